From an optimization exercise on the open Yosys and OpenROAD flow, aimed at small area, a short achievable clock period and few clock cycles per item; shortcuts taken in it are not production practice. Where RTL was checked, it was by simulation tests only, not by an equivalence proof against the original. Runs are listed by start time; runs that overlapped did not see each other's results, and the first one shown may already differ from the original design. The series may have gaps, and a smaller design here may also do less where the tests do not look. The RTL of runs 5 to 10, 17 and 31 was laid out without a check of its function. Power figures rest on the tool's default switching activity, not on a simulated workload.

===== flow/config.mk =====
export PLATFORM = sky130hd
export DESIGN_NAME = sm3_expnd_top
export DESIGN_NICKNAME = sm3_expnd_top
export VERILOG_FILES = /design/flow/design.v
export SDC_FILE = /design/flow/constraint.sdc
export NUM_CORES = 4
export LEC_CHECK = 0
export CAP_MARGIN = 20
export CORE_MARGIN = 2
export CORE_UTILIZATION = 40
export SLEW_MARGIN = 20

===== flow/constraint.sdc =====
create_clock -name core_clock -period 3.5 [get_ports {clk}]
set_input_delay 0.7000 -clock core_clock [delete_from_list [all_inputs] [get_ports {clk}]]
set_output_delay 0.7000 -clock core_clock [all_outputs]
set_load 0.01 [all_outputs]

===== flow/design.v =====
package sm3_expnd_pkg;
    typedef logic [32-1:0] sm3_word_t;
    typedef logic [$clog2(16)-1:0] blk_idx_t;
    typedef logic [$clog2(52+1)-1:0] exp_cnt_t;   
    typedef logic [$clog2(4+1)-1:0] pre_cnt_t;    
    typedef enum logic [2:0] {
        st_idle,
        st_load_head,    
        st_stream,       
        st_expand,       
        st_expand_pre,   
        st_expand_fin,   
        st_wait_pre,     
        st_rapid_load    
    } expnd_state_e;
endpackage
`timescale 1ns/1ps
module sm3_expnd_ctrl (
    input  logic     clk,
    input  logic     rst_n,
    input  logic     pad_vld_i,
    input  logic     pad_lst_i,
    input  sm3_expnd_pkg::pre_cnt_t pre_cnt_i,
    output logic     pad_rdy_o,
    output logic     win_shift_o,
    output logic     win_sel_exp_o,
    output logic     win_rpd_o,
    output logic     pre_push_o,
    output logic     pre_clr_o,
    output logic     expnd_vld_o,
    output logic     expnd_lst_o
);
    localparam sm3_expnd_pkg::blk_idx_t HEAD_LAST = sm3_expnd_pkg::blk_idx_t'(5 - 1);
    localparam sm3_expnd_pkg::blk_idx_t BLK_LAST  = sm3_expnd_pkg::blk_idx_t'(16 - 1);
    localparam sm3_expnd_pkg::pre_cnt_t PRE_LAST  = sm3_expnd_pkg::pre_cnt_t'(4 - 1);
    localparam sm3_expnd_pkg::exp_cnt_t PRE_OPEN = sm3_expnd_pkg::exp_cnt_t'(64 - 16
                                               + 5 - 4 - 1);
    localparam sm3_expnd_pkg::exp_cnt_t EXP_LAST = sm3_expnd_pkg::exp_cnt_t'(52 - 1);
    sm3_expnd_pkg::expnd_state_e state_q;
    sm3_expnd_pkg::expnd_state_e state_d;
    sm3_expnd_pkg::blk_idx_t     idx_q;         
    sm3_expnd_pkg::exp_cnt_t     exp_cnt_q;
    logic         lst_flg_q;     
    logic         lst_nxt_q;     
    logic         pad_acc;
    logic         in_block;
    logic         exp_push;
    assign pad_rdy_o = (state_q != sm3_expnd_pkg::st_expand);   
    assign pad_acc   = pad_vld_i & pad_rdy_o;
    assign in_block = (state_q == sm3_expnd_pkg::st_idle) || (state_q == sm3_expnd_pkg::st_load_head)
                   || (state_q == sm3_expnd_pkg::st_stream);
    assign exp_push = (state_q == sm3_expnd_pkg::st_expand) || (state_q == sm3_expnd_pkg::st_expand_pre);
    assign win_shift_o   = (in_block && pad_acc) || exp_push;
    assign win_sel_exp_o = exp_push;
    assign win_rpd_o     = (state_q == sm3_expnd_pkg::st_rapid_load) && pad_acc;
    assign pre_push_o = pad_acc && ((state_q == sm3_expnd_pkg::st_expand_pre)
                                 || (state_q == sm3_expnd_pkg::st_expand_fin)
                                 || (state_q == sm3_expnd_pkg::st_wait_pre));
    assign pre_clr_o  = win_rpd_o;
    assign expnd_vld_o = ((state_q == sm3_expnd_pkg::st_stream) && pad_acc) || exp_push
                      || (state_q == sm3_expnd_pkg::st_expand_fin);
    assign expnd_lst_o = lst_flg_q && (state_q == sm3_expnd_pkg::st_expand_fin);
    always_comb begin
        state_d = state_q;
        case (state_q)
            sm3_expnd_pkg::st_idle: begin
                if (pad_acc) state_d = sm3_expnd_pkg::st_load_head;
            end
            sm3_expnd_pkg::st_load_head: begin
                if (pad_acc && idx_q == HEAD_LAST) state_d = sm3_expnd_pkg::st_stream;
            end
            sm3_expnd_pkg::st_stream: begin
                if (pad_acc && idx_q == BLK_LAST) state_d = sm3_expnd_pkg::st_expand;
            end
            sm3_expnd_pkg::st_expand: begin
                if (exp_cnt_q == PRE_OPEN) state_d = sm3_expnd_pkg::st_expand_pre;
            end
            sm3_expnd_pkg::st_expand_pre: begin
                if (exp_cnt_q == EXP_LAST) state_d = sm3_expnd_pkg::st_expand_fin;
            end
            sm3_expnd_pkg::st_expand_fin: begin
                if (pre_cnt_i == '0 && !pad_acc) begin
                    state_d = sm3_expnd_pkg::st_idle;                  
                end else if (pre_cnt_i == PRE_LAST && pad_acc) begin
                    state_d = sm3_expnd_pkg::st_rapid_load;
                end else begin
                    state_d = sm3_expnd_pkg::st_wait_pre;
                end
            end
            sm3_expnd_pkg::st_wait_pre: begin
                if (pre_cnt_i == PRE_LAST && pad_acc) state_d = sm3_expnd_pkg::st_rapid_load;
            end
            sm3_expnd_pkg::st_rapid_load: begin
                if (pad_acc) state_d = sm3_expnd_pkg::st_stream;       
            end
            default: begin
                state_d = sm3_expnd_pkg::st_idle;
            end
        endcase
    end
    always_ff @(posedge clk or negedge rst_n) begin
        if (!rst_n) begin
            state_q <= sm3_expnd_pkg::st_idle;
        end else begin
            state_q <= state_d;
        end
    end
    always_ff @(posedge clk or negedge rst_n) begin
        if (!rst_n) begin
            idx_q <= '0;
        end else if (pad_acc) begin
            idx_q <= idx_q + 1'b1;   
        end
    end
    always_ff @(posedge clk or negedge rst_n) begin
        if (!rst_n) begin
            exp_cnt_q <= '0;
        end else if (state_q == sm3_expnd_pkg::st_expand_fin) begin
            exp_cnt_q <= '0;
        end else if (exp_push) begin
            exp_cnt_q <= exp_cnt_q + 1'b1;
        end
    end
    always_ff @(posedge clk or negedge rst_n) begin
        if (!rst_n) begin
            lst_flg_q <= 1'b0;
            lst_nxt_q <= 1'b0;
        end else if (state_q == sm3_expnd_pkg::st_expand_fin) begin
            lst_flg_q <= lst_nxt_q | (pad_acc & pad_lst_i);
            lst_nxt_q <= 1'b0;
        end else if (pad_acc && pad_lst_i) begin
            if (state_q == sm3_expnd_pkg::st_expand_pre) begin
                lst_nxt_q <= 1'b1;
            end else begin
                lst_flg_q <= 1'b1;
            end
        end
    end
endmodule
`timescale 1ns/1ps
module sm3_word_window (
    input  logic                          clk,
    input  logic                          rst_n,
    input  logic                          win_shift_i,
    input  logic                          win_sel_exp_i,
    input  logic                          win_rpd_i,
    input  sm3_expnd_pkg::sm3_word_t                     pad_d_i,
    input  sm3_expnd_pkg::sm3_word_t [4-1:0] pre_words_i,
    output sm3_expnd_pkg::sm3_word_t                     wj_o,
    output sm3_expnd_pkg::sm3_word_t                     wjj_o
);
    localparam int NEWEST = 16 - 1;
    localparam int TAP_J16 = NEWEST - 15;
    localparam int TAP_J13 = NEWEST - 12;
    localparam int TAP_J9  = NEWEST - 8;
    localparam int TAP_J6  = NEWEST - 5;
    localparam int TAP_J3  = NEWEST - 2;
    localparam int OUT_TAP  = NEWEST - 4;                 
    localparam int RPD_BASE = NEWEST - 4;    
    sm3_expnd_pkg::sm3_word_t win_q [16];
    sm3_expnd_pkg::sm3_word_t mix_word;
    sm3_expnd_pkg::sm3_word_t exp_word;
    sm3_expnd_pkg::sm3_word_t push_word;
    function automatic sm3_expnd_pkg::sm3_word_t rotl(input sm3_expnd_pkg::sm3_word_t x, input int unsigned n);
        rotl = (x << n) | (x >> (32 - n));
    endfunction
    function automatic sm3_expnd_pkg::sm3_word_t p1(input sm3_expnd_pkg::sm3_word_t x);
        p1 = x ^ rotl(x, 15) ^ rotl(x, 23);
    endfunction
    assign mix_word = win_q[TAP_J16] ^ win_q[TAP_J9] ^ rotl(win_q[TAP_J3], 15);
    assign exp_word = p1(mix_word) ^ rotl(win_q[TAP_J13], 7) ^ win_q[TAP_J6];
    assign push_word = win_sel_exp_i ? exp_word : pad_d_i;
    always_ff @(posedge clk or negedge rst_n) begin
        if (!rst_n) begin
            for (int i = 0; i < 16; i++) begin
                win_q[i] <= '0;
            end
        end else if (win_shift_i) begin
            for (int i = 0; i < NEWEST; i++) begin
                win_q[i] <= win_q[i + 1];
            end
            win_q[NEWEST] <= push_word;
        end else if (win_rpd_i) begin
            for (int i = 0; i < 4; i++) begin
                win_q[RPD_BASE + i] <= pre_words_i[i];
            end
            win_q[NEWEST] <= pad_d_i;
        end
    end
    assign wj_o  = win_q[OUT_TAP];
    assign wjj_o = win_q[OUT_TAP] ^ win_q[NEWEST];   
endmodule
`timescale 1ns/1ps
module sm3_prefetch_buf (
    input  logic                          clk,
    input  logic                          rst_n,
    input  logic                          pre_push_i,
    input  logic                          pre_clr_i,
    input  sm3_expnd_pkg::sm3_word_t                     pad_d_i,
    output sm3_expnd_pkg::sm3_word_t [4-1:0] pre_words_o,
    output sm3_expnd_pkg::pre_cnt_t                      pre_cnt_o
);
    sm3_expnd_pkg::sm3_word_t [4-1:0] buf_q;   
    sm3_expnd_pkg::pre_cnt_t                      cnt_q;
    always_ff @(posedge clk) begin
        if (pre_push_i) begin
            buf_q <= {pad_d_i, buf_q[4-1:1]};
        end
    end
    always_ff @(posedge clk or negedge rst_n) begin
        if (!rst_n) begin
            cnt_q <= '0;
        end else if (pre_clr_i) begin
            cnt_q <= '0;
        end else if (pre_push_i) begin
            cnt_q <= cnt_q + 1'b1;
        end
    end
    assign pre_words_o = buf_q;
    assign pre_cnt_o   = cnt_q;
endmodule
`timescale 1ns/1ps
module sm3_expnd_top (
    input  logic      clk,
    input  logic      rst_n,
    input  sm3_expnd_pkg::sm3_word_t pad_d_i,
    input  logic      pad_vld_i,
    input  logic      pad_lst_i,
    output logic      pad_rdy_o,
    output sm3_expnd_pkg::sm3_word_t wj_o,
    output sm3_expnd_pkg::sm3_word_t wjj_o,
    output logic      expnd_vld_o,
    output logic      expnd_lst_o
);
    logic                          win_shift;
    logic                          win_sel_exp;
    logic                          win_rpd;
    logic                          pre_push;
    logic                          pre_clr;
    sm3_expnd_pkg::pre_cnt_t                      pre_cnt;
    sm3_expnd_pkg::sm3_word_t [4-1:0] pre_words;
    sm3_expnd_ctrl u_ctrl (
        .clk           (clk),
        .rst_n         (rst_n),
        .pad_vld_i     (pad_vld_i),
        .pad_lst_i     (pad_lst_i),
        .pre_cnt_i     (pre_cnt),
        .pad_rdy_o     (pad_rdy_o),
        .win_shift_o   (win_shift),
        .win_sel_exp_o (win_sel_exp),
        .win_rpd_o     (win_rpd),
        .pre_push_o    (pre_push),
        .pre_clr_o     (pre_clr),
        .expnd_vld_o   (expnd_vld_o),
        .expnd_lst_o   (expnd_lst_o)
    );
    sm3_word_window u_window (
        .clk           (clk),
        .rst_n         (rst_n),
        .win_shift_i   (win_shift),
        .win_sel_exp_i (win_sel_exp),
        .win_rpd_i     (win_rpd),
        .pad_d_i       (pad_d_i),
        .pre_words_i   (pre_words),
        .wj_o          (wj_o),
        .wjj_o         (wjj_o)
    );
    sm3_prefetch_buf u_prefetch (
        .clk         (clk),
        .rst_n       (rst_n),
        .pre_push_i  (pre_push),
        .pre_clr_i   (pre_clr),
        .pad_d_i     (pad_d_i),
        .pre_words_o (pre_words),
        .pre_cnt_o   (pre_cnt)
    );
endmodule

===== flow/run.sh =====
#!/bin/bash
# synth_recipe.tcl (not shown) runs the flow's synth.tcl, then flattens the netlist and writes it again
# the make line also repeats each setting of config.mk as NAME=value (left out here)
make -C /OpenROAD-flow-scripts/flow DESIGN_CONFIG=/design/flow/config.mk WORK_HOME=/design/flow/orfs CLKGATE_MAP_FILE= SYNTH_SCRIPT=/design/flow/synth_recipe.tcl finish

==> results of run 1 <==
registers in the layout, indices dropped and copies added (netlist names):
name              count
u_prefetch.buf_q    128
u_prefetch.cnt_q      3
u_window.win_q      512
u_ctrl.exp_cnt_q      6
u_ctrl.idx_q          4
u_ctrl.lst_flg_q      1
u_ctrl.lst_nxt_q      1
u_ctrl.state_q        3
kinds of logic (layout without fill, tap and decap cells):
group,after synthesis,after routing,synth area share
buffers and inverters,111,287,0.02326
adder cells (fa/ha/maj),7,7,0.003263
XOR/XNOR,195,195,0.08004
flip-flops,658,658,0.6373
AO/OA/AOI/OAI,224,224,0.05524
multiplexers,353,353,0.1481
AND/OR/NAND/NOR,365,365,0.05282
worst reg2reg max path, stage by stage (launching register included):
cell and delay [ns]:
dfrtp_1 0.62, nand2b_1 0.34, o22ai_4 0.41, buf_12 0.26, buf_12 0.31, mux2_2 0.43
synth_stat cells (8+ instances only):
master,instances
dfrtp_1,530
nand2_1,309
mux2_2,280
a22oi_1,128
edfxtp_1,128
xnor2_1,99
mux2_1,72
a21oi_1,69
xor2_1,64
buf_2,52
nor2_1,37
xnor3_1,32
buf_4,22
clkbuf_1,15
o21ai_0,14
inv_1,10
buf_6,8
area by class of cell:
cell class / count / area, um2 / area share
Timing Repair Buffer: 151 / 1669 / 0.05326
Sequential cell: 658 / 17110 / 0.5458
Multi-Input combinational cell: 1144 / 9141 / 0.2917
Inverter: 10 / 41.29 / 0.001317
Clock inverter: 28 / 322.8 / 0.01030
Tap cell: 864 / 1081 / 0.03449
Clock buffer: 98 / 1978 / 0.06312
routing by layer:
metal / up-vias / share of wire / track usage
met2: 261 / 0.49 / 0.2866
met3: 73 / 0.036 / 0.02666
met5: - / 0 / 0
met4: 0 / 0.015 / 0.04371
li1: 6941 / - / -
met1: 7762 / 0.46 / 0.2474
worst paths after layout:
check | startpoint | slack [ns] | cells after the start | to
worst max register to register | u_ctrl.state_q[2] | 0.99 | 5 | u_window.win_q[8][15]
max in group asynchronous | rst_n | 2.38 | 2 | u_ctrl.state_q[2]
worst min register to register | u_prefetch.buf_q[110] | 0.44 | 0 | u_prefetch.buf_q[78]
worst min-delay path | rst_n | 0.17 | 1 | u_window.win_q[12][22]
worst max-delay path | u_ctrl.state_q[2] | 0.40 | 4 | expnd_lst_o
min in group core_clock | u_prefetch.buf_q[110] | 0.44 | 0 | u_prefetch.buf_q[78]
per-stage QoR:
step	setup slack (ns)	instances	instance area (um2)	hold WS, ns	utilization
after floorplan	0.1914	1913	26840	0.4044	-
after detailed placement	0.4799	2827	29040	0.4340	0.4393
final	0.3971	2953	31340	0.1651	0.4741
after CTS	0.3449	2953	31340	0.1733	0.4741
after global placement	0.5196	2827	29040	0.4282	0.4393
after global routing	0.2282	2953	31340	0.2021	0.4741
==> results.py, run 1 <==
metrics = {
    "cts": {
        "tritoncts": "built",
        "clock-sinks": 658,
        "cts_root_buf": "clkbuf_16",
        "path_clk_slew_ns": 0.06,
        "cts_made_buffers": 69,
        "cts_max_level": 3,
        "hold_buffers": 0,
        "clock_latency_ns": 0.61,
        "postCtsSetupRepairBufs": 0,
        "ctsResizeCount": 0,
        "cts_buffer_depth": 3,
    },
    "die": {
        "rows": 94,
        "die_y_um": 263.0,
        "die_w_um": 263.0,
        "initial_core_util": 0.4061,
        "design.die.area_um2": 69190,
        "core_area_um2": 66100,
        "ios": 103,
    },
    "synthesis": {
        "netlist_area_um2": 26840,
        "synth_edf_count": 128,
        "syn_area_per_cell_um2": 14.03,
        "netlist_instances": 1913,
        "ys_warn_count": 4,
        "synth_cell_types": 44,
        "ys_ff_latch": 658,
        "yosys.area.top_type_share": 0.4941,
        "synth_area_leaders": "dfrtp_1 (49%), edfxtp_1 (14%), mux2_2 (12%), nand2_1 (4.3%), a22oi_1 (3.6%)",
        "ys_seq_area_frac": 0.6373,
        "yosys.area.top_type": "dfrtp_1",
        "async_flop_share": 0.8055,
        "synth_fp_nets": 1956,
        "synth_ff_type": "dfrtp_1",
    },
    "setup_path": {
        "worstSetupEndpointType": "output port",
        "cp_data_arrival_time_ns": 2.40,
        "cp_cell_sequence": "inv_1 > nor2_1 > and3_1 > clkdlybuf4s50_1",
        "critical_path.max_fanout": 14,
        "cp-start-kind": "register",
        "slowest_delay_ns": 0.62,
        "cp_top_family": "buffers and inverters",
        "required_ns": 2.80,
        "path_buf_inv": 2,
        "slowest_stage": "dfrtp_1",
        "critPathKind": "reg2out",
    },
    "status": {
        "status": "timing/DRC/antenna clean",
    },
    "place": {
        "dp_hpwl_um": 40360,
        "gp_congestion": 0.7734,
        "io_buffers": 102,
    },
    "cells_and_area": {
        "final_common_cell": "dfrtp_1",
        "drive_above_1_share": 0.2106,
        "fillers": 5841,
        "area_growth_pct": 16.76,
        "n_antenna_cell": 0,
        "nets": 2077,
        "mostFrequentLayoutCells": "dfrtp_1 (530), nand2_1 (309), mux2_2 (280)",
    },
    "sta": {
        "finalCriticalPeriod_ns": 3.103,
        "min_period_over_period": 0.8866,
        "finalHoldViolCount": 0,
        "tightest_slew_ns": 0.8564,
        "slew_headroom": 0.4291,
        "rsz0062_at_grt": "false",
        "fmax_ghz": 0.3223,
        "finalSetupViolCount": 0,
        "fin_tns_setup_ns": 0,
        "slew_violations": 0,
        "skew_ns": 0.02909,
    },
    "grt": {
        "grt_overflow_total": 0,
        "grt_pass1_wl_um": 94200,
        "grt_antenna_before_repair": 2,
        "grt_use_total": 0.1757,
        "grt_max_degree": 89,
        "grt_pass1_vias": 15760,
    },
    "route": {
        "route.detailed.drc": 0,
        "vias": 15040,
        "antenna_left": 0,
        "routed_wirelength_um": 59320,
        "dr.pass1.iters": 5,
        "routed_via_density": 5.092,
        "wire_per_inst_um": 20.09,
        "drt_iter0_markers": 1045,
    },
    "worst_hold_path": {
        "hold_path_class": "in2async",
    },
    "job": {
        "cap_violations": 0,
    },
}
Testbench counts, summed over its fixed seeds: cycles 6,272, items 6,144.
Power of run 1 is not shown: the default activity estimate is doubtful for this run.
==> run 2, diff against run 1 <==
==> flow/design.v (replaced) <==
package sm3_expnd_pkg;
    typedef logic [32-1:0] sm3_word_t;
endpackage
`timescale 1ns/1ps
module sm3_expnd_ctrl (
    input  logic clk,
    input  logic rst_n,
    input  logic pad_vld_i,
    input  logic pad_lst_i,
    output logic pad_rdy_o,
    output logic sel_exp_o,      
    output logic sel_pad_o,      
    output logic expnd_vld_o,
    output logic expnd_lst_o
);
    logic [6:0] idx_q;       
    logic [3:0] dbt_q;       
    logic       done_q;      
    logic       fin_q;       
    logic       lst_q;       
    logic       lsto_q;
    logic loading;
    logic aligned;
    logic pad_acc;
    logic str_vld;
    assign loading = (idx_q[6:4] == 3'd0);
    assign aligned = loading && (dbt_q == 4'd0);
    assign pad_rdy_o = aligned;
    assign pad_acc   = pad_vld_i && aligned;
    assign str_vld = aligned && !done_q && (idx_q >= 7'(5));
    assign sel_exp_o   = !loading;
    assign sel_pad_o   = aligned;
    assign expnd_vld_o = !loading || fin_q || str_vld;
    assign expnd_lst_o = lsto_q;
    always_ff @(posedge clk or negedge rst_n) begin
        if (!rst_n) begin
            idx_q  <= '0;
            dbt_q  <= '0;
            done_q <= 1'b0;
            fin_q  <= 1'b0;
            lst_q  <= 1'b0;
            lsto_q <= 1'b0;
        end else begin
            fin_q  <= 1'b0;
            lsto_q <= 1'b0;
            if (!loading) begin
                if (idx_q == 7'(67)) begin
                    idx_q  <= '0;
                    fin_q  <= 1'b1;
                    lsto_q <= lst_q;
                end else begin
                    idx_q <= idx_q + 7'd1;
                end
            end else if (pad_acc) begin
                idx_q  <= idx_q + 7'd1;
                done_q <= 1'b0;
                lst_q  <= (lst_q && idx_q != 7'd0) || pad_lst_i;
            end else if (idx_q != 7'd0) begin
                dbt_q  <= dbt_q + 4'd1;
                done_q <= done_q || str_vld;
            end
        end
    end
endmodule
`timescale 1ns/1ps
module sm3_word_window (
    input  logic                     clk,
    input  logic                     sel_exp_i,
    input  logic                     sel_pad_i,
    input  sm3_expnd_pkg::sm3_word_t pad_d_i,
    output sm3_expnd_pkg::sm3_word_t wj_o,
    output sm3_expnd_pkg::sm3_word_t wjj_o
);
    localparam int NEWEST = 16 - 1;
    sm3_expnd_pkg::sm3_word_t win_q [16];
    sm3_expnd_pkg::sm3_word_t mix_word;
    sm3_expnd_pkg::sm3_word_t exp_word;
    sm3_expnd_pkg::sm3_word_t push_word;
    function automatic sm3_expnd_pkg::sm3_word_t rotl(input sm3_expnd_pkg::sm3_word_t x, input int unsigned n);
        rotl = (x << n) | (x >> (32 - n));
    endfunction
    function automatic sm3_expnd_pkg::sm3_word_t p1(input sm3_expnd_pkg::sm3_word_t x);
        p1 = x ^ rotl(x, 15) ^ rotl(x, 23);
    endfunction
    assign mix_word = win_q[0] ^ win_q[7] ^ rotl(win_q[13], 15);
    assign exp_word = p1(mix_word) ^ rotl(win_q[3], 7) ^ win_q[10];
    assign push_word = sel_exp_i ? exp_word : (sel_pad_i ? pad_d_i : win_q[0]);
    always_ff @(posedge clk) begin
        for (int i = 0; i < NEWEST; i++) begin
            win_q[i] <= win_q[i + 1];
        end
        win_q[NEWEST] <= push_word;
    end
    assign wj_o  = win_q[NEWEST - 4];
    assign wjj_o = win_q[NEWEST - 4] ^ win_q[NEWEST];   
endmodule
`timescale 1ns/1ps
module sm3_expnd_top (
    input  logic      clk,
    input  logic      rst_n,
    input  sm3_expnd_pkg::sm3_word_t pad_d_i,
    input  logic      pad_vld_i,
    input  logic      pad_lst_i,
    output logic      pad_rdy_o,
    output sm3_expnd_pkg::sm3_word_t wj_o,
    output sm3_expnd_pkg::sm3_word_t wjj_o,
    output logic      expnd_vld_o,
    output logic      expnd_lst_o
);
    logic sel_exp;
    logic sel_pad;
    sm3_expnd_ctrl u_ctrl (
        .clk         (clk),
        .rst_n       (rst_n),
        .pad_vld_i   (pad_vld_i),
        .pad_lst_i   (pad_lst_i),
        .pad_rdy_o   (pad_rdy_o),
        .sel_exp_o   (sel_exp),
        .sel_pad_o   (sel_pad),
        .expnd_vld_o (expnd_vld_o),
        .expnd_lst_o (expnd_lst_o)
    );
    sm3_word_window u_window (
        .clk       (clk),
        .sel_exp_i (sel_exp),
        .sel_pad_i (sel_pad),
        .pad_d_i   (pad_d_i),
        .wj_o      (wj_o),
        .wjj_o     (wjj_o)
    );
endmodule
==> results.py, run 2 <==
metrics = {
    "sta": {
        "finalSetupViolCount": 0,
        "worst_slack_ns": 0.2038,
        "fmax_ghz": 0.3034,
        "min_period_over_period": 0.9418,
        "tightest_slew_ns": 0.7507,
        "skew_ns": 0.02026,
        "slew_violations": 0,
        "finalCriticalPeriod_ns": 3.296,
        "fin_tns_setup_ns": 0,
        "rsz0062_at_grt": "false",
        "finalHoldViolCount": 0,
        "slew_headroom": 0.4996,
    },
    "synthesis": {
        "ys_ff_latch": 527,
        "syn_area_per_cell_um2": 15.69,
        "synth_cell_types": 33,
        "synthTopCellsByCount": "dfxtp_1 (512), xnor2_1 (132), xor2_1 (35), nand2_1 (34), mux2_2 (33)",
        "ys_seq_area_frac": 0.7660,
        "netlist_area_um2": 13870,
        "netlist_instances": 884,
        "synth_fp_nets": 925,
        "yosys.area.top_type": "dfxtp_1",
        "synth_area_leaders": "dfxtp_1 (74%), xnor2_1 (8.3%), xnor3_1 (5.2%), dfrtp_1 (2.7%), mux2_2 (2.7%)",
        "yosys.area.top_type_share": 0.7390,
        "synth_ff_type": "dfxtp_1",
        "synth.most_common_cell": "dfxtp_1",
        "ys_warn_count": 3,
        "async_flop_share": 0.02846,
        "synth_edf_count": 0,
    },
    "cts": {
        "cts_max_level": 2,
        "cts_root_buf": "clkbuf_16",
        "tritoncts": "built",
        "hold_buffers": 0,
        "clock-sinks": 527,
        "cts_made_buffers": 49,
        "postCtsSetupRepairBufs": 0,
        "path_clk_slew_ns": 0.06,
        "clock_latency_ns": 0.54,
        "cts_buffer_depth": 3,
        "ctsResizeCount": 0,
    },
    "cells_and_area": {
        "fillers": 2976,
        "top_regs": "u_window.win_q: 512 flops, u_ctrl.idx_q: 7 flops, u_ctrl.dbt_q: 4 flops",
        "design_area_um2": 16980,
        "drive_above_1_share": 0.1044,
        "area_growth_pct": 22.40,
        "nets": 1069,
        "mostFrequentLayoutCells": "dfxtp_1 (512), xnor2_1 (132), clkdlybuf4s50_1 (102)",
        "final_common_cell": "dfxtp_1",
        "largest_reg_flops": 512,
        "n_antenna_cell": 0,
        "regMostFlops": "u_window.win_q",
    },
    "route": {
        "routed_via_density": 4.094,
        "routed_wirelength_um": 22860,
        "antenna_left": 0,
        "dr.pass1.iters": 4,
        "drt_iter0_markers": 190,
        "wire_per_inst_um": 15.06,
        "route.detailed.drc": 0,
        "vias": 6215,
    },
    "job": {
        "cap_violations": 0,
    },
    "grt": {
        "grt_max_degree": 67,
        "grt_pass1_wl_um": 35210,
        "grt_use_total": 0.1283,
        "grt_antenna_before_repair": 0,
        "grt_overflow_total": 0,
        "grt_pass1_vias": 6332,
    },
    "setup_path": {
        "path_buf_inv": 2,
        "slowest_stage": "clkdlybuf4s50_1",
        "critPathKind": "reg2out",
        "worstSetupEndpointType": "output port",
        "rr_worst_depth": 7,
        "path_depth": 7,
        "cp_top_family": "simple AND/OR/NAND/NOR gates",
        "r2r_setup_slack_ns": 1.35,
        "required_ns": 2.80,
        "cp_data_arrival_time_ns": 2.60,
        "cp_common_cell": "or3_1",
        "cp_cell_sequence": "inv_1 > ha_1 > or3_1 > a21oi_1 > nor3b_1 > or3_1 > clkdlybuf4s50_1",
        "cp-start-kind": "register",
        "slowest_delay_ns": 0.48,
        "critical_path.max_fanout": 6,
    },
    "die": {
        "ios": 103,
        "design.die.area_um2": 36180,
        "die_y_um": 190.2,
        "rows": 68,
        "die_w_um": 190.2,
        "core_area_um2": 34370,
        "initial_core_util": 0.4035,
    },
    "place": {
        "preCtsSetupSlack_ns": 0.7313,
        "gp_congestion": 0.7250,
        "place_area_um2": 15420,
        "dp_hpwl_um": 15310,
        "io_buffers": 102,
    },
    "status": {
        "status": "timing/DRC/antenna clean",
    },
    "worst_hold_path": {
        "hold_path_class": "reg2reg",
        "worstHoldPathCells": 0,
    },
}
==> run 2: changes by cell type in the layout (fill, tap and decap cells not counted), sizes merged, moves of 20 or more <==
cell	delta
nor2	-30
dfrtp	-515
xor2	-29
buf	-48
clkbuf	-28
a21oi	-66
edfxtp	-128
mux2	-319
xnor2	+33
dfxtp	+512
nand2	-275
o21ai	+20
a22oi	-128
==> run 2: worst paths after layout <==
| path | start | end |
|---|---|---|
| setup / recovery | u_ctrl.idx_q[1] | expnd_vld_o |
| hold / removal | u_window.win_q[8][24] | u_window.win_q[7][24] |
| setup reg to reg | u_ctrl.dbt_q[0] | u_window.win_q[15][27] |
| hold reg to reg | u_window.win_q[8][24] | u_window.win_q[7][24] |
| max in group asynchronous | rst_n | u_ctrl.idx_q[3] |
| min in group asynchronous | rst_n | u_ctrl.idx_q[2] |
==> run 2: final cells by class <==
cell class	instances	area [um2]	area share
clock inverter	16	195.2	0.01150
timing repair buffer	104	1036	0.06102
sequential	527	10630	0.6258
multi-input combinational	341	3168	0.1866
tap	455	569.3	0.03353
clock buffer	70	1365	0.08040
inverter	5	18.77	0.001105
==> run 2: routing by layer <==
layer | wire length, um | GRT usage | part of all wire | up-vias
met4 | 459 | 0.04264 | 0.020 | 0
met1 | 11370 | 0.1814 | 0.50 | 2925
li1 | - | - | - | 3131
met3 | 1021 | 0.02705 | 0.045 | 42
met2 | 10010 | 0.1967 | 0.44 | 117
met5 | 0 | 0 | 0 | -
==> run 2: cell families (layout without fill, tap and decap cells) <==
logic type | after synthesis | in the layout | synth area share
compound gates | 43 | 43 | 0.01777
simple gates | 61 | 61 | 0.02111
buf+inv | 16 | 195 | 0.006404
mux | 33 | 33 | 0.02679
xor+xnor | 199 | 199 | 0.1574
fa+ha+maj | 5 | 5 | 0.004510
flops | 527 | 527 | 0.7660
==> run 2: per-stage QoR <==
| step | hold WS, ns | utilization | cells |
|---|---|---|---|
| 2_1_floorplan | 0.3096 | - | 884 |
| 3_5_place_dp | 0.3121 | 0.4485 | 1432 |
| 6_report | 0.3077 | 0.4939 | 1518 |
| 3_3_place_gp | 0.3096 | 0.4485 | 1432 |
| 5_1_grt | 0.3244 | 0.4939 | 1518 |
| 4_1_cts | 0.3169 | 0.4939 | 1518 |
Testbench counts for the RTL of run 2, summed over its fixed seeds: cycles 6,536, items 6,144.
Power of run 2 is not shown: the default activity estimate is doubtful for this run.
==> run 3, diff against run 2 <==
--- a/flow/design.v
+++ b/flow/design.v
@@ -18,18 +18,37 @@
     logic       done_q;      
-    logic       fin_q;       
     logic       lst_q;       
     logic       lsto_q;
-    logic loading;
-    logic aligned;
-    logic pad_acc;
-    logic str_vld;
-    assign loading = (idx_q[6:4] == 3'd0);
-    assign aligned = loading && (dbt_q == 4'd0);
-    assign pad_rdy_o = aligned;
-    assign pad_acc   = pad_vld_i && aligned;
-    assign str_vld = aligned && !done_q && (idx_q >= 7'(5));
-    assign sel_exp_o   = !loading;
-    assign sel_pad_o   = aligned;
-    assign expnd_vld_o = !loading || fin_q || str_vld;
-    assign expnd_lst_o = lsto_q;
+    logic       rdy_q;       
+    logic       exp_q;       
+    logic       vld_q;
+    logic [6:0] idx_d;
+    logic [3:0] dbt_d;
+    logic       done_d;
+    logic       fin_d;
+    logic       rdy_d;
+    logic       exp_d;
+    logic       pad_acc;
+    assign pad_acc = pad_vld_i && rdy_q;
+    always_comb begin
+        idx_d  = idx_q;
+        dbt_d  = dbt_q;
+        done_d = done_q;
+        fin_d  = 1'b0;
+        if (exp_q) begin
+            if (idx_q == 7'(67)) begin
+                idx_d = '0;
+                fin_d = 1'b1;
+            end else begin
+                idx_d = idx_q + 7'd1;
+            end
+        end else if (pad_acc) begin
+            idx_d  = idx_q + 7'd1;
+            done_d = 1'b0;
+        end else if (idx_q != 7'd0) begin
+            dbt_d  = dbt_q + 4'd1;
+            done_d = done_q || (vld_q && rdy_q);
+        end
+        exp_d = (idx_d[6:4] != 3'd0);
+        rdy_d = !exp_d && (dbt_d == 4'd0);
+    end
     always_ff @(posedge clk or negedge rst_n) begin
@@ -39,23 +58,18 @@
             done_q <= 1'b0;
-            fin_q  <= 1'b0;
             lst_q  <= 1'b0;
             lsto_q <= 1'b0;
+            rdy_q  <= 1'b1;
+            exp_q  <= 1'b0;
+            vld_q  <= 1'b0;
         end else begin
-            fin_q  <= 1'b0;
-            lsto_q <= 1'b0;
-            if (!loading) begin
-                if (idx_q == 7'(67)) begin
-                    idx_q  <= '0;
-                    fin_q  <= 1'b1;
-                    lsto_q <= lst_q;
-                end else begin
-                    idx_q <= idx_q + 7'd1;
-                end
-            end else if (pad_acc) begin
-                idx_q  <= idx_q + 7'd1;
-                done_q <= 1'b0;
-                lst_q  <= (lst_q && idx_q != 7'd0) || pad_lst_i;
-            end else if (idx_q != 7'd0) begin
-                dbt_q  <= dbt_q + 4'd1;
-                done_q <= done_q || str_vld;
+            idx_q  <= idx_d;
+            dbt_q  <= dbt_d;
+            done_q <= done_d;
+            rdy_q  <= rdy_d;
+            exp_q  <= exp_d;
+            lsto_q <= fin_d && lst_q;
+            vld_q  <= exp_d || fin_d
+                   || (rdy_d && !done_d && (idx_d >= 7'(5)));
+            if (pad_acc) begin
+                lst_q <= (lst_q && idx_q != 7'd0) || pad_lst_i;
             end
@@ -63,2 +77,7 @@
     end
+    assign pad_rdy_o   = rdy_q;
+    assign sel_exp_o   = exp_q;
+    assign sel_pad_o   = rdy_q;
+    assign expnd_vld_o = vld_q;
+    assign expnd_lst_o = lsto_q;
 endmodule
@@ -75,3 +94,6 @@
     sm3_expnd_pkg::sm3_word_t win_q [16];
-    sm3_expnd_pkg::sm3_word_t mix_word;
+    sm3_expnd_pkg::sm3_word_t part_q;    
+    sm3_expnd_pkg::sm3_word_t wjj_q;
+    sm3_expnd_pkg::sm3_word_t old_mix;
+    sm3_expnd_pkg::sm3_word_t part_d;
     sm3_expnd_pkg::sm3_word_t exp_word;
@@ -84,4 +106,5 @@
     endfunction
-    assign mix_word = win_q[0] ^ win_q[7] ^ rotl(win_q[13], 15);
-    assign exp_word = p1(mix_word) ^ rotl(win_q[3], 7) ^ win_q[10];
+    assign old_mix = win_q[1] ^ win_q[8];
+    assign part_d  = p1(old_mix) ^ rotl(win_q[4], 7) ^ win_q[11];
+    assign exp_word = part_q ^ rotl(win_q[13], 15) ^ rotl(win_q[13], 30) ^ rotl(win_q[13], 6);
     assign push_word = sel_exp_i ? exp_word : (sel_pad_i ? pad_d_i : win_q[0]);
@@ -92,5 +115,7 @@
         win_q[NEWEST] <= push_word;
+        part_q        <= part_d;
+        wjj_q         <= win_q[NEWEST - 3] ^ push_word;
     end
     assign wj_o  = win_q[NEWEST - 4];
-    assign wjj_o = win_q[NEWEST - 4] ^ win_q[NEWEST];   
+    assign wjj_o = wjj_q;   
 endmodule
==> results.py, run 3 <==
metrics = {
    "status": {
        "status": "timing/DRC/antenna clean",
    },
    "job": {
        "cap_violations": 0,
    },
    "cells_and_area": {
        "drive_above_1_share": 0.08533,
        "fin_util": 0.4987,
        "nets": 1250,
        "final_common_cell": "dfxtp_1",
        "n_antenna_cell": 0,
        "area_growth_pct": 22.85,
        "regMostFlops": "u_window.win_q",
        "top_regs": "u_window.win_q: 512 flops, u_window.part_q: 32 flops, u_window.wjj_q: 32 flops",
        "largest_reg_flops": 512,
        "mostFrequentLayoutCells": "dfxtp_1 (576), xnor2_1 (206), clkdlybuf4s50_1 (102)",
    },
    "route": {
        "routed_wirelength_um": 28090,
        "wire_per_inst_um": 15.85,
        "vias": 7266,
        "routed_via_density": 4.100,
        "drt_iter0_markers": 264,
        "antenna_left": 0,
        "dr.pass1.iters": 4,
        "route.detailed.drc": 0,
    },
    "setup_path": {
        "cp_cell_sequence": "clkdlybuf4s50_1",
        "worstSetupEndpointType": "output port",
        "path_buf_inv": 1,
        "timing.rr.start": "u_ctrl.rdy_q",
        "slowest_delay_ns": 0.54,
        "critPathKind": "reg2out",
        "r2r_setup_slack_ns": 1.53,
        "slowest_stage": "dfstp_2",
        "r2r_end": "u_ctrl.vld_q",
        "cp-start-kind": "register",
        "critical_path.max_fanout": 3,
        "cp_top_family": "flip-flops",
        "cp_data_arrival_time_ns": 1.64,
        "rr_worst_depth": 6,
        "required_ns": 2.80,
    },
    "cts": {
        "cts_buffer_depth": 3,
        "cts_made_buffers": 55,
        "path_clk_slew_ns": 0.06,
        "clock_latency_ns": 0.58,
        "tritoncts": "built",
        "postCtsSetupRepairBufs": 0,
        "hold_buffers": 0,
        "cts_max_level": 2,
        "clock-sinks": 593,
        "ctsResizeCount": 0,
        "cts_root_buf": "clkbuf_16",
    },
    "sta": {
        "slew_violations": 0,
        "rsz0062_at_grt": "false",
        "slew_headroom": 0.4754,
        "finalCriticalPeriod_ns": 2.342,
        "skew_ns": 0.01035,
        "tightest_slew_ns": 0.7844,
        "min_period_over_period": 0.6692,
        "finalSetupViolCount": 0,
        "fmax_ghz": 0.4270,
        "fin_tns_setup_ns": 0,
        "finalHoldViolCount": 0,
    },
    "place": {
        "io_buffers": 102,
        "dp_hpwl_um": 18850,
        "gp_congestion": 0.7714,
    },
    "grt": {
        "grt_util_met1": 0.1975,
        "grt_pass1_vias": 7566,
        "grt_antenna_before_repair": 0,
        "grt_pass1_wl_um": 43630,
        "grt_use_total": 0.1414,
        "grt_max_degree": 38,
        "global_route.usage.met2": 0.2155,
        "gr-usage-met3": 0.03289,
        "grt_overflow_total": 0,
        "top_usage_layer": "met2",
    },
    "die": {
        "core_area_um2": 38650,
        "die_y_um": 202.1,
        "ios": 103,
        "rows": 72,
        "initial_core_util": 0.4060,
        "die_w_um": 202.1,
        "design.die.area_um2": 40830,
    },
    "worst_hold_path": {
        "worstHoldPathCells": 0,
        "hold_path_class": "reg2reg",
        "holdCritStartpoint": "u_window.win_q[9][9]",
        "worstHoldEndpoint": "u_window.win_q[8][9]",
    },
    "synthesis": {
        "synth.most_common_cell": "dfxtp_1",
        "async_flop_share": 0.02867,
        "synth_ff_type": "dfxtp_1",
        "ys_warn_count": 3,
        "ys_ff_latch": 593,
        "synthTopCellsByCount": "dfxtp_1 (576), xnor2_1 (206), xor2_1 (91), nand2_1 (42)",
        "synth_fp_nets": 1099,
        "synth_edf_count": 0,
        "netlist_instances": 1060,
        "synth_cell_types": 42,
        "synth_area_leaders": "dfxtp_1 (73%), xnor2_1 (11%), xor2_1 (5.1%), dfrtp_1 (2.6%), mux2i_1 (2.1%)",
        "yosys.area.top_type_share": 0.7349,
        "yosys.area.top_type": "dfxtp_1",
        "netlist_area_um2": 15690,
        "ys_seq_area_frac": 0.7621,
        "syn_area_per_cell_um2": 14.80,
    },
    "power_and_ir_drop": {
        "p_leak_nw": 7.653,
        "ir_worst_vdd_mv": 0.6647,
        "power_density_nw_per_um2": 1090,
    },
}
==> run 3: cell count changes after synthesis, moves of 3 or more <==
cell and delta:
xor2_1 +56, mux2i_1 +33, buf_4 +3, nand2_1 +8, inv_1 -3, xnor3_1 -32, xnor2_1 +74, o21ai_1 -24
nor2_1 -3, mux2_2 -32, dfxtp_1 +64, o21ai_0 +23
==> run 3: final cells by class <==
cell class	count	area, um2
Inverter	2	7.507
Clock inverter	23	376.6
Sequential cell	593	11960
Multi-Input combinational cell	453	3641
Fill cell	3274	19370
Clock buffer	77	1592
Timing Repair Buffer	106	1051
Tap cell	518	648.1
==> run 3: worst max-delay path by stage <==
stage	from	to	slack [ns]	cells after the start
CTS	u_ctrl.rdy_q	pad_rdy_o	1.10	1
detailed placement	pad_vld_i	u_ctrl.vld_q	1.11	6
global placement	pad_vld_i	u_ctrl.vld_q	1.15	6
floorplan	u_ctrl.rdy_q	u_ctrl.vld_q	1.83	6
finish	u_ctrl.rdy_q	pad_rdy_o	1.16	1
global route	u_window.win_q[11][22]	wj_o[22]	1.09	1
==> run 3: metal layers <==
layer,wire (um),up-vias
met1,13770,3426
met2,12490,143
met5,0,-
li1,-,3660
met4,514,0
met3,1319,37
==> run 3: power breakdown <==
group / internal, mW / switching [mW] / total [mW] / leakage [nW]
combinational: 2.41 / 2.10 / 4.50 / 1.71
sequential: 9.15 / 1.00 / 10.2 / 4.97
clock: 3.90 / 2.45 / 6.35 / 0.970
==> run 3: kinds of logic (layout without fill, tap and decap cells) <==
group,count (synthesis),count (layout),share of synthesized area
xor gates and xnor gates,297,297,0.1658
and+or+nand+nor,71,71,0.02273
adders and majority gates,3,3,0.002393
buffers and inverters,14,208,0.005822
AOI/OAI and AO/OA,48,48,0.01938
muxes,34,34,0.02177
DFF,593,593,0.7621
==> run 3: metrics by stage <==
step,hold WS (ns),std cells,setup WS (ns),area (um2),total power [mW]
after floorplan,0.3096,1060,1.826,15690,13.30
after global placement,0.3096,1672,1.151,17310,14.77
after detailed placement,0.3121,1672,1.114,17310,14.85
after CTS,0.3186,1772,1.105,19270,21.29
after global routing,0.3267,1772,1.094,19270,22.18
final,0.3188,1772,1.158,19270,21.01
Testbench counts for the RTL of run 3, summed over its fixed seeds: cycles 6,536, items 6,144.
==> run 4, diff against run 3 <==
--- a/flow/design.v
+++ b/flow/design.v
@@ -94,6 +94,3 @@
     sm3_expnd_pkg::sm3_word_t win_q [16];
-    sm3_expnd_pkg::sm3_word_t part_q;    
-    sm3_expnd_pkg::sm3_word_t wjj_q;
-    sm3_expnd_pkg::sm3_word_t old_mix;
-    sm3_expnd_pkg::sm3_word_t part_d;
+    sm3_expnd_pkg::sm3_word_t mix_word;
     sm3_expnd_pkg::sm3_word_t exp_word;
@@ -106,5 +103,4 @@
     endfunction
-    assign old_mix = win_q[1] ^ win_q[8];
-    assign part_d  = p1(old_mix) ^ rotl(win_q[4], 7) ^ win_q[11];
-    assign exp_word = part_q ^ rotl(win_q[13], 15) ^ rotl(win_q[13], 30) ^ rotl(win_q[13], 6);
+    assign mix_word = win_q[0] ^ win_q[7] ^ rotl(win_q[13], 15);
+    assign exp_word = p1(mix_word) ^ rotl(win_q[3], 7) ^ win_q[10];
     assign push_word = sel_exp_i ? exp_word : (sel_pad_i ? pad_d_i : win_q[0]);
@@ -115,7 +111,5 @@
         win_q[NEWEST] <= push_word;
-        part_q        <= part_d;
-        wjj_q         <= win_q[NEWEST - 3] ^ push_word;
     end
     assign wj_o  = win_q[NEWEST - 4];
-    assign wjj_o = wjj_q;   
+    assign wjj_o = win_q[NEWEST - 4] ^ win_q[NEWEST];   
 endmodule
==> results.py, run 4 <==
metrics = {
    "cells_and_area": {
        "area_growth_pct": 23.66,
        "n_antenna_cell": 0,
        "multi_input_area_um2": 3184,
        "regMostFlops": "u_window.win_q",
        "mostFrequentLayoutCells": "dfxtp_1 (512), clkdlybuf4s50_1 (102), xnor2_1 (99)",
        "largest_reg_flops": 512,
        "drive_above_1_share": 0.08905,
        "fillers": 2986,
        "nets": 1081,
        "final_common_cell": "dfxtp_1",
        "final-seq-area_um2": 10680,
        "top_regs": "u_window.win_q: 512 flops, u_ctrl.idx_q: 7 flops, u_ctrl.dbt_q: 4 flops",
    },
    "grt": {
        "grt_overflow_total": 0,
        "grt_use_total": 0.1333,
        "grt_pass1_wl_um": 36600,
        "grt_pass1_vias": 6447,
        "grt_antenna_before_repair": 0,
        "grt_max_degree": 66,
    },
    "synthesis": {
        "yosys.area.top_type_share": 0.7362,
        "ys_warn_count": 3,
        "async_flop_share": 0.03214,
        "ys_seq_area_frac": 0.7669,
        "syn_area_per_cell_um2": 15.50,
        "synth_edf_count": 0,
        "synthTopCellsByCount": "dfxtp_1 (512), xnor2_1 (99), xor2_1 (66), nand2_1 (41), o21ai_1 (34)",
        "yosys.area.top_type": "dfxtp_1",
        "synth_area_leaders": "dfxtp_1 (74%), xnor2_1 (6.2%), xnor3_1 (5.2%), xor2_1 (4.2%), dfrtp_1 (2.9%)",
        "synth.most_common_cell": "dfxtp_1",
        "synth_cell_types": 39,
        "synth_ff_type": "dfxtp_1",
        "netlist_area_um2": 13920,
        "synth_fp_nets": 937,
        "ys_ff_latch": 529,
        "netlist_instances": 898,
    },
    "sta": {
        "slew_violations": 0,
        "fin_tns_setup_ns": 0,
        "tightest_slew_ns": 0.8143,
        "finalCriticalPeriod_ns": 2.395,
        "fmax_ghz": 0.4175,
        "min_period_over_period": 0.6843,
        "rsz0062_at_grt": "false",
        "finalHoldViolCount": 0,
        "finalSetupViolCount": 0,
        "skew_ns": 0.01333,
        "slew_headroom": 0.4571,
    },
    "worst_hold_path": {
        "hold_path_class": "reg2reg",
        "worstHoldPathCells": 0,
    },
    "place": {
        "dp_hpwl_um": 15640,
        "io_buffers": 102,
        "gp_congestion": 0.7809,
    },
    "setup_path": {
        "cp-start-kind": "register",
        "worstSetupEndpointType": "output port",
        "critical_path.max_fanout": 3,
        "cp_data_arrival_time_ns": 1.70,
        "required_ns": 2.80,
        "critPathKind": "reg2out",
        "rr_worst_depth": 5,
    },
    "route": {
        "drt_iter0_markers": 227,
        "vias": 6335,
        "dr.pass1.iters": 4,
        "routed_via_density": 4.132,
        "route.detailed.drc": 0,
        "antenna_left": 0,
        "wire_per_inst_um": 15.34,
        "routed_wirelength_um": 23520,
    },
    "cts": {
        "tritoncts": "built",
        "path_clk_slew_ns": 0.06,
        "hold_buffers": 0,
        "cts_root_buf": "clkbuf_16",
        "cts_max_level": 2,
        "postCtsSetupRepairBufs": 0,
        "ctsResizeCount": 0,
        "clock-sinks": 529,
        "cts_made_buffers": 49,
        "clock_latency_ns": 0.54,
        "cts_buffer_depth": 3,
    },
    "die": {
        "rows": 68,
        "core_area_um2": 34370,
        "die_y_um": 190.6,
        "initial_core_util": 0.4050,
        "ios": 103,
        "design.die.area_um2": 36310,
        "die_w_um": 190.6,
    },
    "status": {
        "status": "timing/DRC/antenna clean",
    },
    "job": {
        "cap_violations": 0,
    },
}
==> run 4: kinds of logic after synthesis <==
kind of cell	count (synthesis)	synth area share
flops	529	0.7669
xor+xnor	197	0.1556
simple gates	65	0.02301
compound gates	54	0.02292
mux	34	0.02454
buf+inv	16	0.004404
fa+ha+maj	3	0.002696
==> run 4: worst max-delay path, stage by stage (launching register included) <==
cell and delay, ns:
dfxtp_1 0.39, xor2_1 0.21, clkdlybuf4s50_1 0.56
==> run 4: stage by stage <==
step / setup WS (ns) / instances / hold slack, ns / cell area, um2 / util
final: 1.105 / 1533 / 0.3144 / 17220 / 0.5009
after global routing: 1.016 / 1533 / 0.3247 / 17220 / 0.5009
after CTS: 1.027 / 1533 / 0.3135 / 17220 / 0.5009
after detailed placement: 1.001 / 1446 / 0.3121 / 15490 / 0.4505
after global placement: 1.090 / 1446 / 0.3097 / 15490 / 0.4505
after floorplan: 1.700 / 898 / 0.3096 / 13920 / -
==> run 4: area by class of cell <==
class,instances,area share
multi-input combinational,353,0.1850
sequential,529,0.6202
tap,455,0.03307
clock buffer,67,0.08387
timing repair buffer,104,0.06017
inverter,5,0.001090
clock inverter,20,0.01664
==> run 4: path summary, 6_finish.rpt <==
path	from	end	slack, ns
setup / recovery	u_window.win_q[11][16]	wjj_o[16]	1.10
hold / removal	u_window.win_q[5][25]	u_window.win_q[4][25]	0.31
setup reg to reg	u_ctrl.rdy_q	u_ctrl.rdy_q	1.41
hold reg to reg	u_window.win_q[5][25]	u_window.win_q[4][25]	0.31
max in group asynchronous	rst_n	u_ctrl.exp_q	2.35
min in group asynchronous	rst_n	u_ctrl.idx_q[2]	0.62
==> run 4: layer usage <==
layer	part of all wire	GRT usage	vias to the layer above
li1	-	-	3204
met1	0.50	0.1913	2968
met2	0.44	0.1997	126
met3	0.043	0.03055	37
met4	0.019	0.04174	0
met5	0	0	-
Testbench counts for the RTL of run 4, summed over its fixed seeds: cycles 6,536, items 6,144.
Power of run 4 is not shown: the default activity estimate is doubtful for this run.
==> run 5, diff against run 4 <==
--- a/flow/design.v
+++ b/flow/design.v
@@ -60,3 +60,3 @@
             lsto_q <= 1'b0;
-            rdy_q  <= 1'b1;
+            rdy_q  <= 1'b0;   
             exp_q  <= 1'b0;
--- a/flow/config.mk
+++ b/flow/config.mk
@@ -10,2 +10,3 @@
 export CORE_UTILIZATION = 40
+export SETUP_SLACK_MARGIN = 1.0
 export SLEW_MARGIN = 20
==> results.py, run 5 <==
metrics = {
    "route": {
        "vias": 6303,
        "drt_iter0_markers": 242,
        "antenna_left": 0,
        "dr.pass1.iters": 4,
        "wire_per_inst_um": 15.32,
        "routed_via_density": 4.112,
        "routed_wirelength_um": 23480,
        "route.detailed.drc": 0,
    },
    "die": {
        "initial_core_util": 0.4050,
        "design.die.area_um2": 36310,
        "rows": 68,
        "ios": 103,
        "die_w_um": 190.6,
        "core_area_um2": 34370,
        "die_y_um": 190.6,
    },
    "setup_path": {
        "cp_data_arrival_time_ns": 1.72,
        "slowest_delay_ns": 0.57,
        "cp_top_family": "buffers and inverters",
        "required_ns": 2.80,
        "critPathKind": "reg2out",
        "slowest_stage": "clkdlybuf4s50_1",
        "path_buf_inv": 1,
        "worstSetupEndpointType": "output port",
        "critical_path.max_fanout": 3,
        "cp_cell_sequence": "xor2_2 > clkdlybuf4s50_1",
        "cp-start-kind": "register",
    },
    "cells_and_area": {
        "final_common_cell": "dfxtp_1",
        "nets": 1083,
        "mostFrequentLayoutCells": "dfxtp_1 (512), clkdlybuf4s50_1 (101), xnor2_1 (99)",
        "area_growth_pct": 23.15,
        "top_regs": "u_window.win_q: 512 flops, u_ctrl.idx_q: 7 flops, u_ctrl.dbt_q: 4 flops",
        "regMostFlops": "u_window.win_q",
        "fillers": 2962,
        "n_antenna_cell": 0,
        "largest_reg_flops": 512,
        "drive_above_1_share": 0.08349,
    },
    "cts": {
        "cts_made_buffers": 51,
        "clock_latency_ns": 0.56,
        "tritoncts": "built",
        "cts_buffer_depth": 3,
        "path_clk_slew_ns": 0.06,
        "cts_root_buf": "clkbuf_16",
        "cts_max_level": 2,
        "postCtsSetupRepairBufs": 0,
        "clock-sinks": 529,
    },
    "synthesis": {
        "synth_cell_types": 38,
        "ys_warn_count": 3,
        "netlist_area_um2": 13920,
        "async_flop_share": 0.03214,
        "synth_fp_nets": 937,
        "synth.most_common_cell": "dfxtp_1",
        "yosys.area.top_type": "dfxtp_1",
        "yosys.area.top_type_share": 0.7363,
        "synth_edf_count": 0,
        "syn_area_per_cell_um2": 15.50,
        "synthTopCellsByCount": "dfxtp_1 (512), xnor2_1 (99), xor2_1 (66), nand2_1 (41), o21ai_1 (34)",
        "synth_area_leaders": "dfxtp_1 (74%), xnor2_1 (6.2%), xnor3_1 (5.2%), xor2_1 (4.2%), dfrtp_1 (3.1%)",
        "synth_ff_type": "dfxtp_1",
        "ys_ff_latch": 529,
        "netlist_instances": 898,
        "ys_seq_area_frac": 0.7669,
    },
    "place": {
        "dp_hpwl_um": 15600,
        "gp_congestion": 0.7611,
        "io_buffers": 102,
    },
    "sta": {
        "fin_tns_setup_ns": 0,
        "finalSetupViolCount": 0,
        "rsz0062_at_grt": "false",
        "finalCriticalPeriod_ns": 2.416,
        "slew_headroom": 0.4626,
        "fmax_ghz": 0.4138,
        "finalHoldViolCount": 0,
        "slew_violations": 0,
        "min_period_over_period": 0.6904,
        "tightest_slew_ns": 0.8060,
        "skew_ns": 0.02590,
    },
    "job": {
        "cap_violations": 0,
    },
    "status": {
        "status": "timing/DRC/antenna clean",
    },
    "grt": {
        "grt_max_degree": 68,
        "grt_antenna_before_repair": 0,
        "grt_pass1_wl_um": 36490,
        "grt_overflow_total": 0,
        "grt_use_total": 0.1333,
        "grt_pass1_vias": 6536,
    },
    "worst_hold_path": {
        "hold_path_class": "reg2reg",
    },
}
==> run 5: per-layer routing <==
layer,global-route usage,vias to the layer above,share of wire
met4,0.04174,0,0.023
li1,-,3192,-
met5,0,-,0
met2,0.2020,130,0.43
met1,0.1868,2935,0.49
met3,0.03478,46,0.051
==> run 5: cells by family after synthesis <==
logic type,count (synthesis),share of synthesized area
flip-flops,529,0.7669
XOR/XNOR,197,0.1556
AND/OR/NAND/NOR,65,0.02301
AO/OA/AOI/OAI,54,0.02292
multiplexers,34,0.02454
buffers and inverters,16,0.004404
adder cells (fa/ha/maj),3,0.002697
==> run 5: final cells by class <==
type	instances	area (um2)	share of cell area
clock buffer	72	1465	0.08546
timing repair buffer	104	1039	0.06058
clock inverter	15	182.7	0.01066
tap	455	569.3	0.03321
multi-input combinational	353	3192	0.1862
sequential	529	10680	0.6228
inverter	5	18.77	0.001095
==> run 5: metrics by stage <==
stage | instances | worst slack (ns) | instance area [um2] | hold WS [ns] | util
after global placement | 1446 | 1.062 | 15490 | 0.3098 | 0.4505
after global routing | 1533 | 1.006 | 17140 | 0.3154 | 0.4988
after floorplan | 898 | 1.727 | 13920 | 0.3096 | -
final | 1533 | 1.084 | 17140 | 0.3123 | 0.4988
after CTS | 1533 | 1.008 | 17140 | 0.2988 | 0.4987
after detailed placement | 1446 | 1.021 | 15490 | 0.3121 | 0.4505
==> run 5: path summary, 6_finish.rpt <==
check	startpoint	end	slack, ns	depth (start not counted)
max	u_window.win_q[11][17]	wjj_o[17]	1.08	2
min	u_window.win_q[8][2]	u_window.win_q[7][2]	0.31	0
min in group asynchronous	rst_n	u_ctrl.dbt_q[2]	0.62	1
min reg2reg	u_window.win_q[8][2]	u_window.win_q[7][2]	0.31	0
max in group asynchronous	rst_n	u_ctrl.exp_q	2.34	1
max reg2reg	u_ctrl.idx_q[3]	u_ctrl.rdy_q	1.60	5
==> run 5: what timing repair did <==
action / in CTS / in global routing
hold buffers: 0 / 0
setup endpoints to repair: 1 / 1
gates resized for setup: 1 / 1
Power of run 5 is not shown: the default activity estimate is doubtful for this run.
==> run 6, diff against run 5 <==
--- a/flow/config.mk
+++ b/flow/config.mk
@@ -10,3 +10,3 @@
 export CORE_UTILIZATION = 40
-export SETUP_SLACK_MARGIN = 1.0
+export SETUP_SLACK_MARGIN = 2.0
 export SLEW_MARGIN = 20
==> results.py, run 6 <==
metrics = {
    "cells_and_area": {
        "regMostFlops": "u_window.win_q",
        "final_common_cell": "dfxtp_1",
        "multi_input_area_um2": 3729,
        "mostFrequentLayoutCells": "dfxtp_1 (420), xnor2_1 (75), dfxtp_2 (70)",
        "nets": 1123,
        "drive_above_1_share": 0.3562,
        "n_antenna_cell": 0,
        "fillers": 2865,
        "area_growth_pct": 30.51,
        "largest_reg_flops": 512,
        "final-seq-area_um2": 10850,
        "top_regs": "u_window.win_q: 512 flops, u_ctrl.idx_q: 7 flops, u_ctrl.dbt_q: 4 flops",
    },
    "sta": {
        "rsz0062_at_grt": "true",
        "finalSetupViolCount": 0,
        "fin_tns_setup_ns": 0,
        "min_period_over_period": 0.5508,
        "finalHoldViolCount": 0,
        "slew_violations": 0,
        "tightest_slew_ns": 0.7864,
        "finalCriticalPeriod_ns": 1.928,
        "fmax_ghz": 0.5188,
        "slew_headroom": 0.4741,
        "skew_ns": 0.02385,
    },
    "grt": {
        "grt_util_met1": 0.1897,
        "grt_use_total": 0.1351,
        "gr-usage-met3": 0.02816,
        "grt_overflow_total": 0,
        "grt_pass1_wl_um": 36850,
        "grt_max_degree": 65,
        "grt_antenna_before_repair": 0,
        "grt_pass1_vias": 6501,
        "top_usage_layer": "met2",
        "global_route.usage.met2": 0.2081,
    },
    "die": {
        "core_area_um2": 34370,
        "ios": 103,
        "initial_core_util": 0.4050,
        "die_w_um": 190.6,
        "rows": 68,
        "die_y_um": 190.6,
        "design.die.area_um2": 36310,
    },
    "synthesis": {
        "async_flop_share": 0.03214,
        "synth.most_common_cell": "dfxtp_1",
        "synthTopCellsByCount": "dfxtp_1 (512), xnor2_1 (99), xor2_1 (66), nand2_1 (41), o21ai_1 (34)",
        "yosys.area.top_type": "dfxtp_1",
        "ys_seq_area_frac": 0.7669,
        "syn_area_per_cell_um2": 15.50,
        "yosys.area.top_type_share": 0.7363,
        "synth_area_leaders": "dfxtp_1 (74%), xnor2_1 (6.2%), xnor3_1 (5.2%), xor2_1 (4.2%), dfrtp_1 (3.1%)",
        "synth_edf_count": 0,
        "synth_ff_type": "dfxtp_1",
        "netlist_instances": 898,
        "synth_fp_nets": 937,
        "ys_warn_count": 3,
        "ys_ff_latch": 529,
        "netlist_area_um2": 13920,
        "synth_cell_types": 38,
    },
    "status": {
        "status": "timing/DRC/antenna clean",
    },
    "cts": {
        "cts_max_level": 2,
        "clock_latency_ns": 0.57,
        "hold_buffers": 0,
        "path_clk_slew_ns": 0.06,
        "cts_made_buffers": 50,
        "clock-sinks": 529,
        "tritoncts": "built",
        "cts_buffer_depth": 3,
        "cts_root_buf": "clkbuf_16",
    },
    "setup_path": {
        "cp_cell_sequence": "xor2_1 > buf_2",
        "cp_top_family": "flip-flops",
        "critical_path.max_fanout": 3,
        "critPathKind": "reg2out",
        "cp-start-kind": "register",
        "slowest_delay_ns": 0.36,
        "required_ns": 2.80,
        "worstSetupEndpointType": "output port",
        "cp_data_arrival_time_ns": 1.23,
        "slowest_stage": "dfxtp_4",
        "path_buf_inv": 1,
    },
    "worst_hold_path": {
        "hold_path_class": "reg2reg",
    },
    "place": {
        "io_buffers": 102,
        "gp_congestion": 0.7997,
        "dp_hpwl_um": 15560,
    },
    "route": {
        "route.detailed.drc": 0,
        "dr.pass1.iters": 4,
        "drt_iter0_markers": 276,
        "wire_per_inst_um": 15.51,
        "vias": 6522,
        "routed_wirelength_um": 24480,
        "routed_via_density": 4.133,
        "antenna_left": 0,
    },
    "job": {
        "cap_violations": 0,
    },
}
run 6: logic make-up (layout without fill, tap and decap cells):
logic type                 after synthesis  in the layout  share of synthesized area
AOI/OAI and AO/OA                       54             54                    0.02292
buffers and inverters                   16            241                   0.004404
DFF                                    529            529                     0.7669
and+or+nand+nor                         65             65                    0.02301
xor gates and xnor gates               197            197                     0.1556
adders and majority gates                3              3                   0.002697
muxes                                   34             34                    0.02454
run 6: stage by stage:
step / cell area [um2] / utilization / instances / hold slack [ns] / setup slack, ns
after detailed placement: 15520 / 0.4515 / 1446 / 0.3121 / 1.100
after global routing: 18170 / 0.5286 / 1578 / 0.3201 / 1.491
after CTS: 17460 / 0.5079 / 1555 / 0.3095 / 1.539
after global placement: 15520 / 0.4515 / 1446 / 0.3097 / 1.179
after floorplan: 13950 / - / 898 / 0.3096 / 1.782
final: 18170 / 0.5286 / 1578 / 0.3162 / 1.572
run 6: area by class of cell:
type | instances | share of cell area
Sequential cell | 529 | 0.5974
Multi-Input combinational cell | 353 | 0.2052
Clock buffer | 68 | 0.07589
Timing Repair Buffer | 145 | 0.07183
Tap cell | 455 | 0.03133
Clock inverter | 23 | 0.01729
Inverter | 5 | 0.001033
run 6: worst paths after layout:
path / from / to / slack, ns / cells past startpoint
max in group asynchronous: rst_n / u_ctrl.exp_q / 2.36 / 1
min reg2reg: u_window.win_q[5][2] / u_window.win_q[4][2] / 0.32 / 0
max: u_window.win_q[11][20] / wjj_o[20] / 1.57 / 2
min in group asynchronous: rst_n / u_ctrl.done_q / 0.60 / 1
max reg2reg: u_ctrl.idx_q[3] / u_ctrl.rdy_q / 1.70 / 5
min: u_window.win_q[5][2] / u_window.win_q[4][2] / 0.32 / 0
run 6: timing repair:
item                       CTS  global route
setup buffers               18            23
pin swaps                   47           100
setup endpoints to repair  110           109
gates resized for setup    418           133
run 6: metal layers:
layer | up-vias | wire length (um)
li1 | 3259 | -
met1 | 3088 | 12080
met2 | 128 | 10920
met3 | 47 | 955
met4 | 0 | 529
met5 | - | 0
run 6: worst register-to-register path: stages (launching register included):
cell and delay (ns):
dfrtp_2 0.42, or4_4 0.57, o2bb2ai_4 0.16, a221oi_4 0.09, or3_4 0.39, nor2_2 0.10
Power of run 6 is not shown: the default activity estimate is doubtful for this run.
==> run 7, diff against run 6 <==
--- a/flow/config.mk
+++ b/flow/config.mk
@@ -10,3 +10,3 @@
 export CORE_UTILIZATION = 40
-export SETUP_SLACK_MARGIN = 2.0
+export SETUP_SLACK_MARGIN = 3.0
 export SLEW_MARGIN = 20
==> results.py, run 7 <==
metrics = {
    "synthesis": {
        "netlist_instances": 898,
        "synth_area_leaders": "dfxtp_1 (74%), xnor2_1 (6.2%), xnor3_1 (5.2%), xor2_1 (4.2%), dfrtp_1 (3.1%)",
        "ys_seq_area_frac": 0.7669,
        "synth_ff_type": "dfxtp_1",
        "netlist_area_um2": 13920,
        "synth_edf_count": 0,
        "async_flop_share": 0.03214,
        "ys_ff_latch": 529,
        "syn_area_per_cell_um2": 15.50,
        "yosys.area.top_type": "dfxtp_1",
        "synth_cell_types": 38,
        "yosys.area.top_type_share": 0.7363,
        "synthTopCellsByCount": "dfxtp_1 (512), xnor2_1 (99), xor2_1 (66), nand2_1 (41), o21ai_1 (34)",
        "synth_fp_nets": 937,
        "synth.most_common_cell": "dfxtp_1",
        "ys_warn_count": 3,
    },
    "cells_and_area": {
        "drive_above_1_share": 0.4100,
        "nets": 1141,
        "final_common_cell": "dfxtp_1",
        "fin_util": 0.5441,
        "n_antenna_cell": 0,
        "area_growth_pct": 34.34,
        "mostFrequentLayoutCells": "dfxtp_1 (405), dfxtp_2 (72), buf_6 (71)",
        "regMostFlops": "u_window.win_q",
        "top_regs": "u_window.win_q: 512 flops, u_ctrl.idx_q: 7 flops, u_ctrl.dbt_q: 4 flops",
        "largest_reg_flops": 512,
        "final-seq-area_um2": 10900,
        "multi_input_area_um2": 4035,
        "fillers": 2790,
    },
    "worst_hold_path": {
        "hold_path_class": "in2async",
    },
    "job": {
        "cap_violations": 0,
    },
    "die": {
        "die_w_um": 190.6,
        "core_area_um2": 34370,
        "die_y_um": 190.6,
        "rows": 68,
        "initial_core_util": 0.4050,
        "design.die.area_um2": 36310,
        "ios": 103,
    },
    "cts": {
        "clock-sinks": 529,
        "path_clk_slew_ns": 0.06,
        "clock_latency_ns": 0.55,
        "cts_root_buf": "clkbuf_16",
        "cts_made_buffers": 50,
        "cts_buffer_depth": 3,
        "cts_max_level": 2,
        "tritoncts": "built",
        "hold_buffers": 0,
    },
    "setup_path": {
        "critical_path.max_fanout": 2,
        "critPathKind": "reg2out",
        "cp-startpoint": "u_window.win_q[11][4]",
        "cp-start-kind": "register",
        "worstSetupEndpointType": "output port",
        "timing.rr.start": "u_ctrl.idx_q[4]",
        "cp_data_arrival_time_ns": 1.24,
        "required_ns": 2.80,
    },
    "sta": {
        "slew_headroom": 0.6134,
        "skew_ns": 0.009054,
        "hold_ws_ns": 0.07580,
        "fmax_ghz": 0.5146,
        "finalCriticalPeriod_ns": 1.943,
        "rsz0062_at_grt": "true",
        "finalSetupViolCount": 0,
        "tightest_slew_ns": 0.5799,
        "finalHoldViolCount": 0,
        "min_period_over_period": 0.5552,
        "fin_tns_setup_ns": 0,
        "slew_violations": 0,
    },
    "place": {
        "io_buffers": 102,
        "gp_congestion": 0.7562,
        "dp_hpwl_um": 15550,
    },
    "route": {
        "routed_wirelength_um": 25040,
        "dr.pass1.iters": 6,
        "wire_per_inst_um": 15.66,
        "routed_via_density": 4.123,
        "route.detailed.drc": 0,
        "vias": 6592,
        "drt_iter0_markers": 229,
        "antenna_left": 0,
    },
    "grt": {
        "grt_use_total": 0.1394,
        "grt_max_degree": 65,
        "grt_pass1_wl_um": 38290,
        "grt_antenna_before_repair": 0,
        "grt_pass1_vias": 6757,
        "grt_overflow_total": 0,
    },
    "status": {
        "status": "timing/DRC/antenna clean",
    },
}
## run 7: cell types whose count changed in the layout (fill, tap and decap cells not counted), moves of 7 or more
cell	before	now
buf_6	54	71
dfxtp_1	420	405
dfxtp_4	22	35
clkinv_2	12	5
xor2_1	48	18
xor2_2	18	46
## run 7: logic make-up (layout without fill, tap and decap cells)
kind of cell,Yosys count,count (layout),share of synthesized area
flip-flops,529,529,0.7669
XOR/XNOR,197,197,0.1556
AND/OR/NAND/NOR,65,65,0.02301
AO/OA/AOI/OAI,54,54,0.02292
multiplexers,34,34,0.02454
buffers and inverters,16,262,0.004404
adder cells (fa/ha/maj),3,3,0.002697
## run 7: critical path, cell delays in order (launching register included)
cell and delay, ns:
dfxtp_4 0.37, xor2_4 0.20, buf_6 0.13
## run 7: stage by stage
step	setup slack, ns	area [um2]	instances
2_1_floorplan	1.782	14330	898
3_5_place_dp	1.109	15890	1446
3_3_place_gp	1.138	15890	1446
5_1_grt	1.512	18700	1599
6_report	1.557	18700	1599
4_1_cts	1.490	18240	1574
## run 7: path summary, 6_finish.rpt
check	to	slack, ns	depth (start not counted)
worst min register to register	u_window.win_q[8][30]	0.32	0
max in group asynchronous	u_ctrl.idx_q[2]	3.10	1
worst min-delay path	u_ctrl.lsto_q	0.08	1
min in group core_clock	u_window.win_q[8][30]	0.32	0
worst max register to register	u_ctrl.rdy_q	1.70	5
worst max-delay path	wjj_o[4]	1.56	2
## run 7: layout make-up
cell class / instances / share of cell area
clock buffers: 75 / 0.07674
clock inverters: 19 / 0.01191
inverters: 5 / 0.001004
multi-input cells: 353 / 0.2158
flip-flops and latches: 529 / 0.5831
well taps: 455 / 0.03044
repair buffers: 163 / 0.08109
## run 7: timing repair
| action | CTS | global route |
|---|---|---|
| endpoints found under the setup margin | 137 | 147 |
| gates resized for setup | 477 | 72 |
| endpoints found under the hold margin | 0 | 0 |
| setup buffers | 34 | 25 |
| pin swaps | 123 | 53 |
| gates cloned | 0 | 0 |
## run 7: per-layer routing
layer	vias up	wire (um)	share of wire	GRT usage
li1	3273	-	-	-
met1	3145	12190	0.49	0.1950
met2	128	11310	0.45	0.2165
met3	46	1047	0.042	0.03055
met4	0	493	0.020	0.04323
met5	-	0	0	0
Power of run 7 is not shown: the default activity estimate is doubtful for this run.
==> run 8, diff against run 7 <==
--- a/flow/config.mk
+++ b/flow/config.mk
@@ -10,3 +10,3 @@
 export CORE_UTILIZATION = 40
-export SETUP_SLACK_MARGIN = 3.0
+export SETUP_SLACK_MARGIN = 2.5
 export SLEW_MARGIN = 20
==> results.py, run 8 <==
metrics = {
    "status": {
        "status": "timing/DRC/antenna clean",
    },
    "grt": {
        "grt_antenna_before_repair": 0,
        "grt_pass1_wl_um": 38300,
        "grt_overflow_total": 0,
        "grt_pass1_vias": 6760,
        "grt_use_total": 0.1394,
        "grt_max_degree": 65,
    },
    "synthesis": {
        "synth_cell_types": 38,
        "synthTopCellsByCount": "dfxtp_1 (512), xnor2_1 (99), xor2_1 (66), nand2_1 (41), o21ai_1 (34)",
        "synth_area_leaders": "dfxtp_1 (74%), xnor2_1 (6.2%), xnor3_1 (5.2%), xor2_1 (4.2%), dfrtp_1 (3.1%)",
        "syn_area_per_cell_um2": 15.50,
        "synth_fp_nets": 937,
        "synth.most_common_cell": "dfxtp_1",
        "yosys.area.top_type_share": 0.7363,
        "netlist_instances": 898,
        "ys_ff_latch": 529,
        "yosys.area.top_type": "dfxtp_1",
        "synth_ff_type": "dfxtp_1",
        "ys_seq_area_frac": 0.7669,
        "synth_edf_count": 0,
        "ys_warn_count": 3,
        "netlist_area_um2": 13920,
        "async_flop_share": 0.03214,
    },
    "die": {
        "initial_core_util": 0.4050,
        "core_area_um2": 34370,
        "ios": 103,
        "die_y_um": 190.6,
        "design.die.area_um2": 36310,
        "die_w_um": 190.6,
        "rows": 68,
    },
    "sta": {
        "finalSetupViolCount": 0,
        "fmax_ghz": 0.5152,
        "finalCriticalPeriod_ns": 1.941,
        "slew_violations": 0,
        "finalHoldViolCount": 0,
        "rsz0062_at_grt": "true",
        "fin_tns_setup_ns": 0,
        "skew_ns": 0.009597,
        "tightest_slew_ns": 0.8211,
        "slew_headroom": 0.4526,
        "min_period_over_period": 0.5546,
        "hold_ws_ns": 0.3190,
    },
    "cells_and_area": {
        "top_regs": "u_window.win_q: 512 flops, u_ctrl.idx_q: 7 flops, u_ctrl.dbt_q: 4 flops",
        "final_common_cell": "dfxtp_1",
        "design_area_um2": 18660,
        "drive_above_1_share": 0.4068,
        "largest_reg_flops": 512,
        "regMostFlops": "u_window.win_q",
        "n_antenna_cell": 0,
        "fin_util": 0.5427,
        "nets": 1140,
        "fillers": 2792,
        "area_growth_pct": 34.01,
        "mostFrequentLayoutCells": "dfxtp_1 (407), xnor2_1 (70), dfxtp_2 (70)",
    },
    "setup_path": {
        "cp_cell_sequence": "xor2_4 > buf_6",
        "r2r_end": "u_ctrl.rdy_q",
        "critPathKind": "reg2out",
        "slowest_delay_ns": 0.38,
        "critical_path.max_fanout": 2,
        "timing.rr.start": "u_ctrl.idx_q[4]",
        "worstSetupEndpointType": "output port",
        "path_buf_inv": 1,
        "required_ns": 2.80,
        "slowest_stage": "dfxtp_4",
        "cp-start-kind": "register",
        "cp_data_arrival_time_ns": 1.24,
        "cp_top_family": "flip-flops",
        "r2r_setup_slack_ns": 1.69,
        "rr_worst_depth": 5,
    },
    "route": {
        "vias": 6581,
        "routed_wirelength_um": 25010,
        "routed-wl-met3_um": 1049,
        "wire_per_inst_um": 15.65,
        "route.detailed.drc": 0,
        "routed_via_density": 4.118,
        "dr.max_layer_used": "met4",
        "antenna_left": 0,
        "wirelength_met1_um": 12190,
        "drt_iter0_markers": 232,
        "wl_met2_um": 11280,
        "dr.pass1.iters": 4,
    },
    "place": {
        "dp_hpwl_um": 15550,
        "place_area_um2": 15890,
        "gp_congestion": 0.7562,
        "io_buffers": 102,
    },
    "cts": {
        "hold_buffers": 0,
        "cts_made_buffers": 50,
        "cts_buffer_depth": 3,
        "clock_latency_ns": 0.55,
        "clock-sinks": 529,
        "cts_root_buf": "clkbuf_16",
        "path_clk_slew_ns": 0.06,
        "tritoncts": "built",
        "cts_max_level": 2,
    },
    "job": {
        "cap_violations": 0,
    },
    "worst_hold_path": {
        "hold_path_class": "in2async",
    },
}
run 8: cell counts after synthesis:
Identical to the previous run, type by type.
run 8: routing by layer:
metal	GRT usage	up-vias
met3	0.03055	46
met2	0.2166	126
li1	-	3273
met5	0	-
met1	0.1950	3136
met4	0.04323	0
run 8: worst max path at each step:
| stage | cells after the start | end | slack, ns | start |
|---|---|---|---|---|
| final | 2 | wjj_o[4] | 1.56 | u_window.win_q[11][4] |
| after global routing | 2 | wjj_o[24] | 1.51 | u_window.win_q[11][24] |
| after CTS | 2 | wjj_o[24] | 1.49 | u_window.win_q[11][24] |
| after detailed placement | 6 | u_ctrl.vld_q | 1.11 | pad_vld_i |
| after global placement | 6 | u_ctrl.vld_q | 1.14 | pad_vld_i |
| after floorplan | 5 | u_ctrl.rdy_q | 1.78 | u_ctrl.idx_q[3] |
run 8: what timing repair did:
item	4_1_cts	5_1_grt
gates cloned	0	0
pin swaps	123	53
setup buffers	34	24
setup endpoints to repair	133	122
gates resized for setup	473	60
run 8: area by class of cell:
class | instances | area (um2) | share of cell area
flip-flops and latches | 529 | 10900 | 0.5844
multi-input cells | 353 | 4035 | 0.2163
repair buffers | 162 | 1473 | 0.07894
clock buffers | 75 | 1435 | 0.07693
well taps | 455 | 569.3 | 0.03052
clock inverters | 19 | 222.7 | 0.01194
inverters | 5 | 18.77 | 0.001006
run 8: cells by family after synthesis:
group / after synthesis / share of synthesized area
xor gates and xnor gates: 197 / 0.1556
adders and majority gates: 3 / 0.002697
AOI/OAI and AO/OA: 54 / 0.02292
and+or+nand+nor: 65 / 0.02301
buffers and inverters: 16 / 0.004404
muxes: 34 / 0.02454
DFF: 529 / 0.7669
run 8: per-stage QoR:
stage | setup slack [ns] | cells
after CTS | 1.490 | 1574
after detailed placement | 1.109 | 1446
after floorplan | 1.782 | 898
final | 1.559 | 1598
after global placement | 1.138 | 1446
after global routing | 1.512 | 1598
Power of run 8 is not shown: the default activity estimate is doubtful for this run.
==> run 9, diff against run 8 <==
--- a/flow/design.v
+++ b/flow/design.v
@@ -23,2 +23,8 @@
     logic       vld_q;
+    logic       f_end_q;     
+    logic       f_w15_q;     
+    logic       f_idx0_q;    
+    logic       f_ge4_q;     
+    logic       f_ge5_q;     
+    logic       f_dbt15_q;   
     logic [6:0] idx_d;
@@ -26,5 +32,5 @@
     logic       done_d;
-    logic       fin_d;
     logic       rdy_d;
     logic       exp_d;
+    logic       vld_d;
     logic       pad_acc;
@@ -35,19 +41,33 @@
         done_d = done_q;
-        fin_d  = 1'b0;
         if (exp_q) begin
-            if (idx_q == 7'(67)) begin
-                idx_d = '0;
-                fin_d = 1'b1;
+            idx_d  = f_end_q ? 7'd0 : idx_q + 7'd1;
+            exp_d  = !f_end_q;
+            rdy_d  = f_end_q;
+            vld_d  = 1'b1;                       
+        end else if (rdy_q) begin
+            if (pad_vld_i) begin
+                idx_d  = idx_q + 7'd1;
+                done_d = 1'b0;
+                exp_d  = f_w15_q;
+                rdy_d  = !f_w15_q;
+                vld_d  = f_ge4_q;
             end else begin
-                idx_d = idx_q + 7'd1;
+                if (!f_idx0_q) begin
+                    dbt_d  = dbt_q + 4'd1;
+                    done_d = done_q || vld_q;
+                end
+                exp_d  = 1'b0;
+                rdy_d  = f_idx0_q;
+                vld_d  = 1'b0;
             end
-        end else if (pad_acc) begin
-            idx_d  = idx_q + 7'd1;
-            done_d = 1'b0;
-        end else if (idx_q != 7'd0) begin
-            dbt_d  = dbt_q + 4'd1;
-            done_d = done_q || (vld_q && rdy_q);
+        end else if (f_idx0_q) begin
+            exp_d = 1'b0;                        
+            rdy_d = 1'b1;
+            vld_d = 1'b0;
+        end else begin
+            dbt_d = dbt_q + 4'd1;
+            exp_d = 1'b0;
+            rdy_d = f_dbt15_q;
+            vld_d = f_dbt15_q && f_ge5_q && !done_q;
         end
-        exp_d = (idx_d[6:4] != 3'd0);
-        rdy_d = !exp_d && (dbt_d == 4'd0);
     end
@@ -55,21 +75,32 @@
         if (!rst_n) begin
-            idx_q  <= '0;
-            dbt_q  <= '0;
-            done_q <= 1'b0;
-            lst_q  <= 1'b0;
-            lsto_q <= 1'b0;
-            rdy_q  <= 1'b0;   
-            exp_q  <= 1'b0;
-            vld_q  <= 1'b0;
+            idx_q     <= '0;
+            dbt_q     <= '0;
+            done_q    <= 1'b0;
+            lst_q     <= 1'b0;
+            lsto_q    <= 1'b0;
+            rdy_q     <= 1'b0;    
+            exp_q     <= 1'b0;
+            vld_q     <= 1'b0;
+            f_end_q   <= 1'b0;
+            f_w15_q   <= 1'b0;
+            f_idx0_q  <= 1'b1;
+            f_ge4_q   <= 1'b0;
+            f_ge5_q   <= 1'b0;
+            f_dbt15_q <= 1'b0;
         end else begin
-            idx_q  <= idx_d;
-            dbt_q  <= dbt_d;
-            done_q <= done_d;
-            rdy_q  <= rdy_d;
-            exp_q  <= exp_d;
-            lsto_q <= fin_d && lst_q;
-            vld_q  <= exp_d || fin_d
-                   || (rdy_d && !done_d && (idx_d >= 7'(5)));
+            idx_q     <= idx_d;
+            dbt_q     <= dbt_d;
+            done_q    <= done_d;
+            rdy_q     <= rdy_d;
+            exp_q     <= exp_d;
+            vld_q     <= vld_d;
+            lsto_q    <= exp_q && f_end_q && lst_q;
+            f_end_q   <= (idx_d == 7'(67));
+            f_w15_q   <= (idx_d == 7'd15);
+            f_idx0_q  <= (idx_d == 7'd0);
+            f_ge4_q   <= (idx_d >= 7'd4);
+            f_ge5_q   <= (idx_d >= 7'(5));
+            f_dbt15_q <= (dbt_d == 4'd15);
             if (pad_acc) begin
-                lst_q <= (lst_q && idx_q != 7'd0) || pad_lst_i;
+                lst_q <= (lst_q && !f_idx0_q) || pad_lst_i;
             end
@@ -94,5 +125,6 @@
     sm3_expnd_pkg::sm3_word_t win_q [16];
+    sm3_expnd_pkg::sm3_word_t wjj_q;
     sm3_expnd_pkg::sm3_word_t mix_word;
     sm3_expnd_pkg::sm3_word_t exp_word;
-    sm3_expnd_pkg::sm3_word_t push_word;
+    sm3_expnd_pkg::sm3_word_t in_word;
     function automatic sm3_expnd_pkg::sm3_word_t rotl(input sm3_expnd_pkg::sm3_word_t x, input int unsigned n);
@@ -105,3 +137,3 @@
     assign exp_word = p1(mix_word) ^ rotl(win_q[3], 7) ^ win_q[10];
-    assign push_word = sel_exp_i ? exp_word : (sel_pad_i ? pad_d_i : win_q[0]);
+    assign in_word = sel_pad_i ? pad_d_i : win_q[0];
     always_ff @(posedge clk) begin
@@ -110,6 +142,8 @@
         end
-        win_q[NEWEST] <= push_word;
+        win_q[NEWEST] <= sel_exp_i ? exp_word : in_word;
+        wjj_q         <= sel_exp_i ? (win_q[NEWEST - 3] ^ exp_word)
+                                   : (win_q[NEWEST - 3] ^ in_word);
     end
     assign wj_o  = win_q[NEWEST - 4];
-    assign wjj_o = win_q[NEWEST - 4] ^ win_q[NEWEST];   
+    assign wjj_o = wjj_q;   
 endmodule
--- a/flow/config.mk
+++ b/flow/config.mk
@@ -10,3 +10,3 @@
 export CORE_UTILIZATION = 40
-export SETUP_SLACK_MARGIN = 2.5
+export SETUP_SLACK_MARGIN = 2.2
 export SLEW_MARGIN = 20
==> results.py, run 9 <==
metrics = {
    "cells_and_area": {
        "largest_reg_flops": 512,
        "regMostFlops": "u_window.win_q",
        "n_antenna_cell": 0,
        "drive_above_1_share": 0.4118,
        "nets": 1204,
        "top_regs": "u_window.win_q: 512 flops, u_window.wjj_q: 32 flops, u_ctrl.idx_q: 7 flops",
        "final_common_cell": "dfxtp_1",
        "fillers": 2933,
        "mostFrequentLayoutCells": "dfxtp_1 (471), xnor2_1 (85), dfxtp_2 (68)",
        "area_growth_pct": 33.98,
    },
    "route": {
        "wire_per_inst_um": 17.70,
        "antenna_left": 0,
        "routed_wirelength_um": 29560,
        "vias": 7278,
        "dr.pass1.iters": 5,
        "route.detailed.drc": 0,
        "drt_iter0_markers": 267,
        "routed_via_density": 4.358,
    },
    "sta": {
        "min_period_over_period": 0.5632,
        "slew_headroom": 0.6370,
        "tightest_slew_ns": 0.5445,
        "finalHoldViolCount": 0,
        "fmax_ghz": 0.5073,
        "slew_violations": 0,
        "finalSetupViolCount": 0,
        "fin_tns_setup_ns": 0,
        "finalCriticalPeriod_ns": 1.971,
        "skew_ns": 0.01454,
        "rsz0062_at_grt": "true",
    },
    "synthesis": {
        "async_flop_share": 0.04056,
        "syn_area_per_cell_um2": 15.66,
        "synth_ff_type": "dfxtp_1",
        "synth_area_leaders": "dfxtp_1 (73%), xnor2_1 (7.6%), xnor3_1 (4.8%), dfrtp_1 (3.7%), xor2_1 (1.9%)",
        "synthTopCellsByCount": "dfxtp_1 (544), xnor2_1 (130), a211oi_1 (33), nor2b_1 (33), xor2_1 (33)",
        "ys_warn_count": 3,
        "ys_seq_area_frac": 0.7657,
        "yosys.area.top_type_share": 0.7272,
        "synth_cell_types": 55,
        "yosys.area.top_type": "dfxtp_1",
        "synth.most_common_cell": "dfxtp_1",
        "netlist_area_um2": 14980,
        "synth_fp_nets": 994,
        "netlist_instances": 956,
        "ys_ff_latch": 567,
        "synth_edf_count": 0,
    },
    "setup_path": {
        "cp-start-kind": "register",
        "timing.rr.start": "u_ctrl.rdy_q",
        "cp_cell_sequence": "buf_12 > buf_8 > nand4b_1 > o311ai_4 > or3_4 > a311oi_2 > nand2_1",
        "rr_worst_depth": 7,
        "critPathKind": "reg2reg",
        "required_ns": 3.95,
        "worstSetupEndpointType": "register",
        "slowest_stage": "dfrtp_4",
        "cp_data_arrival_time_ns": 2.42,
        "critical_path.max_fanout": 5,
        "slowest_delay_ns": 0.50,
        "r2r_end": "u_ctrl.f_ge5_q",
        "r2r_setup_slack_ns": 1.53,
    },
    "cts": {
        "cts_max_level": 2,
        "cts_buffer_depth": 3,
        "tritoncts": "built",
        "cts_made_buffers": 54,
        "clock-sinks": 567,
        "hold_buffers": 0,
        "path_clk_slew_ns": 0.07,
        "cts_root_buf": "clkbuf_16",
        "clock_latency_ns": 0.58,
    },
    "grt": {
        "grt_pass1_vias": 7358,
        "grt_pass1_wl_um": 43040,
        "grt_use_total": 0.1490,
        "grt_overflow_total": 0,
        "grt_max_degree": 30,
        "grt_antenna_before_repair": 0,
    },
    "place": {
        "dp_hpwl_um": 16970,
        "gp_congestion": 0.7471,
        "io_buffers": 102,
    },
    "die": {
        "ios": 103,
        "die_w_um": 197.5,
        "die_y_um": 197.5,
        "rows": 70,
        "core_area_um2": 36700,
        "design.die.area_um2": 39000,
        "initial_core_util": 0.4081,
    },
    "worst_hold_path": {
        "hold_path_class": "in2async",
    },
    "job": {
        "cap_violations": 0,
    },
    "status": {
        "status": "timing/DRC/antenna clean",
    },
}
run 9: per-stage QoR:
stage                     hold slack (ns)    util  cell area, um2  std cells  setup slack [ns]
final                              0.1031  0.5467           20060       1670             1.529
after global routing               0.1139  0.5467           20060       1670             1.490
after CTS                          0.3150  0.5257           19290       1639             1.534
after detailed placement           0.3121  0.4550           16700       1507            0.7671
after global placement             0.3096  0.4550           16700       1507            0.8431
after floorplan                    0.3096       -           15230        956             1.476
run 9: repair_timing:
item	CTS	global route
endpoints found under the setup margin	176	152
pin swaps	61	45
setup buffers	37	28
resized for setup	479	104
cloned	3	3
run 9: metal layers:
metal  vias up  GRT usage  routed length, um
li1       3550          -                  -
met1      3514     0.2074              14300
met2       146     0.2297              13190
met3        68    0.02766               1171
met4         0    0.06015                900
met5         -          0                  0
run 9: logic make-up (layout without fill, tap and decap cells):
family,after synthesis,in the layout,synth area share
AOI/OAI and AO/OA,97,97,0.05289
xor gates and xnor gates,195,195,0.1435
adders and majority gates,2,2,0.001671
buffers and inverters,24,270,0.007853
DFF,567,567,0.7657
muxes,1,1,0.0007519
and+or+nand+nor,70,70,0.02766
run 9: worst max-delay path: cells and delay by family (launching register included):
kind | cells | cell delay [ns]
and+or+nand+nor | 3 | 0.65
AOI/OAI and AO/OA | 2 | 0.42
DFF | 1 | 0.50
buffers and inverters | 2 | 0.25
run 9: layout make-up:
cell class	count	area, um2	area share
inverter	3	11.26	0.0005612
timing repair buffer	175	1851	0.09223
tap	468	585.6	0.02918
sequential	567	11580	0.5772
clock buffer	77	1551	0.07733
multi-input combinational	365	4300	0.2143
clock inverter	15	183.9	0.009167
run 9: worst max-delay path by stage:
stage,from,endpoint,cells after the start
2_1_floorplan,pad_vld_i,u_ctrl.f_ge4_q,6
3_3_place_gp,pad_vld_i,u_ctrl.f_ge4_q,6
3_5_place_dp,pad_vld_i,u_ctrl.f_ge4_q,6
4_1_cts,u_ctrl.rdy_q,u_ctrl.f_ge4_q,6
5_1_grt,u_ctrl.rdy_q,u_ctrl.f_ge5_q,7
6_report,u_ctrl.rdy_q,u_ctrl.f_ge5_q,7
Power of run 9 is not shown: the default activity estimate is doubtful for this run.
==> run 10, diff against run 9 <==
--- a/flow/config.mk
+++ b/flow/config.mk
@@ -10,3 +10,3 @@
 export CORE_UTILIZATION = 40
-export SETUP_SLACK_MARGIN = 2.2
+export SETUP_SLACK_MARGIN = 1.8
 export SLEW_MARGIN = 20
==> results.py, run 10 <==
metrics = {
    "place": {
        "dp_cells": 1508,
        "gp_congestion": 0.7744,
        "dp_hpwl_um": 16970,
        "io_buffers": 102,
    },
    "sta": {
        "finalCriticalPeriod_ns": 1.918,
        "finalSetupViolCount": 0,
        "tightest_slew_ns": 0.4021,
        "slew_headroom": 0.7319,
        "rsz0062_at_grt": "true",
        "slew_violations": 0,
        "skew_ns": 0.01492,
        "finalHoldViolCount": 0,
        "fin_tns_setup_ns": 0,
        "min_period_over_period": 0.5479,
        "fmax_ghz": 0.5215,
    },
    "grt": {
        "grt_overflow_total": 0,
        "grt_use_total": 0.1399,
        "grt_pass1_wl_um": 40920,
        "grt_antenna_before_repair": 0,
        "grt_max_degree": 41,
        "grt_pass1_vias": 7214,
    },
    "synthesis": {
        "netlist_area_um2": 14980,
        "synth_edf_count": 0,
        "yosys.area.top_type": "dfxtp_1",
        "ys_warn_count": 3,
        "synth_fp_nets": 994,
        "ys_seq_area_frac": 0.7657,
        "synth.most_common_cell": "dfxtp_1",
        "async_flop_share": 0.04056,
        "yosys.area.top_type_share": 0.7272,
        "synth_ff_type": "dfxtp_1",
        "syn_area_per_cell_um2": 15.66,
        "netlist_instances": 956,
        "ys_ff_latch": 567,
        "synth_cell_types": 55,
        "synthTopCellsByCount": "dfxtp_1 (544), xnor2_1 (130), a211oi_1 (33), nor2b_1 (33), xor2_1 (33)",
        "synth_area_leaders": "dfxtp_1 (73%), xnor2_1 (7.6%), xnor3_1 (4.8%), dfrtp_1 (3.7%), xor2_1 (1.9%)",
    },
    "die": {
        "ios": 103,
        "design.die.area_um2": 39000,
        "rows": 70,
        "core_area_um2": 36700,
        "die_w_um": 197.5,
        "die_y_um": 197.5,
        "initial_core_util": 0.4081,
    },
    "cts": {
        "tritoncts": "built",
        "hold_buffers": 0,
        "cts_buffer_depth": 3,
        "cts_max_level": 2,
        "cts_root_buf": "clkbuf_16",
        "clock_latency_ns": 0.57,
        "path_clk_slew_ns": 0.07,
        "clock-sinks": 567,
        "cts_made_buffers": 53,
    },
    "route": {
        "dr.pass1.iters": 4,
        "routed_wirelength_um": 27150,
        "drt_iter0_markers": 183,
        "vias": 7079,
        "routed_via_density": 4.314,
        "wire_per_inst_um": 16.54,
        "route.detailed.drc": 0,
        "antenna_left": 0,
    },
    "cells_and_area": {
        "fin_util": 0.5261,
        "top_regs": "u_window.win_q: 512 flops, u_window.wjj_q: 32 flops, u_ctrl.idx_q: 7 flops",
        "nets": 1169,
        "largest_reg_flops": 512,
        "mostFrequentLayoutCells": "dfxtp_1 (486), xnor2_1 (99), dfxtp_2 (57)",
        "area_growth_pct": 28.92,
        "regMostFlops": "u_window.win_q",
        "n_antenna_cell": 0,
        "drive_above_1_share": 0.3282,
        "final_cells": 1641,
        "final_common_cell": "dfxtp_1",
    },
    "worst_hold_path": {
        "holdCritStartpoint": "u_window.win_q[9][3]",
        "hold_path_class": "reg2reg",
        "worstHoldPathCells": 0,
    },
    "setup_path": {
        "worstSetupEndpointType": "register",
        "timing.rr.start": "u_ctrl.rdy_q",
        "rr_worst_depth": 6,
        "required_ns": 3.95,
        "critPathKind": "reg2reg",
        "cp-start-kind": "register",
        "cp-startpoint": "u_ctrl.rdy_q",
        "cp_data_arrival_time_ns": 2.37,
        "critical_path.max_fanout": 7,
    },
    "status": {
        "status": "timing/DRC/antenna clean",
    },
    "job": {
        "cap_violations": 0,
    },
}
run 10: cell types whose count changed in the layout (fill, tap and decap cells not counted), sizes merged:
cell and change:
buf -32, bufinv +2, clkbuf -4, clkdlybuf4s50 +1, clkinv +2, clkinvlp +2
run 10: cell type report:
class	count	area (um2)
inverters	3	11.26
repair buffers	141	1413
fillers	3014	17390
clock buffers	76	1545
clock inverters	21	309.0
multi-input cells	365	3890
well taps	468	585.6
flip-flops and latches	567	11550
run 10: worst paths after layout:
path / to / slack [ns]
setup / recovery: u_ctrl.f_ge4_q / 1.58
hold / removal: u_window.win_q[8][3] / 0.32
setup reg to reg: u_ctrl.f_ge4_q / 1.58
hold reg to reg: u_window.win_q[8][3] / 0.32
max in group asynchronous: u_ctrl.f_idx0_q / 2.72
min in group asynchronous: u_ctrl.dbt_q[0] / 0.50
run 10: timing repair:
action / in CTS / in global routing
setup buffers: 22 / 13
setup endpoints to repair: 125 / 105
gates resized for setup: 384 / 115
pin swaps: 6 / 58
cloned: 1 / 0
run 10: cells by family (layout without fill, tap and decap cells):
group	count (synthesis)	count (layout)	synth area share
buf+inv	24	241	0.007853
xor+xnor	195	195	0.1435
simple gates	70	70	0.02766
compound gates	97	97	0.05289
mux	1	1	0.0007519
fa+ha+maj	2	2	0.001671
flops	567	567	0.7657
run 10: critical path: stages, from the launching register on:
cell and delay, ns:
dfrtp_4 0.50, buf_12 0.14, a21o_4 0.24, a21oi_2 0.14
a311oi_2 0.07, or3_4 0.40, or3_1 0.30
run 10: through the flow:
| stage | setup WS [ns] | area, um2 | hold WS, ns |
|---|---|---|---|
| after floorplan | 1.476 | 15020 | 0.3096 |
| after global placement | 0.8382 | 16540 | 0.3098 |
| after detailed placement | 0.8087 | 16540 | 0.3121 |
| after CTS | 1.591 | 18720 | 0.3232 |
| after global routing | 1.506 | 19310 | 0.3239 |
| final | 1.582 | 19310 | 0.3192 |
run 10: layer usage:
metal | GRT usage | vias up | share of wire
li1 | - | 3490 | -
met1 | 0.1900 | 3385 | 0.47
met2 | 0.2175 | 150 | 0.46
met3 | 0.03432 | 54 | 0.049
met4 | 0.05040 | 0 | 0.022
met5 | 0 | - | 0
Power of run 10 is not shown: the default activity estimate is doubtful for this run.
==> run 11, diff against run 10 <==
--- a/flow/design.v
+++ b/flow/design.v
@@ -23,2 +23,3 @@
     logic       vld_q;
+    logic       selp_q;      
     logic       f_end_q;     
@@ -29,5 +30,6 @@
     logic       f_dbt15_q;   
-    logic [6:0] idx_d;
-    logic [3:0] dbt_d;
-    logic       done_d;
+    logic       pad_acc;
+    logic       inc;         
+    logic       wrap;        
+    logic       turn;        
     logic       rdy_d;
@@ -35,37 +37,18 @@
     logic       vld_d;
-    logic       pad_acc;
     assign pad_acc = pad_vld_i && rdy_q;
+    assign inc     = exp_q || pad_acc;
+    assign wrap    = exp_q && f_end_q;
+    assign turn    = !exp_q && !pad_acc && !f_idx0_q;
     always_comb begin
-        idx_d  = idx_q;
-        dbt_d  = dbt_q;
-        done_d = done_q;
         if (exp_q) begin
-            idx_d  = f_end_q ? 7'd0 : idx_q + 7'd1;
-            exp_d  = !f_end_q;
-            rdy_d  = f_end_q;
-            vld_d  = 1'b1;                       
+            exp_d = !f_end_q;
+            rdy_d = f_end_q;
+            vld_d = 1'b1;                        
         end else if (rdy_q) begin
-            if (pad_vld_i) begin
-                idx_d  = idx_q + 7'd1;
-                done_d = 1'b0;
-                exp_d  = f_w15_q;
-                rdy_d  = !f_w15_q;
-                vld_d  = f_ge4_q;
-            end else begin
-                if (!f_idx0_q) begin
-                    dbt_d  = dbt_q + 4'd1;
-                    done_d = done_q || vld_q;
-                end
-                exp_d  = 1'b0;
-                rdy_d  = f_idx0_q;
-                vld_d  = 1'b0;
-            end
-        end else if (f_idx0_q) begin
-            exp_d = 1'b0;                        
-            rdy_d = 1'b1;
-            vld_d = 1'b0;
+            exp_d = pad_vld_i && f_w15_q;
+            rdy_d = pad_vld_i ? !f_w15_q : f_idx0_q;
+            vld_d = pad_vld_i && f_ge4_q;
         end else begin
-            dbt_d = dbt_q + 4'd1;
             exp_d = 1'b0;
-            rdy_d = f_dbt15_q;
+            rdy_d = f_idx0_q || f_dbt15_q;       
             vld_d = f_dbt15_q && f_ge5_q && !done_q;
@@ -81,2 +64,3 @@
             rdy_q     <= 1'b0;    
+            selp_q    <= 1'b0;
             exp_q     <= 1'b0;
@@ -90,17 +74,24 @@
         end else begin
-            idx_q     <= idx_d;
-            dbt_q     <= dbt_d;
-            done_q    <= done_d;
-            rdy_q     <= rdy_d;
-            exp_q     <= exp_d;
-            vld_q     <= vld_d;
-            lsto_q    <= exp_q && f_end_q && lst_q;
-            f_end_q   <= (idx_d == 7'(67));
-            f_w15_q   <= (idx_d == 7'd15);
-            f_idx0_q  <= (idx_d == 7'd0);
-            f_ge4_q   <= (idx_d >= 7'd4);
-            f_ge5_q   <= (idx_d >= 7'(5));
-            f_dbt15_q <= (dbt_d == 4'd15);
+            rdy_q  <= rdy_d;
+            selp_q <= rdy_d || exp_d;
+            exp_q  <= exp_d;
+            vld_q  <= vld_d;
+            lsto_q <= wrap && lst_q;
+            if (inc) begin
+                idx_q     <= wrap ? 7'd0 : idx_q + 7'd1;
+                f_end_q   <= (idx_q == 7'(67 - 1));
+                f_w15_q   <= (idx_q == 7'd14);
+                f_idx0_q  <= wrap;
+                f_ge4_q   <= !wrap && (idx_q >= 7'd3);
+                f_ge5_q   <= !wrap && (idx_q >= 7'(5 - 1));
+            end
+            if (turn) begin
+                dbt_q     <= dbt_q + 4'd1;
+                f_dbt15_q <= (dbt_q == 4'd14);
+            end
             if (pad_acc) begin
-                lst_q <= (lst_q && !f_idx0_q) || pad_lst_i;
+                done_q <= 1'b0;
+                lst_q  <= (lst_q && !f_idx0_q) || pad_lst_i;
+            end else if (turn) begin
+                done_q <= done_q || vld_q;
             end
@@ -110,3 +101,3 @@
     assign sel_exp_o   = exp_q;
-    assign sel_pad_o   = rdy_q;
+    assign sel_pad_o   = selp_q;
     assign expnd_vld_o = vld_q;
==> results.py, run 11 <==
metrics = {
    "status": {
        "status": "timing/DRC/antenna clean",
    },
    "setup_path": {
        "path_buf_inv": 1,
        "required_ns": 2.80,
        "cp_top_family": "flip-flops",
        "cp_cell_sequence": "buf_2",
        "path_depth": 1,
        "cp_data_arrival_time_ns": 1.11,
        "slowest_delay_ns": 0.41,
        "r2r_setup_slack_ns": 1.83,
        "cp-start-kind": "register",
        "rr_worst_depth": 5,
        "slowest_stage": "dfrtp_1",
        "worstSetupEndpointType": "output port",
        "critical_path.max_fanout": 2,
        "critPathKind": "reg2out",
    },
    "synthesis": {
        "synth_xor_area_frac": 0.1480,
        "muxShareOfSynthArea": 0.0006727,
        "synth.most_common_cell": "dfxtp_1",
        "syn_area_per_cell_um2": 15.70,
        "synth_ff_type": "dfxtp_1",
        "yosys.area.top_type_share": 0.7319,
        "synthTopCellsByCount": "dfxtp_1 (544), xnor2_1 (131), xor2_1 (37), a211oi_1 (33)",
        "synth_cell_types": 32,
        "yosys.area.top_type": "dfxtp_1",
        "synth_area_leaders": "dfxtp_1 (73%), xnor2_1 (7.7%), dfrtp_1 (3.9%), xnor3_1 (3.6%), xor2_1 (2.2%)",
        "ys_seq_area_frac": 0.7723,
        "ys_ff_latch": 568,
        "synth_edf_count": 0,
        "yosys.area_share.simple": 0.02531,
        "ys_warn_count": 3,
        "synth_fa_ha_area_frac": 0.004204,
        "netlist_area_um2": 14880,
        "synth_compound_area_frac": 0.04339,
        "netlist_instances": 948,
        "synth_fp_nets": 989,
        "async_flop_share": 0.04225,
        "synth_comb_area_leader": "XOR/XNOR gates",
    },
    "cells_and_area": {
        "regMostFlops": "u_window.win_q",
        "fin_util": 0.5126,
        "n_antenna_cell": 0,
        "final_common_cell": "dfxtp_1",
        "largest_reg_flops": 512,
        "fillers": 3070,
        "nets": 1148,
        "final_cells": 1614,
        "drive_above_1_share": 0.2932,
        "mostFrequentLayoutCells": "dfxtp_1 (479), xnor2_1 (97), dfxtp_2 (58)",
        "top_regs": "u_window.win_q: 512 flops, u_window.wjj_q: 32 flops, u_ctrl.idx_q: 7 flops",
        "area_growth_pct": 26.12,
    },
    "route": {
        "wirelength_met1_um": 12940,
        "route.detailed.drc": 0,
        "vias": 6816,
        "routed_via_density": 4.223,
        "routed_wirelength_um": 26680,
        "dr.pass1.iters": 5,
        "wire_per_inst_um": 16.53,
        "antenna_left": 0,
        "routed-wl-met3_um": 1037,
        "drt_iter0_markers": 160,
        "wl_met2_um": 12080,
        "dr.max_layer_used": "met4",
    },
    "grt": {
        "grt_pass1_vias": 7072,
        "grt_antenna_before_repair": 0,
        "grt_overflow_total": 0,
        "grt_pass1_wl_um": 40380,
        "grt_max_degree": 33,
        "grt_use_total": 0.1394,
    },
    "sta": {
        "skew_ns": 0.01674,
        "finalCriticalPeriod_ns": 1.813,
        "slew_headroom": 0.6856,
        "finalHoldViolCount": 0,
        "min_period_over_period": 0.5181,
        "hold_ws_ns": 0.3197,
        "tightest_slew_ns": 0.4702,
        "slew_violations": 0,
        "fmax_ghz": 0.5515,
        "rsz0062_at_grt": "true",
        "finalSetupViolCount": 0,
        "fin_tns_setup_ns": 0,
    },
    "place": {
        "dp_hpwl_um": 16730,
        "dp_cells": 1502,
        "gp_congestion": 0.7307,
        "io_buffers": 102,
    },
    "die": {
        "design.die.area_um2": 38760,
        "ios": 103,
        "core_area_um2": 36610,
        "rows": 70,
        "initial_core_util": 0.4065,
        "die_w_um": 196.9,
        "die_y_um": 196.9,
    },
    "worst_hold_path": {
        "hold_path_class": "reg2reg",
        "worstHoldPathCells": 0,
    },
    "job": {
        "cap_violations": 0,
    },
    "cts": {
        "clock-sinks": 568,
        "cts_root_buf": "clkbuf_16",
        "cts_max_level": 2,
        "hold_buffers": 0,
        "clock_latency_ns": 0.56,
        "cts_made_buffers": 53,
        "path_clk_slew_ns": 0.06,
        "tritoncts": "built",
        "cts_buffer_depth": 3,
    },
}
## run 11: changes by cell type after synthesis, sizes merged, moves of 3 or more
cell and delta:
ha +3, nor3 -4, nand4 +5, nor2 +5, or3 -3, clkbuf +5, a21oi -3, xor2 +4
buf -7
## run 11: through the flow
stage	worst slack, ns	instance area (um2)
3_3_place_gp	1.117	16450
4_1_cts	1.645	18340
3_5_place_dp	1.050	16450
6_report	1.687	18770
5_1_grt	1.657	18770
2_1_floorplan	1.800	14880
## run 11: what timing repair did
item                                    4_1_cts  5_1_grt
endpoints found under the setup margin      120       92
setup buffers                                11        7
pin swaps                                     3       37
gates resized for setup                     379       83
## run 11: worst paths after layout
path,start,endpoint
setup reg to reg,u_window.win_q[13][14],u_window.wjj_q[12]
max in group asynchronous,rst_n,u_ctrl.f_idx0_q
setup / recovery,u_ctrl.vld_q,expnd_vld_o
hold reg to reg,u_window.win_q[5][28],u_window.win_q[4][28]
min in group asynchronous,rst_n,u_ctrl.lsto_q
hold / removal,u_window.win_q[5][28],u_window.win_q[4][28]
## run 11: area by class of cell
cell class | count | area [um2] | share of cell area
Clock buffer | 77 | 1548 | 0.08247
Clock inverter | 17 | 152.6 | 0.008134
Inverter | 4 | 15.01 | 0.0008001
Multi-Input combinational cell | 357 | 3611 | 0.1924
Sequential cell | 568 | 11600 | 0.6181
Tap cell | 468 | 585.6 | 0.03120
Timing Repair Buffer | 123 | 1255 | 0.06687
## run 11: logic make-up after synthesis
family	after synthesis
xor+xnor	200
mux	1
flops	568
compound gates	83
fa+ha+maj	5
buf+inv	23
simple gates	68
## run 11: layer usage
layer | vias up | global-route usage
li1 | 3401 | -
met3 | 55 | 0.02909
met2 | 124 | 0.2184
met4 | 0 | 0.04177
met1 | 3236 | 0.1950
met5 | - | 0
Testbench counts for the RTL of run 11, summed over its fixed seeds: cycles 6,536, items 6,144.
Power of run 11 is not shown: default switching activity piles up to over one toggle a cycle in this logic, so the estimate is an artifact.
==> run 12, diff against run 11 <==
--- a/flow/config.mk
+++ b/flow/config.mk
@@ -10,3 +10,3 @@
 export CORE_UTILIZATION = 40
-export SETUP_SLACK_MARGIN = 1.8
+export SETUP_SLACK_MARGIN = 2.2
 export SLEW_MARGIN = 20
==> results.py, run 12 <==
metrics = {
    "sta": {
        "min_period_over_period": 0.5102,
        "skew_ns": 0.01214,
        "fmax_ghz": 0.5601,
        "rsz0062_at_grt": "true",
        "fin_tns_setup_ns": 0,
        "finalCriticalPeriod_ns": 1.786,
        "finalHoldViolCount": 0,
        "finalSetupViolCount": 0,
        "slew_violations": 0,
        "worst_slack_ns": 1.714,
        "slew_headroom": 0.5268,
        "tightest_slew_ns": 0.7086,
    },
    "grt": {
        "grt_overflow_total": 0,
        "grt_antenna_before_repair": 0,
        "grt_pass1_wl_um": 41500,
        "grt_pass1_vias": 7210,
        "grt_use_total": 0.1427,
        "grt_max_degree": 41,
    },
    "synthesis": {
        "synth_ff_type": "dfxtp_1",
        "async_flop_share": 0.04225,
        "yosys.area.top_type_share": 0.7319,
        "synthTopCellsByCount": "dfxtp_1 (544), xnor2_1 (131), xor2_1 (37), a211oi_1 (33)",
        "netlist_instances": 948,
        "synth.most_common_cell": "dfxtp_1",
        "ys_seq_area_frac": 0.7723,
        "netlist_area_um2": 14880,
        "synth_area_leaders": "dfxtp_1 (73%), xnor2_1 (7.7%), dfrtp_1 (3.9%), xnor3_1 (3.6%), xor2_1 (2.2%)",
        "syn_area_per_cell_um2": 15.70,
        "ys_warn_count": 3,
        "ys_ff_latch": 568,
        "yosys.area.top_type": "dfxtp_1",
        "synth_edf_count": 0,
        "synth_fp_nets": 989,
        "synth_cell_types": 32,
    },
    "die": {
        "rows": 70,
        "die_w_um": 196.9,
        "core_area_um2": 36610,
        "ios": 103,
        "initial_core_util": 0.4065,
        "design.die.area_um2": 38760,
        "die_y_um": 196.9,
    },
    "status": {
        "status": "timing/DRC/antenna clean",
    },
    "setup_path": {
        "worstSetupEndpointType": "output port",
        "slowest_stage": "dfrtp_2",
        "cp_cell_sequence": "buf_6",
        "path_buf_inv": 1,
        "slowest_delay_ns": 0.42,
        "critPathKind": "reg2out",
        "cp_top_family": "flip-flops",
        "required_ns": 2.80,
        "cp-start-kind": "register",
        "cp_data_arrival_time_ns": 1.09,
        "critical_path.max_fanout": 2,
    },
    "cells_and_area": {
        "area_growth_pct": 30.79,
        "top_regs": "u_window.win_q: 512 flops, u_window.wjj_q: 32 flops, u_ctrl.idx_q: 7 flops",
        "final_common_cell": "dfxtp_1",
        "mostFrequentLayoutCells": "dfxtp_1 (448), dfxtp_2 (92), xnor2_2 (66)",
        "n_antenna_cell": 0,
        "drive_above_1_share": 0.3849,
        "regMostFlops": "u_window.win_q",
        "largest_reg_flops": 512,
        "fillers": 3008,
        "design_area_um2": 19460,
        "nets": 1179,
    },
    "route": {
        "antenna_left": 0,
        "routed_wirelength_um": 27540,
        "drt_iter0_markers": 206,
        "routed_via_density": 4.266,
        "vias": 7018,
        "dr.pass1.iters": 4,
        "route.detailed.drc": 0,
        "wire_per_inst_um": 16.74,
    },
    "place": {
        "place_area_um2": 16660,
        "io_buffers": 102,
        "gp_congestion": 0.7663,
        "preCtsSetupSlack_ns": 1.325,
        "dp_hpwl_um": 16890,
    },
    "worst_hold_path": {
        "hold_path_class": "in2async",
    },
    "cts": {
        "cts_root_buf": "clkbuf_16",
        "clock-sinks": 568,
        "cts_made_buffers": 52,
        "cts_max_level": 2,
        "hold_buffers": 0,
        "tritoncts": "built",
        "cts_buffer_depth": 3,
        "clock_latency_ns": 0.55,
        "path_clk_slew_ns": 0.06,
    },
    "job": {
        "cap_violations": 0,
    },
}
-- run 12: cell counts after synthesis --
No cell type changed its count.
-- run 12: path summary, 6_finish.rpt --
kind | end | cells past startpoint | slack [ns] | start
max | pad_rdy_o | 1 | 1.71 | u_ctrl.rdy_q
min | u_ctrl.idx_q[2] | 1 | 0.20 | rst_n
max reg2reg | u_window.wjj_q[14] | 5 | 1.80 | u_window.win_q[13][8]
min reg2reg | u_window.win_q[8][26] | 0 | 0.32 | u_window.win_q[9][26]
max in group asynchronous | u_ctrl.f_idx0_q | 2 | 2.61 | rst_n
min in group core_clock | u_window.win_q[8][26] | 0 | 0.32 | u_window.win_q[9][26]
-- run 12: logic make-up after synthesis --
| group | count (synthesis) | synth area share |
|---|---|---|
| AO/OA/AOI/OAI | 83 | 0.04339 |
| XOR/XNOR | 200 | 0.1480 |
| adder cells (fa/ha/maj) | 5 | 0.004204 |
| buffers and inverters | 23 | 0.006138 |
| flip-flops | 568 | 0.7723 |
| multiplexers | 1 | 0.0006727 |
| AND/OR/NAND/NOR | 68 | 0.02531 |
-- run 12: area by class of cell --
| class | count | area [um2] | area share |
|---|---|---|---|
| multi-input cells | 358 | 4001 | 0.2056 |
| inverters | 4 | 15.01 | 0.0007715 |
| well taps | 468 | 585.6 | 0.03009 |
| repair buffers | 154 | 1546 | 0.07946 |
| flip-flops and latches | 568 | 11630 | 0.5975 |
| clock buffers | 75 | 1480 | 0.07605 |
| clock inverters | 18 | 205.2 | 0.01054 |
-- run 12: metal layers --
layer  up-vias  track usage  part of all wire  wire length, um
met5         -            0                 0                0
met4         0      0.04149             0.019              531
met3        47      0.02704             0.038             1045
met2       137       0.2256              0.45            12490
met1      3360       0.2003              0.49            13480
li1       3474            -                 -                -
-- run 12: through the flow --
stage	utilization	hold slack, ns	cells
after floorplan	-	0.3096	948
after detailed placement	0.4552	0.3121	1504
after global placement	0.4552	0.3098	1504
final	0.5316	0.1961	1645
after global routing	0.5316	0.2389	1645
after CTS	0.5238	0.3160	1636
-- run 12: timing repair --
| item | CTS | global route |
|---|---|---|
| gates cloned | 3 | 0 |
| setup buffers | 36 | 9 |
| pin swaps | 88 | 72 |
| resized for setup | 468 | 55 |
| setup endpoints to repair | 154 | 159 |
Power of run 12 is left out for the same reason.
==> run 13, diff against run 12 <==
--- a/flow/config.mk
+++ b/flow/config.mk
@@ -10,3 +10,4 @@
 export CORE_UTILIZATION = 40
-export SETUP_SLACK_MARGIN = 2.2
+export CTS_BUF_LIST = sky130_fd_sc_hd__clkbuf_8
+export SETUP_SLACK_MARGIN = 1.8
 export SLEW_MARGIN = 20
==> results.py, run 13 <==
metrics = {
    "cts": {
        "cts_root_buf": "clkbuf_8",
        "hold_buffers": 0,
        "path_clk_slew_ns": 0.06,
        "cts_max_level": 3,
        "cts_made_buffers": 85,
        "tritoncts": "built",
        "clock-sinks": 568,
        "cts_buffer_depth": 3,
        "clock_latency_ns": 0.61,
    },
    "sta": {
        "tightest_slew_ns": 0.4739,
        "min_period_over_period": 0.5353,
        "fin_tns_setup_ns": 0,
        "slew_violations": 0,
        "skew_ns": 0.02326,
        "slew_headroom": 0.6831,
        "finalCriticalPeriod_ns": 1.874,
        "rsz0062_at_grt": "true",
        "fmax_ghz": 0.5338,
        "finalSetupViolCount": 0,
        "finalHoldViolCount": 0,
    },
    "cells_and_area": {
        "area_growth_pct": 26.33,
        "final_common_cell": "dfxtp_1",
        "mostFrequentLayoutCells": "dfxtp_1 (479), clkbuf_8 (115), xnor2_1 (99)",
        "nets": 1177,
        "regMostFlops": "u_window.win_q",
        "largest_reg_flops": 512,
        "drive_above_1_share": 0.3139,
        "top_regs": "u_window.win_q: 512 flops, u_window.wjj_q: 32 flops, u_ctrl.idx_q: 7 flops",
    },
    "place": {
        "dp_hpwl_um": 16730,
        "io_buffers": 102,
        "gp_congestion": 0.7307,
    },
    "grt": {
        "grt_antenna_before_repair": 0,
        "grt_use_total": 0.1413,
        "grt_pass1_vias": 7278,
        "grt_pass1_wl_um": 40850,
        "grt_overflow_total": 0,
        "grt_max_degree": 33,
    },
    "setup_path": {
        "critPathKind": "reg2out",
        "required_ns": 2.80,
        "cp_top_family": "flip-flops",
        "critical_path.max_fanout": 2,
        "cp-start-kind": "register",
        "slowest_stage": "dfrtp_1",
        "path_buf_inv": 1,
        "cp_data_arrival_time_ns": 1.17,
        "cp_cell_sequence": "buf_2",
        "slowest_delay_ns": 0.41,
        "worstSetupEndpointType": "output port",
    },
    "synthesis": {
        "netlist_area_um2": 14880,
        "netlist_instances": 948,
        "synth.most_common_cell": "dfxtp_1",
        "yosys.area.top_type_share": 0.7319,
        "synth_fp_nets": 989,
        "yosys.area.top_type": "dfxtp_1",
        "ys_seq_area_frac": 0.7723,
        "synth_edf_count": 0,
        "synth_cell_types": 32,
        "ys_warn_count": 3,
        "synthTopCellsByCount": "dfxtp_1 (544), xnor2_1 (131), xor2_1 (37), a211oi_1 (33)",
        "syn_area_per_cell_um2": 15.70,
        "synth_area_leaders": "dfxtp_1 (73%), xnor2_1 (7.7%), dfrtp_1 (3.9%), xnor3_1 (3.6%), xor2_1 (2.2%)",
        "ys_ff_latch": 568,
        "async_flop_share": 0.04225,
        "synth_ff_type": "dfxtp_1",
    },
    "status": {
        "status": "timing/DRC/antenna clean",
    },
    "die": {
        "design.die.area_um2": 38760,
        "core_area_um2": 36610,
        "ios": 103,
        "rows": 70,
        "die_y_um": 196.9,
        "die_w_um": 196.9,
        "initial_core_util": 0.4065,
    },
    "route": {
        "wire_per_inst_um": 16.01,
        "routed_wirelength_um": 26740,
        "dr.pass1.iters": 4,
        "route.detailed.drc": 0,
        "routed_via_density": 4.177,
        "drt_iter0_markers": 196,
        "antenna_left": 0,
        "vias": 6976,
    },
    "job": {
        "cap_violations": 0,
    },
    "worst_hold_path": {
        "hold_path_class": "reg2reg",
    },
}
[run 13: cell counts after synthesis]
No cell type changed its count.
[run 13: final timing paths]
check | from | endpoint | slack, ns | cells past startpoint
hold / removal | u_window.win_q[9][21] | u_window.win_q[8][21] | 0.30 | 0
setup reg to reg | u_window.win_q[13][24] | u_window.wjj_q[22] | 1.84 | 5
min in group asynchronous | rst_n | u_ctrl.idx_q[2] | 0.42 | 1
hold reg to reg | u_window.win_q[9][21] | u_window.win_q[8][21] | 0.30 | 0
setup / recovery | u_ctrl.vld_q | expnd_vld_o | 1.63 | 1
max in group asynchronous | rst_n | u_ctrl.f_idx0_q | 2.44 | 2
[run 13: kinds of logic after synthesis]
| group | Yosys count | synth area share |
|---|---|---|
| simple gates | 68 | 0.02531 |
| fa+ha+maj | 5 | 0.004204 |
| buf+inv | 23 | 0.006138 |
| mux | 1 | 0.0006727 |
| xor+xnor | 200 | 0.1480 |
| flops | 568 | 0.7723 |
| compound gates | 83 | 0.04339 |
[run 13: per-stage QoR]
| step | hold slack (ns) | util | worst slack (ns) | std cells | area, um2 |
|---|---|---|---|---|---|
| CTS | 0.3091 | 0.5025 | 1.572 | 1662 | 18400 |
| finish | 0.3048 | 0.5135 | 1.626 | 1670 | 18800 |
| global route | 0.3202 | 0.5134 | 1.584 | 1669 | 18800 |
| global placement | 0.3095 | 0.4494 | 1.117 | 1502 | 16450 |
| detailed placement | 0.3121 | 0.4494 | 1.050 | 1502 | 16450 |
| floorplan | 0.3096 | - | 1.800 | 948 | 14880 |
[run 13: layer usage]
metal | GRT usage | up-vias | wire (um)
li1 | - | 3479 | -
met1 | 0.1926 | 3308 | 13030
met2 | 0.2161 | 139 | 12050
met3 | 0.03747 | 50 | 1118
met4 | 0.05319 | 0 | 544
met5 | 0 | - | 0
[run 13: area by class of cell]
| type | instances | area (um2) |
|---|---|---|
| antenna | 1 | 2.502 |
| clock buffer | 115 | 1583 |
| clock inverter | 37 | 192.7 |
| fill | 3100 | 17810 |
| inverter | 4 | 15.01 |
| multi-input combinational | 357 | 3595 |
| sequential | 568 | 11590 |
| tap | 468 | 585.6 |
| timing repair buffer | 120 | 1230 |
[run 13: timing repair]
| action | in CTS | in global routing |
|---|---|---|
| setup buffers | 8 | 7 |
| pin swaps | 1 | 34 |
| endpoints found under the setup margin | 121 | 90 |
| gates resized for setup | 379 | 77 |
Power of run 13 is left out for the same reason.
==> run 14, diff against run 13 <==
--- a/flow/config.mk
+++ b/flow/config.mk
@@ -10,3 +10,4 @@
 export CORE_UTILIZATION = 40
-export CTS_BUF_LIST = sky130_fd_sc_hd__clkbuf_8
+export CTS_CLUSTER_DIAMETER = 60
+export CTS_CLUSTER_SIZE = 24
 export SETUP_SLACK_MARGIN = 1.8
==> results.py, run 14 <==
metrics = {
    "status": {
        "status": "timing/DRC/antenna clean",
    },
    "sta": {
        "tightest_slew_ns": 0.4678,
        "fmax_ghz": 0.5418,
        "finalHoldViolCount": 0,
        "skew_ns": 0.02360,
        "rsz0062_at_grt": "true",
        "slew_violations": 0,
        "finalSetupViolCount": 0,
        "slew_headroom": 0.6872,
        "finalCriticalPeriod_ns": 1.846,
        "min_period_over_period": 0.5274,
        "fin_tns_setup_ns": 0,
    },
    "synthesis": {
        "netlist_area_um2": 14880,
        "syn_area_per_cell_um2": 15.70,
        "yosys.area.top_type_share": 0.7319,
        "synth_fp_nets": 989,
        "synth_cell_types": 32,
        "synth_ff_type": "dfxtp_1",
        "ys_seq_area_frac": 0.7723,
        "synthTopCellsByCount": "dfxtp_1 (544), xnor2_1 (131), xor2_1 (37), a211oi_1 (33)",
        "synth_edf_count": 0,
        "synth.most_common_cell": "dfxtp_1",
        "yosys.area.top_type": "dfxtp_1",
        "ys_warn_count": 3,
        "ys_ff_latch": 568,
        "netlist_instances": 948,
        "synth_area_leaders": "dfxtp_1 (73%), xnor2_1 (7.7%), dfrtp_1 (3.9%), xnor3_1 (3.6%), xor2_1 (2.2%)",
        "async_flop_share": 0.04225,
    },
    "cts": {
        "cts_root_buf": "clkbuf_16",
        "clock_latency_ns": 0.58,
        "cts_buffer_depth": 3,
        "cts_max_level": 1,
        "path_clk_slew_ns": 0.08,
        "clock-sinks": 568,
        "hold_buffers": 0,
        "tritoncts": "built",
        "cts_made_buffers": 31,
    },
    "setup_path": {
        "r2r_setup_slack_ns": 1.85,
        "cp_cell_sequence": "buf_2",
        "path_depth": 1,
        "slowest_stage": "dfrtp_1",
        "slowest_delay_ns": 0.42,
        "timing.rr.start": "u_window.win_q[7][12]",
        "r2r_end": "u_window.wjj_q[12]",
        "path_buf_inv": 1,
        "critPathKind": "reg2out",
        "required_ns": 2.80,
        "endpoint": "expnd_vld_o",
        "cp-start-kind": "register",
        "rr_worst_depth": 5,
        "cp-startpoint": "u_ctrl.vld_q",
        "worstSetupEndpointType": "output port",
        "cp_top_family": "flip-flops",
        "critical_path.max_fanout": 2,
        "cp_data_arrival_time_ns": 1.15,
    },
    "die": {
        "initial_core_util": 0.4065,
        "design.die.area_um2": 38760,
        "core_area_um2": 36610,
        "ios": 103,
        "rows": 70,
        "die_y_um": 196.9,
        "die_w_um": 196.9,
    },
    "route": {
        "drt_iter0_markers": 207,
        "route.detailed.drc": 0,
        "routed_via_density": 4.204,
        "antenna_left": 0,
        "dr.pass1.iters": 4,
        "routed_wirelength_um": 25760,
        "vias": 6583,
        "wire_per_inst_um": 16.45,
    },
    "grt": {
        "grt_max_degree": 33,
        "grt_overflow_total": 0,
        "grt_pass1_vias": 6739,
        "grt_antenna_before_repair": 0,
        "grt_use_total": 0.1339,
        "grt_pass1_wl_um": 39240,
    },
    "job": {
        "cap_violations": 0,
    },
    "cells_and_area": {
        "drive_above_1_share": 0.2769,
        "mostFrequentLayoutCells": "dfxtp_1 (477), xnor2_1 (94), dfxtp_2 (61)",
        "fin_util": 0.4937,
        "area_growth_pct": 21.47,
        "largest_reg_flops": 512,
        "nets": 1124,
        "fillers": 3116,
        "final_common_cell": "dfxtp_1",
        "n_antenna_cell": 0,
        "regMostFlops": "u_window.win_q",
        "top_regs": "u_window.win_q: 512 flops, u_window.wjj_q: 32 flops, u_ctrl.idx_q: 7 flops",
    },
    "place": {
        "dp_hpwl_um": 16730,
        "gp_congestion": 0.7307,
        "io_buffers": 102,
    },
    "worst_hold_path": {
        "hold_path_class": "reg2reg",
    },
}
## run 14: metal layers
layer  vias to the layer above  GRT usage  wire, um
met5                         -          0         0
met4                         0    0.02868       456
met3                        30    0.02139       835
met2                        92     0.2120     11590
met1                      3128     0.1941     12890
li1                       3333          -         -
## run 14: cell type report
cell class	instances	area [um2]	area share
tap	468	585.6	0.03239
sequential	568	11600	0.6417
clock inverter	14	210.2	0.01163
clock buffer	34	807.0	0.04465
timing repair buffer	120	1230	0.06804
multi-input combinational	358	3628	0.2007
inverter	4	15.01	0.0008306
## run 14: repair_timing
item,CTS,global route
pin swaps,3,47
gates cloned,0,1
setup buffers,8,7
resized for setup,379,85
setup endpoints to repair,126,93
## run 14: kinds of logic after synthesis
| family | share of synthesized area |
|---|---|
| compound gates | 0.04339 |
| xor+xnor | 0.1480 |
| fa+ha+maj | 0.004204 |
| buf+inv | 0.006138 |
| flops | 0.7723 |
| mux | 0.0006727 |
| simple gates | 0.02531 |
## run 14: worst min path at each step
stage | from | end | cells after the start
after CTS | u_window.win_q[8][6] | u_window.win_q[7][6] | 0
after global routing | u_window.win_q[14][14] | u_window.win_q[13][14] | 0
after detailed placement | u_window.win_q[4][31] | u_window.win_q[3][31] | 0
after floorplan | u_window.win_q[1][0] | u_window.win_q[0][0] | 0
final | u_window.win_q[14][14] | u_window.win_q[13][14] | 0
after global placement | u_window.win_q[15][4] | u_window.win_q[14][4] | 0
## run 14: through the flow
step           setup slack, ns  instances  hold WS [ns]  area [um2]
6_report                 1.654       1566        0.3178       18080
5_1_grt                  1.603       1566        0.3231       18080
4_1_cts                  1.595       1558        0.3187       17640
3_5_place_dp             1.050       1502        0.3121       16450
3_3_place_gp             1.117       1502        0.3095       16450
2_1_floorplan            1.800        948        0.3096       14880
Power of run 14 is left out for the same reason.
==> run 15, diff against run 14 <==
--- a/flow/config.mk
+++ b/flow/config.mk
@@ -10,4 +10,4 @@
 export CORE_UTILIZATION = 40
-export CTS_CLUSTER_DIAMETER = 60
-export CTS_CLUSTER_SIZE = 24
+export CTS_CLUSTER_DIAMETER = 80
+export CTS_CLUSTER_SIZE = 30
 export SETUP_SLACK_MARGIN = 1.8
==> results.py, run 15 <==
metrics = {
    "route": {
        "antenna_left": 0,
        "routed_via_density": 4.233,
        "wire_per_inst_um": 16.43,
        "routed_wirelength_um": 25390,
        "vias": 6540,
        "dr.pass1.iters": 4,
        "route.detailed.drc": 0,
        "drt_iter0_markers": 233,
    },
    "sta": {
        "finalCriticalPeriod_ns": 1.840,
        "slew_violations": 0,
        "finalSetupViolCount": 0,
        "rsz0062_at_grt": "true",
        "fin_tns_setup_ns": 0,
        "skew_ns": 0.03539,
        "tightest_slew_ns": 0.4691,
        "finalHoldViolCount": 0,
        "slew_headroom": 0.6863,
        "fmax_ghz": 0.5435,
        "min_period_over_period": 0.5257,
    },
    "die": {
        "core_area_um2": 36610,
        "design.die.area_um2": 38760,
        "initial_core_util": 0.4065,
        "rows": 70,
        "ios": 103,
        "die_w_um": 196.9,
        "die_y_um": 196.9,
    },
    "job": {
        "cap_violations": 0,
    },
    "setup_path": {
        "required_ns": 2.80,
        "cp_data_arrival_time_ns": 1.14,
        "path_buf_inv": 1,
        "critPathKind": "reg2out",
        "cp-start-kind": "register",
        "cp_cell_sequence": "buf_2",
        "cp_top_family": "flip-flops",
        "critical_path.max_fanout": 2,
        "worstSetupEndpointType": "output port",
        "slowest_stage": "dfrtp_1",
        "slowest_delay_ns": 0.43,
    },
    "synthesis": {
        "synth_ff_type": "dfxtp_1",
        "ys_warn_count": 3,
        "yosys.area.top_type_share": 0.7319,
        "ys_seq_area_frac": 0.7723,
        "async_flop_share": 0.04225,
        "ys_ff_latch": 568,
        "synthTopCellsByCount": "dfxtp_1 (544), xnor2_1 (131), xor2_1 (37), a211oi_1 (33)",
        "synth.most_common_cell": "dfxtp_1",
        "synth_area_leaders": "dfxtp_1 (73%), xnor2_1 (7.7%), dfrtp_1 (3.9%), xnor3_1 (3.6%), xor2_1 (2.2%)",
        "yosys.area.top_type": "dfxtp_1",
        "synth_cell_types": 32,
        "synth_edf_count": 0,
        "netlist_instances": 948,
        "synth_fp_nets": 989,
        "syn_area_per_cell_um2": 15.70,
        "netlist_area_um2": 14880,
    },
    "cells_and_area": {
        "regMostFlops": "u_window.win_q",
        "drive_above_1_share": 0.2656,
        "top_regs": "u_window.win_q: 512 flops, u_window.wjj_q: 32 flops, u_ctrl.idx_q: 7 flops",
        "multi_input_area_um2": 3633,
        "fillers": 3148,
        "final_common_cell": "dfxtp_1",
        "mostFrequentLayoutCells": "dfxtp_1 (474), xnor2_1 (94), dfxtp_2 (63)",
        "largest_reg_flops": 512,
        "design_area_um2": 17720,
        "final-seq-area_um2": 11610,
        "area_growth_pct": 19.05,
        "n_antenna_cell": 0,
        "nets": 1117,
    },
    "cts": {
        "path_clk_slew_ns": 0.11,
        "cts_buffer_depth": 3,
        "clock-sinks": 568,
        "hold_buffers": 0,
        "cts_max_level": 1,
        "cts_root_buf": "clkbuf_16",
        "cts_made_buffers": 23,
        "clock_latency_ns": 0.55,
        "tritoncts": "built",
    },
    "grt": {
        "grt_use_total": 0.1323,
        "gr-usage-met3": 0.01951,
        "grt_util_met1": 0.1933,
        "grt_overflow_total": 0,
        "grt_pass1_wl_um": 38570,
        "top_usage_layer": "met2",
        "grt_max_degree": 33,
        "global_route.usage.met2": 0.2094,
        "grt_pass1_vias": 6598,
        "grt_antenna_before_repair": 0,
    },
    "worst_hold_path": {
        "hold_path_class": "reg2reg",
    },
    "place": {
        "io_buffers": 102,
        "place_area_um2": 16450,
        "dp_hpwl_um": 16730,
        "gp_congestion": 0.7307,
    },
    "status": {
        "status": "timing/DRC/antenna clean",
    },
}
## run 15: final timing paths
path                                             start                    to  slack [ns]  cells after the start
worst max-delay path                      u_ctrl.vld_q           expnd_vld_o        1.66                      1
worst min-delay path              u_window.win_q[5][5]  u_window.win_q[4][5]        0.29                      0
worst max register to register  u_window.win_q[13][24]    u_window.wjj_q[22]        1.83                      5
worst min register to register    u_window.win_q[5][5]  u_window.win_q[4][5]        0.29                      0
max in group asynchronous                        rst_n       u_ctrl.f_idx0_q        2.41                      2
min in group asynchronous                        rst_n       u_ctrl.idx_q[2]        0.45                      1
## run 15: what timing repair did
action                     in CTS  in global routing
setup endpoints to repair     125                 95
setup buffers                   7                 10
gates cloned                    0                  0
resized for setup             381                 88
pin swaps                       3                 44
## run 15: final cells by class
type	count	share of cell area
sequential	568	0.6551
multi-input combinational	357	0.2051
timing repair buffer	122	0.07098
tap	468	0.03305
clock buffer	24	0.03270
clock inverter	2	0.002189
inverter	4	0.0008475
## run 15: metal layers
metal | vias to the layer above | share of wire | wire, um
li1 | 3296 | - | -
met1 | 3126 | 0.50 | 12770
met2 | 89 | 0.45 | 11380
met3 | 29 | 0.030 | 765
met4 | 0 | 0.019 | 471
met5 | - | 0 | 0
## run 15: cell families (layout without fill, tap and decap cells)
| kind of cell | count (synthesis) | after routing | synth area share |
|---|---|---|---|
| DFF | 568 | 568 | 0.7723 |
| muxes | 1 | 1 | 0.0006727 |
| and+or+nand+nor | 68 | 68 | 0.02531 |
| xor gates and xnor gates | 200 | 200 | 0.1480 |
| buffers and inverters | 23 | 152 | 0.006138 |
| adders and majority gates | 5 | 5 | 0.004204 |
| AOI/OAI and AO/OA | 83 | 83 | 0.04339 |
## run 15: stage by stage
stage	setup WS [ns]	hold slack (ns)	std cells	util
6_report	1.660	0.2906	1545	0.4839
3_5_place_dp	1.050	0.3121	1502	0.4494
3_3_place_gp	1.117	0.3095	1502	0.4494
4_1_cts	1.620	0.2877	1535	0.4707
2_1_floorplan	1.800	0.3096	948	-
5_1_grt	1.620	0.2901	1545	0.4839
Power of run 15 is left out for the same reason.
==> run 16, diff against run 15 <==
--- a/flow/config.mk
+++ b/flow/config.mk
@@ -12,3 +12,3 @@
 export CTS_CLUSTER_SIZE = 30
-export SETUP_SLACK_MARGIN = 1.8
+export SETUP_SLACK_MARGIN = 1.5
 export SLEW_MARGIN = 20
==> results.py, run 16 <==
metrics = {
    "cells_and_area": {
        "fillers": 3286,
        "largest_reg_flops": 512,
        "fin_util": 0.4661,
        "regMostFlops": "u_window.win_q",
        "final_cells": 1533,
        "final_common_cell": "dfxtp_1",
        "top_regs": "u_window.win_q: 512 flops, u_window.wjj_q: 32 flops, u_ctrl.idx_q: 7 flops",
        "drive_above_1_share": 0.07895,
        "nets": 1102,
        "area_growth_pct": 14.67,
        "mostFrequentLayoutCells": "dfxtp_1 (537), xnor2_1 (131), dlygate4sd2_1 (65)",
    },
    "worst_hold_path": {
        "worstHoldEndpoint": "u_window.win_q[0][31]",
        "hold_path_class": "reg2reg",
        "worstHoldPathCells": 0,
        "holdCritStartpoint": "u_window.win_q[1][31]",
    },
    "sta": {
        "fin_tns_setup_ns": 0,
        "finalCriticalPeriod_ns": 1.939,
        "slew_headroom": 0.4983,
        "skew_ns": 0.01874,
        "min_period_over_period": 0.5539,
        "slew_violations": 0,
        "rsz0062_at_grt": "false",
        "finalSetupViolCount": 0,
        "tightest_slew_ns": 0.7503,
        "finalHoldViolCount": 0,
        "fmax_ghz": 0.5159,
        "hold_ws_ns": 0.3309,
    },
    "cts": {
        "clock-sinks": 568,
        "hold_buffers": 0,
        "cts_made_buffers": 23,
        "path_clk_slew_ns": 0.11,
        "cts_root_buf": "clkbuf_16",
        "cts_max_level": 1,
        "clock_latency_ns": 0.55,
        "cts_buffer_depth": 3,
        "tritoncts": "built",
    },
    "die": {
        "initial_core_util": 0.4065,
        "design.die.area_um2": 38760,
        "die_y_um": 196.9,
        "die_w_um": 196.9,
        "ios": 103,
        "rows": 70,
        "core_area_um2": 36610,
    },
    "route": {
        "dr.pass1.iters": 4,
        "routed_wirelength_um": 24280,
        "antenna_left": 0,
        "drt_iter0_markers": 218,
        "wire_per_inst_um": 15.84,
        "vias": 6405,
        "route.detailed.drc": 0,
        "routed_via_density": 4.178,
    },
    "setup_path": {
        "timing.rr.start": "u_window.win_q[0][16]",
        "cp_top_family": "flip-flops",
        "rr_worst_depth": 5,
        "cp_data_arrival_time_ns": 1.24,
        "critical_path.max_fanout": 2,
        "worstSetupEndpointType": "output port",
        "cp-start-kind": "register",
        "r2r_end": "u_window.wjj_q[7]",
        "cp_cell_sequence": "dlygate4sd2_1",
        "critPathKind": "reg2out",
        "slowest_stage": "dfxtp_1",
        "r2r_setup_slack_ns": 1.65,
        "path_buf_inv": 1,
        "required_ns": 2.80,
        "slowest_delay_ns": 0.40,
    },
    "synthesis": {
        "synth.most_common_cell": "dfxtp_1",
        "ys_warn_count": 3,
        "yosys.area.top_type": "dfxtp_1",
        "synth_ff_type": "dfxtp_1",
        "ys_seq_area_frac": 0.7723,
        "ys_ff_latch": 568,
        "netlist_area_um2": 14880,
        "synth_fp_nets": 989,
        "syn_area_per_cell_um2": 15.70,
        "async_flop_share": 0.04225,
        "synth_cell_types": 32,
        "yosys.area.top_type_share": 0.7319,
        "synthTopCellsByCount": "dfxtp_1 (544), xnor2_1 (131), xor2_1 (37), a211oi_1 (33)",
        "netlist_instances": 948,
        "synth_edf_count": 0,
        "synth_area_leaders": "dfxtp_1 (73%), xnor2_1 (7.7%), dfrtp_1 (3.9%), xnor3_1 (3.6%), xor2_1 (2.2%)",
    },
    "job": {
        "cap_violations": 0,
    },
    "status": {
        "status": "timing/DRC/antenna clean",
    },
    "place": {
        "dp_hpwl_um": 16570,
        "dp_cells": 1502,
        "gp_congestion": 0.7493,
        "io_buffers": 102,
    },
    "grt": {
        "grt_use_total": 0.1238,
        "grt_pass1_vias": 6421,
        "grt_antenna_before_repair": 0,
        "grt_overflow_total": 0,
        "grt_max_degree": 44,
        "grt_pass1_wl_um": 36630,
    },
}
==> run 16: cell counts after synthesis <==
No cell type changed its count.
==> run 16: cell type report <==
cell class / count / area, um2 / area share
diodes: 1 / 2.502 / 0.0001466
well taps: 468 / 585.6 / 0.03432
inverters: 4 / 15.01 / 0.0008799
repair buffers: 107 / 1002 / 0.05873
flip-flops and latches: 568 / 11510 / 0.6745
clock buffers: 24 / 579.3 / 0.03395
clock inverters: 4 / 65.06 / 0.003813
multi-input cells: 357 / 3304 / 0.1936
==> run 16: worst max path at each step <==
stage	start	end	slack, ns	cells past startpoint
after floorplan	pad_vld_i	u_ctrl.dbt_q[3]	1.71	6
after global placement	pad_vld_i	u_ctrl.dbt_q[3]	0.96	6
after detailed placement	pad_vld_i	u_ctrl.dbt_q[3]	0.88	6
after CTS	u_ctrl.rdy_q	pad_rdy_o	1.47	1
after global routing	u_ctrl.rdy_q	pad_rdy_o	1.50	1
final	u_window.win_q[11][21]	wj_o[21]	1.56	1
==> run 16: kinds of logic (layout without fill, tap and decap cells) <==
kind of cell / after synthesis / count (layout) / share of synthesized area
DFF: 568 / 568 / 0.7723
buffers and inverters: 23 / 139 / 0.006138
AOI/OAI and AO/OA: 83 / 83 / 0.04339
other: 0 / 1 / 0
xor gates and xnor gates: 200 / 200 / 0.1480
and+or+nand+nor: 68 / 68 / 0.02531
adders and majority gates: 5 / 5 / 0.004204
muxes: 1 / 1 / 0.0006727
==> run 16: worst register-to-register path, stage by stage, from the launching register on <==
cell and delay, ns:
dfxtp_1 0.35, xnor3_1 0.52, xnor2_1 0.39, xnor2_1 0.16, a21oi_2 0.21, xor2_1 0.15
==> run 16: stage by stage <==
stage | cell area [um2] | setup slack [ns]
5_1_grt | 17060 | 1.503
6_report | 17060 | 1.561
3_5_place_dp | 16450 | 0.8807
2_1_floorplan | 14880 | 1.713
3_3_place_gp | 16450 | 0.9606
4_1_cts | 17030 | 1.471
==> run 16: what timing repair did <==
action,CTS,global route
gates resized for setup,77,3
setup endpoints to repair,73,21
setup buffers,1,1
==> run 16: routing by layer <==
| layer | track usage | vias up | wire, um |
|---|---|---|---|
| li1 | - | 3259 | - |
| met5 | 0 | - | 0 |
| met2 | 0.1921 | 88 | 10360 |
| met1 | 0.1823 | 3026 | 12520 |
| met3 | 0.01882 | 32 | 860 |
| met4 | 0.02952 | 0 | 535 |
Power of run 16 is left out for the same reason.
==> run 17, diff against run 16 <==
--- a/flow/design.v
+++ b/flow/design.v
@@ -120,2 +120,3 @@
     sm3_expnd_pkg::sm3_word_t in_word;
+    sm3_expnd_pkg::sm3_word_t push_word;
     function automatic sm3_expnd_pkg::sm3_word_t rotl(input sm3_expnd_pkg::sm3_word_t x, input int unsigned n);
@@ -128,3 +129,4 @@
     assign exp_word = p1(mix_word) ^ rotl(win_q[3], 7) ^ win_q[10];
-    assign in_word = sel_pad_i ? pad_d_i : win_q[0];
+    assign in_word   = sel_pad_i ? pad_d_i : win_q[0];
+    assign push_word = sel_exp_i ? exp_word : in_word;
     always_ff @(posedge clk) begin
@@ -133,5 +135,4 @@
         end
-        win_q[NEWEST] <= sel_exp_i ? exp_word : in_word;
-        wjj_q         <= sel_exp_i ? (win_q[NEWEST - 3] ^ exp_word)
-                                   : (win_q[NEWEST - 3] ^ in_word);
+        win_q[NEWEST] <= push_word;
+        wjj_q         <= win_q[NEWEST - 3] ^ push_word;
     end
--- a/flow/config.mk
+++ b/flow/config.mk
@@ -12,3 +12,3 @@
 export CTS_CLUSTER_SIZE = 30
-export SETUP_SLACK_MARGIN = 1.5
+export SETUP_SLACK_MARGIN = 1.8
 export SLEW_MARGIN = 20
==> results.py, run 17 <==
metrics = {
    "cells_and_area": {
        "n_antenna_cell": 0,
        "top_regs": "u_window.win_q: 512 flops, u_window.wjj_q: 32 flops, u_ctrl.idx_q: 7 flops",
        "area_growth_pct": 19.73,
        "drive_above_1_share": 0.2748,
        "fillers": 3133,
        "nets": 1114,
        "final-seq-area_um2": 11600,
        "multi_input_area_um2": 3715,
        "final_common_cell": "dfxtp_1",
        "mostFrequentLayoutCells": "dfxtp_1 (474), xnor2_1 (85), dfxtp_2 (64)",
        "regMostFlops": "u_window.win_q",
        "fin_util": 0.4867,
        "largest_reg_flops": 512,
    },
    "setup_path": {
        "worstSetupEndpointType": "output port",
        "path_buf_inv": 1,
        "timing.rr.start": "u_window.win_q[13][1]",
        "r2r_end": "u_window.wjj_q[31]",
        "cp_data_arrival_time_ns": 1.13,
        "slowest_delay_ns": 0.43,
        "critical_path.max_fanout": 2,
        "r2r_setup_slack_ns": 1.78,
        "slowest_stage": "dfrtp_1",
        "rr_worst_depth": 6,
        "cp-start-kind": "register",
        "critPathKind": "reg2out",
        "required_ns": 2.80,
        "cp_cell_sequence": "buf_2",
        "cp_top_family": "flip-flops",
    },
    "job": {
        "cap_violations": 0,
    },
    "synthesis": {
        "synth_cell_types": 32,
        "synth_ff_type": "dfxtp_1",
        "netlist_area_um2": 14880,
        "netlist_instances": 948,
        "synth_area_leaders": "dfxtp_1 (73%), xnor2_1 (7.7%), dfrtp_1 (3.9%), xnor3_1 (3.6%), xor2_1 (2.2%)",
        "synth_edf_count": 0,
        "async_flop_share": 0.04225,
        "yosys.area.top_type": "dfxtp_1",
        "synth_fp_nets": 989,
        "syn_area_per_cell_um2": 15.70,
        "synth.most_common_cell": "dfxtp_1",
        "ys_warn_count": 3,
        "yosys.area.top_type_share": 0.7319,
        "ys_seq_area_frac": 0.7723,
        "synthTopCellsByCount": "dfxtp_1 (544), xnor2_1 (131), xor2_1 (37), a211oi_1 (33)",
        "ys_ff_latch": 568,
    },
    "grt": {
        "grt_overflow_total": 0,
        "grt_use_total": 0.1324,
        "grt_max_degree": 33,
        "grt_antenna_before_repair": 0,
        "grt_pass1_wl_um": 38750,
        "grt_pass1_vias": 6594,
    },
    "sta": {
        "slew_headroom": 0.6834,
        "finalSetupViolCount": 0,
        "skew_ns": 0.01932,
        "rsz0062_at_grt": "true",
        "fmax_ghz": 0.5454,
        "finalHoldViolCount": 0,
        "tightest_slew_ns": 0.4734,
        "slew_violations": 0,
        "fin_tns_setup_ns": 0,
        "finalCriticalPeriod_ns": 1.833,
        "min_period_over_period": 0.5238,
    },
    "route": {
        "wire_per_inst_um": 16.46,
        "antenna_left": 0,
        "drt_iter0_markers": 235,
        "routed_via_density": 4.256,
        "routed_wirelength_um": 25430,
        "dr.pass1.iters": 4,
        "vias": 6575,
        "route.detailed.drc": 0,
    },
    "die": {
        "ios": 103,
        "initial_core_util": 0.4065,
        "die_w_um": 196.9,
        "design.die.area_um2": 38760,
        "rows": 70,
        "core_area_um2": 36610,
        "die_y_um": 196.9,
    },
    "worst_hold_path": {
        "worstHoldPathCells": 0,
        "holdCritStartpoint": "u_window.win_q[8][10]",
        "worstHoldEndpoint": "u_window.win_q[7][10]",
        "hold_path_class": "reg2reg",
    },
    "cts": {
        "cts_buffer_depth": 3,
        "clock-sinks": 568,
        "hold_buffers": 0,
        "clock_latency_ns": 0.55,
        "cts_root_buf": "clkbuf_16",
        "path_clk_slew_ns": 0.11,
        "cts_made_buffers": 23,
        "tritoncts": "built",
        "cts_max_level": 1,
    },
    "status": {
        "status": "timing/DRC/antenna clean",
    },
    "place": {
        "gp_congestion": 0.7304,
        "io_buffers": 102,
        "dp_hpwl_um": 16710,
    },
}
## run 17: repair_timing
item                                    in CTS  in global routing
pin swaps                                    1                 49
gates resized for setup                    384                 96
endpoints found under the setup margin     125                 97
setup buffers                                6                  8
## run 17: cell families after synthesis
| kind of cell | share of synthesized area |
|---|---|
| XOR/XNOR | 0.1480 |
| flip-flops | 0.7723 |
| buffers and inverters | 0.006138 |
| AO/OA/AOI/OAI | 0.04339 |
| adder cells (fa/ha/maj) | 0.004204 |
| multiplexers | 0.0006727 |
| AND/OR/NAND/NOR | 0.02531 |
## run 17: worst max path at each step
| stage | startpoint | to | slack, ns | depth (start not counted) |
|---|---|---|---|---|
| final | u_ctrl.vld_q | expnd_vld_o | 1.67 | 1 |
| after global routing | u_ctrl.vld_q | expnd_vld_o | 1.62 | 1 |
| after CTS | u_ctrl.vld_q | expnd_vld_o | 1.63 | 1 |
| after detailed placement | pad_vld_i | u_ctrl.dbt_q[3] | 1.03 | 6 |
| after global placement | pad_vld_i | u_ctrl.dbt_q[3] | 1.11 | 6 |
| after floorplan | pad_vld_i | u_ctrl.f_end_q | 1.80 | 6 |
## run 17: final cells by class
type / count / share of cell area
Sequential cell: 568 / 0.6513
Multi-Input combinational cell: 357 / 0.2085
Timing Repair Buffer: 119 / 0.06917
Clock buffer: 26 / 0.03413
Tap cell: 468 / 0.03287
Clock inverter: 3 / 0.003230
Inverter: 4 / 0.0008427
## run 17: through the flow
step / area, um2 / hold WS, ns / setup WS, ns / cells
after floorplan: 14880 / 0.3096 / 1.800 / 948
after global placement: 16450 / 0.3095 / 1.113 / 1502
after detailed placement: 16450 / 0.3121 / 1.030 / 1502
after CTS: 17290 / 0.3168 / 1.625 / 1537
after global routing: 17820 / 0.3190 / 1.623 / 1545
final: 17820 / 0.3205 / 1.667 / 1545
## run 17: layer usage
layer / share of wire / up-vias / global-route usage
met1: 0.49 / 3148 / 0.1937
li1: - / 3296 / -
met5: 0 / - / 0
met3: 0.038 / 31 / 0.01951
met4: 0.018 / 0 / 0.02868
met2: 0.45 / 100 / 0.2089
Power of run 17 is left out for the same reason.
==> run 18, diff against run 17 <==
--- a/flow/design.v
+++ b/flow/design.v
@@ -120,3 +120,2 @@
     sm3_expnd_pkg::sm3_word_t in_word;
-    sm3_expnd_pkg::sm3_word_t push_word;
     function automatic sm3_expnd_pkg::sm3_word_t rotl(input sm3_expnd_pkg::sm3_word_t x, input int unsigned n);
@@ -129,4 +128,3 @@
     assign exp_word = p1(mix_word) ^ rotl(win_q[3], 7) ^ win_q[10];
-    assign in_word   = sel_pad_i ? pad_d_i : win_q[0];
-    assign push_word = sel_exp_i ? exp_word : in_word;
+    assign in_word = sel_pad_i ? pad_d_i : win_q[0];
     always_ff @(posedge clk) begin
@@ -135,4 +133,5 @@
         end
-        win_q[NEWEST] <= push_word;
-        wjj_q         <= win_q[NEWEST - 3] ^ push_word;
+        win_q[NEWEST] <= sel_exp_i ? exp_word : in_word;
+        wjj_q         <= sel_exp_i ? (win_q[NEWEST - 3] ^ exp_word)
+                                   : (win_q[NEWEST - 3] ^ in_word);
     end
==> flow/flow/run.sh (new file) <==
#!/bin/bash
# The standard layout, with every port buffered by a buf_2 instead of the
# buffer buffer_ports picks by itself.
set -euo pipefail
export BUFFER_PORTS_ARGS="-buffer_cell sky130_fd_sc_hd__buf_2"
bash standard.sh finish > standard.log 2>&1
==> flow/standard.sh (new file) <==
#!/bin/bash
# synth_recipe.tcl (not shown) runs the flow's synth.tcl, then flattens the netlist and writes it again
# the make line also repeats each setting of config.mk as NAME=value (left out here)
make -C /OpenROAD-flow-scripts/flow DESIGN_CONFIG=/design/flow/config.mk WORK_HOME=/design/flow/orfs CLKGATE_MAP_FILE= SYNTH_SCRIPT=/design/flow/synth_recipe.tcl "${@:-finish}"
--- a/flow/config.mk
+++ b/flow/config.mk
@@ -12,3 +12,3 @@
 export CTS_CLUSTER_SIZE = 30
-export SETUP_SLACK_MARGIN = 1.8
+export SETUP_SLACK_MARGIN = 1.5
 export SLEW_MARGIN = 20
removed: flow/run.sh
==> results.py, run 18 <==
metrics = {
    "synthesis": {
        "synth_edf_count": 0,
        "ys_warn_count": 3,
        "yosys.area.top_type_share": 0.7319,
        "async_flop_share": 0.04225,
        "ys_ff_latch": 568,
        "synth_area_leaders": "dfxtp_1 (73%), xnor2_1 (7.7%), dfrtp_1 (3.9%), xnor3_1 (3.6%), xor2_1 (2.2%)",
        "synth_fp_nets": 989,
        "synth_cell_types": 32,
        "syn_area_per_cell_um2": 15.70,
        "synthTopCellsByCount": "dfxtp_1 (544), xnor2_1 (131), xor2_1 (37), a211oi_1 (33)",
        "netlist_area_um2": 14880,
        "synth_ff_type": "dfxtp_1",
        "netlist_instances": 948,
        "ys_seq_area_frac": 0.7723,
        "synth.most_common_cell": "dfxtp_1",
        "yosys.area.top_type": "dfxtp_1",
    },
    "grt": {
        "grt_max_degree": 65,
        "grt_antenna_before_repair": 0,
        "grt_pass1_wl_um": 37210,
        "grt_pass1_vias": 6377,
        "grt_use_total": 0.1265,
        "grt_overflow_total": 0,
    },
    "route": {
        "routed_wirelength_um": 24220,
        "drt_iter0_markers": 234,
        "routed_via_density": 4.169,
        "route.detailed.drc": 0,
        "wire_per_inst_um": 15.82,
        "dr.pass1.iters": 4,
        "vias": 6383,
        "antenna_left": 0,
    },
    "die": {
        "rows": 70,
        "design.die.area_um2": 38760,
        "die_y_um": 196.9,
        "core_area_um2": 36610,
        "initial_core_util": 0.4065,
        "ios": 103,
        "die_w_um": 196.9,
    },
    "sta": {
        "skew_ns": 0.01511,
        "finalHoldViolCount": 0,
        "slew_violations": 0,
        "hold_ws_ns": 0.1244,
        "finalCriticalPeriod_ns": 1.893,
        "fin_tns_setup_ns": 0,
        "fmax_ghz": 0.5283,
        "tightest_slew_ns": 0.8076,
        "rsz0062_at_grt": "false",
        "finalSetupViolCount": 0,
        "slew_headroom": 0.4616,
        "min_period_over_period": 0.5408,
    },
    "setup_path": {
        "cp-start-kind": "register",
        "worstSetupEndpointType": "output port",
        "rr_worst_depth": 4,
        "critical_path.max_fanout": 11,
        "required_ns": 2.80,
        "cp_data_arrival_time_ns": 1.19,
        "cp_top_family": "flip-flops",
        "slowest_stage": "dfrtp_2",
        "critPathKind": "reg2out",
        "path_buf_inv": 1,
        "cp_cell_sequence": "buf_2",
        "path_depth": 1,
        "slowest_delay_ns": 0.49,
    },
    "cts": {
        "cts_buffer_depth": 3,
        "cts_max_level": 1,
        "postCtsSetupRepairBufs": 0,
        "tritoncts": "built",
        "clock_latency_ns": 0.54,
        "path_clk_slew_ns": 0.11,
        "cts_made_buffers": 23,
        "clock-sinks": 568,
        "hold_buffers": 0,
        "cts_root_buf": "clkbuf_16",
    },
    "cells_and_area": {
        "area_growth_pct": 11.36,
        "regMostFlops": "u_window.win_q",
        "mostFrequentLayoutCells": "dfxtp_1 (544), xnor2_1 (131), buf_2 (102)",
        "largest_reg_flops": 512,
        "nets": 1099,
        "top_regs": "u_window.win_q: 512 flops, u_window.wjj_q: 32 flops, u_ctrl.idx_q: 7 flops",
        "final_common_cell": "dfxtp_1",
        "drive_above_1_share": 0.1656,
        "n_antenna_cell": 0,
        "fin_util": 0.4526,
    },
    "job": {
        "cap_violations": 0,
    },
    "place": {
        "io_buffers": 102,
        "gp_congestion": 0.7479,
        "dp_hpwl_um": 16730,
    },
    "worst_hold_path": {
        "hold_path_class": "in2async",
    },
    "status": {
        "status": "timing/DRC/antenna clean",
    },
}
==> run 18: cell counts after synthesis <==
No cell type changed its count.
==> run 18: through the flow <==
step	area [um2]	setup WS [ns]	cells
after detailed placement	15920	1.350	1501
after CTS	16560	1.514	1531
after global routing	16570	1.546	1531
after floorplan	14880	1.713	948
after global placement	15920	1.404	1501
final	16570	1.607	1531
==> run 18: worst paths after layout <==
kind,start,end,slack [ns]
max,u_ctrl.rdy_q,pad_rdy_o,1.61
min,rst_n,u_ctrl.idx_q[0],0.12
max reg2reg,u_ctrl.exp_q,u_window.wjj_q[0],1.70
min reg2reg,u_window.win_q[2][0],u_window.win_q[1][0],0.33
max in group asynchronous,rst_n,u_ctrl.exp_q,2.97
min in group core_clock,u_window.win_q[2][0],u_window.win_q[1][0],0.33
==> run 18: final cells by class <==
type	instances	area [um2]
fillers	3265	20040
flip-flops and latches	568	11500
multi-input cells	357	3304
clock buffers	27	600.6
well taps	468	585.6
repair buffers	104	529.3
clock inverters	3	37.54
inverters	4	15.01
==> run 18: cells by family after synthesis <==
kind of cell | share of synthesized area
buffers and inverters | 0.006138
muxes | 0.0006727
and+or+nand+nor | 0.02531
AOI/OAI and AO/OA | 0.04339
DFF | 0.7723
xor gates and xnor gates | 0.1480
adders and majority gates | 0.004204
==> run 18: what timing repair did <==
action / in CTS / in global routing
hold endpoints to repair: 0 / 0
setup endpoints to repair: 4 / 19
resized for setup: 2 / 2
==> run 18: layer usage <==
metal  GRT usage  vias to the layer above  wire length (um)
met2      0.1971                       90             10500
met3     0.01951                       28               745
met5           0                        -                 0
met1      0.1878                     3003             12550
met4     0.02423                        0               424
li1            -                     3262                 -
Testbench counts for the RTL of run 18, summed over its fixed seeds: cycles 6,536, items 6,144.
Power of run 18 is left out for the same reason.
==> run 19, diff against run 18 <==
--- a/flow/config.mk
+++ b/flow/config.mk
@@ -12,3 +12,3 @@
 export CTS_CLUSTER_SIZE = 30
-export SETUP_SLACK_MARGIN = 1.5
+export SETUP_SLACK_MARGIN = 1.7
 export SLEW_MARGIN = 20
==> results.py, run 19 <==
metrics = {
    "cells_and_area": {
        "nets": 1101,
        "fin_util": 0.4551,
        "drive_above_1_share": 0.1840,
        "top_regs": "u_window.win_q: 512 flops, u_window.wjj_q: 32 flops, u_ctrl.idx_q: 7 flops",
        "final_common_cell": "dfxtp_1",
        "regMostFlops": "u_window.win_q",
        "fillers": 3252,
        "mostFrequentLayoutCells": "dfxtp_1 (531), xnor2_1 (129), buf_2 (98)",
        "area_growth_pct": 11.97,
        "final_cells": 1533,
        "largest_reg_flops": 512,
        "multi_input_area_um2": 3324,
        "design_area_um2": 16660,
        "final-seq-area_um2": 11520,
        "n_antenna_cell": 0,
    },
    "setup_path": {
        "slowest_stage": "dfrtp_1",
        "path_buf_inv": 1,
        "timing.rr.start": "u_window.win_q[0][4]",
        "slowest_delay_ns": 0.43,
        "required_ns": 2.80,
        "r2r_setup_slack_ns": 1.78,
        "rr_worst_depth": 5,
        "cp_data_arrival_time_ns": 1.11,
        "cp_cell_sequence": "buf_6",
        "cp_top_family": "flip-flops",
        "worstSetupEndpointType": "output port",
        "cp-start-kind": "register",
        "critPathKind": "reg2out",
        "r2r_end": "u_window.wjj_q[4]",
        "critical_path.max_fanout": 2,
    },
    "die": {
        "rows": 70,
        "die_w_um": 196.9,
        "core_area_um2": 36610,
        "ios": 103,
        "design.die.area_um2": 38760,
        "die_y_um": 196.9,
        "initial_core_util": 0.4065,
    },
    "route": {
        "routed_wirelength_um": 24600,
        "drt_iter0_markers": 253,
        "dr.max_layer_used": "met4",
        "wirelength_met1_um": 12550,
        "antenna_left": 0,
        "wire_per_inst_um": 16.04,
        "route.detailed.drc": 0,
        "routed_via_density": 4.177,
        "vias": 6404,
        "dr.pass1.iters": 4,
        "wl_met2_um": 10660,
        "routed-wl-met3_um": 961,
    },
    "sta": {
        "rsz0062_at_grt": "true",
        "finalCriticalPeriod_ns": 1.805,
        "slew_violations": 0,
        "finalHoldViolCount": 0,
        "tightest_slew_ns": 0.5853,
        "skew_ns": 0.01554,
        "fmax_ghz": 0.5540,
        "finalSetupViolCount": 0,
        "fin_tns_setup_ns": 0,
        "min_period_over_period": 0.5157,
        "slew_headroom": 0.6098,
    },
    "synthesis": {
        "synth_fp_nets": 989,
        "async_flop_share": 0.04225,
        "ys_ff_latch": 568,
        "synth_ff_type": "dfxtp_1",
        "muxShareOfSynthArea": 0.0006727,
        "synth_fa_ha_area_frac": 0.004204,
        "synth.most_common_cell": "dfxtp_1",
        "yosys.area_share.simple": 0.02531,
        "yosys.area.top_type": "dfxtp_1",
        "yosys.area.top_type_share": 0.7319,
        "synthTopCellsByCount": "dfxtp_1 (544), xnor2_1 (131), xor2_1 (37), a211oi_1 (33)",
        "syn_area_per_cell_um2": 15.70,
        "netlist_area_um2": 14880,
        "synth_xor_area_frac": 0.1480,
        "synth_cell_types": 32,
        "synth_area_leaders": "dfxtp_1 (73%), xnor2_1 (7.7%), dfrtp_1 (3.9%), xnor3_1 (3.6%), xor2_1 (2.2%)",
        "ys_warn_count": 3,
        "synth_comb_area_leader": "XOR/XNOR gates",
        "ys_seq_area_frac": 0.7723,
        "netlist_instances": 948,
        "synth_compound_area_frac": 0.04339,
        "synth_edf_count": 0,
    },
    "grt": {
        "grt_pass1_wl_um": 37730,
        "grt_pass1_vias": 6416,
        "grt_use_total": 0.1287,
        "grt_max_degree": 65,
        "grt_overflow_total": 0,
        "grt_antenna_before_repair": 0,
    },
    "cts": {
        "cts_made_buffers": 23,
        "tritoncts": "built",
        "cts_buffer_depth": 3,
        "cts_max_level": 1,
        "clock-sinks": 568,
        "clock_latency_ns": 0.54,
        "cts_root_buf": "clkbuf_16",
        "path_clk_slew_ns": 0.11,
    },
    "worst_hold_path": {
        "hold_path_class": "in2async",
    },
    "job": {
        "cap_violations": 0,
    },
    "place": {
        "gp_congestion": 0.7479,
        "dp_hpwl_um": 16730,
        "dp_cells": 1501,
        "io_buffers": 102,
        "place_area_um2": 15920,
    },
    "status": {
        "status": "timing/DRC/antenna clean",
    },
}
## run 19: cell counts after synthesis
No cell type changed its count.
## run 19: worst max-delay path by stage
stage	startpoint	endpoint	slack (ns)	cells past startpoint
after floorplan	pad_vld_i	u_ctrl.dbt_q[3]	1.71	6
after global placement	pad_vld_i	u_ctrl.dbt_q[3]	1.40	6
after detailed placement	pad_vld_i	u_ctrl.dbt_q[3]	1.35	6
after CTS	u_ctrl.vld_q	expnd_vld_o	1.66	1
after global routing	u_ctrl.vld_q	expnd_vld_o	1.65	1
final	u_ctrl.vld_q	expnd_vld_o	1.69	1
## run 19: layout make-up
cell class	instances	area share
Tap cell	468	0.03514
Multi-Input combinational cell	357	0.1995
Clock buffer	27	0.03604
Inverter	4	0.0009011
Clock inverter	3	0.002253
Sequential cell	568	0.6912
Timing Repair Buffer	106	0.03492
## run 19: per-stage QoR
step | hold WS (ns) | setup slack [ns]
CTS | 0.1186 | 1.656
detailed placement | 0.3121 | 1.350
finish | 0.1206 | 1.695
global placement | 0.3099 | 1.404
global route | 0.1427 | 1.647
floorplan | 0.3096 | 1.713
## run 19: routing by layer
metal,track usage,vias to the layer above
met5,0,-
met4,0.02423,0
met3,0.01951,28
met2,0.2017,100
met1,0.1904,3016
li1,-,3260
## run 19: cells by family (layout without fill, tap and decap cells)
| kind of cell | count (synthesis) | after routing |
|---|---|---|
| buf+inv | 23 | 140 |
| mux | 1 | 1 |
| fa+ha+maj | 5 | 5 |
| xor+xnor | 200 | 200 |
| compound gates | 83 | 83 |
| simple gates | 68 | 68 |
| flops | 568 | 568 |
## run 19: timing repair
action / in CTS / in global routing
hold buffers: 0 / 0
resized for setup: 16 / 14
setup buffers: 2 / 0
pin swaps: 0 / 2
endpoints found under the setup margin: 39 / 14
Power of run 19 is left out for the same reason.
==> run 20, diff against run 19 <==
--- a/flow/design.v
+++ b/flow/design.v
@@ -11,2 +11,3 @@
     output logic sel_exp_o,      
+    output logic sel_wexp_o,     
     output logic sel_pad_o,      
@@ -19,2 +20,3 @@
     logic       lst_q;       
+    logic       tlst_q;      
     logic       lsto_q;
@@ -22,4 +24,6 @@
     logic       exp_q;       
+    logic       wexp_q;      
     logic       vld_q;
     logic       selp_q;      
+    logic [3:0] tail_q;      
     logic       f_end_q;     
@@ -37,2 +41,3 @@
     logic       vld_d;
+    logic [3:0] tail_d;
     assign pad_acc = pad_vld_i && rdy_q;
@@ -41,2 +46,3 @@
     assign turn    = !exp_q && !pad_acc && !f_idx0_q;
+    assign tail_d  = {tail_q[2:0], wrap};
     always_comb begin
@@ -62,2 +68,3 @@
             lst_q     <= 1'b0;
+            tlst_q    <= 1'b0;
             lsto_q    <= 1'b0;
@@ -66,3 +73,5 @@
             exp_q     <= 1'b0;
+            wexp_q    <= 1'b0;
             vld_q     <= 1'b0;
+            tail_q    <= '0;
             f_end_q   <= 1'b0;
@@ -77,7 +86,12 @@
             exp_q  <= exp_d;
-            vld_q  <= vld_d;
-            lsto_q <= wrap && lst_q;
+            wexp_q <= exp_d || (tail_d[2:0] != 3'd0);
+            vld_q  <= vld_d || (tail_d[3:1] != 3'd0);
+            tail_q <= tail_d;
+            lsto_q <= tail_q[2] && tlst_q;
+            if (wrap) begin
+                tlst_q <= lst_q;
+            end
             if (inc) begin
                 idx_q     <= wrap ? 7'd0 : idx_q + 7'd1;
-                f_end_q   <= (idx_q == 7'(67 - 1));
+                f_end_q   <= (idx_q == 7'(64 - 1));
                 f_w15_q   <= (idx_q == 7'd14);
@@ -101,2 +115,3 @@
     assign sel_exp_o   = exp_q;
+    assign sel_wexp_o  = wexp_q;
     assign sel_pad_o   = selp_q;
@@ -109,2 +124,3 @@
     input  logic                     sel_exp_i,
+    input  logic                     sel_wexp_i,
     input  logic                     sel_pad_i,
@@ -134,4 +150,4 @@
         win_q[NEWEST] <= sel_exp_i ? exp_word : in_word;
-        wjj_q         <= sel_exp_i ? (win_q[NEWEST - 3] ^ exp_word)
-                                   : (win_q[NEWEST - 3] ^ in_word);
+        wjj_q         <= sel_wexp_i ? (win_q[NEWEST - 3] ^ exp_word)
+                                    : (win_q[NEWEST - 3] ^ in_word);
     end
@@ -154,2 +170,3 @@
     logic sel_exp;
+    logic sel_wexp;
     logic sel_pad;
@@ -162,2 +179,3 @@
         .sel_exp_o   (sel_exp),
+        .sel_wexp_o  (sel_wexp),
         .sel_pad_o   (sel_pad),
@@ -169,2 +187,3 @@
         .sel_exp_i (sel_exp),
+        .sel_wexp_i(sel_wexp),
         .sel_pad_i (sel_pad),
==> results.py, run 20 <==
metrics = {
    "status": {
        "status": "timing/DRC/antenna clean",
    },
    "synthesis": {
        "ys_ff_latch": 573,
        "synth_area_leaders": "dfxtp_1 (71%), xnor2_1 (7.5%), dfrtp_1 (4.6%), xnor3_1 (2.8%), mux2i_1 (2.2%)",
        "ys_warn_count": 3,
        "synthTopCellsByCount": "dfxtp_1 (544), xnor2_1 (131), nand2_1 (54), o21ai_0 (45), nor2_1 (38)",
        "netlist_instances": 1032,
        "ys_seq_area_frac": 0.7614,
        "netlist_area_um2": 15260,
        "yosys.area.top_type_share": 0.7138,
        "syn_area_per_cell_um2": 14.78,
        "synth_cell_types": 34,
        "synth.most_common_cell": "dfxtp_1",
        "yosys.area.top_type": "dfxtp_1",
        "async_flop_share": 0.05061,
        "synth_edf_count": 0,
        "synth_ff_type": "dfxtp_1",
        "synth_fp_nets": 1073,
    },
    "route": {
        "drt_iter0_markers": 268,
        "wire_per_inst_um": 15.52,
        "vias": 6933,
        "dr.pass1.iters": 6,
        "antenna_left": 0,
        "route.detailed.drc": 0,
        "routed_via_density": 4.164,
        "routed_wirelength_um": 25840,
    },
    "cells_and_area": {
        "drive_above_1_share": 0.1707,
        "nets": 1188,
        "regMostFlops": "u_window.win_q",
        "top_regs": "u_window.win_q: 512 flops, u_window.wjj_q: 32 flops, u_ctrl.idx_q: 7 flops",
        "largest_reg_flops": 512,
        "fillers": 3328,
        "n_antenna_cell": 0,
        "multi_input_area_um2": 3507,
        "final-seq-area_um2": 11670,
        "final_common_cell": "dfxtp_1",
        "mostFrequentLayoutCells": "dfxtp_1 (515), xnor2_1 (130), buf_2 (87)",
        "area_growth_pct": 12.72,
    },
    "sta": {
        "finalHoldViolCount": 0,
        "min_period_over_period": 0.5177,
        "fmax_ghz": 0.5519,
        "rsz0062_at_grt": "true",
        "slew_headroom": 0.4946,
        "finalCriticalPeriod_ns": 1.812,
        "finalSetupViolCount": 0,
        "skew_ns": 0.01889,
        "fin_tns_setup_ns": 0,
        "tightest_slew_ns": 0.7581,
        "slew_violations": 0,
    },
    "place": {
        "gp_congestion": 0.7825,
        "dp_hpwl_um": 17780,
        "io_buffers": 102,
    },
    "grt": {
        "grt_overflow_total": 0,
        "grt_max_degree": 66,
        "grt_use_total": 0.1313,
        "grt_pass1_vias": 6877,
        "grt_pass1_wl_um": 39070,
        "grt_antenna_before_repair": 0,
    },
    "setup_path": {
        "cp_top_family": "flip-flops",
        "slowest_stage": "dfrtp_2",
        "critPathKind": "reg2out",
        "cp_data_arrival_time_ns": 1.11,
        "cp-start-kind": "register",
        "worstSetupEndpointType": "output port",
        "slowest_delay_ns": 0.43,
        "critical_path.max_fanout": 2,
        "cp_cell_sequence": "buf_6",
        "path_buf_inv": 1,
        "cp-startpoint": "u_ctrl.rdy_q",
        "timing.rr.start": "u_window.win_q[7][9]",
        "required_ns": 2.80,
    },
    "cts": {
        "hold_buffers": 0,
        "cts_buffer_depth": 3,
        "cts_max_level": 1,
        "tritoncts": "built",
        "clock_latency_ns": 0.57,
        "cts_made_buffers": 24,
        "clock-sinks": 573,
        "path_clk_slew_ns": 0.10,
        "cts_root_buf": "clkbuf_16",
    },
    "job": {
        "cap_violations": 0,
    },
    "die": {
        "ios": 103,
        "core_area_um2": 37580,
        "die_y_um": 199.3,
        "design.die.area_um2": 39720,
        "die_w_um": 199.3,
        "initial_core_util": 0.4060,
        "rows": 71,
    },
    "worst_hold_path": {
        "hold_path_class": "in2async",
    },
}
## run 20: cell types whose count changed after synthesis, moves of 5 or more
cell,change
nand2_1,+44
o21ai_0,+38
a211oi_1,-33
mux2i_1,+32
nor2b_1,-32
a21oi_1,+31
a21oi_2,-31
nor2_1,+28
clkbuf_1,-5
dfrtp_1,+5
xnor3_1,-5
## run 20: worst paths after layout
| kind | cells past startpoint | slack (ns) | to |
|---|---|---|---|
| setup / recovery | 1 | 1.69 | pad_rdy_o |
| hold / removal | 1 | 0.14 | u_ctrl.idx_q[5] |
| setup reg to reg | 5 | 1.78 | u_window.wjj_q[9] |
| hold reg to reg | 0 | 0.32 | u_window.win_q[5][15] |
| max in group asynchronous | 1 | 2.89 | u_ctrl.selp_q |
| min in group core_clock | 0 | 0.32 | u_window.win_q[5][15] |
## run 20: worst reg2reg max path: cells and delay by family, from the launching register on
family	cells	cell delay, ns
AOI/OAI and AO/OA	1	0.11
xor gates and xnor gates	4	1.09
DFF	1	0.41
## run 20: repair_timing
item | 4_1_cts | 5_1_grt
setup buffers | 2 | 2
pin swaps | 0 | 4
gates resized for setup | 27 | 31
endpoints found under the setup margin | 23 | 40
## run 20: stage by stage
| stage | util | hold WS [ns] | std cells | area (um2) | setup WS (ns) |
|---|---|---|---|---|---|
| floorplan | - | 0.3096 | 1032 | 15260 | 1.803 |
| global placement | 0.4342 | 0.3098 | 1628 | 16320 | 1.636 |
| detailed placement | 0.4342 | 0.3121 | 1628 | 16320 | 1.573 |
| CTS | 0.4547 | 0.1421 | 1663 | 17090 | 1.659 |
| global route | 0.4577 | 0.1674 | 1665 | 17200 | 1.652 |
| finish | 0.4577 | 0.1423 | 1665 | 17200 | 1.688 |
## run 20: final cells by class
| type | count | share of cell area |
|---|---|---|
| clock inverter | 7 | 0.005238 |
| sequential | 573 | 0.6784 |
| inverter | 6 | 0.001310 |
| tap | 511 | 0.03718 |
| clock buffer | 26 | 0.03536 |
| multi-input combinational | 432 | 0.2039 |
| timing repair buffer | 110 | 0.03863 |
## run 20: logic make-up after synthesis
| logic type | synth area share |
|---|---|
| and+or+nand+nor | 0.02952 |
| adders and majority gates | 0.004100 |
| xor gates and xnor gates | 0.1428 |
| muxes | 0.02165 |
| DFF | 0.7614 |
| AOI/OAI and AO/OA | 0.03084 |
| buffers and inverters | 0.009676 |
## run 20: metal layers
metal  GRT usage  vias to the layer above  wire (um)
met3     0.02835                       31       1110
met2      0.2154                      101      11880
li1            -                     3526          -
met5           0                        -          0
met4     0.02515                        0        392
met1      0.1798                     3275      12450
Testbench counts for the RTL of run 20, summed over its fixed seeds: cycles 6,272, items 6,144.
Power of run 20 is left out for the same reason.
==> run 21, diff against run 20 <==
==> flow/run.sh (new file) <==
#!/bin/bash
# synth_recipe.tcl (not shown) runs the flow's synth.tcl, then flattens the netlist and writes it again
# the make line also repeats each setting of config.mk as NAME=value (left out here)
make -C /OpenROAD-flow-scripts/flow DESIGN_CONFIG=/design/flow/config.mk WORK_HOME=/design/flow/orfs CLKGATE_MAP_FILE= SYNTH_SCRIPT=/design/flow/synth_recipe.tcl finish
--- a/flow/config.mk
+++ b/flow/config.mk
@@ -12,3 +12,3 @@
 export CTS_CLUSTER_SIZE = 30
-export SETUP_SLACK_MARGIN = 1.7
+export SETUP_SLACK_MARGIN = 1.8
 export SLEW_MARGIN = 20
removed: flow/flow/run.sh
removed: flow/standard.sh
==> results.py, run 21 <==
metrics = {
    "sta": {
        "min_period_over_period": 0.5195,
        "slew_headroom": 0.4875,
        "fmax_ghz": 0.5499,
        "slew_violations": 0,
        "fin_tns_setup_ns": 0,
        "rsz0062_at_grt": "true",
        "tightest_slew_ns": 0.7688,
        "finalCriticalPeriod_ns": 1.818,
        "finalSetupViolCount": 0,
        "finalHoldViolCount": 0,
        "skew_ns": 0.03275,
    },
    "route": {
        "vias": 7049,
        "wire_per_inst_um": 15.89,
        "drt_iter0_markers": 319,
        "dr.pass1.iters": 4,
        "antenna_left": 0,
        "route.detailed.drc": 0,
        "routed_wirelength_um": 26690,
        "routed_via_density": 4.198,
    },
    "cts": {
        "cts_max_level": 1,
        "clock-sinks": 573,
        "clock_latency_ns": 0.58,
        "tritoncts": "built",
        "path_clk_slew_ns": 0.11,
        "cts_made_buffers": 25,
        "cts_root_buf": "clkbuf_16",
        "hold_buffers": 0,
        "cts_buffer_depth": 3,
    },
    "synthesis": {
        "netlist_instances": 1032,
        "netlist_area_um2": 15260,
        "ys_warn_count": 3,
        "synthTopCellsByCount": "dfxtp_1 (544), xnor2_1 (131), nand2_1 (54), o21ai_0 (45), nor2_1 (38)",
        "ys_seq_area_frac": 0.7614,
        "synth.most_common_cell": "dfxtp_1",
        "yosys.area.top_type_share": 0.7138,
        "synth_area_leaders": "dfxtp_1 (71%), xnor2_1 (7.5%), dfrtp_1 (4.6%), xnor3_1 (2.8%), mux2i_1 (2.2%)",
        "ys_ff_latch": 573,
        "synth_edf_count": 0,
        "syn_area_per_cell_um2": 14.78,
        "synth_fp_nets": 1073,
        "yosys.area.top_type": "dfxtp_1",
        "synth_ff_type": "dfxtp_1",
        "synth_cell_types": 34,
        "async_flop_share": 0.05061,
    },
    "cells_and_area": {
        "final_cells": 1679,
        "mostFrequentLayoutCells": "dfxtp_1 (475), xnor2_1 (98), dfxtp_2 (62)",
        "n_antenna_cell": 0,
        "multi_input_area_um2": 3951,
        "fin_util": 0.4865,
        "final_common_cell": "dfxtp_1",
        "fillers": 3288,
        "area_growth_pct": 19.82,
        "largest_reg_flops": 512,
        "drive_above_1_share": 0.2509,
        "final-seq-area_um2": 11730,
        "regMostFlops": "u_window.win_q",
        "nets": 1201,
        "top_regs": "u_window.win_q: 512 flops, u_window.wjj_q: 32 flops, u_ctrl.idx_q: 7 flops",
    },
    "setup_path": {
        "worstSetupEndpointType": "output port",
        "cp_data_arrival_time_ns": 1.12,
        "timing.rr.start": "u_window.win_q[13][16]",
        "cp-start-kind": "register",
        "slowest_stage": "dfrtp_2",
        "cp_top_family": "flip-flops",
        "critPathKind": "reg2out",
        "critical_path.max_fanout": 2,
        "cp_cell_sequence": "buf_6",
        "slowest_delay_ns": 0.44,
        "path_buf_inv": 1,
        "required_ns": 2.80,
        "cp-startpoint": "u_ctrl.rdy_q",
    },
    "place": {
        "dp_hpwl_um": 17880,
        "gp_congestion": 0.7889,
        "io_buffers": 102,
        "dp_cells": 1629,
    },
    "worst_hold_path": {
        "hold_path_class": "reg2reg",
        "holdCritStartpoint": "u_window.win_q[14][8]",
    },
    "die": {
        "rows": 71,
        "ios": 103,
        "design.die.area_um2": 39720,
        "core_area_um2": 37580,
        "die_y_um": 199.3,
        "initial_core_util": 0.4060,
        "die_w_um": 199.3,
    },
    "status": {
        "status": "timing/DRC/antenna clean",
    },
    "grt": {
        "grt_max_degree": 66,
        "grt_pass1_vias": 6825,
        "grt_overflow_total": 0,
        "grt_use_total": 0.1334,
        "grt_antenna_before_repair": 0,
        "grt_pass1_wl_um": 39700,
    },
    "job": {
        "cap_violations": 0,
    },
}
## run 21: cell counts after synthesis
No cell type changed its count.
## run 21: final cells by class
class | instances | area share
Timing Repair Buffer | 122 | 0.06317
Clock inverter | 8 | 0.008145
Tap cell | 511 | 0.03497
Clock buffer | 27 | 0.03463
Inverter | 6 | 0.001232
Multi-Input combinational cell | 432 | 0.2161
Sequential cell | 573 | 0.6417
## run 21: what timing repair did
item / in CTS / in global routing
resized for setup: 393 / 93
setup buffers: 7 / 8
setup endpoints to repair: 107 / 105
pin swaps: 24 / 58
## run 21: stage by stage
step,worst slack [ns],hold WS (ns),cell area (um2)
3_5_place_dp,1.156,0.3121,16850
6_report,1.682,0.3110,18280
2_1_floorplan,1.803,0.3096,15260
5_1_grt,1.641,0.3092,18280
4_1_cts,1.655,0.3141,17790
3_3_place_gp,1.226,0.3098,16850
## run 21: worst register-to-register path: stages, from the launching register on
cell	delay, ns
dfxtp_4	0.37
xnor3_2	0.50
buf_4	0.18
xor2_2	0.15
xnor2_2	0.21
a21oi_2	0.09
xnor2_1	0.13
## run 21: routing by layer
layer  wire length [um]  share of wire  GRT usage
met1              12820           0.48     0.1872
met2              12170           0.46     0.2141
met3               1098          0.041    0.02397
met4                592          0.022    0.03261
met5                  0              0          0
## run 21: cells by family after synthesis
group           synth area share
simple gates             0.02952
xor+xnor                  0.1428
flops                     0.7614
fa+ha+maj               0.004100
buf+inv                 0.009676
mux                      0.02165
compound gates           0.03084
## run 21: final timing paths
kind / end / slack, ns / cells after the start
worst max-delay path: pad_rdy_o / 1.68 / 1
worst min-delay path: u_window.win_q[13][8] / 0.31 / 0
worst max register to register: u_window.wjj_q[14] / 1.78 / 6
worst min register to register: u_window.win_q[13][8] / 0.31 / 0
max in group asynchronous: u_ctrl.rdy_q / 2.70 / 2
min in group asynchronous: u_ctrl.exp_q / 0.49 / 2
Power of run 21 is left out for the same reason.
==> run 22, diff against run 21 <==
==> flow/flow/run.sh (new file) <==
#!/bin/bash
# The standard layout, with every port buffered by a buf_2 instead of the
# buffer buffer_ports picks by itself, and one level of sink clustering in CTS.
set -euo pipefail
export BUFFER_PORTS_ARGS="-buffer_cell sky130_fd_sc_hd__buf_2"
export CTS_ARGS="-sink_clustering_enable -repair_clock_nets -sink_clustering_size 30 -sink_clustering_max_diameter 80 -sink_clustering_levels 1"
bash standard.sh finish > standard.log 2>&1
==> flow/standard.sh (new file) <==
#!/bin/bash
# synth_recipe.tcl (not shown) runs the flow's synth.tcl, then flattens the netlist and writes it again
# the make line also repeats each setting of config.mk as NAME=value (left out here)
make -C /OpenROAD-flow-scripts/flow DESIGN_CONFIG=/design/flow/config.mk WORK_HOME=/design/flow/orfs CLKGATE_MAP_FILE= SYNTH_SCRIPT=/design/flow/synth_recipe.tcl "${@:-finish}"
--- a/flow/config.mk
+++ b/flow/config.mk
@@ -10,5 +10,3 @@
 export CORE_UTILIZATION = 40
-export CTS_CLUSTER_DIAMETER = 80
-export CTS_CLUSTER_SIZE = 30
-export SETUP_SLACK_MARGIN = 1.8
+export SETUP_SLACK_MARGIN = 1.7
 export SLEW_MARGIN = 20
removed: flow/run.sh
==> results.py, run 22 <==
metrics = {
    "status": {
        "status": "timing/DRC/antenna clean",
    },
    "route": {
        "routed_via_density": 4.164,
        "wire_per_inst_um": 15.52,
        "routed_wirelength_um": 25840,
        "route.detailed.drc": 0,
        "vias": 6933,
        "drt_iter0_markers": 268,
        "antenna_left": 0,
        "dr.pass1.iters": 6,
    },
    "cts": {
        "cts_buffer_depth": 3,
        "cts_max_level": 1,
        "cts_made_buffers": 24,
        "path_clk_slew_ns": 0.10,
        "tritoncts": "built",
        "clock-sinks": 573,
        "cts_root_buf": "clkbuf_16",
        "clock_latency_ns": 0.57,
    },
    "sta": {
        "fin_tns_setup_ns": 0,
        "fmax_ghz": 0.5519,
        "skew_ns": 0.01889,
        "finalHoldViolCount": 0,
        "tightest_slew_ns": 0.7581,
        "slew_headroom": 0.4946,
        "finalSetupViolCount": 0,
        "rsz0062_at_grt": "true",
        "slew_violations": 0,
        "finalCriticalPeriod_ns": 1.812,
        "min_period_over_period": 0.5177,
    },
    "cells_and_area": {
        "area_growth_pct": 12.72,
        "fillers": 3328,
        "drive_above_1_share": 0.1707,
        "n_antenna_cell": 0,
        "mostFrequentLayoutCells": "dfxtp_1 (515), xnor2_1 (130), buf_2 (87)",
        "regMostFlops": "u_window.win_q",
        "nets": 1188,
        "largest_reg_flops": 512,
        "final_common_cell": "dfxtp_1",
        "top_regs": "u_window.win_q: 512 flops, u_window.wjj_q: 32 flops, u_ctrl.idx_q: 7 flops",
    },
    "setup_path": {
        "cp-start-kind": "register",
        "cp_cell_sequence": "buf_6",
        "path_buf_inv": 1,
        "required_ns": 2.80,
        "slowest_delay_ns": 0.43,
        "cp_data_arrival_time_ns": 1.11,
        "critPathKind": "reg2out",
        "worstSetupEndpointType": "output port",
        "cp_top_family": "flip-flops",
        "slowest_stage": "dfrtp_2",
        "critical_path.max_fanout": 2,
    },
    "synthesis": {
        "synth_cell_types": 34,
        "synthTopCellsByCount": "dfxtp_1 (544), xnor2_1 (131), nand2_1 (54), o21ai_0 (45), nor2_1 (38)",
        "netlist_instances": 1032,
        "synth_area_leaders": "dfxtp_1 (71%), xnor2_1 (7.5%), dfrtp_1 (4.6%), xnor3_1 (2.8%), mux2i_1 (2.2%)",
        "ys_warn_count": 3,
        "yosys.area.top_type_share": 0.7138,
        "async_flop_share": 0.05061,
        "ys_seq_area_frac": 0.7614,
        "netlist_area_um2": 15260,
        "ys_ff_latch": 573,
        "synth_fp_nets": 1073,
        "synth_ff_type": "dfxtp_1",
        "yosys.area.top_type": "dfxtp_1",
        "synth_edf_count": 0,
        "syn_area_per_cell_um2": 14.78,
        "synth.most_common_cell": "dfxtp_1",
    },
    "die": {
        "die_y_um": 199.3,
        "ios": 103,
        "rows": 71,
        "design.die.area_um2": 39720,
        "die_w_um": 199.3,
        "core_area_um2": 37580,
        "initial_core_util": 0.4060,
    },
    "grt": {
        "grt_overflow_total": 0,
        "grt_max_degree": 66,
        "grt_antenna_before_repair": 0,
        "grt_pass1_wl_um": 39070,
        "grt_pass1_vias": 6877,
        "grt_use_total": 0.1313,
    },
    "worst_hold_path": {
        "hold_path_class": "in2async",
    },
    "place": {
        "gp_congestion": 0.7825,
        "dp_hpwl_um": 17780,
        "io_buffers": 102,
    },
    "job": {
        "cap_violations": 0,
    },
}
-- run 22: area by class of cell --
type | instances | area (um2) | area share
timing repair buffer | 110 | 664.4 | 0.03863
inverter | 6 | 22.52 | 0.001310
clock inverter | 7 | 90.09 | 0.005238
clock buffer | 26 | 608.1 | 0.03536
tap | 511 | 639.4 | 0.03718
sequential | 573 | 11670 | 0.6784
multi-input combinational | 432 | 3507 | 0.2039
-- run 22: logic make-up after synthesis --
| logic type | synth area share |
|---|---|
| flip-flops | 0.7614 |
| XOR/XNOR | 0.1428 |
| AND/OR/NAND/NOR | 0.02952 |
| AO/OA/AOI/OAI | 0.03084 |
| multiplexers | 0.02165 |
| buffers and inverters | 0.009676 |
| adder cells (fa/ha/maj) | 0.004100 |
-- run 22: through the flow --
stage	instances	hold slack [ns]	instance area, um2	setup WS [ns]	utilization
global placement	1628	0.3098	16320	1.636	0.4342
finish	1665	0.1423	17200	1.688	0.4577
global route	1665	0.1674	17200	1.652	0.4577
CTS	1663	0.1421	17090	1.659	0.4547
detailed placement	1628	0.3121	16320	1.573	0.4342
floorplan	1032	0.3096	15260	1.803	-
-- run 22: layer usage --
| metal | up-vias | track usage | routed length, um |
|---|---|---|---|
| li1 | 3526 | - | - |
| met1 | 3275 | 0.1798 | 12450 |
| met4 | 0 | 0.02515 | 392 |
| met5 | - | 0 | 0 |
| met2 | 101 | 0.2154 | 11880 |
| met3 | 31 | 0.02835 | 1110 |
-- run 22: final timing paths --
check | start | endpoint | slack, ns | cells past startpoint
setup reg to reg | u_window.win_q[7][9] | u_window.wjj_q[9] | 1.78 | 5
min in group core_clock | u_window.win_q[6][15] | u_window.win_q[5][15] | 0.32 | 0
max in group asynchronous | rst_n | u_ctrl.selp_q | 2.89 | 1
hold / removal | rst_n | u_ctrl.idx_q[5] | 0.14 | 1
hold reg to reg | u_window.win_q[6][15] | u_window.win_q[5][15] | 0.32 | 0
setup / recovery | u_ctrl.rdy_q | pad_rdy_o | 1.69 | 1
-- run 22: timing repair --
action / CTS / global route
setup endpoints to repair: 23 / 40
resized for setup: 27 / 31
pin swaps: 0 / 4
hold buffers: 0 / 0
setup buffers: 2 / 2
Power of run 22 is left out for the same reason.
==> run 23, diff against run 22 <==
==> flow/flow/run.sh (replaced) <==
#!/bin/bash
# The standard layout, with every port buffered by a buf_2 instead of the
# buffer buffer_ports picks by itself.
set -euo pipefail
export BUFFER_PORTS_ARGS="-buffer_cell sky130_fd_sc_hd__buf_2"
bash standard.sh finish > standard.log 2>&1
--- a/flow/config.mk
+++ b/flow/config.mk
@@ -9,3 +9,5 @@
 export CORE_MARGIN = 2
-export CORE_UTILIZATION = 40
+export CORE_UTILIZATION = 65
+export CTS_CLUSTER_DIAMETER = 80
+export CTS_CLUSTER_SIZE = 30
 export SETUP_SLACK_MARGIN = 1.7
==> results.py, run 23 <==
metrics = {
    "sta": {
        "hold_ws_ns": 0.1678,
        "tightest_slew_ns": 0.6419,
        "min_period_over_period": 0.5150,
        "slew_violations": 0,
        "finalHoldViolCount": 0,
        "worst_slack_ns": 1.697,
        "rsz0062_at_grt": "true",
        "finalCriticalPeriod_ns": 1.803,
        "slew_headroom": 0.5721,
        "fmax_ghz": 0.5548,
        "skew_ns": 0.03063,
        "fin_tns_setup_ns": 0,
        "finalSetupViolCount": 0,
    },
    "synthesis": {
        "synth_compound_area_frac": 0.03083,
        "yosys.area.top_type_share": 0.7138,
        "yosys.area_share.simple": 0.02952,
        "synth_comb_area_leader": "XOR/XNOR gates",
        "synth_xor_area_frac": 0.1428,
        "ys_warn_count": 3,
        "synth_fa_ha_area_frac": 0.004100,
        "ys_ff_latch": 573,
        "netlist_instances": 1032,
        "synth_edf_count": 0,
        "yosys.area.top_type": "dfxtp_1",
        "netlist_area_um2": 15260,
        "ys_seq_area_frac": 0.7614,
        "async_flop_share": 0.05061,
        "synth.most_common_cell": "dfxtp_1",
        "synth_ff_type": "dfxtp_1",
        "synth_fp_nets": 1073,
        "synthTopCellsByCount": "dfxtp_1 (544), xnor2_1 (131), nand2_1 (54), o21ai_0 (45), nor2_1 (38)",
        "synth_cell_types": 34,
        "synth_area_leaders": "dfxtp_1 (71%), xnor2_1 (7.5%), dfrtp_1 (4.6%), xnor3_1 (2.8%), mux2i_1 (2.2%)",
        "syn_area_per_cell_um2": 14.78,
        "muxShareOfSynthArea": 0.02165,
    },
    "die": {
        "design.die.area_um2": 24710,
        "die_y_um": 157.2,
        "ios": 103,
        "core_area_um2": 23260,
        "die_w_um": 157.2,
        "initial_core_util": 0.6559,
        "rows": 56,
    },
    "setup_path": {
        "required_ns": 2.80,
        "slowest_delay_ns": 0.44,
        "critPathKind": "reg2out",
        "cp-start-kind": "register",
        "critical_path.max_fanout": 2,
        "cp_cell_sequence": "buf_6",
        "path_buf_inv": 1,
        "cp_top_family": "flip-flops",
        "cp_data_arrival_time_ns": 1.10,
        "slowest_stage": "dfrtp_2",
        "worstSetupEndpointType": "output port",
    },
    "cells_and_area": {
        "regMostFlops": "u_window.win_q",
        "mostFrequentLayoutCells": "dfxtp_1 (535), xnor2_1 (130), buf_2 (101)",
        "n_antenna_cell": 0,
        "nets": 1184,
        "largest_reg_flops": 512,
        "top_regs": "u_window.win_q: 512 flops, u_window.wjj_q: 32 flops, u_ctrl.idx_q: 7 flops",
        "final_common_cell": "dfxtp_1",
        "final_cells": 1463,
        "drive_above_1_share": 0.1425,
        "area_growth_pct": 9.685,
        "fillers": 1601,
    },
    "route": {
        "drt_iter0_markers": 349,
        "routed_via_density": 4.719,
        "dr.pass1.iters": 4,
        "routed_wirelength_um": 23840,
        "wire_per_inst_um": 16.29,
        "vias": 6904,
        "antenna_left": 0,
        "route.detailed.drc": 0,
    },
    "grt": {
        "grt_pass1_vias": 6832,
        "grt_max_degree": 46,
        "grt_use_total": 0.1965,
        "grt_antenna_before_repair": 0,
        "grt_pass1_wl_um": 36890,
        "grt_overflow_total": 0,
    },
    "cts": {
        "tritoncts": "built",
        "hold_buffers": 0,
        "path_clk_slew_ns": 0.11,
        "cts_buffer_depth": 3,
        "cts_root_buf": "clkbuf_16",
        "clock_latency_ns": 0.54,
        "cts_max_level": 1,
        "clock-sinks": 573,
        "cts_made_buffers": 23,
    },
    "place": {
        "preCtsSetupSlack_ns": 1.596,
        "gp_congestion": 0.8245,
        "dp_hpwl_um": 16160,
        "io_buffers": 102,
        "dp_cells": 1435,
    },
    "job": {
        "cap_violations": 0,
    },
    "worst_hold_path": {
        "hold_path_class": "in2async",
    },
    "status": {
        "status": "timing/DRC/antenna clean",
    },
}
## run 23: cell counts after synthesis
Identical to the previous run, type by type.
## run 23: layout make-up
class,instances,area [um2],share of cell area
sequential,573,11640,0.6955
multi-input combinational,432,3503,0.2093
clock buffer,25,583.1,0.03484
timing repair buffer,107,558.0,0.03335
tap,319,399.1,0.02385
clock inverter,1,30.03,0.001794
inverter,6,22.52,0.001346
## run 23: stage by stage
| stage | area, um2 | util |
|---|---|---|
| 4_1_cts | 16700 | 0.7181 |
| 6_report | 16730 | 0.7194 |
| 3_3_place_gp | 16070 | 0.6907 |
| 2_1_floorplan | 15260 | - |
| 5_1_grt | 16730 | 0.7194 |
| 3_5_place_dp | 16070 | 0.6907 |
## run 23: worst paths after layout
kind                       cells after the start             startpoint                     to  slack, ns
max                                            1           u_ctrl.rdy_q              pad_rdy_o       1.70
min                                            1                  rst_n        u_ctrl.idx_q[0]       0.17
max reg2reg                                    5  u_window.win_q[7][11]     u_window.wjj_q[26]       1.77
min reg2reg                                    0  u_window.win_q[9][18]  u_window.win_q[8][18]       0.33
max in group asynchronous                      1                  rst_n          u_ctrl.wexp_q       2.86
min in group core_clock                        0  u_window.win_q[9][18]  u_window.win_q[8][18]       0.33
## run 23: what timing repair did
| item | CTS | global route |
|---|---|---|
| pin swaps | 0 | 3 |
| resized for setup | 8 | 9 |
| setup endpoints to repair | 15 | 34 |
| setup buffers | 1 | 1 |
## run 23: metal layers
layer | vias up | global-route usage | part of all wire
met2 | 100 | 0.3155 | 0.45
met1 | 3265 | 0.2895 | 0.50
met3 | 31 | 0.02616 | 0.029
met4 | 0 | 0.03983 | 0.017
met5 | - | 0 | 0
li1 | 3508 | - | -
## run 23: cell families after synthesis
family,Yosys count
DFF,573
xor gates and xnor gates,196
and+or+nand+nor,109
AOI/OAI and AO/OA,89
muxes,33
buffers and inverters,27
adders and majority gates,5
Power of run 23 is left out for the same reason.
==> run 24, diff against run 23 <==
--- a/flow/config.mk
+++ b/flow/config.mk
@@ -9,3 +9,3 @@
 export CORE_MARGIN = 2
-export CORE_UTILIZATION = 65
+export CORE_UTILIZATION = 80
 export CTS_CLUSTER_DIAMETER = 80
==> results.py, run 24 <==
metrics = {
    "setup_path": {
        "cp_cell_sequence": "xnor3_4 > xor2_1 > xnor2_2 > buf_4 > nand2_1 > o21ai_0",
        "slowest_delay_ns": 0.55,
        "rr_worst_depth": 6,
        "timing.rr.start": "u_window.win_q[13][4]",
        "cp-start-kind": "register",
        "critPathKind": "reg2reg",
        "slowest_stage": "xnor3_4",
        "r2r_setup_slack_ns": 1.66,
        "cp_data_arrival_time_ns": 2.23,
        "r2r_end": "u_window.win_q[15][2]",
        "worstSetupEndpointType": "register",
        "required_ns": 3.89,
        "critical_path.max_fanout": 3,
    },
    "synthesis": {
        "muxShareOfSynthArea": 0.02165,
        "yosys.area.top_type": "dfxtp_1",
        "synth_xor_area_frac": 0.1428,
        "synthTopCellsByCount": "dfxtp_1 (544), xnor2_1 (131), nand2_1 (54), o21ai_0 (45), nor2_1 (38)",
        "netlist_area_um2": 15260,
        "yosys.area.top_type_share": 0.7138,
        "synth_fa_ha_area_frac": 0.004100,
        "ys_seq_area_frac": 0.7614,
        "netlist_instances": 1032,
        "synth_ff_type": "dfxtp_1",
        "synth_compound_area_frac": 0.03083,
        "synth_cell_types": 34,
        "ys_warn_count": 3,
        "synth_fp_nets": 1073,
        "async_flop_share": 0.05061,
        "syn_area_per_cell_um2": 14.78,
        "synth_area_leaders": "dfxtp_1 (71%), xnor2_1 (7.5%), dfrtp_1 (4.6%), xnor3_1 (2.8%), mux2i_1 (2.2%)",
        "synth_edf_count": 0,
        "synth.most_common_cell": "dfxtp_1",
        "ys_ff_latch": 573,
        "synth_comb_area_leader": "XOR/XNOR gates",
        "yosys.area_share.simple": 0.02952,
    },
    "worst_hold_path": {
        "hold_path_class": "in2async",
    },
    "cts": {
        "path_clk_slew_ns": 0.11,
        "tritoncts": "built",
        "clock_latency_ns": 0.55,
        "cts_max_level": 1,
        "cts_made_buffers": 23,
        "cts_buffer_depth": 3,
        "hold_buffers": 0,
        "cts_root_buf": "clkbuf_16",
        "clock-sinks": 573,
    },
    "place": {
        "preCtsSetupSlack_ns": 1.526,
        "dp_hpwl_um": 17640,
        "io_buffers": 102,
        "place_area_um2": 15960,
        "gp_congestion": 0.8541,
        "dp_cells": 1350,
    },
    "route": {
        "route.detailed.drc": 0,
        "vias": 7454,
        "dr.pass1.iters": 4,
        "wire_per_inst_um": 21.57,
        "antenna_left": 0,
        "routed_via_density": 5.378,
        "routed_wirelength_um": 29890,
        "drt_iter0_markers": 392,
    },
    "grt": {
        "grt_overflow_total": 0,
        "grt_max_degree": 67,
        "grt_pass1_wl_um": 43200,
        "grt_use_total": 0.2872,
        "grt_antenna_before_repair": 0,
        "grt_pass1_vias": 7721,
    },
    "sta": {
        "worst_slack_ns": 1.661,
        "tightest_slew_ns": 0.7819,
        "fmax_ghz": 0.5439,
        "finalSetupViolCount": 0,
        "finalCriticalPeriod_ns": 1.839,
        "min_period_over_period": 0.5253,
        "skew_ns": 0.03209,
        "fin_tns_setup_ns": 0,
        "rsz0062_at_grt": "true",
        "slew_violations": 0,
        "finalHoldViolCount": 0,
        "slew_headroom": 0.4787,
    },
    "job": {
        "cap_violations": 0,
    },
    "cells_and_area": {
        "top_regs": "u_window.win_q: 512 flops, u_window.wjj_q: 32 flops, u_ctrl.idx_q: 7 flops",
        "final-seq-area_um2": 11640,
        "regMostFlops": "u_window.win_q",
        "n_antenna_cell": 0,
        "multi_input_area_um2": 3576,
        "mostFrequentLayoutCells": "dfxtp_1 (534), xnor2_1 (123), buf_2 (100)",
        "fillers": 691,
        "area_growth_pct": 9.972,
        "final_common_cell": "dfxtp_1",
        "design_area_um2": 16780,
        "drive_above_1_share": 0.1606,
        "largest_reg_flops": 512,
        "nets": 1189,
        "final_cells": 1386,
    },
    "status": {
        "status": "timing/DRC/antenna clean",
    },
    "die": {
        "die_y_um": 142.1,
        "initial_core_util": 0.8157,
        "ios": 103,
        "core_area_um2": 18710,
        "rows": 50,
        "design.die.area_um2": 20190,
        "die_w_um": 142.1,
    },
}
## run 24: cell families after synthesis
logic type	after synthesis
AO/OA/AOI/OAI	89
XOR/XNOR	196
adder cells (fa/ha/maj)	5
buffers and inverters	27
flip-flops	573
multiplexers	33
AND/OR/NAND/NOR	109
## run 24: layer usage
metal | GRT usage | part of all wire
met5 | 0 | 0
met4 | 0.1021 | 0.036
met3 | 0.03903 | 0.037
met2 | 0.4999 | 0.51
met1 | 0.3736 | 0.41
## run 24: critical path, delay by kind of cell (launching register included)
family	cells	cell delay [ns]
xor gates and xnor gates	3	0.97
DFF	1	0.36
buffers and inverters	1	0.15
AOI/OAI and AO/OA	1	0.13
and+or+nand+nor	1	0.07
## run 24: what timing repair did
item | CTS | global route
pin swaps | 2 | 17
endpoints found under the setup margin | 40 | 29
cloned | 0 | 0
resized for setup | 10 | 24
setup buffers | 4 | 3
## run 24: how the worst max path moves through the flow
stage,from,endpoint,slack [ns],depth (start not counted)
2_1_floorplan,pad_vld_i,u_ctrl.f_ge5_q,1.80,5
3_3_place_gp,pad_vld_i,u_ctrl.f_ge5_q,1.62,5
3_5_place_dp,pad_vld_i,u_ctrl.idx_q[3],1.53,6
4_1_cts,u_ctrl.vld_q,expnd_vld_o,1.68,1
5_1_grt,u_window.win_q[13][4],u_window.win_q[15][2],1.61,6
6_report,u_window.win_q[13][4],u_window.win_q[15][2],1.66,6
## run 24: cell type report
type	instances	area share
timing repair buffer	112	0.03684
multi-input combinational	432	0.2131
inverter	6	0.001342
clock inverter	2	0.002312
sequential	573	0.6937
tap	234	0.01745
clock buffer	27	0.03520
## run 24: metrics by stage
| step | hold WS [ns] | util |
|---|---|---|
| after CTS | 0.1550 | 0.8901 |
| after global placement | 0.3095 | 0.8533 |
| after global routing | 0.1831 | 0.8970 |
| final | 0.1404 | 0.8970 |
| after floorplan | 0.3096 | - |
| after detailed placement | 0.3121 | 0.8533 |
Power of run 24 is left out for the same reason.
==> run 25, diff against run 24 <==
--- a/flow/config.mk
+++ b/flow/config.mk
@@ -7,5 +7,6 @@
 export LEC_CHECK = 0
+export ABC_AREA = 1
 export CAP_MARGIN = 20
 export CORE_MARGIN = 2
-export CORE_UTILIZATION = 80
+export CORE_UTILIZATION = 65
 export CTS_CLUSTER_DIAMETER = 80
==> results.py, run 25 <==
metrics = {
    "cells_and_area": {
        "area_growth_pct": 9.156,
        "top_regs": "u_window.win_q: 512 flops, u_window.wjj_q: 32 flops, u_ctrl.idx_q: 7 flops",
        "multi_input_area_um2": 4688,
        "nets": 2011,
        "mostFrequentLayoutCells": "nand2_1 (585), dfxtp_1 (531), nand3_1 (228)",
        "final-seq-area_um2": 11640,
        "drive_above_1_share": 0.08971,
        "final_common_cell": "nand2_1",
        "fillers": 1941,
        "largest_reg_flops": 512,
        "regMostFlops": "u_window.win_q",
    },
    "synthesis": {
        "synthTopCellsByCount": "nand2_1 (587), dfxtp_1 (544), nand3_1 (228), inv_1 (215), nor2_1 (56)",
        "netlist_area_um2": 17210,
        "synth_fp_nets": 1898,
        "yosys.area.top_type": "dfxtp_1",
        "synth_area_leaders": "dfxtp_1 (63%), nand2_1 (13%), nand3_1 (6.6%), inv_1 (4.7%), dfrtp_1 (4.1%)",
        "ys_warn_count": 3,
        "netlist_instances": 1857,
        "async_flop_share": 0.05061,
        "yosys.area.top_type_share": 0.6330,
        "syn_area_per_cell_um2": 9.265,
        "synth_ff_type": "dfxtp_1",
        "synth_edf_count": 0,
        "synth_cell_types": 30,
        "synth.most_common_cell": "nand2_1",
        "ys_seq_area_frac": 0.6752,
        "ys_ff_latch": 573,
    },
    "setup_path": {
        "path_depth": 1,
        "cp_top_family": "flip-flops",
        "rr_worst_depth": 5,
        "endpoint": "pad_rdy_o",
        "cp-startpoint": "u_ctrl.rdy_q",
        "path_buf_inv": 1,
        "r2r_setup_slack_ns": 1.84,
        "required_ns": 2.80,
        "worstSetupEndpointType": "output port",
        "slowest_delay_ns": 0.40,
        "cp_data_arrival_time_ns": 1.10,
        "critical_path.max_fanout": 2,
        "slowest_stage": "dfrtp_1",
        "timing.rr.start": "u_ctrl.wexp_q",
        "r2r_end": "u_window.wjj_q[9]",
        "cp_cell_sequence": "buf_2",
        "critPathKind": "reg2out",
        "cp-start-kind": "register",
    },
    "cts": {
        "cts_buffer_depth": 3,
        "cts_root_buf": "clkbuf_16",
        "clock_latency_ns": 0.55,
        "hold_buffers": 0,
        "tritoncts": "built",
        "clock-sinks": 573,
        "cts_max_level": 1,
        "cts_made_buffers": 23,
        "path_clk_slew_ns": 0.11,
    },
    "route": {
        "drt_iter0_markers": 915,
        "vias": 11610,
        "dr.pass1.iters": 5,
        "route.detailed.drc": 0,
        "wire_per_inst_um": 14.50,
        "routed_via_density": 5.029,
        "routed_wirelength_um": 33480,
        "antenna_left": 0,
    },
    "die": {
        "core_area_um2": 26060,
        "ios": 103,
        "rows": 59,
        "die_y_um": 166.7,
        "initial_core_util": 0.6602,
        "design.die.area_um2": 27790,
        "die_w_um": 166.7,
    },
    "sta": {
        "slew_violations": 0,
        "tightest_slew_ns": 0.6407,
        "finalHoldViolCount": 0,
        "fmax_ghz": 0.5571,
        "skew_ns": 0.03024,
        "finalSetupViolCount": 0,
        "min_period_over_period": 0.5129,
        "finalCriticalPeriod_ns": 1.795,
        "slew_headroom": 0.5729,
        "fin_tns_setup_ns": 0,
        "rsz0062_at_grt": "true",
    },
    "grt": {
        "grt_antenna_before_repair": 0,
        "grt_max_degree": 49,
        "grt_pass1_wl_um": 52490,
        "grt_pass1_vias": 10680,
        "grt_overflow_total": 0,
        "grt_use_total": 0.2357,
    },
    "place": {
        "dp_hpwl_um": 23420,
        "gp_congestion": 0.8998,
        "io_buffers": 102,
    },
    "status": {
        "status": "timing/DRC/antenna clean",
    },
    "worst_hold_path": {
        "hold_path_class": "in2async",
    },
    "job": {
        "cap_violations": 0,
    },
}
==> run 25: cell type report <==
| cell class | instances | share of cell area |
|---|---|---|
| multi-input cells | 1044 | 0.2496 |
| flip-flops and latches | 573 | 0.6201 |
| diodes | 1 | 0.0001332 |
| inverters | 218 | 0.04370 |
| clock buffers | 27 | 0.03145 |
| well taps | 335 | 0.02232 |
| clock inverters | 1 | 0.001599 |
| repair buffers | 110 | 0.03111 |
==> run 25: layer usage <==
metal,GRT usage,wire (um),up-vias,share of wire
li1,-,-,5996,-
met1,0.3306,15900,5290,0.47
met2,0.3870,15010,257,0.45
met3,0.02899,1493,68,0.045
met4,0.07234,1076,0,0.032
met5,0,0,-,0
==> run 25: logic make-up after synthesis <==
group           after synthesis  synth area share
flops                       573            0.6752
simple gates                926            0.2291
compound gates               89           0.02683
buf+inv                     240           0.05258
mux                           6          0.003491
xor+xnor                     18          0.009163
fa+ha+maj                     5          0.003636
==> run 25: per-stage QoR <==
stage	hold WS [ns]	setup slack, ns	cells	area [um2]	utilization
after global placement	0.3098	1.643	2276	18080	0.6939
final	0.1575	1.705	2309	18780	0.7207
after CTS	0.1740	1.694	2306	18730	0.7186
after floorplan	0.3096	1.800	1857	17210	-
after global routing	0.2090	1.665	2308	18780	0.7206
after detailed placement	0.3121	1.571	2276	18080	0.6939
==> run 25: repair_timing <==
item                                    in CTS  in global routing
setup buffers                                2                  2
hold endpoints to repair                     0                  0
endpoints found under the setup margin      26                 37
gates resized for setup                      5                 14
==> run 25: worst min path at each step <==
stage | start | to | slack [ns] | depth (start not counted)
2_1_floorplan | u_window.win_q[1][0] | u_window.win_q[0][0] | 0.31 | 0
3_3_place_gp | u_window.win_q[14][24] | u_window.win_q[13][24] | 0.31 | 0
3_5_place_dp | u_window.win_q[4][11] | u_window.win_q[3][11] | 0.31 | 0
5_1_grt | rst_n | u_ctrl.idx_q[4] | 0.21 | 1
4_1_cts | rst_n | u_ctrl.idx_q[4] | 0.17 | 1
6_report | rst_n | u_ctrl.idx_q[4] | 0.16 | 1
Power of run 25 is not shown: the default activity estimate is doubtful for this run.
==> run 26, diff against run 25 <==
--- a/flow/config.mk
+++ b/flow/config.mk
@@ -7,3 +7,2 @@
 export LEC_CHECK = 0
-export ABC_AREA = 1
 export CAP_MARGIN = 20
@@ -13,3 +12,3 @@
 export CTS_CLUSTER_SIZE = 30
-export SETUP_SLACK_MARGIN = 1.7
+export SETUP_SLACK_MARGIN = 1.6
 export SLEW_MARGIN = 20
==> results.py, run 26 <==
metrics = {
    "synthesis": {
        "synth_cell_types": 34,
        "muxShareOfSynthArea": 0.02165,
        "synth.most_common_cell": "dfxtp_1",
        "async_flop_share": 0.05061,
        "synth_fa_ha_area_frac": 0.004100,
        "synth_ff_type": "dfxtp_1",
        "syn_area_per_cell_um2": 14.78,
        "synth_xor_area_frac": 0.1428,
        "ys_warn_count": 3,
        "yosys.area.top_type": "dfxtp_1",
        "yosys.area.top_type_share": 0.7138,
        "synth_edf_count": 0,
        "synth_area_leaders": "dfxtp_1 (71%), xnor2_1 (7.5%), dfrtp_1 (4.6%), xnor3_1 (2.8%), mux2i_1 (2.2%)",
        "netlist_instances": 1032,
        "yosys.area_share.simple": 0.02952,
        "ys_ff_latch": 573,
        "synth_compound_area_frac": 0.03083,
        "netlist_area_um2": 15260,
        "synthTopCellsByCount": "dfxtp_1 (544), xnor2_1 (131), nand2_1 (54), o21ai_0 (45), nor2_1 (38)",
        "synth_fp_nets": 1073,
        "synth_comb_area_leader": "XOR/XNOR gates",
        "ys_seq_area_frac": 0.7614,
    },
    "sta": {
        "fmax_ghz": 0.5485,
        "fin_tns_setup_ns": 0,
        "tightest_slew_ns": 0.7376,
        "finalSetupViolCount": 0,
        "min_period_over_period": 0.5209,
        "skew_ns": 0.03194,
        "slew_headroom": 0.5083,
        "finalCriticalPeriod_ns": 1.823,
        "finalHoldViolCount": 0,
        "slew_violations": 0,
        "rsz0062_at_grt": "false",
    },
    "place": {
        "gp_congestion": 0.8245,
        "io_buffers": 102,
        "dp_hpwl_um": 16160,
        "dp_cells": 1435,
    },
    "cells_and_area": {
        "largest_reg_flops": 512,
        "top_regs": "u_window.win_q: 512 flops, u_window.wjj_q: 32 flops, u_ctrl.idx_q: 7 flops",
        "drive_above_1_share": 0.1312,
        "final_cells": 1463,
        "final-seq-area_um2": 11620,
        "nets": 1183,
        "area_growth_pct": 9.423,
        "mostFrequentLayoutCells": "dfxtp_1 (544), xnor2_1 (131), buf_2 (102)",
        "regMostFlops": "u_window.win_q",
        "fillers": 1610,
        "final_common_cell": "dfxtp_1",
        "multi_input_area_um2": 3492,
    },
    "cts": {
        "cts_buffer_depth": 3,
        "cts_root_buf": "clkbuf_16",
        "cts_made_buffers": 23,
        "path_clk_slew_ns": 0.11,
        "hold_buffers": 0,
        "tritoncts": "built",
        "cts_max_level": 1,
        "clock-sinks": 573,
        "clock_latency_ns": 0.54,
    },
    "grt": {
        "grt_overflow_total": 0,
        "grt_pass1_wl_um": 36890,
        "gr-usage-met3": 0.02616,
        "grt_max_degree": 46,
        "grt_util_met1": 0.2881,
        "top_usage_layer": "met2",
        "grt_antenna_before_repair": 0,
        "grt_pass1_vias": 6837,
        "grt_use_total": 0.1964,
        "global_route.usage.met2": 0.3169,
    },
    "setup_path": {
        "required_ns": 2.80,
        "slowest_delay_ns": 0.44,
        "worstSetupEndpointType": "output port",
        "cp_data_arrival_time_ns": 1.12,
        "critical_path.max_fanout": 3,
        "cp_cell_sequence": "buf_2",
        "cp-start-kind": "register",
        "cp_top_family": "flip-flops",
        "slowest_stage": "dfrtp_2",
        "critPathKind": "reg2out",
        "path_buf_inv": 1,
    },
    "route": {
        "antenna_left": 0,
        "route.detailed.drc": 0,
        "dr.pass1.iters": 5,
        "routed_via_density": 4.714,
        "drt_iter0_markers": 399,
        "vias": 6896,
        "wire_per_inst_um": 16.33,
        "routed_wirelength_um": 23890,
    },
    "job": {
        "cap_violations": 0,
    },
    "die": {
        "core_area_um2": 23260,
        "initial_core_util": 0.6559,
        "ios": 103,
        "design.die.area_um2": 24710,
        "rows": 56,
        "die_w_um": 157.2,
        "die_y_um": 157.2,
    },
    "worst_hold_path": {
        "hold_path_class": "in2async",
    },
    "status": {
        "status": "timing/DRC/antenna clean",
    },
}
[run 26: changes by cell type after synthesis, sizes merged, moves of 17 or more]
cell    previous run  this run
nor2              56        39
xor2               9        33
nand2            588        54
or2               20         0
inv              218         6
xnor3              0        32
nand3            228         3
xnor2              9       131
nand3b            25         0
mux2i              6        33
[run 26: through the flow]
| stage | worst slack (ns) | area [um2] | hold slack [ns] | utilization |
|---|---|---|---|---|
| final | 1.677 | 16690 | 0.1657 | 0.7177 |
| after global routing | 1.617 | 16690 | 0.1953 | 0.7176 |
| after CTS | 1.601 | 16680 | 0.1657 | 0.7171 |
| after detailed placement | 1.596 | 16070 | 0.3121 | 0.6907 |
| after global placement | 1.642 | 16070 | 0.3096 | 0.6907 |
| after floorplan | 1.803 | 15260 | 0.3096 | - |
[run 26: cell type report]
cell class                 count  share of cell area
timing repair buffer         106             0.03238
inverter                       6            0.001349
clock inverter                 1            0.001799
multi-input combinational    432              0.2092
clock buffer                  25             0.03492
antenna                        1           0.0001499
sequential                   573              0.6963
tap                          319             0.02391
[run 26: worst paths after layout]
kind	start	to	slack [ns]	depth (start not counted)
max in group asynchronous	rst_n	u_ctrl.wexp_q	2.86	1
min in group core_clock	u_window.win_q[10][23]	u_window.win_q[9][23]	0.33	0
worst min register to register	u_window.win_q[10][23]	u_window.win_q[9][23]	0.33	0
worst max register to register	u_window.win_q[7][11]	u_window.wjj_q[26]	1.72	5
worst max-delay path	u_ctrl.rdy_q	pad_rdy_o	1.68	1
worst min-delay path	rst_n	u_ctrl.idx_q[0]	0.17	1
[run 26: cells by family after synthesis]
kind of cell	count (synthesis)
DFF	573
xor gates and xnor gates	196
and+or+nand+nor	109
AOI/OAI and AO/OA	89
muxes	33
buffers and inverters	27
adders and majority gates	5
[run 26: what timing repair did]
item | in CTS | in global routing
endpoints found under the setup margin | 0 | 14
resized for setup | 0 | 2
setup buffers | 0 | 1
[run 26: per-layer routing]
layer	up-vias	routed length [um]
met3	31	751
met2	105	10880
met5	-	0
met4	0	412
li1	3507	-
met1	3253	11850
Power of run 26 is not shown: default switching activity piles up to over one toggle a cycle in this logic, so the estimate is an artifact.
==> run 27, diff against run 26 <==
--- a/flow/config.mk
+++ b/flow/config.mk
@@ -12,3 +12,3 @@
 export CTS_CLUSTER_SIZE = 30
-export SETUP_SLACK_MARGIN = 1.6
+export SETUP_SLACK_MARGIN = 1.9
 export SLEW_MARGIN = 20
==> results.py, run 27 <==
metrics = {
    "setup_path": {
        "cp_data_arrival_time_ns": 1.11,
        "critical_path.max_fanout": 2,
        "r2r_setup_slack_ns": 1.80,
        "cp-start-kind": "register",
        "cp_top_family": "flip-flops",
        "timing.rr.start": "u_window.win_q[13][23]",
        "slowest_delay_ns": 0.41,
        "cp_cell_sequence": "buf_2",
        "slowest_stage": "dfrtp_1",
        "required_ns": 2.80,
        "critPathKind": "reg2out",
        "path_buf_inv": 1,
        "cp-startpoint": "u_ctrl.rdy_q",
        "worstSetupEndpointType": "output port",
    },
    "synthesis": {
        "synthTopCellsByCount": "dfxtp_1 (544), xnor2_1 (131), nand2_1 (54), o21ai_0 (45), nor2_1 (38)",
        "synth_area_leaders": "dfxtp_1 (71%), xnor2_1 (7.5%), dfrtp_1 (4.6%), xnor3_1 (2.8%), mux2i_1 (2.2%)",
        "netlist_instances": 1032,
        "synth_fa_ha_area_frac": 0.004100,
        "syn_area_per_cell_um2": 14.78,
        "muxShareOfSynthArea": 0.02165,
        "synth_edf_count": 0,
        "synth_ff_type": "dfxtp_1",
        "synth_xor_area_frac": 0.1428,
        "ys_ff_latch": 573,
        "synth_fp_nets": 1073,
        "synth_comb_area_leader": "XOR/XNOR gates",
        "yosys.area.top_type": "dfxtp_1",
        "async_flop_share": 0.05061,
        "ys_warn_count": 3,
        "synth.most_common_cell": "dfxtp_1",
        "ys_seq_area_frac": 0.7614,
        "netlist_area_um2": 15260,
        "yosys.area_share.simple": 0.02952,
        "yosys.area.top_type_share": 0.7138,
        "synth_cell_types": 34,
        "synth_compound_area_frac": 0.03083,
    },
    "die": {
        "initial_core_util": 0.6559,
        "ios": 103,
        "rows": 56,
        "core_area_um2": 23260,
        "die_w_um": 157.2,
        "die_y_um": 157.2,
        "design.die.area_um2": 24710,
    },
    "route": {
        "routed_via_density": 4.778,
        "drt_iter0_markers": 369,
        "wire_per_inst_um": 16.78,
        "route.detailed.drc": 0,
        "dr.pass1.iters": 4,
        "antenna_left": 0,
        "vias": 7157,
        "routed_wirelength_um": 25130,
    },
    "cells_and_area": {
        "drive_above_1_share": 0.3401,
        "final_cells": 1498,
        "nets": 1218,
        "fillers": 1387,
        "mostFrequentLayoutCells": "dfxtp_1 (452), dfxtp_2 (87), xnor2_1 (84)",
        "largest_reg_flops": 512,
        "area_growth_pct": 18.71,
        "regMostFlops": "u_window.win_q",
        "n_antenna_cell": 0,
        "design_area_um2": 18110,
        "top_regs": "u_window.win_q: 512 flops, u_window.wjj_q: 32 flops, u_ctrl.idx_q: 7 flops",
        "final_common_cell": "dfxtp_1",
    },
    "sta": {
        "fmax_ghz": 0.5515,
        "finalHoldViolCount": 0,
        "finalSetupViolCount": 0,
        "slew_headroom": 0.5753,
        "min_period_over_period": 0.5181,
        "tightest_slew_ns": 0.6370,
        "worst_slack_ns": 1.687,
        "skew_ns": 0.03073,
        "slew_violations": 0,
        "fin_tns_setup_ns": 0,
        "finalCriticalPeriod_ns": 1.813,
        "rsz0062_at_grt": "true",
    },
    "cts": {
        "cts_root_buf": "clkbuf_16",
        "cts_made_buffers": 23,
        "path_clk_slew_ns": 0.11,
        "cts_buffer_depth": 3,
        "clock_latency_ns": 0.55,
        "tritoncts": "built",
        "cts_max_level": 1,
        "clock-sinks": 573,
    },
    "place": {
        "dp_hpwl_um": 15970,
        "io_buffers": 102,
        "gp_congestion": 0.8546,
        "dp_cells": 1435,
        "preCtsSetupSlack_ns": 1.628,
        "place_area_um2": 16070,
    },
    "grt": {
        "grt_pass1_wl_um": 38180,
        "grt_max_degree": 42,
        "grt_overflow_total": 0,
        "grt_use_total": 0.2034,
        "grt_pass1_vias": 7148,
        "grt_antenna_before_repair": 0,
    },
    "status": {
        "status": "timing/DRC/antenna clean",
    },
    "job": {
        "cap_violations": 0,
    },
    "worst_hold_path": {
        "hold_path_class": "in2async",
    },
}
run 27: area by class of cell:
class	instances	area (um2)	area share
Inverter	6	22.52	0.001244
Tap cell	319	399.1	0.02204
Sequential cell	573	11750	0.6490
Clock buffer	25	583.1	0.03219
Multi-Input combinational cell	432	4180	0.2308
Timing Repair Buffer	141	1134	0.06259
Clock inverter	2	38.79	0.002142
run 27: stage by stage:
step,utilization,hold WS [ns]
3_3_place_gp,0.6908,0.3097
5_1_grt,0.7786,0.1896
3_5_place_dp,0.6908,0.3121
4_1_cts,0.7473,0.1558
2_1_floorplan,-,0.3096
6_report,0.7786,0.1510
run 27: path summary, 6_finish.rpt:
path,end,depth (start not counted)
setup / recovery,pad_rdy_o,1
hold / removal,u_ctrl.idx_q[1],1
setup reg to reg,u_window.wjj_q[29],6
hold reg to reg,u_window.win_q[7][8],0
max in group asynchronous,u_ctrl.exp_q,1
min in group core_clock,u_window.win_q[7][8],0
run 27: logic make-up (layout without fill, tap and decap cells):
group | after synthesis | in the layout
muxes | 33 | 33
DFF | 573 | 573
adders and majority gates | 5 | 5
AOI/OAI and AO/OA | 89 | 89
and+or+nand+nor | 109 | 109
xor gates and xnor gates | 196 | 196
buffers and inverters | 27 | 174
run 27: worst reg2reg max path, stage by stage (launching register included):
cell and delay, ns:
dfxtp_2 0.35, xnor3_2 0.51, buf_4 0.19, xnor2_2 0.20, xnor2_2 0.15, a21oi_2 0.08, xnor2_1 0.12
run 27: layer usage:
layer | vias to the layer above | track usage | routed length [um]
met1 | 3448 | 0.2917 | 11970
met5 | - | 0 | 0
li1 | 3552 | - | -
met4 | 0 | 0.04416 | 563
met3 | 35 | 0.03084 | 995
met2 | 122 | 0.3321 | 11600
run 27: what timing repair did:
action / in CTS / in global routing
hold buffers: 0 / 0
gates resized for setup: 144 / 153
setup endpoints to repair: 115 / 122
setup buffers: 23 / 13
pin swaps: 84 / 80
Power of run 27 is left out for the same reason.
==> run 28, diff against run 27 <==
--- a/flow/config.mk
+++ b/flow/config.mk
@@ -9,6 +9,6 @@
 export CORE_MARGIN = 2
-export CORE_UTILIZATION = 65
+export CORE_UTILIZATION = 55
 export CTS_CLUSTER_DIAMETER = 80
 export CTS_CLUSTER_SIZE = 30
-export SETUP_SLACK_MARGIN = 1.9
+export SETUP_SLACK_MARGIN = 1.7
 export SLEW_MARGIN = 20
==> results.py, run 28 <==
metrics = {
    "cts": {
        "hold_buffers": 0,
        "clock_latency_ns": 0.56,
        "path_clk_slew_ns": 0.11,
        "tritoncts": "built",
        "cts_max_level": 1,
        "cts_root_buf": "clkbuf_16",
        "clock-sinks": 573,
        "cts_buffer_depth": 3,
        "cts_made_buffers": 23,
    },
    "setup_path": {
        "path_buf_inv": 1,
        "rr_worst_depth": 5,
        "required_ns": 2.80,
        "critPathKind": "reg2out",
        "cp_top_family": "flip-flops",
        "slowest_stage": "dfrtp_2",
        "timing.rr.start": "u_window.win_q[0][24]",
        "critical_path.max_fanout": 2,
        "cp_cell_sequence": "buf_6",
        "r2r_setup_slack_ns": 1.78,
        "slowest_delay_ns": 0.44,
        "cp-start-kind": "register",
        "worstSetupEndpointType": "output port",
        "r2r_end": "u_window.wjj_q[15]",
        "cp_data_arrival_time_ns": 1.11,
    },
    "cells_and_area": {
        "top_regs": "u_window.win_q: 512 flops, u_window.wjj_q: 32 flops, u_ctrl.idx_q: 7 flops",
        "nets": 1186,
        "fillers": 2062,
        "mostFrequentLayoutCells": "dfxtp_1 (528), xnor2_1 (131), buf_2 (97)",
        "final_common_cell": "dfxtp_1",
        "largest_reg_flops": 512,
        "regMostFlops": "u_window.win_q",
        "area_growth_pct": 10.62,
        "drive_above_1_share": 0.1552,
    },
    "synthesis": {
        "synth_fa_ha_area_frac": 0.004100,
        "syn_area_per_cell_um2": 14.78,
        "ys_ff_latch": 573,
        "synth_comb_area_leader": "XOR/XNOR gates",
        "ys_warn_count": 3,
        "async_flop_share": 0.05061,
        "muxShareOfSynthArea": 0.02165,
        "netlist_instances": 1032,
        "netlist_area_um2": 15260,
        "yosys.area.top_type_share": 0.7138,
        "yosys.area.top_type": "dfxtp_1",
        "ys_seq_area_frac": 0.7614,
        "synth.most_common_cell": "dfxtp_1",
        "synthTopCellsByCount": "dfxtp_1 (544), xnor2_1 (131), nand2_1 (54), o21ai_0 (45), nor2_1 (38)",
        "yosys.area_share.simple": 0.02952,
        "synth_xor_area_frac": 0.1428,
        "synth_edf_count": 0,
        "synth_fp_nets": 1073,
        "synth_cell_types": 34,
        "synth_area_leaders": "dfxtp_1 (71%), xnor2_1 (7.5%), dfrtp_1 (4.6%), xnor3_1 (2.8%), mux2i_1 (2.2%)",
        "synth_compound_area_frac": 0.03083,
        "synth_ff_type": "dfxtp_1",
    },
    "grt": {
        "grt_overflow_total": 0,
        "grt_antenna_before_repair": 0,
        "grt_use_total": 0.1682,
        "grt_pass1_wl_um": 36990,
        "grt_max_degree": 65,
        "grt_pass1_vias": 6633,
    },
    "die": {
        "ios": 103,
        "rows": 60,
        "initial_core_util": 0.5630,
        "die_w_um": 170.6,
        "design.die.area_um2": 29090,
        "core_area_um2": 27100,
        "die_y_um": 170.6,
    },
    "route": {
        "dr.pass1.iters": 4,
        "drt_iter0_markers": 366,
        "routed_wirelength_um": 24140,
        "antenna_left": 0,
        "route.detailed.drc": 0,
        "routed_via_density": 4.523,
        "wire_per_inst_um": 15.88,
        "vias": 6875,
    },
    "place": {
        "io_buffers": 102,
        "gp_congestion": 0.8003,
        "dp_hpwl_um": 16200,
    },
    "sta": {
        "fmax_ghz": 0.5516,
        "slew_violations": 0,
        "tightest_slew_ns": 0.8044,
        "rsz0062_at_grt": "true",
        "finalHoldViolCount": 0,
        "min_period_over_period": 0.5180,
        "finalCriticalPeriod_ns": 1.813,
        "fin_tns_setup_ns": 0,
        "skew_ns": 0.04480,
        "slew_headroom": 0.4638,
        "finalSetupViolCount": 0,
    },
    "worst_hold_path": {
        "hold_path_class": "in2async",
    },
    "status": {
        "status": "timing/DRC/antenna clean",
    },
    "job": {
        "cap_violations": 0,
    },
}
==> run 28: cell counts after synthesis <==
No cell type changed its count.
==> run 28: cell families after synthesis <==
kind of cell,Yosys count
buffers and inverters,27
flip-flops,573
adder cells (fa/ha/maj),5
AND/OR/NAND/NOR,109
multiplexers,33
XOR/XNOR,196
AO/OA/AOI/OAI,89
==> run 28: final cells by class <==
class	count	area (um2)	area share
multi-input combinational	432	3515	0.2082
antenna	1	2.502	0.0001483
clock inverter	2	38.79	0.002298
sequential	573	11650	0.6904
timing repair buffer	109	598.1	0.03544
inverter	6	22.52	0.001334
clock buffer	25	583.1	0.03455
tap	372	465.4	0.02758
==> run 28: repair_timing <==
item                       4_1_cts  5_1_grt
pin swaps                        0        3
setup endpoints to repair       17       32
setup buffers                    3        1
gates cloned                     0        0
resized for setup               19       17
==> run 28: routing by layer <==
metal	vias up	share of wire	routed length, um	global-route usage
li1	3510	-	-	-
met1	3227	0.50	12030	0.2486
met2	102	0.44	10720	0.2630
met3	36	0.038	914	0.02591
met4	0	0.020	476	0.03865
met5	-	0	0	0
==> run 28: how the worst max path moves through the flow <==
stage | startpoint | to | cells after the start | slack, ns
floorplan | pad_vld_i | u_ctrl.f_ge5_q | 5 | 1.80
finish | u_ctrl.rdy_q | pad_rdy_o | 1 | 1.69
detailed placement | pad_vld_i | u_ctrl.idx_q[4] | 6 | 1.56
global placement | pad_vld_i | u_ctrl.f_ge5_q | 5 | 1.59
global route | u_ctrl.rdy_q | pad_rdy_o | 1 | 1.64
CTS | u_ctrl.rdy_q | pad_rdy_o | 1 | 1.65
==> run 28: per-stage QoR <==
step / utilization / worst slack (ns) / instances / hold WS (ns) / area (um2)
finish: 0.6228 / 1.687 / 1520 / 0.1381 / 16880
global route: 0.6227 / 1.639 / 1519 / 0.1722 / 16870
CTS: 0.6210 / 1.653 / 1518 / 0.1433 / 16830
detailed placement: 0.5953 / 1.563 / 1488 / 0.3121 / 16130
global placement: 0.5953 / 1.594 / 1488 / 0.3098 / 16130
floorplan: - / 1.803 / 1032 / 0.3096 / 15260
Power of run 28 is left out for the same reason.
==> run 29, diff against run 28 <==
--- a/flow/config.mk
+++ b/flow/config.mk
@@ -9,3 +9,3 @@
 export CORE_MARGIN = 2
-export CORE_UTILIZATION = 55
+export CORE_UTILIZATION = 70
 export CTS_CLUSTER_DIAMETER = 80
==> results.py, run 29 <==
metrics = {
    "grt": {
        "top_usage_layer": "met2",
        "grt_util_met1": 0.2978,
        "grt_pass1_vias": 6769,
        "grt_max_degree": 67,
        "grt_overflow_total": 0,
        "grt_antenna_before_repair": 0,
        "global_route.usage.met2": 0.3330,
        "grt_pass1_wl_um": 35490,
        "grt_use_total": 0.2052,
        "gr-usage-met3": 0.03174,
    },
    "synthesis": {
        "ys_seq_area_frac": 0.7614,
        "yosys.area.top_type_share": 0.7138,
        "syn_area_per_cell_um2": 14.78,
        "netlist_instances": 1032,
        "ys_ff_latch": 573,
        "synth_ff_type": "dfxtp_1",
        "yosys.area.top_type": "dfxtp_1",
        "netlist_area_um2": 15260,
        "synth_cell_types": 34,
        "synth_fp_nets": 1073,
        "async_flop_share": 0.05061,
        "synth_area_leaders": "dfxtp_1 (71%), xnor2_1 (7.5%), dfrtp_1 (4.6%), xnor3_1 (2.8%), mux2i_1 (2.2%)",
        "ys_warn_count": 3,
        "synthTopCellsByCount": "dfxtp_1 (544), xnor2_1 (131), nand2_1 (54), o21ai_0 (45), nor2_1 (38)",
        "synth_edf_count": 0,
        "synth.most_common_cell": "dfxtp_1",
    },
    "cts": {
        "cts_buffer_depth": 3,
        "cts_max_level": 1,
        "tritoncts": "built",
        "path_clk_slew_ns": 0.11,
        "cts_root_buf": "clkbuf_16",
        "clock_latency_ns": 0.55,
        "clock-sinks": 573,
        "cts_made_buffers": 23,
    },
    "cells_and_area": {
        "n_antenna_cell": 0,
        "final_common_cell": "dfxtp_1",
        "fin_util": 0.7719,
        "design_area_um2": 16690,
        "mostFrequentLayoutCells": "dfxtp_1 (538), xnor2_1 (130), buf_2 (102)",
        "drive_above_1_share": 0.1442,
        "final-seq-area_um2": 11630,
        "nets": 1183,
        "regMostFlops": "u_window.win_q",
        "fillers": 1359,
        "top_regs": "u_window.win_q: 512 flops, u_window.wjj_q: 32 flops, u_ctrl.idx_q: 7 flops",
        "multi_input_area_um2": 3516,
        "largest_reg_flops": 512,
        "area_growth_pct": 9.382,
    },
    "setup_path": {
        "cp-start-kind": "register",
        "cp_data_arrival_time_ns": 1.08,
        "critical_path.max_fanout": 2,
        "cp_cell_sequence": "buf_2",
        "worstSetupEndpointType": "output port",
        "critPathKind": "reg2out",
        "required_ns": 2.80,
        "slowest_stage": "dfrtp_1",
        "slowest_delay_ns": 0.40,
        "path_buf_inv": 1,
        "cp_top_family": "flip-flops",
    },
    "sta": {
        "tightest_slew_ns": 0.6758,
        "slew_headroom": 0.5494,
        "fmax_ghz": 0.5604,
        "fin_tns_setup_ns": 0,
        "finalHoldViolCount": 0,
        "finalSetupViolCount": 0,
        "rsz0062_at_grt": "true",
        "slew_violations": 0,
        "skew_ns": 0.03099,
        "finalCriticalPeriod_ns": 1.785,
        "min_period_over_period": 0.5099,
    },
    "die": {
        "core_area_um2": 21620,
        "initial_core_util": 0.7057,
        "die_y_um": 151.6,
        "design.die.area_um2": 22990,
        "ios": 103,
        "die_w_um": 151.6,
        "rows": 54,
    },
    "route": {
        "drt_iter0_markers": 290,
        "wire_per_inst_um": 16.59,
        "routed_via_density": 4.843,
        "vias": 6896,
        "route.detailed.drc": 0,
        "dr.pass1.iters": 4,
        "routed_wirelength_um": 23620,
        "antenna_left": 0,
    },
    "place": {
        "place_area_um2": 16020,
        "dp_hpwl_um": 15960,
        "gp_congestion": 0.8402,
        "io_buffers": 102,
    },
    "job": {
        "cap_violations": 0,
    },
    "worst_hold_path": {
        "hold_path_class": "in2async",
    },
    "status": {
        "status": "timing/DRC/antenna clean",
    },
}
## run 29: cell counts after synthesis
Identical to the previous run, type by type.
## run 29: final timing paths
kind | to | from | slack [ns] | cells past startpoint
setup / recovery | expnd_vld_o | u_ctrl.vld_q | 1.72 | 1
setup reg to reg | u_window.wjj_q[1] | u_window.win_q[7][10] | 1.76 | 5
hold reg to reg | u_window.win_q[7][23] | u_window.win_q[8][23] | 0.29 | 0
max in group asynchronous | u_ctrl.wexp_q | rst_n | 2.88 | 1
min in group core_clock | u_window.win_q[7][23] | u_window.win_q[8][23] | 0.29 | 0
hold / removal | u_ctrl.idx_q[1] | rst_n | 0.14 | 1
## run 29: per-stage QoR
step / hold WS, ns / setup WS, ns / instances
floorplan: 0.3096 / 1.803 / 1032
global placement: 0.3096 / 1.652 / 1396
global route: 0.1826 / 1.661 / 1424
CTS: 0.1510 / 1.681 / 1424
finish: 0.1450 / 1.715 / 1424
detailed placement: 0.3121 / 1.582 / 1396
## run 29: what timing repair did
action | in CTS | in global routing
hold buffers | 0 | 0
gates resized for setup | 3 | 15
setup buffers | 1 | 0
endpoints found under the setup margin | 13 | 15
pin swaps | 0 | 1
## run 29: layout make-up
cell class,count,share of cell area
Sequential cell,573,0.6971
Multi-Input combinational cell,432,0.2107
Clock buffer,25,0.03494
Clock inverter,2,0.002324
Inverter,6,0.001350
Tap cell,280,0.02099
Timing Repair Buffer,106,0.03261
## run 29: cells by family (layout without fill, tap and decap cells)
logic type                 Yosys count  count (layout)  synth area share
AOI/OAI and AO/OA                   89              89           0.03084
buffers and inverters               27             139          0.009676
and+or+nand+nor                    109             109           0.02952
xor gates and xnor gates           196             196            0.1428
DFF                                573             573            0.7614
muxes                               33              33           0.02165
adders and majority gates            5               5          0.004100
## run 29: routing by layer
layer / wire length (um) / part of all wire
met1: 11710 / 0.50
met2: 10720 / 0.45
met3: 781 / 0.033
met4: 407 / 0.017
met5: 0 / 0
Power of run 29 is left out for the same reason.
==> run 30, diff against run 29 <==
--- a/flow/design.v
+++ b/flow/design.v
@@ -42,6 +42,6 @@
     logic [3:0] tail_d;
-    assign pad_acc = pad_vld_i && rdy_q;
-    assign inc     = exp_q || pad_acc;
+    assign pad_acc = pad_vld_i && selp_q && !exp_q;
+    assign inc     = exp_q || (pad_vld_i && selp_q);
     assign wrap    = exp_q && f_end_q;
-    assign turn    = !exp_q && !pad_acc && !f_idx0_q;
+    assign turn    = !exp_q && !(pad_vld_i && selp_q) && !f_idx0_q;
     assign tail_d  = {tail_q[2:0], wrap};
@@ -52,3 +52,3 @@
             vld_d = 1'b1;                        
-        end else if (rdy_q) begin
+        end else if (selp_q) begin
             exp_d = pad_vld_i && f_w15_q;
--- a/flow/config.mk
+++ b/flow/config.mk
@@ -9,3 +9,3 @@
 export CORE_MARGIN = 2
-export CORE_UTILIZATION = 70
+export CORE_UTILIZATION = 65
 export CTS_CLUSTER_DIAMETER = 80
==> results.py, run 30 <==
metrics = {
    "cts": {
        "tritoncts": "built",
        "cts_made_buffers": 23,
        "clock-sinks": 573,
        "cts_root_buf": "clkbuf_16",
        "cts_max_level": 1,
        "path_clk_slew_ns": 0.10,
        "cts_buffer_depth": 3,
        "clock_latency_ns": 0.54,
    },
    "synthesis": {
        "ys_seq_area_frac": 0.7608,
        "ys_warn_count": 3,
        "yosys.area.top_type": "dfxtp_1",
        "synth_area_leaders": "dfxtp_1 (71%), xnor2_1 (7.6%), dfrtp_1 (4.6%), xnor3_1 (2.8%), a21oi_1 (2.2%)",
        "async_flop_share": 0.05061,
        "synth_ff_type": "dfxtp_1",
        "synthTopCellsByCount": "dfxtp_1 (544), xnor2_1 (132), nor2_1 (76), a21oi_1 (68), xor2_1 (36)",
        "synth_cell_types": 34,
        "synth.most_common_cell": "dfxtp_1",
        "syn_area_per_cell_um2": 14.85,
        "yosys.area.top_type_share": 0.7132,
        "synth_fp_nets": 1069,
        "synth_edf_count": 0,
        "ys_ff_latch": 573,
        "netlist_area_um2": 15270,
        "netlist_instances": 1028,
    },
    "sta": {
        "finalHoldViolCount": 0,
        "slew_headroom": 0.5830,
        "skew_ns": 0.01641,
        "finalSetupViolCount": 0,
        "min_period_over_period": 0.5063,
        "rsz0062_at_grt": "true",
        "finalCriticalPeriod_ns": 1.772,
        "worst_slack_ns": 1.728,
        "slew_violations": 0,
        "fmax_ghz": 0.5643,
        "tightest_slew_ns": 0.6256,
        "fin_tns_setup_ns": 0,
    },
    "cells_and_area": {
        "n_antenna_cell": 0,
        "regMostFlops": "u_window.win_q",
        "nets": 1181,
        "design_area_um2": 16770,
        "final_common_cell": "dfxtp_1",
        "mostFrequentLayoutCells": "dfxtp_1 (538), xnor2_1 (132), buf_2 (102)",
        "area_growth_pct": 9.817,
        "drive_above_1_share": 0.1472,
        "top_regs": "u_window.win_q: 512 flops, u_window.wjj_q: 32 flops, u_ctrl.idx_q: 7 flops",
        "largest_reg_flops": 512,
        "final_cells": 1460,
    },
    "die": {
        "ios": 103,
        "die_y_um": 157.3,
        "design.die.area_um2": 24730,
        "initial_core_util": 0.6564,
        "die_w_um": 157.3,
        "rows": 56,
        "core_area_um2": 23260,
    },
    "grt": {
        "grt_max_degree": 43,
        "grt_pass1_vias": 6645,
        "grt_antenna_before_repair": 0,
        "grt_use_total": 0.1935,
        "grt_overflow_total": 0,
        "grt_pass1_wl_um": 36370,
    },
    "setup_path": {
        "critical_path.max_fanout": 2,
        "critPathKind": "reg2out",
        "path_buf_inv": 1,
        "slowest_stage": "dfrtp_1",
        "cp_cell_sequence": "buf_2",
        "cp_top_family": "flip-flops",
        "rr_worst_depth": 5,
        "path_depth": 1,
        "cp_data_arrival_time_ns": 1.07,
        "required_ns": 2.80,
        "cp-start-kind": "register",
        "slowest_delay_ns": 0.39,
        "worstSetupEndpointType": "output port",
    },
    "place": {
        "gp_congestion": 0.7854,
        "dp_hpwl_um": 16130,
        "io_buffers": 102,
        "preCtsSetupSlack_ns": 1.581,
        "dp_cells": 1432,
        "place_area_um2": 16080,
    },
    "route": {
        "dr.pass1.iters": 5,
        "routed_via_density": 4.712,
        "antenna_left": 0,
        "wire_per_inst_um": 16.32,
        "routed_wirelength_um": 23820,
        "vias": 6880,
        "route.detailed.drc": 0,
        "drt_iter0_markers": 318,
    },
    "worst_hold_path": {
        "hold_path_class": "in2async",
    },
    "status": {
        "status": "timing/DRC/antenna clean",
    },
    "job": {
        "cap_violations": 0,
    },
}
==> run 30: layout make-up <==
| class | instances | area [um2] |
|---|---|---|
| Tap cell | 319 | 399.1 |
| Inverter | 6 | 22.52 |
| Multi-Input combinational cell | 428 | 3526 |
| Clock inverter | 2 | 38.79 |
| Clock buffer | 24 | 579.3 |
| Sequential cell | 573 | 11630 |
| Fill cell | 1609 | 6494 |
| Timing Repair Buffer | 108 | 570.5 |
==> run 30: through the flow <==
step | hold slack (ns) | util
after floorplan | 0.3096 | -
after global placement | 0.3098 | 0.6911
after detailed placement | 0.3121 | 0.6911
after CTS | 0.1671 | 0.7184
after global routing | 0.2083 | 0.7208
final | 0.1591 | 0.7208
==> run 30: cell families after synthesis <==
group           count (synthesis)  synth area share
flops                         573            0.7608
fa+ha+maj                       5          0.004097
mux                            35           0.02303
compound gates                 86           0.03024
xor+xnor                      200            0.1448
simple gates                  102           0.02671
buf+inv                        27           0.01032
==> run 30: per-layer routing <==
| metal | up-vias | part of all wire | track usage |
|---|---|---|---|
| met4 | 0 | 0.020 | 0.04069 |
| li1 | 3495 | - | - |
| met3 | 26 | 0.039 | 0.02974 |
| met2 | 121 | 0.44 | 0.3013 |
| met5 | - | 0 | 0 |
| met1 | 3238 | 0.50 | 0.2905 |
==> run 30: what timing repair did <==
action                                  in CTS  in global routing
setup buffers                                1                  1
hold buffers                                 0                  0
endpoints found under the setup margin       5                 55
pin swaps                                    2                  8
resized for setup                            4                 19
==> run 30: final timing paths <==
kind / start / end / slack, ns
max in group asynchronous: rst_n / u_ctrl.selp_q / 2.87
max: u_ctrl.vld_q / expnd_vld_o / 1.73
max reg2reg: u_window.win_q[0][19] / u_window.wjj_q[2] / 1.76
min in group core_clock: u_window.win_q[1][25] / u_window.win_q[0][25] / 0.32
min reg2reg: u_window.win_q[1][25] / u_window.win_q[0][25] / 0.32
min: rst_n / u_ctrl.dbt_q[1] / 0.16
==> run 30: worst register-to-register path, stage by stage, from the launching register on <==
cell and delay (ns):
dfxtp_2 0.36, xnor3_4 0.55, xor2_2 0.18, xnor2_1 0.27, a21oi_2 0.12, xnor2_1 0.20
Testbench counts for the RTL of run 30, summed over its fixed seeds: cycles 6,272, items 6,144.
Power of run 30 is not shown: the default activity estimate is doubtful for this run.
==> run 31, diff against run 30 <==
--- a/flow/design.v
+++ b/flow/design.v
@@ -109,3 +109,3 @@
             end else if (turn) begin
-                done_q <= done_q || vld_q;
+                done_q <= done_q || f_ge5_q;
             end
==> results.py, run 31 <==
metrics = {
    "status": {
        "status": "timing/DRC/antenna clean",
    },
    "place": {
        "dp_hpwl_um": 16180,
        "io_buffers": 102,
        "place_area_um2": 16080,
        "gp_congestion": 0.7971,
    },
    "cells_and_area": {
        "largest_reg_flops": 512,
        "final_common_cell": "dfxtp_1",
        "mostFrequentLayoutCells": "dfxtp_1 (539), xnor2_1 (132), buf_2 (102)",
        "top_regs": "u_window.win_q: 512 flops, u_window.wjj_q: 32 flops, u_ctrl.idx_q: 7 flops",
        "drive_above_1_share": 0.1486,
        "nets": 1183,
        "design_area_um2": 16780,
        "n_antenna_cell": 0,
        "area_growth_pct": 9.874,
        "regMostFlops": "u_window.win_q",
    },
    "synthesis": {
        "ys_warn_count": 3,
        "synth_comb_area_leader": "XOR/XNOR gates",
        "synth_cell_types": 34,
        "muxShareOfSynthArea": 0.02303,
        "yosys.area_share.simple": 0.02671,
        "synth_ff_type": "dfxtp_1",
        "synthTopCellsByCount": "dfxtp_1 (544), xnor2_1 (132), nor2_1 (76), a21oi_1 (68), xor2_1 (36)",
        "synth_fa_ha_area_frac": 0.004097,
        "synth.most_common_cell": "dfxtp_1",
        "netlist_area_um2": 15270,
        "syn_area_per_cell_um2": 14.85,
        "synth_edf_count": 0,
        "synth_area_leaders": "dfxtp_1 (71%), xnor2_1 (7.6%), dfrtp_1 (4.6%), xnor3_1 (2.8%), a21oi_1 (2.2%)",
        "netlist_instances": 1028,
        "ys_ff_latch": 573,
        "ys_seq_area_frac": 0.7608,
        "synth_xor_area_frac": 0.1448,
        "synth_compound_area_frac": 0.03024,
        "synth_fp_nets": 1069,
        "yosys.area.top_type_share": 0.7132,
        "yosys.area.top_type": "dfxtp_1",
        "async_flop_share": 0.05061,
    },
    "route": {
        "dr.pass1.iters": 4,
        "antenna_left": 0,
        "drt_iter0_markers": 274,
        "routed_wirelength_um": 24150,
        "vias": 6908,
        "wire_per_inst_um": 16.51,
        "route.detailed.drc": 0,
        "routed_via_density": 4.722,
    },
    "die": {
        "die_w_um": 157.3,
        "die_y_um": 157.3,
        "core_area_um2": 23260,
        "design.die.area_um2": 24730,
        "ios": 103,
        "initial_core_util": 0.6564,
        "rows": 56,
    },
    "grt": {
        "grt_pass1_wl_um": 36640,
        "grt_max_degree": 69,
        "grt_overflow_total": 0,
        "grt_antenna_before_repair": 0,
        "grt_use_total": 0.1953,
        "grt_pass1_vias": 6763,
    },
    "cts": {
        "path_clk_slew_ns": 0.11,
        "cts_buffer_depth": 3,
        "clock_latency_ns": 0.54,
        "tritoncts": "built",
        "cts_made_buffers": 23,
        "hold_buffers": 0,
        "cts_root_buf": "clkbuf_16",
        "cts_max_level": 1,
        "clock-sinks": 573,
    },
    "setup_path": {
        "rr_worst_depth": 5,
        "cp_top_family": "flip-flops",
        "worstSetupEndpointType": "output port",
        "required_ns": 2.80,
        "cp_data_arrival_time_ns": 1.07,
        "slowest_delay_ns": 0.37,
        "cp_cell_sequence": "buf_2",
        "critical_path.max_fanout": 2,
        "timing.rr.start": "u_window.win_q[0][17]",
        "r2r_setup_slack_ns": 1.78,
        "path_buf_inv": 1,
        "critPathKind": "reg2out",
        "r2r_end": "u_window.wjj_q[0]",
        "slowest_stage": "dfxtp_1",
        "cp-start-kind": "register",
    },
    "sta": {
        "slew_headroom": 0.5895,
        "fmax_ghz": 0.5660,
        "tightest_slew_ns": 0.6158,
        "min_period_over_period": 0.5048,
        "rsz0062_at_grt": "true",
        "fin_tns_setup_ns": 0,
        "slew_violations": 0,
        "finalHoldViolCount": 0,
        "skew_ns": 0.03482,
        "finalCriticalPeriod_ns": 1.767,
        "hold_ws_ns": 0.1502,
        "finalSetupViolCount": 0,
    },
    "worst_hold_path": {
        "hold_path_class": "in2async",
    },
    "job": {
        "cap_violations": 0,
    },
}
==> run 31: metrics by stage <==
step	cells	utilization	worst slack, ns
after CTS	1459	0.7184	1.690
after floorplan	1028	-	1.850
after global routing	1463	0.7212	1.683
final	1463	0.7212	1.733
after detailed placement	1432	0.6911	1.536
after global placement	1432	0.6911	1.636
==> run 31: worst max path at each step <==
stage | start | endpoint | slack [ns] | depth (start not counted)
after floorplan | pad_vld_i | u_ctrl.dbt_q[3] | 1.85 | 4
after global placement | pad_vld_i | u_ctrl.dbt_q[3] | 1.64 | 5
after detailed placement | u_ctrl.selp_q | u_window.wjj_q[30] | 1.54 | 5
after CTS | u_ctrl.selp_q | u_window.wjj_q[30] | 1.69 | 5
after global routing | u_window.win_q[0][17] | u_window.wjj_q[17] | 1.68 | 5
final | u_window.win_q[11][20] | wj_o[20] | 1.73 | 1
==> run 31: timing repair <==
action	4_1_cts	5_1_grt
gates resized for setup	6	15
pin swaps	0	6
endpoints found under the setup margin	27	34
setup buffers	0	4
==> run 31: final cells by class <==
class / count / area, um2
repair buffers: 110 / 585.6
clock inverters: 2 / 38.79
multi-input cells: 428 / 3517
well taps: 319 / 399.1
inverters: 6 / 22.52
fillers: 1608 / 6485
flip-flops and latches: 573 / 11630
clock buffers: 25 / 583.1
==> run 31: cell families after synthesis <==
| logic type | Yosys count |
|---|---|
| flops | 573 |
| xor+xnor | 200 |
| simple gates | 102 |
| compound gates | 86 |
| mux | 35 |
| buf+inv | 27 |
| fa+ha+maj | 5 |
==> run 31: per-layer routing <==
metal	part of all wire	global-route usage	vias up
met5	0	0	-
met4	0.019	0.04372	0
met3	0.029	0.02698	29
met2	0.44	0.3053	99
met1	0.51	0.2934	3270
li1	-	-	3510
Power of run 31 is not shown: the default activity estimate is doubtful for this run.

==> afterwards: timing with drivers on the ports <==
Ports are ideal in the flow. The routed layouts listed here were re-timed in OpenROAD. Step 1 (the two cells are an assumption about what drives the block):
set clk [get_ports {clk}]
set_driving_cell -lib_cell sky130_fd_sc_hd__clkbuf_16 $clk
set_driving_cell -lib_cell sky130_fd_sc_hd__buf_2 [delete_from_list [all_inputs] $clk]
Step 2 adds t to the input delays and takes it off the output delays; t is the mean of the earliest and latest rising clock arrival at the registers after step 1. Input paths then give back, and output paths get back, about the clock's delay inside the block. Slacks: no drivers / after step 1 / after step 2; pairs: no drivers / after step 1.
run	t, ns	slack for setup (ns)	worst slew at a driven data input, ns
run 1	0.655	0.397 / 0.335 / 0.474	0.07
run 2	0.586	0.204 / 0.152 / 0.738	0.04
run 3	0.624	1.158 / 1.111 / 1.105	0.04
run 4	0.586	1.105 / 1.055 / 0.976	0.04
run 5	0.595	1.084 / 1.036 / 0.995	0.04
run 6	0.601	1.572 / 1.525 / 1.300	0.04
run 7	0.594	1.557 / 1.507 / 1.267	0.04
run 8	0.594	1.559 / 1.510 / 1.267	0.04
run 9	0.620	1.529 / 1.520 / 1.005	0.04
run 10	0.615	1.582 / 1.555 / 1.092	0.09
run 11	0.601	1.687 / 1.636 / 1.603	0.04
run 12	0.593	1.714 / 1.662 / 1.546	0.05
run 13	0.641	1.626 / 1.579 / 1.302	0.04
run 14	0.620	1.654 / 1.604 / 1.315	0.04
run 15	0.581	1.660 / 1.613 / 1.330	0.04
run 16	0.587	1.561 / 1.515 / 1.177	0.04
run 17	0.589	1.667 / 1.616 / 1.329	0.04
run 18	0.585	1.607 / 1.556 / 1.638	0.04
run 19	0.585	1.695 / 1.644 / 1.751	0.04
run 20	0.610	1.688 / 1.638 / 1.543	0.04
run 21	0.615	1.682 / 1.633 / 1.343	0.06
run 22	0.610	1.688 / 1.638 / 1.543	0.04
run 23	0.575	1.697 / 1.650 / 1.654	0.03
run 24	0.586	1.661 / 1.629 / 1.585	0.04
run 25	0.583	1.705 / 1.655 / 1.506	0.04
run 26	0.574	1.677 / 1.630 / 1.586	0.03
run 27	0.585	1.687 / 1.640 / 1.767	0.03
run 28	0.586	1.687 / 1.641 / 1.634	0.04
run 29	0.581	1.715 / 1.668 / 1.574	0.03
run 30	0.584	1.728 / 1.680 / 1.648	0.04
run 31	0.583	1.733 / 1.685 / 1.704	0.04
After both steps every run listed still meets setup and hold. The setup slack of run 9, which loses most, moves by -0.009 ns with the drivers and by -0.524 ns with both steps.
